Context: an optimization exercise on an open-source flow, tuned for small area. The choices shown serve that exercise and are no tape-out recipe. RTL that was checked went through simulation tests only; none was proved equivalent to the original. The runs stand in the order in which they began. Some may have run side by side, so a run need not build on the results above it, and the first need not be the original design. Some runs may be left out. An edit can pass the tests and still lose a function that they never use. Only the layout flow was run in runs 7 and 8; the RTL was not checked for function there. No driver is modelled on the clock port, so clocking that relies on it looks cheaper here than on a real chip. No activity file was given, so power comes from the tool's default toggle rates.

**design/flow/config.mk**
```make
export PLATFORM = sky130hd
export DESIGN_NAME = spiMemory
export DESIGN_NICKNAME = spiMemory
export VERILOG_FILES = /design/flow/design.v
export SDC_FILE = /design/flow/constraint.sdc
export NUM_CORES = 4
export LEC_CHECK = 0
export CAP_MARGIN = 20
export CORE_MARGIN = 2
export CORE_UTILIZATION = 40
export SLEW_MARGIN = 20
```
**design/flow/constraint.sdc**
```tcl
create_clock -name core_clock -period 10.0 [get_ports {trigger}]
set_input_delay 2.0000 -clock core_clock [delete_from_list [all_inputs] [get_ports {trigger}]]
set_output_delay 2.0000 -clock core_clock [all_outputs]
set_load 0.01 [all_outputs]
```
**design/flow/design.v**
```verilog
package spiMemoryPkg;
    typedef logic [7:0] dataByte_t;
    typedef struct packed {
        logic [7-1:0] address;   
        logic                         readNotWrite;  
    } commandByte_t;
    typedef union packed {
        commandByte_t command;
        dataByte_t    data;
    } shiftWord_t;
    typedef enum logic [2:0] {
        idle, getCommand, decide, readLoad,
        readShift, writeReceive, writeStore, finish
    } controlState_t;
endpackage
`timescale 1ns/1ps
module inputConditioner (
    input  logic trigger,
    input  logic reset,
    input  logic resetValue,    
    input  logic pin,           
    output logic conditioned,   
    output logic risingEdge,    
    output logic fallingEdge    
);
    localparam logic [2-1:0] lastCount =
        2'(3 - 1);
    logic syncFirst;    
    logic syncSecond;   
    logic [2-1:0] counter;
    always_ff @(posedge trigger) begin
        if (reset) begin
            syncFirst   <= resetValue;
            syncSecond  <= resetValue;
            conditioned <= resetValue;
            counter     <= '0;
            risingEdge  <= 1'b0;
            fallingEdge <= 1'b0;
        end else begin
            syncFirst   <= pin;
            syncSecond  <= syncFirst;
            risingEdge  <= 1'b0;   
            fallingEdge <= 1'b0;
            if (syncSecond == conditioned) begin
                counter <= '0;   
            end else if (counter == lastCount) begin
                conditioned <= syncSecond;   
                counter     <= '0;
                risingEdge  <= syncSecond;
                fallingEdge <= ~syncSecond;
            end else begin
                counter <= counter + 1'b1;
            end
        end
    end
endmodule
`timescale 1ns/1ps
module shiftRegister (
    input  logic       trigger,
    input  logic       reset,
    input  logic       shiftEnable,   
    input  logic       loadEnable,    
    input  logic       serialIn,
    input spiMemoryPkg::dataByte_t  parallelIn,
    output spiMemoryPkg::shiftWord_t parallelOut,   
    output logic       serialOut      
);
    always_ff @(posedge trigger) begin
        if (reset) begin
            parallelOut <= '0;
        end else if (loadEnable) begin
            parallelOut.data <= parallelIn;   
        end else if (shiftEnable) begin
            parallelOut.data <= {parallelOut.data[6:0], serialIn};
        end
    end
    assign serialOut = parallelOut.data[7];
endmodule
`timescale 1ns/1ps
module spiControl (
    input  logic         trigger,
    input  logic         reset,
    input  logic         sclkRising,        
    input  logic         sclkFalling,
    input  logic         chipSelectLow,     
    input  logic         chipSelectRising,  
    input spiMemoryPkg::commandByte_t command,           
    output logic         shiftEnable,
    output logic         memLoad,
    output logic         memWrite,
    output logic         addressLatch,
    output logic         misoEnable,        
    output logic         misoUpdate         
);
    spiMemoryPkg::controlState_t state;
    spiMemoryPkg::controlState_t nextState;
    logic [2:0]    bitCount;   
    logic          lastBit;
    assign lastBit = (bitCount == 3'd7);
    always_comb begin
        nextState = state;
        if (chipSelectRising) begin
            nextState = spiMemoryPkg::idle;   
        end else begin
            case (state)
                spiMemoryPkg::idle:         if (chipSelectLow) nextState = spiMemoryPkg::getCommand;
                spiMemoryPkg::getCommand:   if (sclkRising && lastBit) nextState = spiMemoryPkg::decide;
                spiMemoryPkg::decide: begin
                    if (command.readNotWrite) begin
                        nextState = spiMemoryPkg::readLoad;
                    end else begin
                        nextState = spiMemoryPkg::writeReceive;
                    end
                end
                spiMemoryPkg::readLoad:     nextState = spiMemoryPkg::readShift;   
                spiMemoryPkg::readShift:    if (sclkRising && lastBit) nextState = spiMemoryPkg::finish;
                spiMemoryPkg::writeReceive: if (sclkRising && lastBit) nextState = spiMemoryPkg::writeStore;
                spiMemoryPkg::writeStore:   nextState = spiMemoryPkg::finish;
                spiMemoryPkg::finish:       if (!chipSelectLow) nextState = spiMemoryPkg::idle;
                default:      nextState = spiMemoryPkg::idle;
            endcase
        end
    end
    assign shiftEnable  = sclkRising && ((state == spiMemoryPkg::getCommand) || (state == spiMemoryPkg::readShift) ||
                                         (state == spiMemoryPkg::writeReceive));
    assign addressLatch = (state == spiMemoryPkg::decide);
    assign memLoad      = (state == spiMemoryPkg::readLoad);
    assign memWrite     = (state == spiMemoryPkg::writeStore) && !chipSelectRising;
    assign misoUpdate   = (state == spiMemoryPkg::readShift) && sclkFalling;
    always_ff @(posedge trigger) begin
        if (reset) begin
            state      <= spiMemoryPkg::idle;
            bitCount   <= '0;
            misoEnable <= 1'b0;
        end else begin
            state <= nextState;
            if (nextState == spiMemoryPkg::idle) begin
                bitCount <= '0;   
            end else if (shiftEnable) begin
                bitCount <= bitCount + 1'b1;   
            end
            misoEnable <= (nextState == spiMemoryPkg::readShift) && (misoEnable || sclkFalling);
        end
    end
endmodule
`timescale 1ns/1ps
module dataMemory (
    input  logic                         trigger,
    input  logic                         reset,
    input  logic                         writeEnable,
    input  logic [7-1:0] address,
    input spiMemoryPkg::dataByte_t                    writeData,
    output spiMemoryPkg::dataByte_t                    readData
);
    spiMemoryPkg::dataByte_t memory [128];
    always_ff @(posedge trigger) begin
        if (reset) begin
            for (int i = 0; i < 128; i++) begin
                memory[i] <= '0;   
            end
        end else if (writeEnable) begin
            memory[address] <= writeData;
        end
    end
    assign readData = memory[address];   
endmodule
`timescale 1ns/1ps
module spiMemory (
    input  logic trigger,
    input  logic reset,
    input  logic sclk,         
    input  logic chipSelect,   
    input  logic mosi,
    output logic miso,
    output logic misoEnable
);
    logic sclkRising, sclkFalling;
    logic chipSelectLevel, chipSelectRising;
    logic mosiLevel;
    logic shiftEnable, memLoad, memWrite, addressLatch, misoUpdate;
    logic serialOut;
    spiMemoryPkg::shiftWord_t shiftWord;
    spiMemoryPkg::dataByte_t  readData;
    logic [7-1:0] address;   
    inputConditioner sclkCond_i (
        .trigger(trigger), .reset(reset), .resetValue(1'b0), .pin(sclk),
        .conditioned(), .risingEdge(sclkRising), .fallingEdge(sclkFalling)
    );
    inputConditioner chipSelectCond_i (
        .trigger(trigger), .reset(reset), .resetValue(1'b1), .pin(chipSelect),
        .conditioned(chipSelectLevel), .risingEdge(chipSelectRising), .fallingEdge()
    );
    inputConditioner mosiCond_i (
        .trigger(trigger), .reset(reset), .resetValue(1'b0), .pin(mosi),
        .conditioned(mosiLevel), .risingEdge(), .fallingEdge()
    );
    shiftRegister shift_i (
        .trigger(trigger), .reset(reset), .shiftEnable(shiftEnable),
        .loadEnable(memLoad), .serialIn(mosiLevel), .parallelIn(readData),
        .parallelOut(shiftWord), .serialOut(serialOut)
    );
    spiControl control_i (
        .trigger(trigger), .reset(reset), .sclkRising(sclkRising),
        .sclkFalling(sclkFalling), .chipSelectLow(!chipSelectLevel),
        .chipSelectRising(chipSelectRising), .command(shiftWord.command),
        .shiftEnable(shiftEnable), .memLoad(memLoad), .memWrite(memWrite),
        .addressLatch(addressLatch), .misoEnable(misoEnable), .misoUpdate(misoUpdate)
    );
    dataMemory memory_i (
        .trigger(trigger), .reset(reset), .writeEnable(memWrite), .address(address),
        .writeData(shiftWord.data), .readData(readData)
    );
    always_ff @(posedge trigger) begin
        if (addressLatch) address <= shiftWord.command.address;   
    end
    always_ff @(posedge trigger) begin
        if (reset) begin
            miso <= 1'b0;
        end else if (misoUpdate) begin
            miso <= serialOut;
        end
    end
endmodule
```
**design/flow/run.sh**
```bash
#!/bin/bash
# synth_recipe.tcl (not shown) runs the flow's synth.tcl, then flattens the netlist and writes it again
# the make line also repeats each setting of config.mk as NAME=value (left out here)
make -C /OpenROAD-flow-scripts/flow DESIGN_CONFIG=/design/flow/config.mk WORK_HOME=/design/flow/orfs CLKGATE_MAP_FILE= SYNTH_SCRIPT=/design/flow/synth_recipe.tcl finish
```
==> results of run 1 <==
## worst reg2reg max path: stages (launching register included)
cell and delay [ps]:
dfxtp_4 890, buf_4 710, mux4_2 630, mux2i_1 480, o22ai_1 160, or4_1 480
a31oi_1 420, nor4_1 100
## per-stage QoR
step	std cells	power [W]	hold slack, ps
final	5094	0.00948	409
after CTS	5094	0.00954	412
after detailed placement	4881	0.00539	404
after global routing	5094	0.00973	426
after global placement	4881	0.00538	400
after floorplan	3439	0.00530	389
## cell type report
cell class                      instances  share of cell area [%]
Sequential cell                      1072                    58.2
Multi-Input combinational cell       2115                    30.6
Clock buffer                          138                    5.47
Tap cell                             1637                    3.74
Clock inverter                         75                    1.29
Timing Repair Buffer                   50                   0.739
Inverter                                7                  0.0480
## power groups by stage
stage	sequential [W]	clock [W]	combinational, W
floorplan	0.00516	0	0.000146
global placement	0.00518	0	0.000203
detailed placement	0.00518	0	0.000206
CTS	0.00509	0.00425	0.000207
global route	0.00510	0.00442	0.000219
finish	0.00509	0.00419	0.000204
## final timing paths
| path | end | slack (ps) | cells after the start |
|---|---|---|---|
| hold reg to reg | mosiCond_i.counter[0]$_SDFF_PP0_ | 410 | 1 |
| setup / recovery | memory_i.memory[82][2]$_SDFFCE_PN0P_ | 5510 | 8 |
| setup reg to reg | shift_i.parallelOut[6]$_SDFFE_PP0P_ | 5990 | 7 |
| hold / removal | mosiCond_i.counter[0]$_SDFF_PP0_ | 410 | 1 |
## cell families (layout without fill, tap and decap cells)
| family | after synthesis | count (layout) | share of synthesized area [%] |
|---|---|---|---|
| buffers and inverters | 252 | 270 | 2.79 |
| adders and majority gates | 5 | 5 | 0.125 |
| and+or+nand+nor | 1510 | 1510 | 17.7 |
| muxes | 394 | 394 | 12.7 |
| xor gates and xnor gates | 4 | 4 | 0.0703 |
| DFF | 1072 | 1072 | 63.7 |
| AOI/OAI and AO/OA | 202 | 202 | 2.85 |
## registers in the layout (all words and copies together) (netlist names), 2 cells and up, named ones only
name,count
address,7
chipSelectCond_i.counter,2
control_i.bitCount,3
control_i.state,3
memory_i.memory,1024
mosiCond_i.counter,2
sclkCond_i.counter,2
shift_i.parallelOut,8
## layout by cell type (no fill, tap or decap), types with 8 or more instances in the layout
cell and n:
o221ai_1 33, o21ai_0 11, mux2i_1 174, nand2b_1 9
o22ai_1 36, dfxtp_1 28, o211ai_1 10, dfxtp_4 11
mux2_2 34, a211oi_1 13, buf_4 43, nand3_1 24
nor2b_1 20, a22oi_1 30, or2_2 131, bufinv_16 10
nor2_1 177, clkinvlp_4 10, clkinv_1 19, mux4_1 21
nor3_1 15, a21oi_1 28, clkbuf_1 19, clkbuf_16 114
o21ai_1 9, or3_1 8, mux4_2 162, and2_1 1025
clkinv_2 24, nand2_1 66, edfxtp_1 1031, nand4_1 9
## layer usage
metal | wire, um | part of all wire, % | up-vias | GRT usage, %
met4 | 2610 | 2.1 | 2 | 5.29
met5 | 13 | 0.010 | - | 0
met3 | 7440 | 5.9 | 154 | 2.61
li1 | - | - | 12400 | -
met1 | 55500 | 44 | 14100 | 28.0
met2 | 61200 | 48 | 847 | 32.8
==> qor.yml, run 1 <==
routing:
  wl_um: 127000
  first_iter_violations: 2630
  drtAntennaViolNets: 0
  wl_per_cell_um: 24.9
  dr.pass1.iters: 5
  vias: 27500
  via_per_inst: 5.40
  drc: 0
synthesis:
  synthFlopType: "edfxtp_1"
  syn_area_sq_um: 49900
  ys_async_sr_fraction_pct: 0
  ys_ff_latch: 1072
  ys_seq_area_share_pct: 63.7
  synth_top_area_share_pct: 62.1
  synthTopCellsByArea: "edfxtp_1 (62%), and2_1 (13%), mux4_2 (7.3%)"
  synth_edf_count: 1031
  synthDistinctLibCells: 64
  yosys.area.top_type: "edfxtp_1"
  yosysMostFrequentCell: "edfxtp_1"
  netlist_instances: 3439
  netlist_top_cells_count: "edfxtp_1 (1,031), and2_1 (1,025), nor2_1 (178)"
  syn_area_per_cell_sq_um: 14.5
  synth_nets: 3449
  ys_warn_count: 5
worst_setup_path:
  slowest_delay_ps: 840
  endpoint_kind: "flop"
  cp_slowest_cell: "nand3b_1"
  crit_path_start: "reset"
  path_delay_family: "simple AND/OR/NAND/NOR gates"
  worst_ep_arrival_time_ps: 4880
  cp_max_fo: 28
  path_cells: "buf_6 > nor2_1 > nand3_1 > nor2_1 > nand3b_1 > buf_4 > nor2_1 > or2_2"
  worstSetupStartpointType: "input port"
  cpMostUsedCell: "nor2_1"
  cp.required_ps: 10390
  cp.buffers_inverters: 2
  worstSetupPathType: "in2reg"
finish:
  syn2layout_area_growth_pct: 9.72
  multi_input_area_sq_um: 16700
  final_util_pct: 44.3
  antenna_cells: 0
  drive_gt1_share_pct: 16.6
  finalInstanceArea_sq_um: 54700
  fillers: 10900
  nets: 3368
  ff_latch_area_sq_um: 31800
timing:
  tightest_slew_ps: 1130
  timing.final.crit_period_ps: 4490
  worst_slack_ps: 5510
  period_share_pct: 44.9
  skew_ps: 27.8
  fmax_ghz: 0.223
  drv_slew: 0
  setup_viol: 0
  timing.slew.headroom_pct: 24.6
  tns_ps: 0
  hold_violations: 0
  rsz0062_at_grt: "no"
die:
  die_w_um: 357
  core_sq_um: 124000
  dieHeight_um: 357
  ios: 7
  initial_core_util_pct: 40.3
  die_area_sq_um: 128000
  core.rowCount: 129
clock_network:
  clkTransAtPathRegs_ps: 60
  cts-root-buf: "clkbuf_16"
  cts_tree: "built"
  clockBufferDepth: 3
  clkLatencyLatePin_ps: 710
  cts_sinks: 1072
  holdBufCountCts: 0
  cts_setup_buffers: 0
  cts_buffers: 112
  ctsResizeCount: 0
  htree_num_levels: 3
placed_design:
  hpwl_um: 77300
  place_area_sq_um: 51000
  place_ws_ps: 4860
  gp_routability_congestion: 0.811
  portBuffers: 6
job:
  cap_violations: 0
min_path:
  hold_class: "reg2reg"
  hp-start: "mosiCond_i.counter[0]$_SDFF_PP0_"
power:
  p_int_w: 0.00751
  ir_worst_vdd_mv: 0.139
  leakagePower_nw: 19.7
  switchingPower_w: 0.00198
  pwr_density_cell_nw_per_um2: 173
  clockPowerShare_pct: 44.2
  swShare_pct: 20.8
  p_seq_share_pct: 53.6
  combPwrFrac_pct: 2.2
global_routing:
  overflow: 0
  grt_first_pass_wirelength_um: 187000
  grt_usage_pct: 19.9
  antenna_found_initial: 3
  grt_max_degree: 99
  grt_pass1_vias: 27500
status:
  status: "complete, no violations"
==> run 2, diff against run 1 <==
==> design/flow/design.v (replaced) <==
package spiMemoryPkg;
    typedef logic [7:0] dataByte_t;
    typedef struct packed {
        logic [7-1:0] address;   
        logic                         readNotWrite;  
    } commandByte_t;
    typedef union packed {
        commandByte_t command;
        dataByte_t    data;
    } shiftWord_t;
    typedef enum logic [2:0] {
        idle, getCommand, decide, readLoad,
        readShift, writeReceive, writeStore, finish
    } controlState_t;
endpackage
`timescale 1ns/1ps
module inputConditioner (
    input  logic trigger,
    input  logic reset,
    input  logic resetValue,    
    input  logic pin,           
    output logic conditioned,   
    output logic risingEdge,    
    output logic fallingEdge    
);
    localparam logic [2-1:0] lastCount =
        2'(3 - 1);
    logic syncFirst;    
    logic syncSecond;   
    logic [2-1:0] counter;
    always_ff @(posedge trigger) begin
        if (reset) begin
            syncFirst   <= resetValue;
            syncSecond  <= resetValue;
            conditioned <= resetValue;
            counter     <= '0;
            risingEdge  <= 1'b0;
            fallingEdge <= 1'b0;
        end else begin
            syncFirst   <= pin;
            syncSecond  <= syncFirst;
            risingEdge  <= 1'b0;   
            fallingEdge <= 1'b0;
            if (syncSecond == conditioned) begin
                counter <= '0;   
            end else if (counter == lastCount) begin
                conditioned <= syncSecond;   
                counter     <= '0;
                risingEdge  <= syncSecond;
                fallingEdge <= ~syncSecond;
            end else begin
                counter <= counter + 1'b1;
            end
        end
    end
endmodule
`timescale 1ns/1ps
module spiControl (
    input  logic       trigger,
    input  logic       reset,
    input  logic       sclkRising,        
    input  logic       sclkFalling,
    input  logic       chipSelectLow,     
    input  logic       chipSelectRising,  
    input  logic       readNotWrite,      
    output logic       memWrite,
    output logic       inCommand,
    output logic       inReadShift,
    output logic [2:0] bitCount,          
    output logic       misoEnable         
);
    spiMemoryPkg::controlState_t state;
    spiMemoryPkg::controlState_t nextState;
    logic          lastBit;
    logic          shiftEnable;
    assign lastBit = (bitCount == 3'd7);
    always_comb begin
        nextState = state;
        if (chipSelectRising) begin
            nextState = spiMemoryPkg::idle;   
        end else begin
            case (state)
                spiMemoryPkg::idle:         if (chipSelectLow) nextState = spiMemoryPkg::getCommand;
                spiMemoryPkg::getCommand:   if (sclkRising && lastBit) nextState = spiMemoryPkg::decide;
                spiMemoryPkg::decide: begin
                    if (readNotWrite) begin
                        nextState = spiMemoryPkg::readLoad;
                    end else begin
                        nextState = spiMemoryPkg::writeReceive;
                    end
                end
                spiMemoryPkg::readLoad:     nextState = spiMemoryPkg::readShift;
                spiMemoryPkg::readShift:    if (sclkRising && lastBit) nextState = spiMemoryPkg::finish;
                spiMemoryPkg::writeReceive: if (sclkRising && lastBit) nextState = spiMemoryPkg::writeStore;
                spiMemoryPkg::writeStore:   nextState = spiMemoryPkg::finish;
                spiMemoryPkg::finish:       if (!chipSelectLow) nextState = spiMemoryPkg::idle;
                default:      nextState = spiMemoryPkg::idle;
            endcase
        end
    end
    assign inCommand   = (state == spiMemoryPkg::getCommand);
    assign inReadShift = (state == spiMemoryPkg::readShift);
    assign shiftEnable = sclkRising && (inCommand || inReadShift ||
                                        (state == spiMemoryPkg::writeReceive));
    assign memWrite    = (state == spiMemoryPkg::writeStore) && !chipSelectRising;
    always_ff @(posedge trigger) begin
        if (reset) begin
            state      <= spiMemoryPkg::idle;
            bitCount   <= '0;
            misoEnable <= 1'b0;
        end else begin
            state <= nextState;
            if (nextState == spiMemoryPkg::idle) begin
                bitCount <= '0;   
            end else if (shiftEnable) begin
                bitCount <= bitCount + 1'b1;   
            end
            misoEnable <= (nextState == spiMemoryPkg::readShift) && (misoEnable || sclkFalling);
        end
    end
endmodule
`timescale 1ns/1ps
module spiMemory (
    input  logic trigger,
    input  logic reset,
    input  logic sclk,         
    input  logic chipSelect,   
    input  logic mosi,
    output logic miso,
    output logic misoEnable
);
    localparam int RING  = 32;                   
    localparam int RINGS = 1024 / RING;          
    localparam int WPR   = RING / 8;             
    logic sclkRising, sclkFalling;
    logic chipSelectLevel, chipSelectRising;
    logic mosiLevel;
    inputConditioner sclkCond_i (
        .trigger(trigger), .reset(reset), .resetValue(1'b0), .pin(sclk),
        .conditioned(), .risingEdge(sclkRising), .fallingEdge(sclkFalling)
    );
    inputConditioner chipSelectCond_i (
        .trigger(trigger), .reset(reset), .resetValue(1'b1), .pin(chipSelect),
        .conditioned(chipSelectLevel), .risingEdge(chipSelectRising), .fallingEdge()
    );
    inputConditioner mosiCond_i (
        .trigger(trigger), .reset(reset), .resetValue(1'b0), .pin(mosi),
        .conditioned(mosiLevel), .risingEdge(), .fallingEdge()
    );
    logic       inCommand, inReadShift, memWrite, addressLatch;
    logic [2:0] bitCount;
    spiControl control_i (
        .trigger(trigger), .reset(reset), .sclkRising(sclkRising),
        .sclkFalling(sclkFalling), .chipSelectLow(!chipSelectLevel),
        .chipSelectRising(chipSelectRising), .readNotWrite(shiftWord[0]),
        .memWrite(memWrite), .inCommand(inCommand), .inReadShift(inReadShift),
        .bitCount(bitCount), .misoEnable(misoEnable)
    );
    logic [7:0] shiftWord;
    always_ff @(posedge trigger) begin
        if (sclkRising) shiftWord <= {shiftWord[6:0], mosiLevel};
    end
    logic [6:0] address;
    assign addressLatch = inCommand && sclkRising && (bitCount == 3'd6);
    always_ff @(posedge trigger) begin
        if (addressLatch) address <= {shiftWord[5:0], mosiLevel};
    end
    logic [4:0] phase;
    always_ff @(posedge trigger) begin
        if (reset) phase <= '0;
        else       phase <= phase + 1'b1;
    end
    logic writing, clearing;
    logic [7:0] writeData;
    always_ff @(posedge trigger) begin
        if (reset) begin
            writing  <= 1'b0;
            clearing <= 1'b1;
        end else begin
            if (memWrite)          writing <= 1'b1;
            else if (addressLatch) writing <= 1'b0;
            if (addressLatch)      clearing <= 1'b0;
        end
        if (memWrite) writeData <= shiftWord;
    end
    logic [1023:0] mem;
    logic          newBit;
    logic [2:0]    bitSel;
    logic          wordHit;
    assign bitSel  = ~phase[2:0];                         
    assign wordHit = (~phase[4:3] == address[1:0]);       
    assign newBit  = clearing ? 1'b0 : writeData[bitSel];
    for (genvar r = 0; r < RINGS; r++) begin : g_ring
        logic insert;
        assign insert = clearing || (writing && wordHit && (address[6:2] == r));
        always_ff @(posedge trigger) begin
            mem[r*RING] <= insert ? newBit : mem[r*RING + RING - 1];
            for (int p = 1; p < RING; p++) mem[r*RING + p] <= mem[r*RING + p - 1];
        end
    end
    logic [127:0] taps;
    for (genvar t = 0; t < 128; t++) begin : g_tap
        assign taps[t] = mem[t*8 + 7];
    end
    logic [1:0] tapWord;
    logic       tapBit;
    assign tapWord = address[1:0] + phase[4:3];
    assign tapBit  = taps[{address[6:2], tapWord}];
    logic [7:0] readRing;
    always_ff @(posedge trigger) begin
        readRing <= {readRing[6:0], tapBit};
    end
    logic [2:0] misoSel;
    assign misoSel = phase[2:0] + ~bitCount;
    always_ff @(posedge trigger) begin
        if (reset) begin
            miso <= 1'b0;
        end else if (inReadShift && sclkFalling) begin
            miso <= readRing[misoSel];
        end
    end
endmodule
==> run 2 against run 1 <==
  * Via count shrank 65%
  * Design area shrank 47%
  * First-iteration DRC count shrank 84%
  * Worst hold slack lost 90 ps
  * Fmax grew 28%
  * Synthesized area shrank 51%
  * Critical path type is now reg2out
  * Critical endpoint is now misoEnable
==> qor.yml, run 2 <==
timing:
  skew_ps: 9.10
  timing.slew.headroom_pct: 32.8
  rsz0062_at_grt: "no"
  setup_viol: 0
  tns_ps: 0
  period_share_pct: 35.0
  timing.final.crit_period_ps: 3500
  fmax_ghz: 0.286
  drv_slew: 0
  hold_violations: 0
  tightest_slew_ps: 1010
global_routing:
  overflow: 0
  grt_use_met2_pct: 14.9
  grt_use_met1_pct: 14.1
  grt_first_pass_wirelength_um: 50500
  antenna_found_initial: 1
  grt_usage_pct: 10.2
  top_usage_layer: "met2"
  grt_pass1_vias: 9611
  grtUsageMet3_pct: 3.06
  grt_max_degree: 41
synthesis:
  synth_compound_area_share_pct: 1.15
  ys_async_sr_fraction_pct: 0
  ys_ff_latch: 1088
  synth_edf_count: 23
  yosys.area.top_type: "dfxtp_1"
  synth_comb_area_leader: "multiplexers"
  syn_area_per_cell_sq_um: 17.7
  synthAdderAreaFrac_pct: 0.537
  ys_warn_count: 3
  synthFlopType: "dfxtp_1"
  synthXorXnorAreaFrac_pct: 0.390
  netlist_instances: 1398
  synthDistinctLibCells: 44
  yosysMostFrequentCell: "dfxtp_1"
  syn_area_sq_um: 24700
  synth_mux_area_share_pct: 5.28
  yosys.area_share.simple_pct: 2.81
  synth_nets: 1413
  ys_seq_area_share_pct: 89.2
  netlist_top_cells_count: "dfxtp_1 (1,065), mux2i_1 (39), mux4_2 (39)"
  synthTopCellsByArea: "dfxtp_1 (86%), mux4_2 (3.6%), edfxtp_1 (2.8%)"
  synth_top_area_share_pct: 86.4
clock_network:
  holdBufCountCts: 0
  cts_buffers: 94
  clkLatencyLatePin_ps: 620
  htree_num_levels: 3
  cts_setup_buffers: 0
  clockBufferDepth: 3
  clkTransAtPathRegs_ps: 60
  ctsResizeCount: 0
  cts_tree: "built"
  cts_sinks: 1088
  cts-root-buf: "clkbuf_16"
min_path:
  min_path_cells: 0
  hold_end: "mem[785]$_DFF_P_"
  hp-start: "mem[784]$_DFF_P_"
  hold_class: "reg2reg"
die:
  initial_core_util_pct: 40.2
  core_sq_um: 61400
  dieHeight_um: 252
  die_w_um: 252
  ios: 7
  die_area_sq_um: 63700
  core.rowCount: 91
status:
  status: "complete, no violations"
routing:
  dr.pass1.iters: 4
  first_iter_violations: 430
  drc: 0
  wl_um: 31400
  via_per_inst: 4.06
  wl_per_cell_um: 13.4
  vias: 9504
  drtAntennaViolNets: 0
worst_setup_path:
  worst_ep_arrival_time_ps: 1500
  path_delay_family: "buffers and inverters"
  path_cells: "clkdlybuf4s50_1"
  r2r_slack_ps: 7160
  worstSetupPathType: "reg2out"
  slowest_delay_ps: 550
  timing.rr.start: "address[3]$_DFFE_PP_"
  rr_worst_depth: 6
  regToRegEndpoint: "readRing[0]$_DFF_P_"
  cp_max_fo: 2
  cp.required_ps: 8000
  endpoint_kind: "output pin"
  cp.buffers_inverters: 1
  cp_slowest_cell: "clkdlybuf4s50_1"
  worstSetupStartpointType: "flop"
finish:
  largest_reg_flops: 1024
  drive_gt1_share_pct: 13.4
  syn2layout_area_growth_pct: 16.9
  nets: 1489
  largest-register: "mem"
  final_cell_mix: "dfxtp_1 (1,064), clkbuf_16 (97), mux4_2 (39), mux2i_1 (39), nor2_1 (25)"
  final_common_cell: "dfxtp_1"
placed_design:
  gp_routability_congestion: 0.709
  hpwl_um: 17600
  portBuffers: 6
job:
  cap_violations: 0
## run 2: cell count changes in the layout (fill, tap and decap cells not counted), sizes merged, moves of 35 or more
cell	change
or2	-128
nor2	-153
nand2	-44
mux2i	-135
and2	-1025
edfxtp	-1008
buf	-42
dfxtp	+1024
o22ai	-35
mux4	-144
## run 2: cells by family after synthesis
family          after synthesis
flops                      1088
simple gates                130
mux                          81
compound gates               41
buf+inv                      37
xor+xnor                     11
fa+ha+maj                    10
## run 2: final cells by class
cell class	count	area [sq um]
Clock inverter	40	432
Tap cell	790	988
Clock buffer	132	2800
Fill cell	5073	32500
Timing Repair Buffer	9	82.6
Sequential cell	1088	22000
Inverter	8	30.0
Multi-Input combinational cell	273	2510
Antenna cell	1	2.50
## run 2: worst max-delay path by stage
stage,depth (start not counted),slack (ps),from,end
final,1,6500,control_i.misoEnable$_SDFF_PP0_,misoEnable
after global routing,4,6420,reset,control_i.bitCount[1]$_SDFFE_PP0P_
after CTS,1,6450,control_i.misoEnable$_SDFF_PP0_,misoEnable
after detailed placement,4,6040,reset,control_i.bitCount[1]$_SDFFE_PP0P_
after global placement,4,6110,reset,control_i.bitCount[1]$_SDFFE_PP0P_
after floorplan,4,7130,reset,control_i.bitCount[1]$_SDFFE_PP0P_
## run 2: metrics by stage
stage / instance area [sq um] / std cells / utilization (%) / worst slack [ps] / hold WS [ps]
after floorplan: 24700 / 1398 / - / 7130 / 310
after global placement: 25600 / 2168 / 41.7 / 6110 / 310
after detailed placement: 25600 / 2168 / 41.7 / 6040 / 312
after CTS: 28900 / 2340 / 47.0 / 6450 / 319
after global routing: 28900 / 2340 / 47.0 / 6420 / 320
final: 28900 / 2341 / 47.0 / 6500 / 319
## run 2: metal layers
| metal | vias up | wire length [um] |
|---|---|---|
| met3 | 74 | 1320 |
| met1 | 4592 | 16000 |
| li1 | 4725 | - |
| met5 | - | 0 |
| met4 | 0 | 800 |
| met2 | 113 | 13300 |
Power of run 2 is not shown: the default activity estimate is doubtful for this run.
==> run 3, diff against run 2 <==
--- a/design/flow/config.mk
+++ b/design/flow/config.mk
@@ -9,3 +9,6 @@
 export CORE_MARGIN = 2
-export CORE_UTILIZATION = 40
+export CORE_UTILIZATION = 60
+export CTS_BUF_LIST = sky130_fd_sc_hd__clkbuf_8
+export CTS_CLUSTER_DIAMETER = 50
+export CTS_CLUSTER_SIZE = 20
 export SLEW_MARGIN = 20
==> run 3 against run 2 <==
  * Sequential cell count stayed put
  * Clock skew is 23 ps higher
  * Routed wire length is 2.2% lower
  * Utilization is 18 points higher
  * Via count is 3.2% lower
  * Register-to-register slack worse by 530 ps
  * Global-route usage is 4.7 points higher
  * Synthesized area stayed put
  * Clock-buffer cell count is 59 lower
==> qor.yml, run 3 <==
status:
  status: "complete, no violations"
die:
  core.rowCount: 74
  die_w_um: 207
  die_area_sq_um: 42800
  core_sq_um: 40700
  ios: 7
  initial_core_util_pct: 60.6
  dieHeight_um: 207
finish:
  largest_reg_flops: 1024
  nets: 1462
  syn2layout_area_growth_pct: 7.08
  drive_gt1_share_pct: 9.13
  final_common_cell: "dfxtp_1"
  largest-register: "mem"
  antenna_cells: 0
  final_cell_mix: "dfxtp_1 (1,065), clkbuf_8 (73), mux4_2 (39), mux2i_1 (39), nor2_1 (25)"
timing:
  skew_ps: 31.6
  tightest_slew_ps: 1010
  setup_viol: 0
  rsz0062_at_grt: "no"
  tns_ps: 0
  hold_violations: 0
  timing.final.crit_period_ps: 3510
  fmax_ghz: 0.285
  period_share_pct: 35.1
  drv_slew: 0
  timing.slew.headroom_pct: 32.8
worst_setup_path:
  cp.buffers_inverters: 1
  slowest_delay_ps: 530
  endpoint_kind: "output pin"
  cp.required_ps: 8000
  cp_slowest_cell: "clkdlybuf4s50_1"
  worst_ep_arrival_time_ps: 1510
  worstSetupStartpointType: "flop"
  path_cells: "clkdlybuf4s50_1"
  path_delay_family: "buffers and inverters"
  worstSetupPathType: "reg2out"
  cp_max_fo: 2
routing:
  first_iter_violations: 439
  drtAntennaViolNets: 0
  dr.pass1.iters: 4
  via_per_inst: 4.60
  wl_per_cell_um: 15.3
  drc: 0
  wl_um: 30700
  vias: 9198
synthesis:
  synth_top_area_share_pct: 86.4
  ys_warn_count: 3
  netlist_instances: 1398
  synth_edf_count: 23
  synth_compound_area_share_pct: 1.15
  synthDistinctLibCells: 44
  ys_async_sr_fraction_pct: 0
  synthAdderAreaFrac_pct: 0.537
  syn_area_sq_um: 24700
  yosys.area.top_type: "dfxtp_1"
  syn_area_per_cell_sq_um: 17.7
  synthXorXnorAreaFrac_pct: 0.390
  ys_seq_area_share_pct: 89.2
  synthTopCellsByArea: "dfxtp_1 (86%), mux4_2 (3.6%), edfxtp_1 (2.8%)"
  synthFlopType: "dfxtp_1"
  ys_ff_latch: 1088
  synth_comb_area_leader: "multiplexers"
  synth_nets: 1413
  netlist_top_cells_count: "dfxtp_1 (1,065), mux2i_1 (39), mux4_2 (39)"
  yosysMostFrequentCell: "dfxtp_1"
  synth_mux_area_share_pct: 5.28
  yosys.area_share.simple_pct: 2.81
global_routing:
  antenna_found_initial: 0
  grt_usage_pct: 14.9
  grt_use_met2_pct: 21.3
  grt_first_pass_wirelength_um: 47700
  grt_pass1_vias: 8927
  overflow: 0
  grtUsageMet3_pct: 3.74
  top_usage_layer: "met1"
  grt_max_degree: 35
  grt_use_met1_pct: 21.8
clock_network:
  ctsResizeCount: 0
  cts_tree: "built"
  clockBufferDepth: 3
  cts-root-buf: "clkbuf_8"
  cts_buffers: 66
  clkLatencyLatePin_ps: 650
  cts_sinks: 1088
  clkTransAtPathRegs_ps: 120
  holdBufCountCts: 0
  cts_setup_buffers: 0
  htree_num_levels: 3
min_path:
  hold_class: "reg2reg"
placed_design:
  hpwl_um: 18700
  portBuffers: 6
  gp_routability_congestion: 0.728
job:
  cap_violations: 0
run 3: cell counts after synthesis:
No cell type changed its count.
run 3: kinds of logic after synthesis:
kind of cell / after synthesis
AO/OA/AOI/OAI: 41
adder cells (fa/ha/maj): 10
multiplexers: 81
AND/OR/NAND/NOR: 130
buffers and inverters: 37
XOR/XNOR: 11
flip-flops: 1088
run 3: final cells by class:
| class | count | area (sq um) |
|---|---|---|
| inverter | 8 | 30.0 |
| fill | 2943 | 14300 |
| clock inverter | 15 | 114 |
| sequential | 1088 | 22000 |
| multi-input combinational | 273 | 2510 |
| timing repair buffer | 10 | 90.1 |
| clock buffer | 73 | 1000 |
| tap | 532 | 666 |
run 3: through the flow:
step / instances / setup slack [ps] / area, sq um / util, % / hold WS (ps)
6_report: 1999 / 6490 / 26400 / 64.9 / 322
5_1_grt: 1999 / 6350 / 26400 / 64.9 / 333
4_1_cts: 1999 / 6410 / 26400 / 64.9 / 325
3_5_place_dp: 1911 / 6070 / 25300 / 62.1 / 312
3_3_place_gp: 1911 / 6100 / 25300 / 62.1 / 310
2_1_floorplan: 1398 / 7130 / 24700 / - / 310
run 3: path summary, 6_finish.rpt:
path	start	endpoint	slack, ps	cells after the start
setup / recovery	control_i.misoEnable$_SDFF_PP0_	misoEnable	6490	1
hold / removal	mem[28]$_DFF_P_	mem[29]$_DFF_P_	320	0
setup reg to reg	address[2]$_DFFE_PP_	readRing[0]$_DFF_P_	6630	6
hold reg to reg	mem[28]$_DFF_P_	mem[29]$_DFF_P_	320	0
run 3: layer usage:
metal  part of all wire [%]  routed length (um)  vias to the layer above
met5                      0                   0                        -
met4                    3.0                 905                        0
met1                     52               15900                     4418
li1                       -                   -                     4599
met2                     42               12800                      115
met3                    3.5                1090                       66
Power of run 3 is not shown: the default activity estimate is doubtful for this run.
==> run 4, diff against run 3 <==
--- a/design/flow/config.mk
+++ b/design/flow/config.mk
@@ -10,5 +10,5 @@
 export CORE_UTILIZATION = 60
-export CTS_BUF_LIST = sky130_fd_sc_hd__clkbuf_8
-export CTS_CLUSTER_DIAMETER = 50
-export CTS_CLUSTER_SIZE = 20
+export CTS_BUF_LIST = sky130_fd_sc_hd__clkbuf_16
+export CTS_CLUSTER_DIAMETER = 60
+export CTS_CLUSTER_SIZE = 30
 export SLEW_MARGIN = 20
==> run 4 against run 3 <==
  * Still clean
  * Sequential share of layout area shrank 1.1 points
  * Synthesized cell count did not move
  * Die area is the same
  * Largest cell class unchanged
==> qor.yml, run 4 <==
synthesis:
  synth_compound_area_share_pct: 1.15
  netlist_top_cells_count: "dfxtp_1 (1,065), mux2i_1 (39), mux4_2 (39)"
  syn_area_sq_um: 24700
  synthDistinctLibCells: 44
  netlist_instances: 1398
  yosys.area.top_type: "dfxtp_1"
  yosys.area_share.simple_pct: 2.81
  synthXorXnorAreaFrac_pct: 0.390
  synth_edf_count: 23
  syn_area_per_cell_sq_um: 17.7
  synthFlopType: "dfxtp_1"
  synth_top_area_share_pct: 86.4
  synth_nets: 1413
  ys_ff_latch: 1088
  synthTopCellsByArea: "dfxtp_1 (86%), mux4_2 (3.6%), edfxtp_1 (2.8%)"
  ys_warn_count: 3
  synthAdderAreaFrac_pct: 0.537
  synth_mux_area_share_pct: 5.28
  ys_seq_area_share_pct: 89.2
  yosysMostFrequentCell: "dfxtp_1"
  synth_comb_area_leader: "multiplexers"
  ys_async_sr_fraction_pct: 0
finish:
  largest_reg_flops: 1024
  fin_cells: 1983
  antenna_cells: 0
  drive_gt1_share_pct: 8.06
  final_cell_mix: "dfxtp_1 (1,065), clkbuf_16 (49), mux4_2 (39), mux2i_1 (39), nor2_1 (25)"
  syn2layout_area_growth_pct: 8.56
  final_common_cell: "dfxtp_1"
  largest-register: "mem"
  finalInstanceArea_sq_um: 26800
  nets: 1443
timing:
  worst_slack_ps: 6530
  skew_ps: 24.1
  tightest_slew_ps: 1010
  period_share_pct: 34.7
  tns_ps: 0
  drv_slew: 0
  timing.final.crit_period_ps: 3470
  rsz0062_at_grt: "no"
  fmax_ghz: 0.288
  hold_violations: 0
  timing.slew.headroom_pct: 32.6
  setup_viol: 0
worst_setup_path:
  path_cells: "clkdlybuf4s50_1"
  cp.buffers_inverters: 1
  cp_max_fo: 2
  worstSetupStartpointType: "flop"
  path_delay_family: "buffers and inverters"
  worst_ep_arrival_time_ps: 1470
  cp.required_ps: 8000
  worstSetupPathType: "reg2out"
  endpoint_kind: "output pin"
  slowest_delay_ps: 530
  cp_slowest_cell: "clkdlybuf4s50_1"
job:
  cap_violations: 0
global_routing:
  grt_use_met1_pct: 21.8
  top_usage_layer: "met1"
  grtUsageMet3_pct: 3.12
  grt_pass1_vias: 8698
  overflow: 0
  grt_max_degree: 35
  grt_usage_pct: 14.6
  grt_first_pass_wirelength_um: 47100
  antenna_found_initial: 0
  grt_use_met2_pct: 21.2
clock_network:
  clockBufferDepth: 3
  cts_sinks: 1088
  cts_setup_buffers: 0
  htree_num_levels: 2
  cts_tree: "built"
  clkLatencyLatePin_ps: 600
  clkTransAtPathRegs_ps: 100
  cts_buffers: 47
  holdBufCountCts: 0
  cts-root-buf: "clkbuf_16"
  ctsResizeCount: 0
routing:
  first_iter_violations: 503
  via_per_inst: 4.57
  drtAntennaViolNets: 0
  vias: 9070
  wl_per_cell_um: 15.4
  dr.pass1.iters: 4
  drc: 0
  wl_um: 30500
min_path:
  hold_class: "reg2reg"
placed_design:
  dpl.cell_count: 1911
  place_area_sq_um: 25300
  gp_routability_congestion: 0.728
  portBuffers: 6
  hpwl_um: 18700
  place_ws_ps: 6070
die:
  ios: 7
  dieHeight_um: 207
  core_sq_um: 40700
  initial_core_util_pct: 60.6
  die_area_sq_um: 42800
  core.rowCount: 74
  die_w_um: 207
status:
  status: "complete, no violations"
[run 4: metrics by stage]
stage               hold slack (ps)  util (%)
global route                    315      65.8
global placement                310      62.1
floorplan                       310         -
finish                          319      65.8
CTS                             319      65.8
detailed placement              312      62.1
[run 4: cells by family after synthesis]
kind of cell    Yosys count
flops                  1088
xor+xnor                 11
buf+inv                  37
mux                      81
fa+ha+maj                10
compound gates           41
simple gates            130
[run 4: path summary, 6_finish.rpt]
kind,from,to,slack [ps],depth (start not counted)
setup / recovery,control_i.misoEnable$_SDFF_PP0_,misoEnable,6530,1
hold / removal,mem[801]$_DFF_P_,mem[802]$_DFF_P_,320,0
setup reg to reg,address[2]$_DFFE_PP_,readRing[0]$_DFF_P_,6620,6
hold reg to reg,mem[801]$_DFF_P_,mem[802]$_DFF_P_,320,0
[run 4: per-layer routing]
metal	up-vias	wire [um]
met1	4348	16200
met5	-	0
met2	79	12500
li1	4581	-
met3	62	955
met4	0	873
[run 4: area by class of cell]
| cell class | instances | area, sq um |
|---|---|---|
| clock buffers | 49 | 1230 |
| clock inverters | 23 | 259 |
| fillers | 2900 | 13900 |
| inverters | 8 | 30.0 |
| multi-input cells | 273 | 2510 |
| flip-flops and latches | 1088 | 22000 |
| well taps | 532 | 666 |
| repair buffers | 10 | 90.1 |
Power of run 4 is not shown: the default activity estimate is doubtful for this run.
==> run 5, diff against run 4 <==
==> design/flow/flow/run.sh (new file) <==
#!/bin/bash
# Standard layout, with clock tree synthesis arguments of our own:
# clkbuf_8 leaf clusters and no dummy loads.
set -euo pipefail
export CTS_ARGS="-sink_clustering_enable -repair_clock_nets -dont_use_dummy_load -sink_clustering_size 20 -sink_clustering_max_diameter 50 -buf_list sky130_fd_sc_hd__clkbuf_8"
bash standard.sh > standard.log 2>&1
==> design/flow/standard.sh (new file) <==
#!/bin/bash
# synth_recipe.tcl (not shown) runs the flow's synth.tcl, then flattens the netlist and writes it again
# the make line also repeats each setting of config.mk as NAME=value (left out here)
make -C /OpenROAD-flow-scripts/flow DESIGN_CONFIG=/design/flow/config.mk WORK_HOME=/design/flow/orfs CLKGATE_MAP_FILE= SYNTH_SCRIPT=/design/flow/synth_recipe.tcl "${@:-finish}"
--- a/design/flow/config.mk
+++ b/design/flow/config.mk
@@ -10,5 +10,2 @@
 export CORE_UTILIZATION = 60
-export CTS_BUF_LIST = sky130_fd_sc_hd__clkbuf_16
-export CTS_CLUSTER_DIAMETER = 60
-export CTS_CLUSTER_SIZE = 30
 export SLEW_MARGIN = 20
removed: design/flow/run.sh
==> run 5 against run 4 <==
  * Clock skew is 23 ps higher
  * Synthesized area stayed put
  * Critical path type unchanged
  * Register-to-register slack better by 40 ps
  * Still clean
  * Utilization is 1.4 points lower
  * Design area is 2.2% lower
  * Global-route usage is 0.22 points higher
  * Sequential share of layout area is 1.8 points higher
  * Cell count is 0.30% lower
==> qor.yml, run 5 <==
global_routing:
  grtUsageMet3_pct: 3.78
  antenna_found_initial: 0
  grt_max_degree: 35
  overflow: 0
  grt_first_pass_wirelength_um: 47500
  grt_use_met1_pct: 21.8
  grt_usage_pct: 14.8
  grt_pass1_vias: 8882
  grt_use_met2_pct: 21.2
  top_usage_layer: "met1"
worst_setup_path:
  endpoint_kind: "output pin"
  timing.rr.start: "address[2]$_DFFE_PP_"
  worstSetupPathType: "reg2out"
  endpoint: "misoEnable"
  cp_slowest_cell: "clkdlybuf4s50_1"
  cp.required_ps: 8000
  cp.buffers_inverters: 1
  crit_path_start: "control_i.misoEnable$_SDFF_PP0_"
  cp_max_fo: 2
  regToRegEndpoint: "readRing[0]$_DFF_P_"
  path_delay_family: "buffers and inverters"
  worstSetupStartpointType: "flop"
  path_cells: "clkdlybuf4s50_1"
  r2r_slack_ps: 6660
  worst_ep_arrival_time_ps: 1490
  crit_cells: 1
  slowest_delay_ps: 530
  rr_worst_depth: 6
clock_network:
  holdBufCountCts: 0
  htree_num_levels: 3
  cts_buffers: 66
  clkTransAtPathRegs_ps: 110
  clockBufferDepth: 3
  ctsResizeCount: 0
  clkLatencyLatePin_ps: 640
  cts-root-buf: "clkbuf_8"
  cts_sinks: 1088
  cts_setup_buffers: 0
  cts_tree: "built"
synthesis:
  synth_nets: 1413
  synth_mux_area_share_pct: 5.28
  ys_async_sr_fraction_pct: 0
  synthFlopType: "dfxtp_1"
  synthXorXnorAreaFrac_pct: 0.390
  ys_seq_area_share_pct: 89.2
  synthAdderAreaFrac_pct: 0.537
  synth_compound_area_share_pct: 1.15
  yosysMostFrequentCell: "dfxtp_1"
  netlist_top_cells_count: "dfxtp_1 (1,065), mux2i_1 (39), mux4_2 (39)"
  ys_warn_count: 3
  synthDistinctLibCells: 44
  yosys.area_share.simple_pct: 2.81
  syn_area_sq_um: 24700
  synth_edf_count: 23
  netlist_instances: 1398
  yosys.area.top_type: "dfxtp_1"
  synthTopCellsByArea: "dfxtp_1 (86%), mux4_2 (3.6%), edfxtp_1 (2.8%)"
  synth_comb_area_leader: "multiplexers"
  syn_area_per_cell_sq_um: 17.7
  synth_top_area_share_pct: 86.4
  ys_ff_latch: 1088
timing:
  drv_slew: 0
  worst_slack_ps: 6510
  fmax_ghz: 0.287
  tns_ps: 0
  timing.slew.headroom_pct: 33.0
  tightest_slew_ps: 1000
  hold_violations: 0
  skew_ps: 47.0
  setup_viol: 0
  period_share_pct: 34.9
  timing.final.crit_period_ps: 3490
  rsz0062_at_grt: "no"
routing:
  via_per_inst: 4.63
  drtAntennaViolNets: 0
  wl_per_cell_um: 15.4
  vias: 9155
  first_iter_violations: 433
  dr.pass1.iters: 4
  drc: 0
  wl_um: 30500
min_path:
  hold_class: "reg2reg"
  min_path_cells: 0
die:
  ios: 7
  dieHeight_um: 207
  core_sq_um: 40700
  die_area_sq_um: 42800
  die_w_um: 207
  initial_core_util_pct: 60.6
  core.rowCount: 74
finish:
  antenna_cells: 0
  syn2layout_area_growth_pct: 6.23
  ff_latch_area_sq_um: 22000
  fillers: 2955
  fin_cells: 1977
  largest_reg_flops: 1024
  drive_gt1_share_pct: 8.10
  largest-register: "mem"
  nets: 1462
  final_cell_mix: "dfxtp_1 (1,065), clkbuf_8 (66), mux4_2 (39), mux2i_1 (39), nor2_1 (25)"
  final_common_cell: "dfxtp_1"
  multi_input_area_sq_um: 2510
status:
  status: "complete, no violations"
placed_design:
  dpl.cell_count: 1911
  portBuffers: 6
  hpwl_um: 18700
  gp_routability_congestion: 0.728
  place_ws_ps: 6070
job:
  cap_violations: 0
==> run 5: cell types whose count changed in the layout (fill, tap and decap cells not counted), sizes merged <==
cell,before,now
clkbuf,49,66
clkinv,7,0
bufinv,1,0
inv,23,8
==> run 5: how the worst min path moves through the flow <==
stage                        end              start  slack (ps)
2_1_floorplan  mem[1001]$_DFF_P_  mem[1000]$_DFF_P_         310
3_3_place_gp    mem[527]$_DFF_P_   mem[526]$_DFF_P_         310
3_5_place_dp    mem[135]$_DFF_P_   mem[134]$_DFF_P_         310
4_1_cts         mem[188]$_DFF_P_   mem[187]$_DFF_P_         310
5_1_grt         mem[637]$_DFF_P_   mem[636]$_DFF_P_         310
6_report        mem[188]$_DFF_P_   mem[187]$_DFF_P_         300
==> run 5: kinds of logic (layout without fill, tap and decap cells) <==
group | count (synthesis) | after routing
flip-flops | 1088 | 1088
AND/OR/NAND/NOR | 130 | 130
multiplexers | 81 | 81
AO/OA/AOI/OAI | 41 | 41
buffers and inverters | 37 | 84
XOR/XNOR | 11 | 11
adder cells (fa/ha/maj) | 10 | 10
==> run 5: final cells by class <==
class | instances | share of cell area, %
clock buffers | 66 | 3.47
inverters | 8 | 0.115
multi-input cells | 273 | 9.57
flip-flops and latches | 1088 | 84.0
well taps | 532 | 2.54
repair buffers | 10 | 0.344
==> run 5: per-layer routing <==
layer	vias to the layer above	part of all wire, %
met4	0	2.8
li1	4573	-
met2	109	41
met5	-	0
met3	57	3.8
met1	4416	52
==> run 5: per-stage QoR <==
| step | area (sq um) | utilization (%) | hold WS, ps |
|---|---|---|---|
| 3_3_place_gp | 25300 | 62.1 | 310 |
| 5_1_grt | 26200 | 64.3 | 308 |
| 2_1_floorplan | 24700 | - | 310 |
| 6_report | 26200 | 64.3 | 302 |
| 4_1_cts | 26200 | 64.3 | 310 |
| 3_5_place_dp | 25300 | 62.1 | 312 |
Power of run 5 is not shown: the default activity estimate is doubtful for this run.
==> run 6, diff against run 5 <==
==> design/flow/run.sh (new file) <==
#!/bin/bash
# synth_recipe.tcl (not shown) runs the flow's synth.tcl, then flattens the netlist and writes it again
# the make line also repeats each setting of config.mk as NAME=value (left out here)
make -C /OpenROAD-flow-scripts/flow DESIGN_CONFIG=/design/flow/config.mk WORK_HOME=/design/flow/orfs CLKGATE_MAP_FILE= SYNTH_SCRIPT=/design/flow/synth_recipe.tcl finish
--- a/design/flow/config.mk
+++ b/design/flow/config.mk
@@ -9,3 +9,6 @@
 export CORE_MARGIN = 2
-export CORE_UTILIZATION = 60
+export CORE_UTILIZATION = 50
+export CTS_BUF_LIST = sky130_fd_sc_hd__clkbuf_8
+export CTS_CLUSTER_DIAMETER = 40
+export CTS_CLUSTER_SIZE = 18
 export SLEW_MARGIN = 20
removed: design/flow/flow/run.sh
removed: design/flow/standard.sh
==> run 6 against run 5 <==
  * Cell count grew 12%
  * Worst setup slack lost 92 ps
  * Via count increased by 3.6%
  * First-iteration DRC count shrank 12%
  * Clock-buffer cell count increased by 36
  * Sequential cell count unchanged
  * Worst hold slack improved by 15 ps
  * Fmax fell by 2.6%
  * Routed wire length up 1.8%
  * Utilization decreased by 7.8 points
  * Clock skew shrank 20 ps
  * Synthesized cell count unchanged
  * Critical endpoint unchanged
==> qor.yml, run 6 <==
global_routing:
  antenna_found_initial: 1
  overflow: 0
  grt_usage_pct: 12.9
  grt_first_pass_wirelength_um: 50100
  grt_pass1_vias: 9502
  grt_max_degree: 41
placed_design:
  gp_routability_congestion: 0.695
  portBuffers: 6
  hpwl_um: 17700
timing:
  hold_violations: 0
  skew_ps: 26.9
  tns_ps: 0
  tightest_slew_ps: 1080
  period_share_pct: 35.8
  fmax_ghz: 0.280
  setup_viol: 0
  drv_slew: 0
  timing.slew.headroom_pct: 28.1
  timing.final.crit_period_ps: 3580
  rsz0062_at_grt: "no"
routing:
  wl_um: 31100
  via_per_inst: 4.30
  drc: 0
  first_iter_violations: 381
  vias: 9488
  wl_per_cell_um: 14.1
  drtAntennaViolNets: 0
  dr.pass1.iters: 6
synthesis:
  syn_area_per_cell_sq_um: 17.7
  yosysMostFrequentCell: "dfxtp_1"
  synth_top_area_share_pct: 86.4
  synthTopCellsByArea: "dfxtp_1 (86%), mux4_2 (3.6%), edfxtp_1 (2.8%)"
  netlist_instances: 1398
  synth_nets: 1413
  synthFlopType: "dfxtp_1"
  ys_ff_latch: 1088
  ys_seq_area_share_pct: 89.2
  syn_area_sq_um: 24700
  yosys.area.top_type: "dfxtp_1"
  ys_warn_count: 3
  ys_async_sr_fraction_pct: 0
  synth_edf_count: 23
  netlist_top_cells_count: "dfxtp_1 (1,065), mux2i_1 (39), mux4_2 (39)"
  synthDistinctLibCells: 44
worst_setup_path:
  worst_ep_arrival_time_ps: 1580
  cp_slowest_cell: "clkdlybuf4s50_1"
  cp.required_ps: 8000
  path_cells: "clkdlybuf4s50_1"
  timing.rr.start: "address[2]$_DFFE_PP_"
  worstSetupPathType: "reg2out"
  cp.buffers_inverters: 1
  cp_max_fo: 2
  slowest_delay_ps: 550
  crit_path_start: "control_i.misoEnable$_SDFF_PP0_"
  worstSetupStartpointType: "flop"
  path_delay_family: "buffers and inverters"
  endpoint_kind: "output pin"
clock_network:
  ctsResizeCount: 0
  htree_num_levels: 3
  clockBufferDepth: 3
  clkTransAtPathRegs_ps: 100
  clkLatencyLatePin_ps: 680
  cts_buffers: 92
  cts-root-buf: "clkbuf_8"
  cts_tree: "built"
  cts_setup_buffers: 0
  cts_sinks: 1088
  holdBufCountCts: 0
die:
  die_area_sq_um: 51100
  core.rowCount: 81
  initial_core_util_pct: 50.5
  die_w_um: 226
  core_sq_um: 48800
  dieHeight_um: 226
  ios: 7
finish:
  syn2layout_area_growth_pct: 11.9
  nets: 1488
  multi_input_area_sq_um: 2510
  final_common_cell: "dfxtp_1"
  fillers: 3866
  largest_reg_flops: 1024
  largest-register: "mem"
  ff_latch_area_sq_um: 22000
  drive_gt1_share_pct: 13.4
  final_cell_mix: "dfxtp_1 (1,065), clkbuf_8 (102), mux4_2 (39), mux2i_1 (39), nor2_1 (25)"
status:
  status: "complete, no violations"
min_path:
  hp-start: "mem[248]$_DFF_P_"
  hold_class: "reg2reg"
job:
  cap_violations: 0
## run 6: cell count changes in the layout (fill, tap and decap cells not counted), moves of 5 or more
cell	previous run	this run
bufinv_16	0	8
clkbuf_8	66	102
clkinv_4	0	6
clkinv_8	0	7
clkinvlp_4	0	6
inv_1	8	13
inv_6	0	9
inv_8	0	11
## run 6: logic make-up after synthesis
family / Yosys count / share of synthesized area [%]
AO/OA/AOI/OAI: 41 / 1.15
XOR/XNOR: 11 / 0.390
adder cells (fa/ha/maj): 10 / 0.537
buffers and inverters: 37 / 0.639
flip-flops: 1088 / 89.2
multiplexers: 81 / 5.28
AND/OR/NAND/NOR: 130 / 2.81
## run 6: cell type report
cell class / instances / share of cell area [%]
Antenna cell: 2 / 0.0181
Clock buffer: 102 / 5.09
Clock inverter: 58 / 2.63
Inverter: 8 / 0.109
Multi-Input combinational cell: 273 / 9.09
Sequential cell: 1088 / 79.7
Tap cell: 664 / 3.01
Timing Repair Buffer: 10 / 0.326
## run 6: worst paths after layout
kind / cells past startpoint / to / slack, ps
max: 1 / misoEnable / 6420
min: 0 / mem[249]$_DFF_P_ / 320
max reg2reg: 6 / readRing[0]$_DFF_P_ / 7120
min reg2reg: 0 / mem[249]$_DFF_P_ / 320
## run 6: routing by layer
layer | track usage (%) | vias up | share of wire, %
li1 | - | 4706 | -
met1 | 18.6 | 4587 | 52
met2 | 18.2 | 131 | 42
met3 | 3.67 | 64 | 4.1
met4 | 5.28 | 0 | 2.8
met5 | 0 | - | 0
## run 6: per-stage QoR
step | hold WS (ps) | std cells | cell area (sq um) | worst slack, ps | util [%]
floorplan | 310 | 1398 | 24700 | 7130 | -
detailed placement | 312 | 2043 | 25500 | 6050 | 52.1
global placement | 310 | 2043 | 25500 | 6090 | 52.1
CTS | 322 | 2203 | 27600 | 6350 | 56.5
finish | 316 | 2205 | 27600 | 6420 | 56.5
global route | 317 | 2203 | 27600 | 6340 | 56.5
Power of run 6 is not shown: the default activity estimate is doubtful for this run.
==> run 7, diff against run 6 <==
--- a/design/flow/design.v
+++ b/design/flow/design.v
@@ -25,7 +25,5 @@
 );
-    localparam logic [2-1:0] lastCount =
-        2'(3 - 1);
     logic syncFirst;    
     logic syncSecond;   
-    logic [2-1:0] counter;
+    logic [1:0] counter;   
     always_ff @(posedge trigger) begin
@@ -35,5 +33,3 @@
             conditioned <= resetValue;
-            counter     <= '0;
-            risingEdge  <= 1'b0;
-            fallingEdge <= 1'b0;
+            counter     <= 2'd0;
         end else begin
@@ -41,16 +37,14 @@
             syncSecond  <= syncFirst;
-            risingEdge  <= 1'b0;   
-            fallingEdge <= 1'b0;
             if (syncSecond == conditioned) begin
-                counter <= '0;   
-            end else if (counter == lastCount) begin
+                counter <= 2'd0;   
+            end else if (counter == 2'd2) begin
                 conditioned <= syncSecond;   
-                counter     <= '0;
-                risingEdge  <= syncSecond;
-                fallingEdge <= ~syncSecond;
+                counter     <= 2'd3;
             end else begin
-                counter <= counter + 1'b1;
-            end
-        end
-    end
+                counter <= (counter == 2'd3) ? 2'd1 : counter + 1'b1;
+            end
+        end
+    end
+    assign risingEdge  = (counter == 2'd3) &&  conditioned;
+    assign fallingEdge = (counter == 2'd3) && !conditioned;
 endmodule
@@ -121,3 +115,2 @@
 endmodule
-`timescale 1ns/1ps
 module spiMemory (
@@ -131,5 +124,3 @@
 );
-    localparam int RING  = 32;                   
-    localparam int RINGS = 1024 / RING;          
-    localparam int WPR   = RING / 8;             
+    localparam int RING = 32;    
     logic sclkRising, sclkFalling;
@@ -185,31 +176,49 @@
     end
+    logic       hit8, hit16, hit32;
+    logic [1:0] octet;   
+    assign hit8  = (phase[2:0] == ~address[2:0]);
+    assign hit16 = hit8  && (phase[3] == ~address[3]);
+    assign hit32 = hit16 && (phase[4] == ~address[4]);
+    assign octet = address[4:3] + phase[4:3];
     logic [1023:0] mem;
-    logic          newBit;
-    logic [2:0]    bitSel;
-    logic          wordHit;
-    assign bitSel  = ~phase[2:0];                         
-    assign wordHit = (~phase[4:3] == address[1:0]);       
-    assign newBit  = clearing ? 1'b0 : writeData[bitSel];
-    for (genvar r = 0; r < RINGS; r++) begin : g_ring
-        logic insert;
-        assign insert = clearing || (writing && wordHit && (address[6:2] == r));
-        always_ff @(posedge trigger) begin
-            mem[r*RING] <= insert ? newBit : mem[r*RING + RING - 1];
-            for (int p = 1; p < RING; p++) mem[r*RING + p] <= mem[r*RING + p - 1];
-        end
-    end
-    logic [127:0] taps;
-    for (genvar t = 0; t < 128; t++) begin : g_tap
-        assign taps[t] = mem[t*8 + 7];
-    end
-    logic [1:0] tapWord;
-    logic       tapBit;
-    assign tapWord = address[1:0] + phase[4:3];
-    assign tapBit  = taps[{address[6:2], tapWord}];
-    logic [7:0] readRing;
-    always_ff @(posedge trigger) begin
-        readRing <= {readRing[6:0], tapBit};
-    end
-    logic [2:0] misoSel;
-    assign misoSel = phase[2:0] + ~bitCount;
+    logic [3:0]    insert;   
+    for (genvar r = 0; r < 4; r++) begin : g_insert
+        assign insert[r] = clearing || (writing && hit32 && (address[6:5] == r));
+    end
+    for (genvar b = 0; b < 8; b++) begin : g_plane
+        for (genvar r = 0; r < 4; r++) begin : g_ring
+            localparam int BASE = (b*4 + r) * RING;
+            always_ff @(posedge trigger) begin
+                mem[BASE] <= insert[r] ? (writeData[b] && !clearing) : mem[BASE + RING - 1];
+                for (int p = 1; p < RING; p++) mem[BASE + p] <= mem[BASE + p - 1];
+            end
+        end
+    end
+    logic [7:0] tapBit;
+    logic [7:0] capture;
+    for (genvar b = 0; b < 8; b++) begin : g_tap
+        localparam int PLANE = b * 4 * RING;
+        logic [15:0] taps;
+        for (genvar r = 0; r < 4; r++) begin : g_r
+            for (genvar m = 0; m < 4; m++) begin : g_m
+                assign taps[r*4 + m] = mem[PLANE + r*RING + m*8 + 7];
+            end
+        end
+        if (b >= 6) begin : g_t8
+            assign tapBit[b]  = taps[{address[6:5], octet}];
+            assign capture[b] = hit8;
+        end else if (b >= 4) begin : g_t16
+            assign tapBit[b]  = taps[{address[6:5], octet[1], 1'b1}];
+            assign capture[b] = hit16;
+        end else begin : g_t32
+            assign tapBit[b]  = taps[{address[6:5], 2'b11}];
+            assign capture[b] = hit32;
+        end
+    end
+    logic [7:0] readByte;
+    always_ff @(posedge trigger) begin
+        for (int b = 0; b < 8; b++) begin
+            if (capture[b]) readByte[b] <= tapBit[b];
+        end
+    end
     always_ff @(posedge trigger) begin
@@ -218,3 +227,3 @@
         end else if (inReadShift && sclkFalling) begin
-            miso <= readRing[misoSel];
+            miso <= readByte[~bitCount];
         end
==> design/flow/flow/run.sh (new file) <==
#!/bin/bash
# Standard layout, with clock tree synthesis arguments of our own:
# clkbuf_8 leaf clusters and no dummy loads.
set -euo pipefail
export CTS_ARGS="-sink_clustering_enable -repair_clock_nets -dont_use_dummy_load -sink_clustering_size 20 -sink_clustering_max_diameter 50 -buf_list sky130_fd_sc_hd__clkbuf_8"
bash standard.sh > standard.log 2>&1
==> design/flow/standard.sh (new file) <==
#!/bin/bash
# synth_recipe.tcl (not shown) runs the flow's synth.tcl, then flattens the netlist and writes it again
# the make line also repeats each setting of config.mk as NAME=value (left out here)
make -C /OpenROAD-flow-scripts/flow DESIGN_CONFIG=/design/flow/config.mk WORK_HOME=/design/flow/orfs CLKGATE_MAP_FILE= SYNTH_SCRIPT=/design/flow/synth_recipe.tcl "${@:-finish}"
--- a/design/flow/config.mk
+++ b/design/flow/config.mk
@@ -9,6 +9,3 @@
 export CORE_MARGIN = 2
-export CORE_UTILIZATION = 50
-export CTS_BUF_LIST = sky130_fd_sc_hd__clkbuf_8
-export CTS_CLUSTER_DIAMETER = 40
-export CTS_CLUSTER_SIZE = 18
+export CORE_UTILIZATION = 60
 export SLEW_MARGIN = 20
removed: design/flow/run.sh
==> run 7 against run 6 <==
  * Clock skew increased by 23 ps
  * First-iteration DRC count increased by 1.6%
  * Synthesized area decreased by 1.7%
  * Via count decreased by 8.3%
  * Fmax increased by 2.9%
  * Largest cell class unchanged
==> qor.yml, run 7 <==
finish:
  syn2layout_area_growth_pct: 6.46
  largest_reg_flops: 1024
  multi_input_area_sq_um: 2110
  ff_latch_area_sq_um: 22000
  largest-register: "mem"
  drive_gt1_share_pct: 6.13
  fillers: 2848
  nets: 1439
  final_cell_mix: "dfxtp_1 (1,054), mux2i_1 (69), clkbuf_8 (67)"
  final_common_cell: "dfxtp_1"
timing:
  fmax_ghz: 0.288
  timing.final.crit_period_ps: 3480
  skew_ps: 50.4
  hold_violations: 0
  tightest_slew_ps: 1040
  timing.slew.headroom_pct: 30.9
  setup_viol: 0
  rsz0062_at_grt: "no"
  drv_slew: 0
  period_share_pct: 34.8
  tns_ps: 0
worst_setup_path:
  path_delay_family: "buffers and inverters"
  cp.required_ps: 8000
  worstSetupStartpointType: "flop"
  timing.rr.start: "phase[3]$_SDFF_PP0_"
  endpoint_kind: "output pin"
  cp_max_fo: 2
  cp.buffers_inverters: 1
  worstSetupPathType: "reg2out"
  r2r_slack_ps: 6840
  rr_worst_depth: 4
  cp_slowest_cell: "clkdlybuf4s50_1"
  path_cells: "clkdlybuf4s50_1"
  slowest_delay_ps: 540
  worst_ep_arrival_time_ps: 1480
  regToRegEndpoint: "readByte[5]$_DFFE_PP_"
synthesis:
  synthDistinctLibCells: 48
  ys_ff_latch: 1085
  synthTopCellsByArea: "dfxtp_1 (87%), edfxtp_1 (3.8%), mux2i_1 (2.8%)"
  synth_mux_area_share_pct: 3.93
  yosys.area.top_type: "dfxtp_1"
  yosys.area_share.simple_pct: 2.79
  synth_compound_area_share_pct: 0.773
  synth_comb_area_leader: "multiplexers"
  netlist_instances: 1363
  yosysMostFrequentCell: "dfxtp_1"
  syn_area_sq_um: 24300
  synth_top_area_share_pct: 86.9
  syn_area_per_cell_sq_um: 17.8
  netlist_top_cells_count: "dfxtp_1 (1,054), mux2i_1 (69), nand2b_1 (42)"
  ys_seq_area_share_pct: 90.8
  synth_edf_count: 31
  synthXorXnorAreaFrac_pct: 0.521
  ys_warn_count: 3
  ys_async_sr_fraction_pct: 0
  synthAdderAreaFrac_pct: 0.670
  synthFlopType: "dfxtp_1"
  synth_nets: 1381
clock_network:
  cts-root-buf: "clkbuf_8"
  htree_num_levels: 3
  cts_tree: "built"
  clkLatencyLatePin_ps: 630
  cts_setup_buffers: 0
  clkTransAtPathRegs_ps: 110
  ctsResizeCount: 0
  cts_buffers: 67
  clockBufferDepth: 3
  holdBufCountCts: 0
  cts_sinks: 1085
routing:
  vias: 8704
  drc: 0
  wl_per_cell_um: 14.5
  wl_um: 28200
  dr.pass1.iters: 4
  drtAntennaViolNets: 0
  first_iter_violations: 387
  via_per_inst: 4.48
global_routing:
  grt_max_degree: 42
  grt_usage_pct: 14.2
  grt_pass1_vias: 8684
  grt_first_pass_wirelength_um: 45200
  antenna_found_initial: 0
  overflow: 0
min_path:
  hp-start: "mem[864]$_DFF_P_"
  hold_class: "reg2reg"
  min_path_cells: 0
  hold_end: "mem[865]$_DFF_P_"
placed_design:
  portBuffers: 6
  gp_routability_congestion: 0.737
  hpwl_um: 16400
die:
  die_w_um: 205
  die_area_sq_um: 42100
  core.rowCount: 73
  initial_core_util_pct: 60.9
  core_sq_um: 39800
  ios: 7
  dieHeight_um: 205
status:
  status: "complete, no violations"
job:
  cap_violations: 0
## run 7: cell types whose count changed in the layout (fill, tap and decap cells not counted), sizes merged, moves of 12 or more
cell and change:
nand2b +18, inv -23, clkbuf -35, mux4 -29
nand2 -12, o31ai -12, clkinv -16, mux2i +30
## run 7: metrics by stage
| stage | util (%) | cells | area (sq um) | worst slack (ps) | hold WS, ps |
|---|---|---|---|---|---|
| final | 64.9 | 1945 | 25800 | 6520 | 265 |
| after global routing | 64.9 | 1944 | 25800 | 6440 | 258 |
| after CTS | 64.9 | 1944 | 25800 | 6450 | 270 |
| after detailed placement | 62.6 | 1877 | 24900 | 6190 | 312 |
| after global placement | 62.6 | 1877 | 24900 | 6250 | 310 |
| after floorplan | - | 1363 | 24300 | 7050 | 310 |
## run 7: worst max-delay path by stage
stage,from,end,depth (start not counted)
floorplan,reset,control_i.misoEnable$_SDFF_PP0_,4
global placement,reset,control_i.bitCount[1]$_SDFFE_PP0P_,4
detailed placement,reset,control_i.bitCount[1]$_SDFFE_PP0P_,4
CTS,control_i.misoEnable$_SDFF_PP0_,misoEnable,1
global route,control_i.misoEnable$_SDFF_PP0_,misoEnable,1
finish,control_i.misoEnable$_SDFF_PP0_,misoEnable,1
## run 7: worst register-to-register path, delay by kind of cell (launching register included)
| family | cells | cell delay [ps] |
|---|---|---|
| XOR/XNOR | 1 | 770 |
| flip-flops | 1 | 380 |
| adder cells (fa/ha/maj) | 1 | 860 |
| multiplexers | 2 | 920 |
## run 7: area by class of cell
class / count / share of cell area [%]
Antenna cell: 1 / 0.00969
Tap cell: 525 / 2.54
Sequential cell: 1085 / 85.3
Multi-Input combinational cell: 247 / 8.16
Inverter: 13 / 0.189
Timing Repair Buffer: 7 / 0.262
Clock buffer: 67 / 3.57
## run 7: cells by family (layout without fill, tap and decap cells)
family                   count (synthesis)  after routing
flip-flops                            1085           1085
multiplexers                            81             81
other                                    0              1
adder cells (fa/ha/maj)                 13             13
buffers and inverters                   31             87
XOR/XNOR                                12             12
AO/OA/AOI/OAI                           25             25
AND/OR/NAND/NOR                        116            116
## run 7: routing by layer
layer  part of all wire, %  wire length (um)  up-vias  track usage, %
met5                     0                 0        -               0
met4                   3.1               871        0            5.81
met3                   3.6              1020       74            3.74
met2                    39             11100       89            20.0
met1                    54             15300     4118            21.0
li1                      -                 -     4423               -
Power of run 7 is not shown: the default activity estimate is doubtful for this run.
==> run 8, diff against run 7 <==
==> design/flow/run.sh (new file) <==
#!/bin/bash
# synth_recipe.tcl (not shown) runs the flow's synth.tcl, then flattens the netlist and writes it again
# the make line also repeats each setting of config.mk as NAME=value (left out here)
make -C /OpenROAD-flow-scripts/flow DESIGN_CONFIG=/design/flow/config.mk WORK_HOME=/design/flow/orfs CLKGATE_MAP_FILE= SYNTH_SCRIPT=/design/flow/synth_recipe.tcl finish
--- a/design/flow/config.mk
+++ b/design/flow/config.mk
@@ -10,2 +10,5 @@
 export CORE_UTILIZATION = 60
+export CTS_BUF_LIST = sky130_fd_sc_hd__clkbuf_8
+export CTS_CLUSTER_DIAMETER = 50
+export CTS_CLUSTER_SIZE = 20
 export SLEW_MARGIN = 20
removed: design/flow/flow/run.sh
removed: design/flow/standard.sh
==> run 8 against run 7 <==
  * Synthesized cell count unchanged
  * Still clean
  * Worst setup slack got worse by 42 ps
  * First-iteration DRC count increased by 6.7%
  * Critical path depth is the same
  * Critical endpoint unchanged
  * Synthesized area unchanged
  * Die area stayed put
==> qor.yml, run 8 <==
global_routing:
  grt_first_pass_wirelength_um: 45500
  grt_pass1_vias: 8723
  antenna_found_initial: 0
  grt_use_met1_pct: 21.2
  grt_max_degree: 42
  grt_use_met2_pct: 19.9
  overflow: 0
  top_usage_layer: "met1"
  grt_usage_pct: 14.3
  grtUsageMet3_pct: 3.77
worst_setup_path:
  worstSetupPathType: "reg2out"
  worst_ep_arrival_time_ps: 1520
  r2r_slack_ps: 6820
  path_cells: "clkdlybuf4s50_1"
  slowest_delay_ps: 540
  rr_worst_depth: 4
  regToRegEndpoint: "readByte[4]$_DFFE_PP_"
  cp_max_fo: 2
  cp_slowest_cell: "clkdlybuf4s50_1"
  timing.rr.start: "phase[3]$_SDFF_PP0_"
  cp.required_ps: 8000
  path_delay_family: "buffers and inverters"
  crit_cells: 1
  crit_path_start: "control_i.misoEnable$_SDFF_PP0_"
  endpoint_kind: "output pin"
  cp.buffers_inverters: 1
  worstSetupStartpointType: "flop"
  endpoint: "misoEnable"
clock_network:
  cts_tree: "built"
  cts_buffers: 67
  cts-root-buf: "clkbuf_8"
  cts_setup_buffers: 0
  clockBufferDepth: 3
  clkTransAtPathRegs_ps: 110
  cts_sinks: 1085
  ctsResizeCount: 0
  holdBufCountCts: 0
  htree_num_levels: 3
  clkLatencyLatePin_ps: 650
timing:
  timing.slew.headroom_pct: 30.8
  tightest_slew_ps: 1040
  fmax_ghz: 0.284
  tns_ps: 0
  worst_slack_ps: 6480
  hold_violations: 0
  period_share_pct: 35.2
  skew_ps: 24.8
  timing.final.crit_period_ps: 3520
  drv_slew: 0
  setup_viol: 0
  rsz0062_at_grt: "no"
die:
  die_area_sq_um: 42100
  initial_core_util_pct: 60.9
  ios: 7
  core.rowCount: 73
  core_sq_um: 39800
  die_w_um: 205
  dieHeight_um: 205
synthesis:
  syn_area_per_cell_sq_um: 17.8
  syn_area_sq_um: 24300
  netlist_instances: 1363
  ys_async_sr_fraction_pct: 0
  synth_nets: 1381
  synthFlopType: "dfxtp_1"
  ys_ff_latch: 1085
  synthTopCellsByArea: "dfxtp_1 (87%), edfxtp_1 (3.8%), mux2i_1 (2.8%)"
  synth_edf_count: 31
  yosysMostFrequentCell: "dfxtp_1"
  synthDistinctLibCells: 48
  netlist_top_cells_count: "dfxtp_1 (1,054), mux2i_1 (69), nand2b_1 (42)"
  synth_top_area_share_pct: 86.9
  ys_warn_count: 3
  ys_seq_area_share_pct: 90.8
  yosys.area.top_type: "dfxtp_1"
routing:
  drtAntennaViolNets: 0
  wl_per_cell_um: 14.4
  dr.pass1.iters: 4
  via_per_inst: 4.44
  first_iter_violations: 413
  vias: 8739
  drc: 0
  wl_um: 28300
min_path:
  hold_class: "reg2reg"
  min_path_cells: 0
finish:
  syn2layout_area_growth_pct: 7.44
  largest-register: "mem"
  final_common_cell: "dfxtp_1"
  nets: 1439
  fillers: 2818
  final_cell_mix: "dfxtp_1 (1,054), clkbuf_8 (75), mux2i_1 (69)"
  drive_gt1_share_pct: 7.22
  largest_reg_flops: 1024
placed_design:
  hpwl_um: 16400
  gp_routability_congestion: 0.737
  portBuffers: 6
  place_ws_ps: 6190
status:
  status: "complete, no violations"
job:
  cap_violations: 0
run 8: cell count changes in the layout (fill, tap and decap cells not counted):
cell	delta
bufinv_16	+1
clkbuf_8	+8
clkinv_4	+1
clkinvlp_4	+1
inv_1	+5
inv_12	+1
inv_4	+1
inv_6	+2
inv_8	+2
run 8: logic make-up (layout without fill, tap and decap cells):
kind of cell	count (synthesis)	count (layout)	share of synthesized area [%]
flops	1085	1085	90.8
simple gates	116	116	2.79
mux	81	81	3.93
buf+inv	31	109	0.536
compound gates	25	25	0.773
fa+ha+maj	13	13	0.670
xor+xnor	12	12	0.521
other cells	0	1	0
run 8: per-layer routing:
layer | wire length [um] | part of all wire (%)
met2 | 11200 | 39
met4 | 850 | 3.0
met3 | 1110 | 3.9
met1 | 15200 | 54
met5 | 0 | 0
run 8: cell type report:
type	count	area (sq um)	area share, %
clock buffers	75	1030	3.96
repair buffers	7	67.6	0.259
flip-flops and latches	1085	22000	84.5
diodes	1	2.50	0.00960
clock inverters	14	128	0.489
inverters	13	48.8	0.187
well taps	525	657	2.52
multi-input cells	247	2110	8.09
run 8: metrics by stage:
| step | hold WS (ps) | area, sq um | instances | util (%) |
|---|---|---|---|---|
| final | 312 | 26100 | 1967 | 65.5 |
| after global routing | 309 | 26100 | 1966 | 65.5 |
| after CTS | 309 | 26100 | 1966 | 65.5 |
| after detailed placement | 312 | 24900 | 1877 | 62.6 |
| after global placement | 310 | 24900 | 1877 | 62.6 |
| after floorplan | 310 | 24300 | 1363 | - |
run 8: worst min-delay path by stage:
stage / end / slack, ps / start
floorplan: mem[1001]$_DFF_P_ / 310 / mem[1000]$_DFF_P_
global placement: mem[937]$_DFF_P_ / 310 / mem[936]$_DFF_P_
detailed placement: mem[354]$_DFF_P_ / 310 / mem[353]$_DFF_P_
CTS: mem[873]$_DFF_P_ / 310 / mem[872]$_DFF_P_
global route: mem[769]$_DFF_P_ / 310 / mem[768]$_DFF_P_
finish: mem[875]$_DFF_P_ / 310 / mem[874]$_DFF_P_
Power of run 8 is not shown: the default activity estimate is doubtful for this run.
==> run 9, diff against run 8 <==
--- a/design/flow/design.v
+++ b/design/flow/design.v
@@ -167,4 +167,5 @@
         if (reset) begin
-            writing  <= 1'b0;
-            clearing <= 1'b1;
+            writing   <= 1'b0;
+            clearing  <= 1'b1;
+            writeData <= '0;
         end else begin
@@ -173,4 +174,4 @@
             if (addressLatch)      clearing <= 1'b0;
-        end
-        if (memWrite) writeData <= shiftWord;
+            if (memWrite)          writeData <= shiftWord;
+        end
     end
@@ -191,3 +192,3 @@
             always_ff @(posedge trigger) begin
-                mem[BASE] <= insert[r] ? (writeData[b] && !clearing) : mem[BASE + RING - 1];
+                mem[BASE] <= insert[r] ? writeData[b] : mem[BASE + RING - 1];
                 for (int p = 1; p < RING; p++) mem[BASE + p] <= mem[BASE + p - 1];
==> run 9 against run 8 <==
  * Register-to-register slack better by 50 ps
  * Clock-buffer cell count decreased by 4
  * Critical path type unchanged
  * Synthesized cell count is 2.4% lower
  * Still clean on timing, DRC and antenna
  * Worst setup slack worse by 130 ps
  * Routed wire length decreased by 2.9%
==> qor.yml, run 9 <==
timing:
  period_share_pct: 36.5
  skew_ps: 19.0
  tightest_slew_ps: 997
  hold_violations: 0
  timing.hold.ws_ps: 325
  rsz0062_at_grt: "no"
  tns_ps: 0
  timing.final.crit_period_ps: 3650
  setup_viol: 0
  timing.slew.headroom_pct: 33.5
  drv_slew: 0
  fmax_ghz: 0.274
die:
  dieHeight_um: 204
  ios: 7
  core.rowCount: 73
  die_w_um: 204
  die_area_sq_um: 41700
  initial_core_util_pct: 60.6
  core_sq_um: 39600
worst_setup_path:
  slowest_delay_ps: 590
  cp.required_ps: 8000
  cp.buffers_inverters: 1
  path_delay_family: "buffers and inverters"
  worstSetupPathType: "reg2out"
  path_cells: "clkdlybuf4s50_1"
  crit_path_start: "miso$_SDFFE_PP0P_"
  endpoint_kind: "output pin"
  cp_max_fo: 2
  worstSetupStartpointType: "flop"
  timing.rr.start: "phase[3]$_SDFF_PP0_"
  cp_slowest_cell: "clkdlybuf4s50_1"
  worst_ep_arrival_time_ps: 1650
global_routing:
  overflow: 0
  antenna_found_initial: 1
  grt_max_degree: 25
  grt_first_pass_wirelength_um: 44200
  grt_usage_pct: 13.9
  grt_pass1_vias: 8456
min_path:
  hold_class: "reg2reg"
  hp-start: "mem[248]$_DFF_P_"
placed_design:
  gp_routability_congestion: 0.740
  dpl.cell_count: 1846
  place_area_sq_um: 24700
  portBuffers: 6
  hpwl_um: 16000
synthesis:
  synthTopCellsByArea: "dfxtp_1 (88%), edfxtp_1 (2.9%), mux2i_1 (1.8%)"
  synthDistinctLibCells: 45
  ys_ff_latch: 1085
  synth_edf_count: 23
  syn_area_per_cell_sq_um: 18.1
  ys_async_sr_fraction_pct: 0
  synth_top_area_share_pct: 88.4
  ys_warn_count: 3
  syn_area_sq_um: 24000
  synth_nets: 1348
  netlist_top_cells_count: "dfxtp_1 (1,062), mux2i_1 (44), mux2_2 (34)"
  synthFlopType: "dfxtp_1"
  yosys.area.top_type: "dfxtp_1"
  ys_seq_area_share_pct: 91.3
  yosysMostFrequentCell: "dfxtp_1"
  netlist_instances: 1330
routing:
  drtAntennaViolNets: 0
  dr.pass1.iters: 4
  drc: 0
  wl_um: 27500
  vias: 8582
  wl_per_cell_um: 14.2
  via_per_inst: 4.43
  first_iter_violations: 418
finish:
  largest-register: "mem"
  final_cell_mix: "dfxtp_1 (1,062), clkbuf_8 (71), mux2i_1 (44)"
  largest_reg_flops: 1024
  final_common_cell: "dfxtp_1"
  finalInstanceArea_sq_um: 25900
  fillers: 2825
  syn2layout_area_growth_pct: 7.60
  nets: 1408
  antenna_cells: 0
  drive_gt1_share_pct: 9.97
  fin_cells: 1939
clock_network:
  cts-root-buf: "clkbuf_8"
  cts_tree: "built"
  ctsResizeCount: 0
  cts_buffers: 67
  clockBufferDepth: 3
  clkTransAtPathRegs_ps: 110
  clkLatencyLatePin_ps: 640
  cts_setup_buffers: 0
  htree_num_levels: 3
  cts_sinks: 1085
  holdBufCountCts: 0
status:
  status: "complete, no violations"
job:
  cap_violations: 0
[run 9: cell count changes after synthesis, sizes merged, moves of 5 or more]
cell	delta
dfxtp	+8
edfxtp	-8
mux2	+32
mux2i	-25
nand2b	-41
nor2	+5
[run 9: cells by family (layout without fill, tap and decap cells)]
group	Yosys count	count (layout)	share of synthesized area [%]
mux	88	88	4.36
compound gates	29	29	0.952
buf+inv	27	111	0.505
simple gates	76	76	1.67
fa+ha+maj	13	13	0.677
xor+xnor	12	12	0.526
flops	1085	1085	91.3
[run 9: metal layers]
metal | wire, um | up-vias | track usage [%]
met2 | 11100 | 105 | 19.4
met5 | 0 | - | 0
met4 | 1050 | 0 | 7.43
met1 | 14500 | 4062 | 20.2
li1 | - | 4341 | -
met3 | 909 | 74 | 3.27
[run 9: layout make-up]
cell class                      count  area, sq um  share of cell area (%)
Clock buffer                       71          977                    3.78
Clock inverter                     22          206                   0.798
Inverter                           12         45.0                   0.174
Multi-Input combinational cell    218         1970                    7.62
Sequential cell                  1085        22000                    84.9
Tap cell                          525          657                    2.54
Timing Repair Buffer                6         60.1                   0.232
[run 9: path summary, 6_finish.rpt]
check                          endpoint  slack (ps)  cells past startpoint
setup reg to reg  readByte[5]$_DFFE_PP_        6870                      4
hold / removal         mem[249]$_DFF_P_         330                      0
hold reg to reg        mem[249]$_DFF_P_         330                      0
setup / recovery                   miso        6350                      1
[run 9: through the flow]
stage                     setup slack (ps)  util, %
after detailed placement              6010     62.3
after floorplan                       7420        -
after CTS                             6270     65.3
final                                 6350     65.3
after global routing                  6240     65.3
after global placement                6030     62.3
Power of run 9 is not shown: the default activity estimate is doubtful for this run.
==> run 10, diff against run 9 <==
==> design/flow/flow/run.sh (new file) <==
#!/bin/bash
# Standard layout, with clock tree synthesis arguments of our own:
# clkbuf_8 leaf clusters and no dummy loads.
set -euo pipefail
export CTS_ARGS="-sink_clustering_enable -repair_clock_nets -dont_use_dummy_load -sink_clustering_size 20 -sink_clustering_max_diameter 50 -buf_list sky130_fd_sc_hd__clkbuf_8"
bash standard.sh > standard.log 2>&1
==> design/flow/standard.sh (new file) <==
#!/bin/bash
# synth_recipe.tcl (not shown) runs the flow's synth.tcl, then flattens the netlist and writes it again
# the make line also repeats each setting of config.mk as NAME=value (left out here)
make -C /OpenROAD-flow-scripts/flow DESIGN_CONFIG=/design/flow/config.mk WORK_HOME=/design/flow/orfs CLKGATE_MAP_FILE= SYNTH_SCRIPT=/design/flow/synth_recipe.tcl "${@:-finish}"
--- a/design/flow/config.mk
+++ b/design/flow/config.mk
@@ -10,5 +10,2 @@
 export CORE_UTILIZATION = 60
-export CTS_BUF_LIST = sky130_fd_sc_hd__clkbuf_8
-export CTS_CLUSTER_DIAMETER = 50
-export CTS_CLUSTER_SIZE = 20
 export SLEW_MARGIN = 20
removed: design/flow/run.sh
==> run 10 against run 9 <==
  * Still clean
  * Synthesized area unchanged
  * Clock skew up 30 ps
  * Fmax grew 1.4%
  * Worst hold slack got worse by 32 ps
  * Worst setup slack improved by 50 ps
  * Sequential cell count unchanged
  * Die area did not move
  * Register-to-register slack barely moved
  * Sequential share of layout area grew 0.87 points
  * First-iteration DRC count is 20% lower
  * Non-clock buffer count stayed put
==> qor.yml, run 10 <==
finish:
  final_common_cell: "dfxtp_1"
  antenna_cells: 0
  largest_reg_flops: 1024
  nets: 1408
  drive_gt1_share_pct: 8.72
  largest-register: "mem"
  syn2layout_area_growth_pct: 6.52
  final_cell_mix: "dfxtp_1 (1,062), clkbuf_8 (67), mux2i_1 (44)"
routing:
  wl_met2_um: 10900
  first_iter_violations: 333
  wl_per_cell_um: 14.3
  dr.max_layer_used: "met4"
  route.met3.wl_um: 1030
  via_per_inst: 4.46
  wl_um: 27300
  drc: 0
  vias: 8525
  dr.pass1.iters: 4
  drtAntennaViolNets: 0
  routedLengthMet1_um: 14200
clock_network:
  cts_sinks: 1085
  ctsResizeCount: 0
  htree_num_levels: 3
  clockBufferDepth: 3
  cts_tree: "built"
  clkTransAtPathRegs_ps: 100
  cts-root-buf: "clkbuf_8"
  cts_buffers: 67
  cts_setup_buffers: 0
  holdBufCountCts: 0
  clkLatencyLatePin_ps: 640
worst_setup_path:
  cp_slowest_cell: "clkdlybuf4s50_1"
  worst_ep_arrival_time_ps: 1600
  endpoint_kind: "output pin"
  worstSetupPathType: "reg2out"
  path_delay_family: "buffers and inverters"
  cp.buffers_inverters: 1
  slowest_delay_ps: 600
  timing.rr.start: "phase[3]$_SDFF_PP0_"
  path_cells: "clkdlybuf4s50_1"
  regToRegEndpoint: "readByte[5]$_DFFE_PP_"
  worstSetupStartpointType: "flop"
  cp.required_ps: 8000
  r2r_slack_ps: 6870
  rr_worst_depth: 4
  cp_max_fo: 2
synthesis:
  synth_edf_count: 23
  synthTopCellsByArea: "dfxtp_1 (88%), edfxtp_1 (2.9%), mux2i_1 (1.8%)"
  ys_seq_area_share_pct: 91.3
  synthFlopType: "dfxtp_1"
  yosysMostFrequentCell: "dfxtp_1"
  netlist_instances: 1330
  netlist_top_cells_count: "dfxtp_1 (1,062), mux2i_1 (44), mux2_2 (34)"
  ys_ff_latch: 1085
  ys_warn_count: 3
  synthDistinctLibCells: 45
  ys_async_sr_fraction_pct: 0
  synth_nets: 1348
  syn_area_sq_um: 24000
  syn_area_per_cell_sq_um: 18.1
  synth_top_area_share_pct: 88.4
  yosys.area.top_type: "dfxtp_1"
die:
  ios: 7
  core.rowCount: 73
  dieHeight_um: 204
  die_w_um: 204
  core_sq_um: 39600
  die_area_sq_um: 41700
  initial_core_util_pct: 60.6
global_routing:
  grt_usage_pct: 13.8
  grt_pass1_vias: 8415
  grt_max_degree: 25
  overflow: 0
  grt_first_pass_wirelength_um: 43800
  antenna_found_initial: 1
timing:
  timing.final.crit_period_ps: 3600
  skew_ps: 48.9
  tightest_slew_ps: 982
  hold_violations: 0
  setup_viol: 0
  tns_ps: 0
  timing.slew.headroom_pct: 34.5
  rsz0062_at_grt: "no"
  period_share_pct: 36.0
  drv_slew: 0
  fmax_ghz: 0.278
placed_design:
  portBuffers: 6
  hpwl_um: 16000
  gp_routability_congestion: 0.740
min_path:
  hold_class: "reg2reg"
  hold_end: "mem[963]$_DFF_P_"
  min_path_cells: 0
  hp-start: "mem[962]$_DFF_P_"
status:
  status: "complete, no violations"
job:
  cap_violations: 0
==> run 10: cell counts after synthesis <==
Identical to the previous run, type by type.
==> run 10: cell type report <==
class | count | area [sq um]
sequential | 1085 | 22000
fill | 2857 | 14000
multi-input combinational | 218 | 1970
clock buffer | 67 | 922
tap | 525 | 657
timing repair buffer | 6 | 60.1
inverter | 12 | 45.0
==> run 10: cells by family after synthesis <==
family / count (synthesis) / share of synthesized area (%)
flops: 1085 / 91.3
xor+xnor: 12 / 0.526
compound gates: 29 / 0.952
fa+ha+maj: 13 / 0.677
mux: 88 / 4.36
simple gates: 76 / 1.67
buf+inv: 27 / 0.505
==> run 10: worst max-delay path by stage <==
stage                      startpoint                                     to  slack (ps)  depth (start not counted)
finish              miso$_SDFFE_PP0P_                                   miso        6400                          1
CTS                 miso$_SDFFE_PP0P_                                   miso        6320                          1
global route        miso$_SDFFE_PP0P_                                   miso        6310                          1
floorplan                       reset  chipSelectCond_i.syncFirst$_SDFF_PP1_        7420                          2
global placement                reset        control_i.misoEnable$_SDFF_PP0_        6030                          4
detailed placement              reset        control_i.misoEnable$_SDFF_PP0_        6010                          4
==> run 10: through the flow <==
stage | util [%] | instances | setup WS [ps] | hold slack [ps] | area [sq um]
2_1_floorplan | - | 1330 | 7420 | 310 | 24000
3_3_place_gp | 62.3 | 1846 | 6030 | 310 | 24700
3_5_place_dp | 62.3 | 1846 | 6010 | 312 | 24700
4_1_cts | 64.6 | 1913 | 6320 | 285 | 25600
5_1_grt | 64.6 | 1913 | 6310 | 291 | 25600
6_report | 64.6 | 1913 | 6400 | 293 | 25600
==> run 10: per-layer routing <==
| metal | track usage (%) | vias up |
|---|---|---|
| met5 | 0 | - |
| met4 | 7.48 | 0 |
| met1 | 20.0 | 4023 |
| li1 | - | 4313 |
| met2 | 19.2 | 105 |
| met3 | 3.16 | 84 |
Power of run 10 is not shown: the default activity estimate is doubtful for this run.
==> run 11, diff against run 10 <==
--- a/design/flow/design.v
+++ b/design/flow/design.v
@@ -163,9 +163,7 @@
     end
-    logic writing, clearing;
-    logic [7:0] writeData;
-    always_ff @(posedge trigger) begin
-        if (reset) begin
-            writing   <= 1'b0;
-            clearing  <= 1'b1;
-            writeData <= '0;
+    logic writing, clearing, busy;
+    always_ff @(posedge trigger) begin
+        if (reset) begin
+            writing  <= 1'b0;
+            clearing <= 1'b1;
         end else begin
@@ -174,5 +172,5 @@
             if (addressLatch)      clearing <= 1'b0;
-            if (memWrite)          writeData <= shiftWord;
-        end
-    end
+        end
+    end
+    assign busy = writing || clearing;
     logic       hit8, hit16, hit32;
@@ -192,3 +190,3 @@
             always_ff @(posedge trigger) begin
-                mem[BASE] <= insert[r] ? writeData[b] : mem[BASE + RING - 1];
+                mem[BASE] <= insert[r] ? dataByte[b] : mem[BASE + RING - 1];
                 for (int p = 1; p < RING; p++) mem[BASE + p] <= mem[BASE + p - 1];
@@ -218,6 +216,12 @@
     end
-    logic [7:0] readByte;
-    always_ff @(posedge trigger) begin
-        for (int b = 0; b < 8; b++) begin
-            if (capture[b]) readByte[b] <= tapBit[b];
+    logic [7:0] dataByte;
+    always_ff @(posedge trigger) begin
+        if (reset) begin
+            dataByte <= '0;
+        end else if (memWrite) begin
+            dataByte <= shiftWord;
+        end else if (!busy) begin
+            for (int b = 0; b < 8; b++) begin
+                if (capture[b]) dataByte[b] <= tapBit[b];
+            end
         end
@@ -228,3 +232,3 @@
         end else if (inReadShift && sclkFalling) begin
-            miso <= readByte[~bitCount];
+            miso <= dataByte[~bitCount];
         end
==> run 11 against run 10 <==
  * Highest routed layer unchanged
  * Design area fell by 1.4%
  * Still clean
  * Non-clock buffer count rose by 3
  * Synthesized area is 1.5% lower
  * Via count down 0.25%
==> qor.yml, run 11 <==
synthesis:
  ys_warn_count: 3
  ys_async_sr_fraction_pct: 0
  synth_edf_count: 15
  ys_seq_area_share_pct: 91.7
  yosys.area.top_type: "dfxtp_1"
  synth_top_area_share_pct: 89.8
  synthFlopType: "dfxtp_1"
  yosysMostFrequentCell: "dfxtp_1"
  syn_area_sq_um: 23700
  syn_area_per_cell_sq_um: 17.9
  synthDistinctLibCells: 44
  ys_ff_latch: 1077
  synth_nets: 1342
  synthTopCellsByArea: "dfxtp_1 (90%), edfxtp_1 (1.9%), mux2_2 (1.7%)"
  netlist_top_cells_count: "dfxtp_1 (1,062), mux2_2 (36), nor2_1 (31)"
  netlist_instances: 1324
timing:
  tightest_slew_ps: 937
  timing.final.crit_period_ps: 3580
  skew_ps: 52.4
  drv_slew: 0
  timing.slew.headroom_pct: 37.3
  hold_violations: 0
  setup_viol: 0
  tns_ps: 0
  fmax_ghz: 0.279
  period_share_pct: 35.8
  rsz0062_at_grt: "no"
worst_setup_path:
  cp.buffers_inverters: 1
  cp_max_fo: 2
  endpoint_kind: "output pin"
  path_cells: "clkdlybuf4s50_1"
  worstSetupPathType: "reg2out"
  worstSetupStartpointType: "flop"
  cp_slowest_cell: "clkdlybuf4s50_1"
  cp.required_ps: 8000
  path_delay_family: "buffers and inverters"
  slowest_delay_ps: 560
  worst_ep_arrival_time_ps: 1580
finish:
  nets: 1402
  largestRegisters: "mem: 1024 flops, dataByte: 8 flops, shiftWord: 8 flops"
  drive_gt1_share_pct: 9.19
  syn2layout_area_growth_pct: 6.61
  final_common_cell: "dfxtp_1"
  largest-register: "mem"
  final_cell_mix: "dfxtp_1 (1,062), clkbuf_8 (66), mux2_2 (36)"
  largest_reg_flops: 1024
clock_network:
  clockBufferDepth: 3
  holdBufCountCts: 0
  cts_tree: "built"
  clkTransAtPathRegs_ps: 110
  cts_setup_buffers: 0
  cts_sinks: 1077
  cts_buffers: 66
  clkLatencyLatePin_ps: 630
  htree_num_levels: 3
  ctsResizeCount: 0
  cts-root-buf: "clkbuf_8"
die:
  ios: 7
  core_sq_um: 38800
  initial_core_util_pct: 61.0
  die_w_um: 203
  die_area_sq_um: 41100
  dieHeight_um: 203
  core.rowCount: 72
global_routing:
  overflow: 0
  antenna_found_initial: 1
  grt_pass1_vias: 8295
  grt_max_degree: 34
  grt_usage_pct: 13.6
  grt_first_pass_wirelength_um: 43000
routing:
  wl_um: 26500
  via_per_inst: 4.47
  drtAntennaViolNets: 0
  vias: 8504
  drc: 0
  first_iter_violations: 352
  wl_per_cell_um: 13.9
  dr.pass1.iters: 4
placed_design:
  gp_routability_congestion: 0.734
  portBuffers: 6
  hpwl_um: 15200
min_path:
  hold_class: "reg2reg"
job:
  cap_violations: 0
status:
  status: "complete, no violations"
-- run 11: changes by cell type after synthesis, moves of 4 or more --
cell / before / now
mux2i_1: 44 / 12
edfxtp_1: 23 / 15
nand3_1: 2 / 10
buf_2: 4 / 11
nand2_1: 10 / 17
a21oi_1: 3 / 9
nand2b_1: 1 / 6
a311oi_1: 0 / 4
a31o_2: 0 / 4
a31oi_2: 4 / 0
a32o_1: 4 / 0
clkbuf_1: 9 / 5
o22ai_1: 4 / 0
xor2_1: 5 / 9
-- run 11: final timing paths --
check / from / end / slack [ps] / cells after the start
max: miso$_SDFFE_PP0P_ / miso / 6420 / 1
min: mem[422]$_DFF_P_ / mem[423]$_DFF_P_ / 310 / 0
max reg2reg: address[3]$_DFFE_PP_ / mem[384]$_DFF_P_ / 7300 / 4
min reg2reg: mem[422]$_DFF_P_ / mem[423]$_DFF_P_ / 310 / 0
-- run 11: layout make-up --
| type | count | area, sq um |
|---|---|---|
| diodes | 1 | 2.50 |
| clock buffers | 66 | 908 |
| fillers | 2713 | 13600 |
| inverters | 13 | 48.8 |
| multi-input cells | 217 | 1840 |
| flip-flops and latches | 1077 | 21700 |
| well taps | 518 | 648 |
| repair buffers | 9 | 82.6 |
-- run 11: per-stage QoR --
step	utilization (%)	worst slack, ps	hold WS [ps]	instances	instance area [sq um]
2_1_floorplan	-	7280	310	1324	23700
5_1_grt	65.0	6330	307	1900	25200
3_3_place_gp	62.7	6420	310	1834	24300
6_report	65.0	6420	308	1901	25200
3_5_place_dp	62.7	6400	312	1834	24300
4_1_cts	65.0	6350	305	1900	25200
-- run 11: cell families (layout without fill, tap and decap cells) --
family                   count (synthesis)  after routing  share of synthesized area, %
other                                    0              1                             0
adder cells (fa/ha/maj)                 13             13                         0.687
AO/OA/AOI/OAI                           41             41                          1.35
multiplexers                            61             61                          3.46
AND/OR/NAND/NOR                         90             90                          1.84
buffers and inverters                   30             88                         0.534
XOR/XNOR                                12             12                         0.444
flip-flops                            1077           1077                          91.7
-- run 11: metal layers --
layer	wire [um]	GRT usage, %	vias to the layer above
li1	-	-	4295
met1	14400	20.4	4029
met2	10100	18.2	108
met3	1030	3.79	72
met4	979	6.49	0
met5	0	0	-
Power of run 11 is not shown: the default activity estimate is doubtful for this run.
==> run 12, diff against run 11 <==
==> design/flow/flow/run.sh (replaced) <==
#!/bin/bash
# Standard layout, with clock tree synthesis arguments of our own.
set -euo pipefail
export CTS_ARGS="-sink_clustering_enable -repair_clock_nets -dont_use_dummy_load -sink_clustering_size 36 -sink_clustering_max_diameter 60 -buf_list sky130_fd_sc_hd__clkbuf_16"
bash standard.sh > standard.log 2>&1
==> run 12 against run 11 <==
  * Still clean on timing, DRC and antenna
  * Utilization grew 0.37 points
  * Die area is the same
  * Via count shrank 2.2%
  * Synthesized area is the same
  * Critical endpoint unchanged
  * Highest routed layer unchanged
==> qor.yml, run 12 <==
status:
  status: "complete, no violations"
worst_setup_path:
  path_cells: "clkdlybuf4s50_1"
  cp_max_fo: 2
  cp.required_ps: 8000
  path_delay_family: "buffers and inverters"
  cp.buffers_inverters: 1
  endpoint_kind: "output pin"
  crit_cells: 1
  cp_slowest_cell: "clkdlybuf4s50_1"
  worst_ep_arrival_time_ps: 1550
  worstSetupPathType: "reg2out"
  worstSetupStartpointType: "flop"
  r2r_slack_ps: 7360
  crit_path_start: "miso$_SDFFE_PP0P_"
  slowest_delay_ps: 560
  regToRegEndpoint: "mem[0]$_DFF_P_"
  timing.rr.start: "address[3]$_DFFE_PP_"
  rr_worst_depth: 4
placed_design:
  dpl.cell_count: 1834
  place_ws_ps: 6400
  portBuffers: 6
  gp_routability_congestion: 0.734
  hpwl_um: 15200
timing:
  skew_ps: 52.6
  timing.final.crit_period_ps: 3550
  rsz0062_at_grt: "no"
  fmax_ghz: 0.282
  worst_slack_ps: 6450
  drv_slew: 0
  timing.hold.ws_ps: 288
  tns_ps: 0
  setup_viol: 0
  hold_violations: 0
  tightest_slew_ps: 915
  timing.slew.headroom_pct: 38.8
  period_share_pct: 35.5
clock_network:
  clockBufferDepth: 3
  htree_num_levels: 2
  holdBufCountCts: 0
  cts_buffers: 42
  clkTransAtPathRegs_ps: 120
  cts_setup_buffers: 0
  ctsResizeCount: 0
  cts_sinks: 1077
  cts-root-buf: "clkbuf_16"
  cts_tree: "built"
  clkLatencyLatePin_ps: 600
global_routing:
  grt_max_degree: 37
  antenna_found_initial: 1
  grt_usage_pct: 13.4
  overflow: 0
  grt_first_pass_wirelength_um: 42600
  grt_pass1_vias: 8133
finish:
  largest-register: "mem"
  nets: 1378
  largestRegisters: "mem: 1024 flops, dataByte: 8 flops, shiftWord: 8 flops"
  syn2layout_area_growth_pct: 7.21
  final_cell_mix: "dfxtp_1 (1,062), clkbuf_16 (42), mux2_2 (36)"
  fillers: 2671
  drive_gt1_share_pct: 7.58
  largest_reg_flops: 1024
  final_common_cell: "dfxtp_1"
  fin_cells: 1877
die:
  die_w_um: 203
  core_sq_um: 38800
  core.rowCount: 72
  dieHeight_um: 203
  die_area_sq_um: 41100
  initial_core_util_pct: 61.0
  ios: 7
synthesis:
  ys_ff_latch: 1077
  synthDistinctLibCells: 44
  synthXorXnorAreaFrac_pct: 0.444
  yosysMostFrequentCell: "dfxtp_1"
  syn_area_sq_um: 23700
  synth_comb_area_leader: "multiplexers"
  ys_async_sr_fraction_pct: 0
  synthTopCellsByArea: "dfxtp_1 (90%), edfxtp_1 (1.9%), mux2_2 (1.7%)"
  synth_top_area_share_pct: 89.8
  synthFlopType: "dfxtp_1"
  ys_seq_area_share_pct: 91.7
  synth_compound_area_share_pct: 1.35
  netlist_top_cells_count: "dfxtp_1 (1,062), mux2_2 (36), nor2_1 (31)"
  netlist_instances: 1324
  synth_edf_count: 15
  yosys.area.top_type: "dfxtp_1"
  ys_warn_count: 3
  synth_nets: 1342
  syn_area_per_cell_sq_um: 17.9
  synthAdderAreaFrac_pct: 0.687
  synth_mux_area_share_pct: 3.46
  yosys.area_share.simple_pct: 1.84
routing:
  vias: 8316
  drtAntennaViolNets: 0
  wl_um: 26300
  first_iter_violations: 359
  dr.pass1.iters: 4
  drc: 0
  wl_per_cell_um: 14.0
  via_per_inst: 4.43
min_path:
  hold_end: "mem[486]$_DFF_P_"
  min_path_cells: 0
  hp-start: "mem[485]$_DFF_P_"
  hold_class: "reg2reg"
job:
  cap_violations: 0
run 12: layout make-up:
type	count	area, sq um	share of cell area (%)
multi-input combinational	217	1840	7.26
timing repair buffer	9	82.6	0.325
antenna	1	2.50	0.00986
tap	518	648	2.55
sequential	1077	21700	85.5
inverter	13	48.8	0.192
clock buffer	42	1050	4.14
run 12: kinds of logic after synthesis:
family | count (synthesis)
DFF | 1077
and+or+nand+nor | 90
muxes | 61
AOI/OAI and AO/OA | 41
buffers and inverters | 30
adders and majority gates | 13
xor gates and xnor gates | 12
run 12: worst max path at each step:
stage	to	slack, ps
2_1_floorplan	control_i.bitCount[1]$_SDFFE_PP0P_	7280
3_3_place_gp	control_i.bitCount[1]$_SDFFE_PP0P_	6420
3_5_place_dp	control_i.bitCount[1]$_SDFFE_PP0P_	6400
4_1_cts	miso	6400
5_1_grt	miso	6400
6_report	miso	6450
run 12: per-layer routing:
layer	GRT usage (%)	up-vias	part of all wire, %
met5	0	-	0
met4	6.07	0	3.5
met2	18.4	82	38
li1	-	4256	-
met3	2.70	62	3.6
met1	20.5	3916	55
run 12: worst reg2reg max path: stages (launching register included):
cell and delay [ps]:
edfxtp_1 380, ha_1 690, nand3_1 270, o41ai_4 790, mux2_2 420
run 12: stage by stage:
step / area [sq um] / util [%]
final: 25400 / 65.4
after global placement: 24300 / 62.7
after floorplan: 23700 / -
after global routing: 25400 / 65.4
after detailed placement: 24300 / 62.7
after CTS: 25400 / 65.4
Power of run 12 is not shown: the default activity estimate is doubtful for this run.
==> run 13, diff against run 12 <==
--- a/design/flow/design.v
+++ b/design/flow/design.v
@@ -58,3 +58,3 @@
     input  logic       chipSelectRising,  
-    input  logic       readNotWrite,      
+    input  logic       mosiLevel,         
     output logic       memWrite,
@@ -62,2 +62,3 @@
     output logic       inReadShift,
+    output logic       inWrite,           
     output logic [2:0] bitCount,          
@@ -65,7 +66,12 @@
 );
-    spiMemoryPkg::controlState_t state;
-    spiMemoryPkg::controlState_t nextState;
-    logic          lastBit;
-    logic          shiftEnable;
-    assign lastBit = (bitCount == 3'd7);
+    localparam logic [2:0] IDLE        = 3'b000;
+    localparam logic [2:0] COMMAND     = 3'b001;
+    localparam logic [2:0] READ_SHIFT  = 3'b011;
+    localparam logic [2:0] WRITE_RECV  = 3'b101;
+    localparam logic [2:0] WRITE_STORE = 3'b100;
+    localparam logic [2:0] FINISH      = 3'b110;
+    logic [2:0] state;
+    logic [2:0] nextState;
+    logic       byteDone;
+    assign byteDone = sclkRising && (bitCount == 3'd7);
     always_comb begin
@@ -73,20 +79,12 @@
         if (chipSelectRising) begin
-            nextState = spiMemoryPkg::idle;   
+            nextState = IDLE;   
         end else begin
             case (state)
-                spiMemoryPkg::idle:         if (chipSelectLow) nextState = spiMemoryPkg::getCommand;
-                spiMemoryPkg::getCommand:   if (sclkRising && lastBit) nextState = spiMemoryPkg::decide;
-                spiMemoryPkg::decide: begin
-                    if (readNotWrite) begin
-                        nextState = spiMemoryPkg::readLoad;
-                    end else begin
-                        nextState = spiMemoryPkg::writeReceive;
-                    end
-                end
-                spiMemoryPkg::readLoad:     nextState = spiMemoryPkg::readShift;
-                spiMemoryPkg::readShift:    if (sclkRising && lastBit) nextState = spiMemoryPkg::finish;
-                spiMemoryPkg::writeReceive: if (sclkRising && lastBit) nextState = spiMemoryPkg::writeStore;
-                spiMemoryPkg::writeStore:   nextState = spiMemoryPkg::finish;
-                spiMemoryPkg::finish:       if (!chipSelectLow) nextState = spiMemoryPkg::idle;
-                default:      nextState = spiMemoryPkg::idle;
+                IDLE:        if (chipSelectLow) nextState = COMMAND;
+                COMMAND:     if (byteDone) nextState = mosiLevel ? READ_SHIFT : WRITE_RECV;
+                READ_SHIFT:  if (byteDone) nextState = FINISH;
+                WRITE_RECV:  if (byteDone) nextState = WRITE_STORE;
+                WRITE_STORE: nextState = FINISH;
+                FINISH:      nextState = FINISH;
+                default:     nextState = IDLE;
             endcase
@@ -94,10 +92,9 @@
     end
-    assign inCommand   = (state == spiMemoryPkg::getCommand);
-    assign inReadShift = (state == spiMemoryPkg::readShift);
-    assign shiftEnable = sclkRising && (inCommand || inReadShift ||
-                                        (state == spiMemoryPkg::writeReceive));
-    assign memWrite    = (state == spiMemoryPkg::writeStore) && !chipSelectRising;
-    always_ff @(posedge trigger) begin
-        if (reset) begin
-            state      <= spiMemoryPkg::idle;
+    assign inCommand   = (state == COMMAND);
+    assign inReadShift = (state == READ_SHIFT);
+    assign inWrite     = (state == WRITE_RECV) || (state == WRITE_STORE);
+    assign memWrite    = (state == WRITE_STORE) && !chipSelectRising;
+    always_ff @(posedge trigger) begin
+        if (reset) begin
+            state      <= IDLE;
             bitCount   <= '0;
@@ -106,8 +103,9 @@
             state <= nextState;
-            if (nextState == spiMemoryPkg::idle) begin
+            if (state == IDLE) begin
                 bitCount <= '0;   
-            end else if (shiftEnable) begin
+            end else if (sclkRising && (inCommand || inReadShift || (state == WRITE_RECV))) begin
                 bitCount <= bitCount + 1'b1;   
             end
-            misoEnable <= (nextState == spiMemoryPkg::readShift) && (misoEnable || sclkFalling);
+            misoEnable <= inReadShift && !chipSelectRising &&
+                          (sclkFalling || (misoEnable && !byteDone));
         end
@@ -140,3 +138,3 @@
     );
-    logic       inCommand, inReadShift, memWrite, addressLatch;
+    logic       inCommand, inReadShift, inWrite, memWrite, addressLatch;
     logic [2:0] bitCount;
@@ -145,9 +143,10 @@
         .sclkFalling(sclkFalling), .chipSelectLow(!chipSelectLevel),
-        .chipSelectRising(chipSelectRising), .readNotWrite(shiftWord[0]),
+        .chipSelectRising(chipSelectRising), .mosiLevel(mosiLevel),
         .memWrite(memWrite), .inCommand(inCommand), .inReadShift(inReadShift),
+        .inWrite(inWrite),
         .bitCount(bitCount), .misoEnable(misoEnable)
     );
-    logic [7:0] shiftWord;
-    always_ff @(posedge trigger) begin
-        if (sclkRising) shiftWord <= {shiftWord[6:0], mosiLevel};
+    logic [5:0] shiftWord;
+    always_ff @(posedge trigger) begin
+        if (sclkRising) shiftWord <= {shiftWord[4:0], mosiLevel};
     end
@@ -220,4 +219,4 @@
             dataByte <= '0;
-        end else if (memWrite) begin
-            dataByte <= shiftWord;
+        end else if (inWrite) begin
+            if (sclkRising) dataByte <= {dataByte[6:0], mosiLevel};
         end else if (!busy) begin
==> design/flow/flow/run.sh (replaced) <==
#!/bin/bash
# Standard layout, with our own clock tree synthesis arguments and
# a plain buffer on each port.
set -euo pipefail
export CTS_ARGS="-sink_clustering_enable -repair_clock_nets -dont_use_dummy_load -sink_clustering_size 22 -sink_clustering_max_diameter 40 -buf_list sky130_fd_sc_hd__clkbuf_8 -root_buf sky130_fd_sc_hd__clkbuf_16"
export BUFFER_PORTS_ARGS="-buffer_cell sky130_fd_sc_hd__buf_1"
bash standard.sh > standard.log 2>&1
==> run 13 against run 12 <==
  * Critical path depth unchanged
  * Utilization increased by 0.27 points
  * Design area increased by 0.18%
  * Cell count increased by 1.9%
==> qor.yml, run 13 <==
status:
  status: "complete, no violations"
finish:
  final_common_cell: "dfxtp_1"
  fillers: 2746
  nets: 1414
  largest-register: "mem"
  largestRegisters: "mem: 1024 flops, dataByte: 8 flops, address: 7 flops"
  largest_reg_flops: 1024
  final_cell_mix: "dfxtp_1 (1,062), clkbuf_8 (73), mux2_2 (35)"
  antenna_cells: 0
  drive_gt1_share_pct: 9.97
  syn2layout_area_growth_pct: 7.67
timing:
  hold_violations: 0
  skew_ps: 53.1
  timing.final.crit_period_ps: 3050
  tns_ps: 0
  drv_slew: 0
  rsz0062_at_grt: "no"
  timing.slew.headroom_pct: 25.7
  fmax_ghz: 0.327
  tightest_slew_ps: 1110
  setup_viol: 0
  period_share_pct: 30.5
clock_network:
  holdBufCountCts: 0
  clkTransAtPathRegs_ps: 110
  ctsResizeCount: 0
  cts_setup_buffers: 0
  clkLatencyLatePin_ps: 570
  cts-root-buf: "clkbuf_16"
  cts_buffers: 82
  clockBufferDepth: 3
  htree_num_levels: 3
  cts_tree: "built"
  cts_sinks: 1075
worst_setup_path:
  crit_cells: 1
  worst_ep_arrival_time_ps: 1050
  endpoint: "miso"
  regToRegEndpoint: "dataByte[6]$_SDFFE_PP0P_"
  cp_max_fo: 2
  crit_path_start: "miso$_SDFFE_PP0P_"
  r2r_slack_ps: 7490
  endpoint_kind: "output pin"
  worstSetupPathType: "reg2out"
  timing.rr.start: "address[5]$_DFFE_PP_"
  cp_slowest_cell: "dfxtp_1"
  cp.required_ps: 8000
  path_delay_family: "flip-flops"
  rr_worst_depth: 5
  path_cells: "buf_1"
  slowest_delay_ps: 340
  cp.buffers_inverters: 1
  worstSetupStartpointType: "flop"
die:
  die_w_um: 202
  die_area_sq_um: 41000
  initial_core_util_pct: 61.0
  core_sq_um: 38700
  core.rowCount: 72
  dieHeight_um: 202
  ios: 7
synthesis:
  netlist_instances: 1322
  ys_ff_latch: 1075
  yosysMostFrequentCell: "dfxtp_1"
  ys_warn_count: 3
  synth_top_area_share_pct: 90.0
  synth_edf_count: 13
  synth_nets: 1340
  yosys.area.top_type: "dfxtp_1"
  synthDistinctLibCells: 47
  ys_seq_area_share_pct: 91.7
  synthTopCellsByArea: "dfxtp_1 (90%), mux2_2 (1.7%), edfxtp_1 (1.7%)"
  ys_async_sr_fraction_pct: 0
  netlist_top_cells_count: "dfxtp_1 (1,062), mux2_2 (35), nor2_1 (33)"
  syn_area_per_cell_sq_um: 17.9
  synthFlopType: "dfxtp_1"
  syn_area_sq_um: 23600
global_routing:
  grt_usage_pct: 13.8
  grt_max_degree: 31
  overflow: 0
  antenna_found_initial: 1
  grt_pass1_vias: 8438
  grt_first_pass_wirelength_um: 43400
placed_design:
  portBuffers: 6
  hpwl_um: 15600
  gp_routability_congestion: 0.758
routing:
  drtAntennaViolNets: 0
  wl_per_cell_um: 14.0
  wl_um: 26800
  first_iter_violations: 425
  vias: 8613
  via_per_inst: 4.50
  drc: 0
  dr.pass1.iters: 4
min_path:
  hold_class: "reg2reg"
job:
  cap_violations: 0
run 13: kinds of logic after synthesis:
kind of cell | count (synthesis) | share of synthesized area [%]
DFF | 1075 | 91.7
and+or+nand+nor | 86 | 1.76
muxes | 59 | 3.32
AOI/OAI and AO/OA | 49 | 1.53
buffers and inverters | 28 | 0.583
adders and majority gates | 13 | 0.689
xor gates and xnor gates | 12 | 0.445
run 13: routing by layer:
layer,up-vias,share of wire [%],global-route usage (%)
li1,4316,-,-
met1,4097,53,20.9
met2,123,38,18.2
met3,77,4.6,3.76
met4,0,3.6,6.67
met5,-,0,0
run 13: how the worst min path moves through the flow:
| stage | start | to | slack, ps | cells after the start |
|---|---|---|---|---|
| final | mem[888]$_DFF_P_ | mem[889]$_DFF_P_ | 270 | 0 |
| after global routing | mem[418]$_DFF_P_ | mem[419]$_DFF_P_ | 280 | 0 |
| after detailed placement | mem[586]$_DFF_P_ | mem[587]$_DFF_P_ | 310 | 0 |
| after global placement | mem[560]$_DFF_P_ | mem[561]$_DFF_P_ | 310 | 0 |
| after floorplan | mem[1000]$_DFF_P_ | mem[1001]$_DFF_P_ | 310 | 0 |
| after CTS | mem[888]$_DFF_P_ | mem[889]$_DFF_P_ | 270 | 0 |
run 13: area by class of cell:
| type | instances | area [sq um] | share of cell area (%) |
|---|---|---|---|
| timing repair buffer | 7 | 30.0 | 0.118 |
| clock buffer | 82 | 1230 | 4.84 |
| inverter | 11 | 41.3 | 0.162 |
| multi-input combinational | 219 | 1830 | 7.20 |
| tap | 518 | 648 | 2.55 |
| sequential | 1075 | 21700 | 85.1 |
run 13: metrics by stage:
stage / instance area, sq um / utilization [%] / hold WS, ps / setup WS [ps] / cells
global placement: 24200 / 62.5 / 310 / 7160 / 1830
floorplan: 23600 / - / 310 / 7380 / 1322
CTS: 25400 / 65.6 / 274 / 6890 / 1912
finish: 25400 / 65.6 / 275 / 6950 / 1912
detailed placement: 24200 / 62.5 / 312 / 7090 / 1830
global route: 25400 / 65.6 / 276 / 6860 / 1912
Power of run 13 is not shown: the default activity estimate is doubtful for this run.
==> run 14, diff against run 13 <==
==> design/flow/flow/run.sh (replaced) <==
#!/bin/bash
# Standard layout, with our own clock tree synthesis arguments and
# a plain buffer on each port.
set -euo pipefail
export CTS_ARGS="-sink_clustering_enable -repair_clock_nets -dont_use_dummy_load -sink_clustering_size 20 -sink_clustering_max_diameter 50 -buf_list sky130_fd_sc_hd__clkbuf_8"
export BUFFER_PORTS_ARGS="-buffer_cell sky130_fd_sc_hd__buf_1"
bash standard.sh > standard.log 2>&1
==> run 14 against run 13 <==
  * Fmax decreased by 3.6%
  * Still clean
  * Clock-buffer cell count down 21
  * Critical path type unchanged
  * Clock skew up 1.1 ps
  * Cell count is 1.0% lower
==> qor.yml, run 14 <==
synthesis:
  yosysMostFrequentCell: "dfxtp_1"
  synth_edf_count: 13
  ys_async_sr_fraction_pct: 0
  synthTopCellsByArea: "dfxtp_1 (90%), mux2_2 (1.7%), edfxtp_1 (1.7%)"
  netlist_instances: 1322
  ys_warn_count: 3
  netlist_top_cells_count: "dfxtp_1 (1,062), mux2_2 (35), nor2_1 (33)"
  synthDistinctLibCells: 47
  yosys.area.top_type: "dfxtp_1"
  ys_seq_area_share_pct: 91.7
  synth_top_area_share_pct: 90.0
  synth_nets: 1340
  syn_area_sq_um: 23600
  ys_ff_latch: 1075
  synthFlopType: "dfxtp_1"
  syn_area_per_cell_sq_um: 17.9
worst_setup_path:
  worstSetupStartpointType: "flop"
  path_delay_family: "flip-flops"
  worstSetupPathType: "reg2out"
  slowest_delay_ps: 350
  cp.required_ps: 8000
  cp_slowest_cell: "dfxtp_1"
  cp_max_fo: 2
  worst_ep_arrival_time_ps: 1170
  crit_path_start: "miso$_SDFFE_PP0P_"
  cp.buffers_inverters: 1
  endpoint_kind: "output pin"
  timing.rr.start: "address[5]$_DFFE_PP_"
  path_cells: "buf_1"
  r2r_slack_ps: 7470
finish:
  final_util_pct: 64.6
  largest_reg_flops: 1024
  largestRegisters: "mem: 1024 flops, dataByte: 8 flops, address: 7 flops"
  final_cell_mix: "dfxtp_1 (1,062), clkbuf_8 (61), mux2_2 (35)"
  syn2layout_area_growth_pct: 6.03
  drive_gt1_share_pct: 8.59
  final_common_cell: "dfxtp_1"
  finalInstanceArea_sq_um: 25000
  nets: 1393
  largest-register: "mem"
clock_network:
  clkLatencyLatePin_ps: 670
  cts_tree: "built"
  ctsResizeCount: 0
  cts_sinks: 1075
  clockBufferDepth: 3
  cts-root-buf: "clkbuf_8"
  cts_setup_buffers: 0
  cts_buffers: 61
  htree_num_levels: 2
  clkTransAtPathRegs_ps: 110
  holdBufCountCts: 0
die:
  ios: 7
  die_w_um: 202
  initial_core_util_pct: 61.0
  die_area_sq_um: 41000
  dieHeight_um: 202
  core.rowCount: 72
  core_sq_um: 38700
placed_design:
  place_area_sq_um: 24200
  gp_routability_congestion: 0.758
  hpwl_um: 15600
  portBuffers: 6
global_routing:
  grt_first_pass_wirelength_um: 42900
  grt_pass1_vias: 8263
  grt_max_degree: 31
  antenna_found_initial: 0
  overflow: 0
  grt_usage_pct: 13.6
min_path:
  hp-start: "mem[180]$_DFF_P_"
  hold_class: "reg2reg"
routing:
  wl_um: 26500
  via_per_inst: 4.46
  drtAntennaViolNets: 0
  drc: 0
  dr.pass1.iters: 4
  vias: 8441
  first_iter_violations: 366
  wl_per_cell_um: 14.0
timing:
  setup_viol: 0
  tns_ps: 0
  tightest_slew_ps: 1090
  timing.final.crit_period_ps: 3170
  drv_slew: 0
  timing.slew.headroom_pct: 26.8
  period_share_pct: 31.7
  timing.hold.ws_ps: 266
  fmax_ghz: 0.316
  hold_violations: 0
  skew_ps: 54.2
  rsz0062_at_grt: "no"
status:
  status: "complete, no violations"
job:
  cap_violations: 0
## run 14: cell counts after synthesis
Identical to the previous run, type by type.
## run 14: metrics by stage
stage	std cells	worst slack [ps]
6_report	1892	6830
3_3_place_gp	1830	7160
5_1_grt	1891	6720
4_1_cts	1891	6730
3_5_place_dp	1830	7090
2_1_floorplan	1322	7380
## run 14: final timing paths
check / endpoint / cells after the start
max: miso / 1
min: mem[181]$_DFF_P_ / 0
max reg2reg: dataByte[6]$_SDFFE_PP0P_ / 5
min reg2reg: mem[181]$_DFF_P_ / 0
## run 14: area by class of cell
cell class / count / area (sq um)
Sequential cell: 1075 / 21700
Fill cell: 2781 / 13700
Multi-Input combinational cell: 219 / 1830
Clock buffer: 61 / 840
Tap cell: 518 / 648
Inverter: 11 / 41.3
Timing Repair Buffer: 7 / 30.0
Antenna cell: 1 / 2.50
## run 14: cells by family after synthesis
family / share of synthesized area, %
fa+ha+maj: 0.689
xor+xnor: 0.445
mux: 3.32
flops: 91.7
simple gates: 1.76
compound gates: 1.53
buf+inv: 0.583
## run 14: routing by layer
layer | global-route usage [%] | share of wire (%) | wire length (um)
met1 | 20.8 | 55 | 14500
met2 | 18.2 | 38 | 10100
met3 | 3.19 | 4.3 | 1150
met4 | 5.97 | 3.0 | 794
met5 | 0 | 0 | 0
Power of run 14 is not shown: the default activity estimate is doubtful for this run.
==> run 15, diff against run 14 <==
--- a/design/flow/config.mk
+++ b/design/flow/config.mk
@@ -9,3 +9,3 @@
 export CORE_MARGIN = 2
-export CORE_UTILIZATION = 60
+export CORE_UTILIZATION = 70
 export SLEW_MARGIN = 20
==> run 15 against run 14 <==
  * Synthesized cell count did not move
  * Sequential share of layout area rose by 0.29 points
  * Clock-buffer cell count did not move
  * Die area fell by 14%
  * Clock skew fell by 1.7 ps
  * Still clean
  * First-iteration DRC count rose by 33%
  * Cell count fell by 3.6%
  * Non-clock buffer count did not move
  * Utilization rose by 10 points
  * Critical path depth did not move
  * Via count rose by 0.14%
  * Worst setup slack barely moved
==> qor.yml, run 15 <==
synthesis:
  yosys.area.top_type: "dfxtp_1"
  ys_seq_area_share_pct: 91.7
  syn_area_sq_um: 23600
  ys_ff_latch: 1075
  syn_area_per_cell_sq_um: 17.9
  synth_edf_count: 13
  netlist_instances: 1322
  synth_nets: 1340
  ys_warn_count: 3
  synthTopCellsByArea: "dfxtp_1 (90%), mux2_2 (1.7%), edfxtp_1 (1.7%)"
  synthFlopType: "dfxtp_1"
  yosysMostFrequentCell: "dfxtp_1"
  netlist_top_cells_count: "dfxtp_1 (1,062), mux2_2 (35), nor2_1 (33)"
  synthDistinctLibCells: 47
  ys_async_sr_fraction_pct: 0
  synth_top_area_share_pct: 90.0
global_routing:
  grt_max_degree: 31
  antenna_found_initial: 1
  grt_usage_pct: 15.5
  overflow: 0
  grt_pass1_vias: 8262
  grt_first_pass_wirelength_um: 42100
routing:
  dr.pass1.iters: 4
  wl_per_cell_um: 14.5
  vias: 8453
  drtAntennaViolNets: 0
  first_iter_violations: 485
  via_per_inst: 4.64
  wl_um: 26500
  drc: 0
timing:
  timing.hold.ws_ps: 287
  rsz0062_at_grt: "no"
  setup_viol: 0
  fmax_ghz: 0.316
  period_share_pct: 31.7
  timing.slew.headroom_pct: 32.6
  skew_ps: 52.5
  hold_violations: 0
  drv_slew: 0
  tns_ps: 0
  tightest_slew_ps: 1010
  timing.final.crit_period_ps: 3170
clock_network:
  clkLatencyLatePin_ps: 670
  clkTransAtPathRegs_ps: 100
  cts_sinks: 1075
  htree_num_levels: 2
  cts-root-buf: "clkbuf_8"
  ctsResizeCount: 0
  cts_tree: "built"
  cts_setup_buffers: 0
  holdBufCountCts: 0
  clockBufferDepth: 3
  cts_buffers: 61
die:
  core_sq_um: 33400
  initial_core_util_pct: 70.8
  core.rowCount: 67
  die_w_um: 188
  dieHeight_um: 188
  ios: 7
  die_area_sq_um: 35200
finish:
  final_common_cell: "dfxtp_1"
  nets: 1393
  largest_reg_flops: 1024
  drive_gt1_share_pct: 8.59
  largestRegisters: "mem: 1024 flops, dataByte: 8 flops, address: 7 flops"
  final_cell_mix: "dfxtp_1 (1,062), clkbuf_8 (61), mux2_2 (35)"
  fillers: 2069
  fin_cells: 1823
  multi_input_area_sq_um: 1830
  ff_latch_area_sq_um: 21700
  finalInstanceArea_sq_um: 25000
  largest-register: "mem"
  syn2layout_area_growth_pct: 5.67
worst_setup_path:
  cp_max_fo: 2
  endpoint_kind: "output pin"
  worstSetupPathType: "reg2out"
  path_delay_family: "flip-flops"
  path_cells: "buf_1"
  cp.required_ps: 8000
  worst_ep_arrival_time_ps: 1170
  cp_slowest_cell: "dfxtp_1"
  slowest_delay_ps: 340
  worstSetupStartpointType: "flop"
  cp.buffers_inverters: 1
placed_design:
  hpwl_um: 15900
  gp_routability_congestion: 0.776
  dpl.cell_count: 1760
  portBuffers: 6
  place_area_sq_um: 24100
min_path:
  hold_class: "reg2reg"
status:
  status: "complete, no violations"
job:
  cap_violations: 0
==> run 15: through the flow <==
| step | worst slack (ps) | util [%] |
|---|---|---|
| after detailed placement | 7070 | 72.3 |
| final | 6830 | 74.8 |
| after CTS | 6750 | 74.8 |
| after floorplan | 7380 | - |
| after global placement | 7160 | 72.3 |
| after global routing | 6760 | 74.8 |
==> run 15: cells by family (layout without fill, tap and decap cells) <==
| group | count (synthesis) | count (layout) | share of synthesized area (%) |
|---|---|---|---|
| adder cells (fa/ha/maj) | 13 | 13 | 0.689 |
| AO/OA/AOI/OAI | 49 | 49 | 1.53 |
| XOR/XNOR | 12 | 12 | 0.445 |
| AND/OR/NAND/NOR | 86 | 86 | 1.76 |
| other | 0 | 2 | 0 |
| buffers and inverters | 28 | 79 | 0.583 |
| flip-flops | 1075 | 1075 | 91.7 |
| multiplexers | 59 | 59 | 3.32 |
==> run 15: worst paths after layout <==
check | from | to | slack [ps] | cells after the start
hold / removal | mem[545]$_DFF_P_ | mem[546]$_DFF_P_ | 290 | 0
setup / recovery | miso$_SDFFE_PP0P_ | miso | 6830 | 1
setup reg to reg | address[5]$_DFFE_PP_ | mem[544]$_DFF_P_ | 7540 | 4
hold reg to reg | mem[545]$_DFF_P_ | mem[546]$_DFF_P_ | 290 | 0
==> run 15: cell type report <==
type                    instances  area share, %
flip-flops and latches       1075           86.7
multi-input cells             219           7.33
clock buffers                  61           3.36
well taps                     448           2.25
inverters                      11          0.165
repair buffers                  7          0.120
diodes                          2         0.0201
==> run 15: routing by layer <==
metal | routed length, um | vias to the layer above | share of wire, % | track usage [%]
li1 | - | 4267 | - | -
met1 | 14300 | 4024 | 54 | 23.9
met2 | 10400 | 104 | 39 | 21.4
met3 | 1000 | 58 | 3.8 | 3.33
met4 | 755 | 0 | 2.9 | 7.09
met5 | 0 | - | 0 | 0
Power of run 15 is not shown: the default activity estimate is doubtful for this run.
==> run 16, diff against run 15 <==
==> design/flow/flow/run.sh (replaced) <==
#!/bin/bash
# Standard layout, with our own clock tree synthesis arguments and
# a plain buffer on each port.
set -euo pipefail
export CTS_ARGS="-sink_clustering_enable -repair_clock_nets -dont_use_dummy_load -sink_clustering_size 21 -sink_clustering_max_diameter 70 -buf_list sky130_fd_sc_hd__clkbuf_8"
export BUFFER_PORTS_ARGS="-buffer_cell sky130_fd_sc_hd__buf_1"
bash standard.sh > standard.log 2>&1
--- a/design/flow/config.mk
+++ b/design/flow/config.mk
@@ -9,3 +9,3 @@
 export CORE_MARGIN = 2
-export CORE_UTILIZATION = 70
+export CORE_UTILIZATION = 60
 export SLEW_MARGIN = 20
==> run 16 against run 15 <==
  * Still clean on timing, DRC and antenna
  * Die area rose by 16%
  * Worst setup slack got worse by 32 ps
  * Sequential share of layout area fell by 0.10 points
  * Global-route usage fell by 2.0 points
  * Via count fell by 0.78%
  * Design area rose by 0.12%
  * Cell count rose by 3.6%
  * Critical path depth did not move
  * Critical path type unchanged
==> qor.yml, run 16 <==
timing:
  timing.final.crit_period_ps: 3200
  period_share_pct: 32.0
  setup_viol: 0
  fmax_ghz: 0.313
  skew_ps: 74.5
  timing.slew.headroom_pct: 27.5
  tns_ps: 0
  hold_violations: 0
  tightest_slew_ps: 1080
  drv_slew: 0
  rsz0062_at_grt: "no"
clock_network:
  clkLatencyLatePin_ps: 670
  cts-root-buf: "clkbuf_8"
  holdBufCountCts: 0
  clockBufferDepth: 3
  ctsResizeCount: 0
  cts_setup_buffers: 0
  cts_tree: "built"
  htree_num_levels: 2
  cts_buffers: 57
  cts_sinks: 1075
  clkTransAtPathRegs_ps: 120
worst_setup_path:
  worst_ep_arrival_time_ps: 1200
  worstSetupStartpointType: "flop"
  cp_max_fo: 2
  cp.required_ps: 8000
  path_delay_family: "flip-flops"
  slowest_delay_ps: 360
  worstSetupPathType: "reg2out"
  endpoint_kind: "output pin"
  path_cells: "buf_1"
  cp.buffers_inverters: 1
  cp_slowest_cell: "dfxtp_1"
global_routing:
  overflow: 0
  grt_pass1_vias: 8221
  grt_usage_pct: 13.5
  grt_max_degree: 31
  antenna_found_initial: 0
  grt_first_pass_wirelength_um: 42800
synthesis:
  netlist_top_cells_count: "dfxtp_1 (1,062), mux2_2 (35), nor2_1 (33)"
  synthDistinctLibCells: 47
  synthTopCellsByArea: "dfxtp_1 (90%), mux2_2 (1.7%), edfxtp_1 (1.7%)"
  yosysMostFrequentCell: "dfxtp_1"
  syn_area_sq_um: 23600
  syn_area_per_cell_sq_um: 17.9
  ys_ff_latch: 1075
  ys_async_sr_fraction_pct: 0
  yosys.area.top_type: "dfxtp_1"
  ys_seq_area_share_pct: 91.7
  netlist_instances: 1322
  synth_top_area_share_pct: 90.0
  synth_nets: 1340
  synthFlopType: "dfxtp_1"
  ys_warn_count: 3
  synth_edf_count: 13
finish:
  largest_reg_flops: 1024
  nets: 1389
  fillers: 2789
  syn2layout_area_growth_pct: 5.80
  fin_cells: 1888
  largest-register: "mem"
  drive_gt1_share_pct: 8.33
  largestRegisters: "mem: 1024 flops, dataByte: 8 flops, address: 7 flops"
  final_common_cell: "dfxtp_1"
  final_cell_mix: "dfxtp_1 (1,062), clkbuf_8 (57), mux2_2 (35)"
routing:
  via_per_inst: 4.44
  drtAntennaViolNets: 0
  vias: 8387
  dr.pass1.iters: 4
  first_iter_violations: 338
  drc: 0
  wl_um: 26400
  wl_per_cell_um: 14.0
die:
  initial_core_util_pct: 61.0
  die_area_sq_um: 41000
  dieHeight_um: 202
  core_sq_um: 38700
  core.rowCount: 72
  ios: 7
  die_w_um: 202
placed_design:
  portBuffers: 6
  dpl.cell_count: 1830
  hpwl_um: 15600
  gp_routability_congestion: 0.758
min_path:
  hold_class: "reg2reg"
status:
  status: "complete, no violations"
job:
  cap_violations: 0
==> run 16: cell count changes in the layout (fill, tap and decap cells not counted), sizes merged <==
cell    delta
diode      -1
clkbuf     -4
==> run 16: through the flow <==
stage          hold WS (ps)  setup WS (ps)  instance area (sq um)  utilization [%]
2_1_floorplan           310           7380                  23600                -
3_3_place_gp            310           7160                  24200             62.5
3_5_place_dp            312           7090                  24200             62.5
4_1_cts                 323           6720                  25000             64.5
5_1_grt                 331           6700                  25000             64.5
6_report                327           6800                  25000             64.5
==> run 16: path summary, 6_finish.rpt <==
path	to	depth (start not counted)	slack, ps	startpoint
worst max-delay path	miso	1	6800	miso$_SDFFE_PP0P_
worst min-delay path	mem[630]$_DFF_P_	0	330	mem[629]$_DFF_P_
worst max register to register	dataByte[6]$_SDFFE_PP0P_	5	7470	address[5]$_DFFE_PP_
worst min register to register	mem[630]$_DFF_P_	0	330	mem[629]$_DFF_P_
==> run 16: cell type report <==
class                           count  area [sq um]  area share, %
Tap cell                          518           648           2.59
Antenna cell                        1          2.50         0.0100
Clock buffer                       57           785           3.14
Inverter                           11          41.3          0.165
Sequential cell                  1075         21700           86.6
Timing Repair Buffer                7          30.0          0.120
Multi-Input combinational cell    219          1830           7.33
==> run 16: logic make-up (layout without fill, tap and decap cells) <==
family / count (synthesis) / after routing / synth area share (%)
flip-flops: 1075 / 1075 / 91.7
AND/OR/NAND/NOR: 86 / 86 / 1.76
multiplexers: 59 / 59 / 3.32
AO/OA/AOI/OAI: 49 / 49 / 1.53
buffers and inverters: 28 / 75 / 0.583
adder cells (fa/ha/maj): 13 / 13 / 0.689
XOR/XNOR: 12 / 12 / 0.445
other: 0 / 1 / 0
==> run 16: routing by layer <==
layer	global-route usage (%)	share of wire [%]	vias up
li1	-	-	4255
met1	20.8	55	3973
met2	18.3	38	99
met3	3.37	4.2	60
met4	5.06	2.9	0
met5	0	0	-
Power of run 16 is not shown: the default activity estimate is doubtful for this run.
==> run 17, diff against run 16 <==
==> design/flow/flow/run.sh (replaced) <==
#!/bin/bash
# Standard layout, with our own clock tree synthesis arguments and
# a plain buffer on each port.
set -euo pipefail
export CTS_ARGS="-sink_clustering_enable -repair_clock_nets -dont_use_dummy_load -sink_clustering_size 11 -sink_clustering_max_diameter 40 -buf_list {sky130_fd_sc_hd__clkbuf_4 sky130_fd_sc_hd__clkbuf_8}"
export BUFFER_PORTS_ARGS="-buffer_cell sky130_fd_sc_hd__buf_1"
bash standard.sh > standard.log 2>&1
==> run 17 against run 16 <==
  * Clock skew decreased by 35 ps
  * Register-to-register slack improved by 20 ps
  * Utilization increased by 1.9 points
  * Global-route usage increased by 0.51 points
  * Via count increased by 4.0%
  * Clock-buffer cell count increased by 54
==> qor.yml, run 17 <==
status:
  status: "complete, no violations"
die:
  dieHeight_um: 202
  die_w_um: 202
  initial_core_util_pct: 61.0
  die_area_sq_um: 41000
  ios: 7
  core.rowCount: 72
  core_sq_um: 38700
synthesis:
  yosysMostFrequentCell: "dfxtp_1"
  synthTopCellsByArea: "dfxtp_1 (90%), mux2_2 (1.7%), edfxtp_1 (1.7%)"
  ys_seq_area_share_pct: 91.7
  synthFlopType: "dfxtp_1"
  synth_mux_area_share_pct: 3.32
  yosys.area_share.simple_pct: 1.76
  synth_compound_area_share_pct: 1.53
  syn_area_per_cell_sq_um: 17.9
  netlist_instances: 1322
  yosys.area.top_type: "dfxtp_1"
  synth_edf_count: 13
  ys_async_sr_fraction_pct: 0
  synth_nets: 1340
  netlist_top_cells_count: "dfxtp_1 (1,062), mux2_2 (35), nor2_1 (33)"
  ys_warn_count: 3
  ys_ff_latch: 1075
  synthAdderAreaFrac_pct: 0.689
  synthDistinctLibCells: 47
  synth_top_area_share_pct: 90.0
  synth_comb_area_leader: "multiplexers"
  syn_area_sq_um: 23600
  synthXorXnorAreaFrac_pct: 0.445
worst_setup_path:
  cp_max_fo: 2
  path_delay_family: "flip-flops"
  worstSetupStartpointType: "flop"
  worst_ep_arrival_time_ps: 1140
  cp.required_ps: 8000
  worstSetupPathType: "reg2out"
  cp.buffers_inverters: 1
  slowest_delay_ps: 340
  path_cells: "buf_1"
  cp_slowest_cell: "dfxtp_1"
  endpoint_kind: "output pin"
placed_design:
  gp_routability_congestion: 0.758
  portBuffers: 6
  hpwl_um: 15600
timing:
  rsz0062_at_grt: "no"
  skew_ps: 39.5
  setup_viol: 0
  hold_violations: 0
  tns_ps: 0
  fmax_ghz: 0.318
  timing.slew.headroom_pct: 26.9
  timing.final.crit_period_ps: 3140
  drv_slew: 0
  tightest_slew_ps: 1090
  period_share_pct: 31.4
clock_network:
  clockBufferDepth: 3
  cts_setup_buffers: 0
  cts_tree: "built"
  ctsResizeCount: 0
  htree_num_levels: 3
  clkTransAtPathRegs_ps: 70
  cts_sinks: 1075
  holdBufCountCts: 0
  cts-root-buf: "clkbuf_8"
  clkLatencyLatePin_ps: 660
  cts_buffers: 111
routing:
  wl_um: 27000
  first_iter_violations: 330
  drc: 0
  drtAntennaViolNets: 0
  wl_per_cell_um: 13.9
  dr.pass1.iters: 4
  via_per_inst: 4.49
  vias: 8724
finish:
  syn2layout_area_growth_pct: 8.95
  largest-register: "mem"
  nets: 1443
  final_common_cell: "dfxtp_1"
  largest_reg_flops: 1024
  largestRegisters: "mem: 1024 flops, dataByte: 8 flops, address: 7 flops"
  final_cell_mix: "dfxtp_1 (1,062), clkbuf_8 (111), mux2_2 (35)"
  drive_gt1_share_pct: 11.8
global_routing:
  overflow: 0
  grt_usage_pct: 14.0
  grt_first_pass_wirelength_um: 44300
  grt_pass1_vias: 8698
  grt_max_degree: 31
  antenna_found_initial: 1
job:
  cap_violations: 0
min_path:
  hold_class: "reg2reg"
-- run 17: cell counts after synthesis --
Identical to the previous run, type by type.
-- run 17: layer usage --
metal  routed length, um  track usage, %  up-vias
li1                    -               -     4377
met1               14300            20.7     4144
met2               10600            18.9      139
met3                1240            4.45       64
met4                 773            6.20        0
met5                   0               0        -
-- run 17: worst paths after layout --
kind                             start                        to  slack, ps  cells past startpoint
setup / recovery     miso$_SDFFE_PP0P_                      miso       6860                      1
hold / removal        mem[180]$_DFF_P_          mem[181]$_DFF_P_        300                      0
setup reg to reg  address[5]$_DFFE_PP_  dataByte[6]$_SDFFE_PP0P_       7490                      5
hold reg to reg       mem[180]$_DFF_P_          mem[181]$_DFF_P_        300                      0
-- run 17: metrics by stage --
stage	instances	hold slack (ps)	cell area, sq um	setup WS (ps)	utilization, %
6_report	1943	300	25700	6860	66.4
3_3_place_gp	1830	310	24200	7160	62.5
4_1_cts	1941	304	25700	6770	66.4
3_5_place_dp	1830	312	24200	7090	62.5
5_1_grt	1941	304	25700	6750	66.4
2_1_floorplan	1322	310	23600	7380	-
-- run 17: logic make-up after synthesis --
family / after synthesis
AO/OA/AOI/OAI: 49
XOR/XNOR: 12
adder cells (fa/ha/maj): 13
buffers and inverters: 28
flip-flops: 1075
multiplexers: 59
AND/OR/NAND/NOR: 86
-- run 17: final cells by class --
| type | instances | area, sq um |
|---|---|---|
| repair buffers | 7 | 30.0 |
| inverters | 11 | 41.3 |
| diodes | 2 | 5.00 |
| multi-input cells | 219 | 1830 |
| clock buffers | 111 | 1530 |
| well taps | 518 | 648 |
| fillers | 2724 | 13000 |
| flip-flops and latches | 1075 | 21700 |
Power of run 17 is not shown: the default activity estimate is doubtful for this run.
==> run 18, diff against run 17 <==
--- a/design/flow/design.v
+++ b/design/flow/design.v
@@ -27,3 +27,3 @@
     logic syncSecond;   
-    logic [1:0] counter;   
+    logic [1:0] counter;
     always_ff @(posedge trigger) begin
@@ -33,3 +33,3 @@
             conditioned <= resetValue;
-            counter     <= 2'd0;
+            counter     <= 2'b00;
         end else begin
@@ -38,13 +38,13 @@
             if (syncSecond == conditioned) begin
-                counter <= 2'd0;   
-            end else if (counter == 2'd2) begin
+                counter <= 2'b00;   
+            end else if (counter == 2'b11) begin
                 conditioned <= syncSecond;   
-                counter     <= 2'd3;
+                counter     <= 2'b10;
             end else begin
-                counter <= (counter == 2'd3) ? 2'd1 : counter + 1'b1;
-            end
-        end
-    end
-    assign risingEdge  = (counter == 2'd3) &&  conditioned;
-    assign fallingEdge = (counter == 2'd3) && !conditioned;
+                counter <= {counter[0], 1'b1};
+            end
+        end
+    end
+    assign risingEdge  = (counter == 2'b10) &&  conditioned;
+    assign fallingEdge = (counter == 2'b10) && !conditioned;
 endmodule
==> design/flow/flow/run.sh (replaced) <==
#!/bin/bash
# Standard layout, with our own clock tree synthesis arguments and
# a plain buffer on each port.
set -euo pipefail
export CTS_ARGS="-sink_clustering_enable -repair_clock_nets -dont_use_dummy_load -sink_clustering_size 11 -sink_clustering_max_diameter 40 -buf_list sky130_fd_sc_hd__clkbuf_4"
export BUFFER_PORTS_ARGS="-buffer_cell sky130_fd_sc_hd__buf_1"
bash standard.sh > standard.log 2>&1
==> run 18 against run 17 <==
  * Sequential cell count stayed put
  * Sequential share of layout area up 2.6 points
  * Clock-buffer cell count increased by 1
  * Clock skew rose by 43 ps
  * Synthesized area is 0.39% lower
  * Routed wire length down 0.92%
  * Non-clock buffer count increased by 1
  * Utilization shrank 1.8 points
  * Die area decreased by 0.38%
  * Critical endpoint unchanged
==> qor.yml, run 18 <==
routing:
  wl_per_cell_um: 13.8
  dr.pass1.iters: 5
  wl_um: 26700
  dr.max_layer_used: "met4"
  via_per_inst: 4.51
  first_iter_violations: 279
  drtAntennaViolNets: 0
  vias: 8692
  drc: 0
  route.met3.wl_um: 1320
  routedLengthMet1_um: 14300
  wl_met2_um: 10500
global_routing:
  grt_max_degree: 34
  overflow: 0
  grt_first_pass_wirelength_um: 44000
  grt_pass1_vias: 8689
  antenna_found_initial: 3
  grt_usage_pct: 13.9
clock_network:
  clockBufferDepth: 3
  clkTransAtPathRegs_ps: 100
  holdBufCountCts: 0
  cts_buffers: 112
  clkLatencyLatePin_ps: 810
  htree_num_levels: 3
  cts_tree: "built"
  cts_sinks: 1075
  cts-root-buf: "clkbuf_4"
  cts_setup_buffers: 0
  ctsResizeCount: 0
timing:
  worst_slack_ps: 6660
  tightest_slew_ps: 945
  setup_viol: 0
  rsz0062_at_grt: "no"
  timing.final.crit_period_ps: 3340
  timing.hold.ws_ps: 246
  drv_slew: 0
  skew_ps: 82.2
  period_share_pct: 33.4
  tns_ps: 0
  hold_violations: 0
  fmax_ghz: 0.299
  timing.slew.headroom_pct: 37.0
worst_setup_path:
  worst_ep_arrival_time_ps: 1340
  cp_slowest_cell: "dfxtp_1"
  cp.required_ps: 8000
  path_cells: "buf_1"
  endpoint_kind: "output pin"
  cp.buffers_inverters: 1
  worstSetupStartpointType: "flop"
  cp_max_fo: 2
  crit_path_start: "miso$_SDFFE_PP0P_"
  timing.rr.start: "address[3]$_DFFE_PP_"
  worstSetupPathType: "reg2out"
  path_delay_family: "flip-flops"
  slowest_delay_ps: 340
placed_design:
  portBuffers: 6
  dpl.cell_count: 1816
  place_ws_ps: 6900
  gp_routability_congestion: 0.775
  hpwl_um: 15400
min_path:
  hp-start: "mem[416]$_DFF_P_"
  hold_class: "reg2reg"
synthesis:
  synth_top_area_share_pct: 90.4
  ys_warn_count: 3
  netlist_instances: 1308
  synth_nets: 1318
  netlist_top_cells_count: "dfxtp_1 (1,062), mux2_2 (29), nand2_1 (26)"
  yosysMostFrequentCell: "dfxtp_1"
  synth_edf_count: 13
  ys_seq_area_share_pct: 92.0
  syn_area_sq_um: 23500
  yosys.area.top_type: "dfxtp_1"
  synthFlopType: "dfxtp_1"
  synthDistinctLibCells: 50
  ys_async_sr_fraction_pct: 0
  ys_ff_latch: 1075
  syn_area_per_cell_sq_um: 18.0
  synthTopCellsByArea: "dfxtp_1 (90%), edfxtp_1 (1.7%), mux2_2 (1.4%)"
finish:
  fin_cells: 1929
  largest-register: "mem"
  final_cell_mix: "dfxtp_1 (1,062), clkbuf_4 (112), mux2_2 (29)"
  largest_reg_flops: 1024
  ff_latch_area_sq_um: 21700
  nets: 1422
  largestRegisters: "mem: 1024 flops, dataByte: 8 flops, address: 7 flops"
  syn2layout_area_growth_pct: 6.10
  fillers: 2789
  drive_gt1_share_pct: 11.9
  final_common_cell: "dfxtp_1"
  multi_input_area_sq_um: 1770
status:
  status: "complete, no violations"
die:
  initial_core_util_pct: 60.9
  core_sq_um: 38600
  core.rowCount: 72
  die_w_um: 202
  ios: 7
  dieHeight_um: 202
  die_area_sq_um: 40800
job:
  cap_violations: 0
## run 18: area by class of cell
class	instances	share of cell area, %
multi-input combinational	212	7.10
antenna	1	0.0100
sequential	1075	86.7
tap	518	2.60
inverter	3	0.0451
clock buffer	112	3.37
timing repair buffer	8	0.150
## run 18: path summary, 6_finish.rpt
kind / to / slack (ps) / cells past startpoint
max: miso / 6660 / 1
min: mem[417]$_DFF_P_ / 250 / 0
max reg2reg: mem[32]$_DFF_P_ / 7540 / 5
min reg2reg: mem[417]$_DFF_P_ / 250 / 0
## run 18: routing by layer
layer  vias up  track usage [%]
met1      4107             20.8
li1       4389                -
met5         -                0
met3        46             4.26
met2       150             18.3
met4         0             6.91
## run 18: kinds of logic after synthesis
group | after synthesis | synth area share [%]
flops | 1075 | 92.0
simple gates | 91 | 1.86
xor+xnor | 12 | 0.511
mux | 59 | 3.44
compound gates | 45 | 1.46
buf+inv | 21 | 0.441
fa+ha+maj | 5 | 0.266
## run 18: per-stage QoR
stage / area, sq um / util, %
3_5_place_dp: 24100 / 62.4
4_1_cts: 25000 / 64.6
5_1_grt: 25000 / 64.6
6_report: 25000 / 64.6
3_3_place_gp: 24100 / 62.4
2_1_floorplan: 23500 / -
Power of run 18 is not shown: the default activity estimate is doubtful for this run.
==> run 19, diff against run 18 <==
==> design/flow/flow/run.sh (replaced) <==
#!/bin/bash
# Standard layout, with our own clock tree synthesis arguments and
# a plain buffer on each port.
set -euo pipefail
export CTS_ARGS="-sink_clustering_enable -repair_clock_nets -dont_use_dummy_load -sink_clustering_size 21 -sink_clustering_max_diameter 70 -buf_list sky130_fd_sc_hd__clkbuf_8"
export BUFFER_PORTS_ARGS="-buffer_cell sky130_fd_sc_hd__buf_1"
bash standard.sh > standard.log 2>&1
==> run 19 against run 18 <==
  * Clock-buffer cell count shrank 55
  * Synthesized area did not move
  * Register-to-register slack gained 20 ps
  * Synthesized cell count unchanged
  * Global-route usage shrank 0.35 points
  * Worst hold slack better by 13 ps
  * First-iteration DRC count grew 26%
  * Routed wire length down 0.86%
  * Critical endpoint unchanged
==> qor.yml, run 19 <==
global_routing:
  grt_usage_pct: 13.6
  overflow: 0
  grt_max_degree: 34
  antenna_found_initial: 4
  grt_first_pass_wirelength_um: 42900
  grt_pass1_vias: 8161
clock_network:
  cts-root-buf: "clkbuf_8"
  cts_buffers: 57
  clockBufferDepth: 3
  clkLatencyLatePin_ps: 660
  holdBufCountCts: 0
  cts_setup_buffers: 0
  ctsResizeCount: 0
  cts_tree: "built"
  clkTransAtPathRegs_ps: 120
  htree_num_levels: 2
  cts_sinks: 1075
synthesis:
  yosys.area.top_type: "dfxtp_1"
  synthDistinctLibCells: 50
  syn_area_sq_um: 23500
  synth_nets: 1318
  yosysMostFrequentCell: "dfxtp_1"
  netlist_instances: 1308
  synthTopCellsByArea: "dfxtp_1 (90%), edfxtp_1 (1.7%), mux2_2 (1.4%)"
  ys_ff_latch: 1075
  synth_top_area_share_pct: 90.4
  syn_area_per_cell_sq_um: 18.0
  synth_edf_count: 13
  synthFlopType: "dfxtp_1"
  ys_warn_count: 3
  ys_async_sr_fraction_pct: 0
  ys_seq_area_share_pct: 92.0
  netlist_top_cells_count: "dfxtp_1 (1,062), mux2_2 (29), nand2_1 (26)"
routing:
  wl_per_cell_um: 14.1
  vias: 8333
  wl_um: 26500
  drtAntennaViolNets: 0
  dr.pass1.iters: 4
  via_per_inst: 4.45
  drc: 0
  first_iter_violations: 352
timing:
  tightest_slew_ps: 952
  timing.final.crit_period_ps: 3230
  drv_slew: 0
  setup_viol: 0
  fmax_ghz: 0.309
  skew_ps: 57.5
  hold_violations: 0
  tns_ps: 0
  period_share_pct: 32.3
  rsz0062_at_grt: "no"
  timing.slew.headroom_pct: 36.6
worst_setup_path:
  cp.required_ps: 8000
  endpoint_kind: "output pin"
  slowest_delay_ps: 360
  worstSetupStartpointType: "flop"
  worst_ep_arrival_time_ps: 1230
  worstSetupPathType: "reg2out"
  cp_slowest_cell: "dfxtp_1"
  cp_max_fo: 2
  cp.buffers_inverters: 1
  path_delay_family: "flip-flops"
  path_cells: "buf_1"
die:
  core_sq_um: 38600
  dieHeight_um: 202
  die_w_um: 202
  initial_core_util_pct: 60.9
  die_area_sq_um: 40800
  ios: 7
  core.rowCount: 72
finish:
  largest-register: "mem"
  final_cell_mix: "dfxtp_1 (1,062), clkbuf_8 (57), mux2_2 (29)"
  fin_cells: 1874
  drive_gt1_share_pct: 8.34
  largestRegisters: "mem: 1024 flops, dataByte: 8 flops, address: 7 flops"
  nets: 1367
  largest_reg_flops: 1024
  final_common_cell: "dfxtp_1"
  syn2layout_area_growth_pct: 5.87
  finalInstanceArea_sq_um: 24900
placed_design:
  place_area_sq_um: 24100
  portBuffers: 6
  gp_routability_congestion: 0.775
  hpwl_um: 15400
  dpl.cell_count: 1816
min_path:
  hold_class: "reg2reg"
job:
  cap_violations: 0
status:
  status: "complete, no violations"
run 19: per-layer routing:
| layer | vias up | wire length, um | global-route usage [%] |
|---|---|---|---|
| li1 | 4222 | - | - |
| met1 | 3952 | 14600 | 21.3 |
| met2 | 98 | 10000 | 17.8 |
| met3 | 61 | 1110 | 3.71 |
| met4 | 0 | 688 | 4.96 |
| met5 | - | 0 | 0 |
run 19: cell families after synthesis:
kind of cell,count (synthesis),synth area share [%]
flops,1075,92.0
xor+xnor,12,0.511
compound gates,45,1.46
buf+inv,21,0.441
fa+ha+maj,5,0.266
mux,59,3.44
simple gates,91,1.86
run 19: final cells by class:
| class | count | area (sq um) |
|---|---|---|
| Antenna cell | 1 | 2.50 |
| Tap cell | 518 | 648 |
| Inverter | 3 | 11.3 |
| Fill cell | 2724 | 13700 |
| Sequential cell | 1075 | 21700 |
| Multi-Input combinational cell | 212 | 1770 |
| Timing Repair Buffer | 8 | 37.5 |
| Clock buffer | 57 | 785 |
run 19: path summary, 6_finish.rpt:
kind | cells after the start | startpoint | endpoint | slack (ps)
setup / recovery | 1 | miso$_SDFFE_PP0P_ | miso | 6770
hold / removal | 0 | mem[364]$_DFF_P_ | mem[365]$_DFF_P_ | 260
setup reg to reg | 5 | address[3]$_DFFE_PP_ | mem[928]$_DFF_P_ | 7560
hold reg to reg | 0 | mem[364]$_DFF_P_ | mem[365]$_DFF_P_ | 260
run 19: stage by stage:
step | hold slack (ps) | utilization (%) | setup WS, ps
after floorplan | 310 | - | 7390
after global placement | 310 | 62.4 | 6980
after detailed placement | 312 | 62.4 | 6900
after CTS | 258 | 64.4 | 6670
after global routing | 249 | 64.4 | 6670
final | 259 | 64.4 | 6770
Power of run 19 is not shown: the default activity estimate is doubtful for this run.
==> run 20, diff against run 19 <==
==> design/flow/flow/run.sh (replaced) <==
#!/bin/bash
# Standard layout, with our own clock tree synthesis arguments and
# a plain buffer on each port.
set -euo pipefail
export CTS_ARGS="-sink_clustering_enable -repair_clock_nets -dont_use_dummy_load -sink_clustering_size 12 -sink_clustering_max_diameter 40 -buf_list sky130_fd_sc_hd__clkbuf_4"
export BUFFER_PORTS_ARGS="-buffer_cell sky130_fd_sc_hd__buf_1"
bash standard.sh > standard.log 2>&1
==> run 20 against run 19 <==
  * Largest cell class unchanged
  * Clock-buffer cell count up 49
  * Sequential cell count stayed put
  * Global-route usage is 0.33 points higher
  * Routed wire length is 0.78% higher
  * Die area stayed put
  * First-iteration DRC count down 6.0%
  * Cell count rose by 2.7%
  * Design area about the same
  * Fmax is 3.0% lower
  * Non-clock buffer count unchanged
  * Critical path depth is the same
  * Critical path type unchanged
==> qor.yml, run 20 <==
clock_network:
  cts_buffers: 106
  clockBufferDepth: 3
  clkTransAtPathRegs_ps: 110
  htree_num_levels: 3
  cts-root-buf: "clkbuf_4"
  clkLatencyLatePin_ps: 820
  cts_sinks: 1075
  cts_setup_buffers: 0
  cts_tree: "built"
  holdBufCountCts: 0
  ctsResizeCount: 0
timing:
  timing.final.crit_period_ps: 3330
  setup_viol: 0
  drv_slew: 0
  tightest_slew_ps: 958
  timing.slew.headroom_pct: 36.2
  hold_violations: 0
  period_share_pct: 33.3
  tns_ps: 0
  rsz0062_at_grt: "no"
  fmax_ghz: 0.300
  skew_ps: 52.6
die:
  die_w_um: 202
  ios: 7
  core_sq_um: 38600
  die_area_sq_um: 40800
  dieHeight_um: 202
  core.rowCount: 72
  initial_core_util_pct: 60.9
worst_setup_path:
  slowest_delay_ps: 340
  worst_ep_arrival_time_ps: 1330
  cp_slowest_cell: "dfxtp_1"
  cp.required_ps: 8000
  cp.buffers_inverters: 1
  path_delay_family: "flip-flops"
  worstSetupStartpointType: "flop"
  worstSetupPathType: "reg2out"
  cp_max_fo: 2
  endpoint_kind: "output pin"
  path_cells: "buf_1"
global_routing:
  grt_max_degree: 34
  grt_pass1_vias: 8584
  grt_first_pass_wirelength_um: 43900
  grt_usage_pct: 13.9
  overflow: 0
  antenna_found_initial: 5
synthesis:
  syn_area_per_cell_sq_um: 18.0
  yosysMostFrequentCell: "dfxtp_1"
  ys_warn_count: 3
  syn_area_sq_um: 23500
  ys_async_sr_fraction_pct: 0
  yosys.area.top_type: "dfxtp_1"
  synth_edf_count: 13
  ys_ff_latch: 1075
  synthDistinctLibCells: 50
  synth_top_area_share_pct: 90.4
  synthFlopType: "dfxtp_1"
  ys_seq_area_share_pct: 92.0
  synth_nets: 1318
  synthTopCellsByArea: "dfxtp_1 (90%), edfxtp_1 (1.7%), mux2_2 (1.4%)"
  netlist_top_cells_count: "dfxtp_1 (1,062), mux2_2 (29), nand2_1 (26)"
  netlist_instances: 1308
placed_design:
  gp_routability_congestion: 0.775
  hpwl_um: 15400
  portBuffers: 6
  place_area_sq_um: 24100
finish:
  ff_latch_area_sq_um: 21700
  fillers: 2784
  final_cell_mix: "dfxtp_1 (1,062), clkbuf_4 (106), mux2_2 (29)"
  largest-register: "mem"
  drive_gt1_share_pct: 11.5
  syn2layout_area_growth_pct: 5.93
  nets: 1416
  largest_reg_flops: 1024
  finalInstanceArea_sq_um: 24900
  final_common_cell: "dfxtp_1"
  multi_input_area_sq_um: 1770
  largestRegisters: "mem: 1024 flops, dataByte: 8 flops, address: 7 flops"
routing:
  wl_um: 26700
  via_per_inst: 4.47
  drc: 0
  dr.pass1.iters: 4
  first_iter_violations: 331
  wl_per_cell_um: 13.9
  drtAntennaViolNets: 0
  vias: 8614
min_path:
  hold_class: "reg2reg"
status:
  status: "complete, no violations"
job:
  cap_violations: 0
[run 20: cell counts after synthesis]
No cell type changed its count.
[run 20: area by class of cell]
class / instances / area share (%)
Inverter: 3 / 0.0452
Clock buffer: 106 / 3.19
Multi-Input combinational cell: 212 / 7.11
Sequential cell: 1075 / 86.9
Antenna cell: 3 / 0.0301
Tap cell: 518 / 2.60
Timing Repair Buffer: 8 / 0.151
[run 20: metrics by stage]
stage          utilization, %  worst slack [ps]  cells  hold WS, ps
6_report                 64.5              6670   1925          286
5_1_grt                  64.5              6530   1924          287
4_1_cts                  64.5              6560   1922          288
3_5_place_dp             62.4              6900   1816          312
3_3_place_gp             62.4              6980   1816          310
2_1_floorplan               -              7390   1308          310
[run 20: cells by family (layout without fill, tap and decap cells)]
group / after synthesis / after routing / share of synthesized area [%]
AO/OA/AOI/OAI: 45 / 45 / 1.46
XOR/XNOR: 12 / 12 / 0.511
adder cells (fa/ha/maj): 5 / 5 / 0.266
buffers and inverters: 21 / 117 / 0.441
flip-flops: 1075 / 1075 / 92.0
multiplexers: 59 / 59 / 3.44
other: 0 / 3 / 0
AND/OR/NAND/NOR: 91 / 91 / 1.86
[run 20: worst paths after layout]
kind / start / endpoint / slack, ps / depth (start not counted)
worst min register to register: mem[364]$_DFF_P_ / mem[365]$_DFF_P_ / 290 / 0
worst max register to register: address[5]$_DFFE_PP_ / dataByte[6]$_SDFFE_PP0P_ / 7580 / 4
worst min-delay path: mem[364]$_DFF_P_ / mem[365]$_DFF_P_ / 290 / 0
worst max-delay path: miso$_SDFFE_PP0P_ / miso / 6670 / 1
[run 20: metal layers]
layer | wire, um | vias to the layer above | track usage, % | share of wire, %
li1 | - | 4381 | - | -
met1 | 14400 | 4055 | 21.0 | 54
met2 | 10400 | 123 | 18.1 | 39
met3 | 1220 | 55 | 4.32 | 4.6
met4 | 657 | 0 | 6.54 | 2.5
met5 | 0 | - | 0 | 0
Power of run 20 is not shown: the default activity estimate is doubtful for this run.
==> run 21, diff against run 20 <==
==> design/flow/flow/run.sh (replaced) <==
#!/bin/bash
# Standard layout with our own clock tree: small clock buffers in clusters
# of up to 14 flip-flops, no dummy loads, then any clock buffer whose loads
# would see a slow edge upsized before routing; a plain buffer on each port.
set -euo pipefail
export CTS_ARGS="-sink_clustering_enable -repair_clock_nets -dont_use_dummy_load -sink_clustering_size 14 -sink_clustering_max_diameter 60 -buf_list sky130_fd_sc_hd__clkbuf_4"
export BUFFER_PORTS_ARGS="-buffer_cell sky130_fd_sc_hd__buf_1"
bash standard.sh cts > standard_cts.log 2>&1
RESULTS=$PWD/orfs/results/sky130hd/spiMemory/base CLOCK_SLEW_LIMIT=0.110 \
  openroad -no_init -exit flow/fix_cts.tcl > fix_cts.log 2>&1
bash standard.sh > standard.log 2>&1
==> design/flow/flow/fix_cts.tcl (new file) <==
set results $::env(RESULTS)
set platform $::env(FLOW_HOME)/platforms/sky130hd
read_liberty $platform/lib/sky130_fd_sc_hd__tt_025C_1v80.lib
read_db $results/4_cts.odb
read_sdc $results/4_cts.sdc
source $platform/setRC.tcl

proc clock_buffers {} {
  set bufs {}
  foreach inst [get_cells *] {
    if {[string match "sky130_fd_sc_hd__clkbuf_*" [get_property $inst ref_name]]} {
      lappend bufs $inst
    }
  }
  return $bufs
}

# Worst slew at the input pins a cell's output drives, and whether any of
# them is a flip-flop clock pin
proc load_slew {inst} {
  set out [get_pins -of_objects $inst -filter "direction == output"]
  set net [get_nets -of_objects $out]
  set worst 0
  foreach p [get_pins -of_objects $net -filter "direction == input"] {
    set s [get_property $p slew_max]
    if {$s > $worst} { set worst $s }
  }
  return $worst
}

proc upsize {inst} {
  set ref [get_property $inst ref_name]
  set next [dict get {sky130_fd_sc_hd__clkbuf_1 sky130_fd_sc_hd__clkbuf_2
                      sky130_fd_sc_hd__clkbuf_2 sky130_fd_sc_hd__clkbuf_4
                      sky130_fd_sc_hd__clkbuf_4 sky130_fd_sc_hd__clkbuf_8
                      sky130_fd_sc_hd__clkbuf_8 sky130_fd_sc_hd__clkbuf_16
                      sky130_fd_sc_hd__clkbuf_16 sky130_fd_sc_hd__clkbuf_16} $ref]
  if {$next ne $ref} {
    puts "upsize [get_name $inst] $ref -> $next"
    replace_cell $inst $next
    return 1
  }
  return 0
}

set limit $::env(CLOCK_SLEW_LIMIT)
for {set pass 0} {$pass < 4} {incr pass} {
  estimate_parasitics -placement
  set changed 0
  foreach inst [clock_buffers] {
    if {[load_slew $inst] > $limit} { incr changed [upsize $inst] }
  }
  puts "pass $pass: upsized $changed clock buffers"
  if {$changed == 0} { break }
}

detailed_placement
check_placement -verbose
estimate_parasitics -placement
foreach inst [clock_buffers] {
  set s [load_slew $inst]
  if {$s > $limit} { puts "still slow: [get_name $inst] $s" }
}
write_db $results/4_cts.odb
--- a/design/flow/config.mk
+++ b/design/flow/config.mk
@@ -9,3 +9,3 @@
 export CORE_MARGIN = 2
-export CORE_UTILIZATION = 60
+export CORE_UTILIZATION = 75
 export SLEW_MARGIN = 20
==> run 21 against run 20 <==
  * Still clean on timing, DRC and antenna
  * First-iteration DRC count is 27% higher
  * Routed wire length is 16% higher
  * Sequential share of layout area is 1.1 points lower
  * Global-route usage is 6.1 points higher
==> qor.yml, run 21 <==
finish:
  largest_reg_flops: 1024
  largestRegisters: "mem: 1024 flops, dataByte: 8 flops, address: 7 flops"
  drive_gt1_share_pct: 10.3
  final_common_cell: "dfxtp_1"
  fillers: 1447
  final_cell_mix: "dfxtp_1 (1,062), clkbuf_8 (76), mux2_2 (29)"
  largest-register: "mem"
  syn2layout_area_growth_pct: 7.33
  nets: 1396
worst_setup_path:
  timing.rr.start: "address[5]$_DFFE_PP_"
  cp.required_ps: 8000
  slowest_delay_ps: 350
  regToRegEndpoint: "dataByte[6]$_SDFFE_PP0P_"
  cp_max_fo: 2
  endpoint_kind: "output pin"
  rr_worst_depth: 4
  worstSetupPathType: "reg2out"
  worst_ep_arrival_time_ps: 1080
  path_cells: "buf_1"
  cp_slowest_cell: "dfxtp_1"
  r2r_slack_ps: 7540
  path_delay_family: "flip-flops"
  worstSetupStartpointType: "flop"
  cp.buffers_inverters: 1
job:
  cap_violations: 0
min_path:
  min_path_cells: 0
  hp-start: "mem[442]$_DFF_P_"
  hold_end: "mem[443]$_DFF_P_"
  hold_class: "reg2reg"
synthesis:
  ys_async_sr_fraction_pct: 0
  ys_warn_count: 3
  synthFlopType: "dfxtp_1"
  ys_seq_area_share_pct: 92.0
  synthDistinctLibCells: 50
  netlist_instances: 1308
  ys_ff_latch: 1075
  syn_area_sq_um: 23500
  netlist_top_cells_count: "dfxtp_1 (1,062), mux2_2 (29), nand2_1 (26)"
  yosysMostFrequentCell: "dfxtp_1"
  synth_top_area_share_pct: 90.4
  syn_area_per_cell_sq_um: 18.0
  synth_edf_count: 13
  synth_nets: 1318
  yosys.area.top_type: "dfxtp_1"
  synthTopCellsByArea: "dfxtp_1 (90%), edfxtp_1 (1.7%), mux2_2 (1.4%)"
placed_design:
  portBuffers: 6
  gp_routability_congestion: 0.804
  hpwl_um: 17700
timing:
  skew_ps: 33.5
  timing.final.crit_period_ps: 3080
  period_share_pct: 30.8
  setup_viol: 0
  rsz0062_at_grt: "no"
  tightest_slew_ps: 984
  fmax_ghz: 0.325
  drv_slew: 0
  tns_ps: 0
  timing.slew.headroom_pct: 34.4
  hold_violations: 0
global_routing:
  grt_usage_pct: 20.0
  antenna_found_initial: 2
  grt_first_pass_wirelength_um: 49900
  grt_pass1_vias: 9288
  grt_max_degree: 34
  overflow: 0
clock_network:
  clockBufferDepth: 3
  cts_sinks: 1075
  cts_buffers: 86
  cts_setup_buffers: 0
  cts_tree: "built"
  holdBufCountCts: 0
  cts-root-buf: "clkbuf_4"
  clkLatencyLatePin_ps: 550
  ctsResizeCount: 0
  clkTransAtPathRegs_ps: 80
  htree_num_levels: 3
die:
  die_area_sq_um: 32800
  initial_core_util_pct: 76.5
  core.rowCount: 64
  ios: 7
  die_w_um: 181
  dieHeight_um: 181
  core_sq_um: 30700
routing:
  via_per_inst: 4.94
  wl_per_cell_um: 17.4
  wl_um: 31000
  dr.pass1.iters: 5
  vias: 8802
  drc: 0
  first_iter_violations: 421
  drtAntennaViolNets: 0
status:
  status: "complete, no violations"
-- run 21: layer usage --
layer  GRT usage (%)  wire length [um]
met2            31.2             14200
met4            8.65              1080
met5               0                 0
met1            28.0             14700
met3            3.69              1060
-- run 21: through the flow --
stage,hold WS (ps),setup WS [ps],instances,utilization [%],instance area [sq um]
global placement,310,6990,1694,77.9,24000
detailed placement,312,6900,1694,77.9,24000
floorplan,310,7390,1308,-,23500
finish,296,6920,1782,82.1,25300
CTS,268,6640,1780,80.0,24600
global route,302,6880,1780,82.1,25200
-- run 21: cell families (layout without fill, tap and decap cells) --
kind of cell | count (synthesis) | count (layout) | share of synthesized area, %
and+or+nand+nor | 91 | 91 | 1.86
AOI/OAI and AO/OA | 45 | 45 | 1.46
muxes | 59 | 59 | 3.44
buffers and inverters | 21 | 97 | 0.441
xor gates and xnor gates | 12 | 12 | 0.511
DFF | 1075 | 1075 | 92.0
adders and majority gates | 5 | 5 | 0.266
other | 0 | 2 | 0
-- run 21: worst max-delay path by stage --
stage	start	end	slack, ps	cells past startpoint
6_report	control_i.misoEnable$_SDFF_PP0_	misoEnable	6920	1
5_1_grt	control_i.misoEnable$_SDFF_PP0_	misoEnable	6880	1
4_1_cts	control_i.misoEnable$_SDFF_PP0_	misoEnable	6640	1
3_5_place_dp	reset	control_i.state[2]$_SDFFE_PP0P_	6900	4
3_3_place_gp	reset	control_i.state[2]$_SDFFE_PP0P_	6990	4
2_1_floorplan	reset	control_i.state[2]$_SDFFE_PP0P_	7390	2
-- run 21: layout make-up --
type	instances	area, sq um	area share, %
multi-input cells	212	1770	7.02
clock buffers	86	1280	5.06
repair buffers	8	37.5	0.149
inverters	3	11.3	0.0446
diodes	2	5.00	0.0198
well taps	396	495	1.96
flip-flops and latches	1075	21700	85.7
-- run 21: worst reg2reg max path: cells and delay by family, from the launching register on --
family / cells / cell delay, ps
AOI/OAI and AO/OA: 2 / 680
buffers and inverters: 1 / 170
DFF: 1 / 1010
muxes: 1 / 470
Power of run 21 is not shown: the default activity estimate is doubtful for this run.
==> run 22, diff against run 21 <==
--- a/design/flow/flow/run.sh
+++ b/design/flow/flow/run.sh
@@ -8,3 +8,3 @@
 bash standard.sh cts > standard_cts.log 2>&1
-RESULTS=$PWD/orfs/results/sky130hd/spiMemory/base CLOCK_SLEW_LIMIT=0.110 \
+RESULTS=$PWD/orfs/results/sky130hd/spiMemory/base TREE_SLEW_LIMIT=0.150 LEAF_SLEW_LIMIT=0.118 \
   openroad -no_init -exit flow/fix_cts.tcl > fix_cts.log 2>&1
--- a/design/flow/flow/fix_cts.tcl
+++ b/design/flow/flow/fix_cts.tcl
@@ -45,11 +45,27 @@
 
-set limit $::env(CLOCK_SLEW_LIMIT)
-for {set pass 0} {$pass < 4} {incr pass} {
-  estimate_parasitics -placement
-  set changed 0
-  foreach inst [clock_buffers] {
-    if {[load_slew $inst] > $limit} { incr changed [upsize $inst] }
+# A clock buffer is a leaf when it drives flip-flops, else part of the tree
+proc is_leaf {inst} {
+  set out [get_pins -of_objects $inst -filter "direction == output"]
+  set net [get_nets -of_objects $out]
+  foreach p [get_pins -of_objects $net -filter "direction == input"] {
+    if {[string match "sky130_fd_sc_hd__df*" [get_property [get_cells -of_objects $p] ref_name]]} {
+      return 1
+    }
   }
-  puts "pass $pass: upsized $changed clock buffers"
-  if {$changed == 0} { break }
+  return 0
+}
+
+# First the tree, so the leaves see fast input edges, then the leaves
+foreach {kind limit} [list 0 $::env(TREE_SLEW_LIMIT) 1 $::env(LEAF_SLEW_LIMIT)] {
+  for {set pass 0} {$pass < 4} {incr pass} {
+    estimate_parasitics -placement
+    set changed 0
+    foreach inst [clock_buffers] {
+      if {[is_leaf $inst] == $kind && [load_slew $inst] > $limit} {
+        incr changed [upsize $inst]
+      }
+    }
+    puts "leaf $kind pass $pass: upsized $changed clock buffers"
+    if {$changed == 0} { break }
+  }
 }
@@ -60,4 +76,3 @@
 foreach inst [clock_buffers] {
-  set s [load_slew $inst]
-  if {$s > $limit} { puts "still slow: [get_name $inst] $s" }
+  puts "clock buffer [get_name $inst] [get_property $inst ref_name] leaf [is_leaf $inst] load slew [load_slew $inst]"
 }
==> run 22 against run 21 <==
  * Via count down 1.1%
  * Register-to-register slack about the same
  * Highest routed layer unchanged
  * Die area unchanged
  * Sequential share of layout area up 0.36 points
  * Worst setup slack worse by 13 ps
  * Clock skew up 33 ps
  * First-iteration DRC count up 6.2%
  * Non-clock buffer count unchanged
==> qor.yml, run 22 <==
status:
  status: "complete, no violations"
synthesis:
  yosys.area.top_type: "dfxtp_1"
  syn_area_per_cell_sq_um: 18.0
  syn_area_sq_um: 23500
  synthDistinctLibCells: 50
  synth_top_area_share_pct: 90.4
  synthFlopType: "dfxtp_1"
  ys_ff_latch: 1075
  synth_edf_count: 13
  ys_async_sr_fraction_pct: 0
  ys_seq_area_share_pct: 92.0
  yosysMostFrequentCell: "dfxtp_1"
  synth_nets: 1318
  synthTopCellsByArea: "dfxtp_1 (90%), edfxtp_1 (1.7%), mux2_2 (1.4%)"
  netlist_instances: 1308
  ys_warn_count: 3
  netlist_top_cells_count: "dfxtp_1 (1,062), mux2_2 (29), nand2_1 (26)"
finish:
  largest-register: "mem"
  final_common_cell: "dfxtp_1"
  final_util_pct: 81.8
  largestRegisters: "mem: 1024 flops, dataByte: 8 flops, address: 7 flops"
  final_cell_mix: "dfxtp_1 (1,062), clkbuf_8 (82), mux2_2 (29)"
  drive_gt1_share_pct: 10.3
  fillers: 1469
  nets: 1396
  syn2layout_area_growth_pct: 6.88
  largest_reg_flops: 1024
worst_setup_path:
  worstSetupPathType: "reg2out"
  cp.buffers_inverters: 1
  cp_slowest_cell: "dfxtp_1"
  slowest_delay_ps: 350
  worst_ep_arrival_time_ps: 1090
  endpoint_kind: "output pin"
  cp_max_fo: 2
  cp.required_ps: 8000
  worstSetupStartpointType: "flop"
  path_delay_family: "flip-flops"
  path_cells: "buf_1"
routing:
  dr.pass1.iters: 4
  wl_met2_um: 14000
  via_per_inst: 4.89
  drtAntennaViolNets: 0
  route.met3.wl_um: 1200
  vias: 8704
  wl_per_cell_um: 17.3
  drc: 0
  routedLengthMet1_um: 14600
  dr.max_layer_used: "met4"
  wl_um: 30800
  first_iter_violations: 447
clock_network:
  clockBufferDepth: 3
  cts_tree: "built"
  cts_sinks: 1075
  cts_buffers: 86
  ctsResizeCount: 0
  cts_setup_buffers: 0
  clkLatencyLatePin_ps: 600
  htree_num_levels: 3
  clkTransAtPathRegs_ps: 80
  holdBufCountCts: 0
  cts-root-buf: "clkbuf_4"
global_routing:
  overflow: 0
  antenna_found_initial: 2
  grt_pass1_vias: 9300
  grt_usage_pct: 19.8
  grt_first_pass_wirelength_um: 49400
  grt_max_degree: 34
timing:
  tightest_slew_ps: 997
  hold_violations: 0
  fmax_ghz: 0.323
  drv_slew: 0
  tns_ps: 0
  timing.slew.headroom_pct: 33.5
  skew_ps: 66.2
  timing.final.crit_period_ps: 3090
  period_share_pct: 30.9
  setup_viol: 0
  worst_slack_ps: 6910
  rsz0062_at_grt: "no"
  timing.hold.ws_ps: 276
die:
  initial_core_util_pct: 76.5
  ios: 7
  dieHeight_um: 181
  die_area_sq_um: 32800
  core.rowCount: 64
  core_sq_um: 30700
  die_w_um: 181
min_path:
  hold_class: "reg2reg"
placed_design:
  place_ws_ps: 6900
  gp_routability_congestion: 0.804
  portBuffers: 6
  hpwl_um: 17700
job:
  cap_violations: 0
==> run 22: layout make-up <==
cell class	instances	area [sq um]	area share, %
sequential	1075	21700	86.1
inverter	3	11.3	0.0448
antenna	1	2.50	0.00995
tap	396	495	1.97
multi-input combinational	212	1770	7.05
clock buffer	86	1180	4.68
timing repair buffer	8	37.5	0.149
==> run 22: final timing paths <==
| kind | startpoint | to | slack (ps) | cells past startpoint |
|---|---|---|---|---|
| max | control_i.misoEnable$_SDFF_PP0_ | misoEnable | 6910 | 1 |
| min | mem[419]$_DFF_P_ | mem[420]$_DFF_P_ | 280 | 0 |
| max reg2reg | address[5]$_DFFE_PP_ | dataByte[6]$_SDFFE_PP0P_ | 7530 | 4 |
| min reg2reg | mem[419]$_DFF_P_ | mem[420]$_DFF_P_ | 280 | 0 |
==> run 22: per-layer routing <==
layer  GRT usage [%]  up-vias
met5               0        -
met1            27.9     4184
li1                -     4292
met2            30.7      154
met3            3.73       74
met4            8.46        0
==> run 22: per-stage QoR <==
stage | cell area (sq um) | instances
global placement | 24000 | 1694
finish | 25100 | 1781
global route | 25100 | 1780
detailed placement | 24000 | 1694
CTS | 24600 | 1780
floorplan | 23500 | 1308
==> run 22: logic make-up after synthesis <==
kind of cell	synth area share, %
AND/OR/NAND/NOR	1.86
adder cells (fa/ha/maj)	0.266
XOR/XNOR	0.511
flip-flops	92.0
AO/OA/AOI/OAI	1.46
multiplexers	3.44
buffers and inverters	0.441
Power of run 22 is not shown: the default activity estimate is doubtful for this run.
==> run 23, diff against run 22 <==
==> design/flow/flow/run.sh (replaced) <==
#!/bin/bash
# Standard layout with our own clock tree: small clock buffers in clusters
# of up to 13 flip-flops, no dummy loads, then any clock buffer whose loads
# would see a slow edge upsized before routing; a plain buffer on each port.
set -euo pipefail
export CTS_ARGS="-sink_clustering_enable -repair_clock_nets -dont_use_dummy_load -sink_clustering_size 13 -sink_clustering_max_diameter 50 -buf_list sky130_fd_sc_hd__clkbuf_4"
export BUFFER_PORTS_ARGS="-buffer_cell sky130_fd_sc_hd__buf_1"
bash standard.sh cts > standard_cts.log 2>&1
RESULTS=$PWD/orfs/results/sky130hd/spiMemory/base TREE_SLEW_LIMIT=0.300 LEAF_SLEW_LIMIT=0.120 \
  openroad -no_init -exit flow/fix_cts.tcl > fix_cts.log 2>&1
bash standard.sh > standard.log 2>&1
==> run 23 against run 22 <==
  * Still clean
  * Worst hold slack lost 33 ps
  * Sequential cell count is the same
  * Register-to-register slack gained 60 ps
  * Global-route usage shrank 1.2 points
  * Synthesized area is the same
  * Clock-buffer cell count grew 6
  * Sequential share of layout area grew 1.1 points
==> qor.yml, run 23 <==
timing:
  timing.final.crit_period_ps: 3350
  tightest_slew_ps: 970
  hold_violations: 0
  period_share_pct: 33.5
  timing.slew.headroom_pct: 35.4
  rsz0062_at_grt: "no"
  skew_ps: 129
  setup_viol: 0
  drv_slew: 0
  tns_ps: 0
  fmax_ghz: 0.299
worst_setup_path:
  path_delay_family: "flip-flops"
  rr_worst_depth: 5
  regToRegEndpoint: "mem[800]$_DFF_P_"
  path_cells: "buf_1"
  endpoint_kind: "output pin"
  worstSetupStartpointType: "flop"
  slowest_delay_ps: 370
  crit_cells: 1
  cp_max_fo: 2
  cp.required_ps: 8000
  timing.rr.start: "address[3]$_DFFE_PP_"
  endpoint: "misoEnable"
  r2r_slack_ps: 7590
  cp.buffers_inverters: 1
  cp_slowest_cell: "dfxtp_1"
  worstSetupPathType: "reg2out"
  worst_ep_arrival_time_ps: 1350
  crit_path_start: "control_i.misoEnable$_SDFF_PP0_"
synthesis:
  yosys.area.top_type: "dfxtp_1"
  syn_area_per_cell_sq_um: 18.0
  yosysMostFrequentCell: "dfxtp_1"
  netlist_top_cells_count: "dfxtp_1 (1,062), mux2_2 (29), nand2_1 (26)"
  synthFlopType: "dfxtp_1"
  synthDistinctLibCells: 50
  netlist_instances: 1308
  ys_async_sr_fraction_pct: 0
  synth_edf_count: 13
  ys_ff_latch: 1075
  synth_top_area_share_pct: 90.4
  synthTopCellsByArea: "dfxtp_1 (90%), edfxtp_1 (1.7%), mux2_2 (1.4%)"
  synth_nets: 1318
  ys_seq_area_share_pct: 92.0
  ys_warn_count: 3
  syn_area_sq_um: 23500
die:
  ios: 7
  dieHeight_um: 181
  core_sq_um: 30700
  die_w_um: 181
  core.rowCount: 64
  initial_core_util_pct: 76.5
  die_area_sq_um: 32800
finish:
  nets: 1402
  largest_reg_flops: 1024
  syn2layout_area_growth_pct: 5.52
  final_util_pct: 80.7
  fin_cells: 1788
  drive_gt1_share_pct: 10.6
  largest-register: "mem"
  largestRegisters: "mem: 1024 flops, dataByte: 8 flops, address: 7 flops"
  final_cell_mix: "dfxtp_1 (1,062), clkbuf_4 (66), mux2_2 (29)"
  final_common_cell: "dfxtp_1"
min_path:
  hold_class: "reg2reg"
  hp-start: "mem[934]$_DFF_P_"
routing:
  via_per_inst: 4.88
  first_iter_violations: 420
  drtAntennaViolNets: 0
  wl_per_cell_um: 16.1
  dr.pass1.iters: 4
  drc: 0
  vias: 8734
  wl_um: 28900
status:
  status: "complete, no violations"
clock_network:
  cts_setup_buffers: 0
  cts_sinks: 1075
  clkLatencyLatePin_ps: 800
  htree_num_levels: 3
  cts_tree: "built"
  cts_buffers: 92
  clockBufferDepth: 3
  ctsResizeCount: 0
  clkTransAtPathRegs_ps: 130
  holdBufCountCts: 0
  cts-root-buf: "clkbuf_4"
global_routing:
  grt_use_met2_pct: 27.6
  grtUsageMet3_pct: 4.05
  grt_max_degree: 34
  grt_pass1_vias: 9095
  grt_usage_pct: 18.6
  grt_first_pass_wirelength_um: 46700
  top_usage_layer: "met2"
  antenna_found_initial: 4
  grt_use_met1_pct: 26.7
  overflow: 0
placed_design:
  portBuffers: 6
  dpl.cell_count: 1694
  hpwl_um: 17700
  gp_routability_congestion: 0.804
job:
  cap_violations: 0
==> run 23: cell counts after synthesis <==
Identical to the previous run, type by type.
==> run 23: cells by family (layout without fill, tap and decap cells) <==
family	after synthesis	in the layout	synth area share [%]
XOR/XNOR	12	12	0.511
other	0	2	0
adder cells (fa/ha/maj)	5	5	0.266
multiplexers	59	59	3.44
flip-flops	1075	1075	92.0
buffers and inverters	21	103	0.441
AO/OA/AOI/OAI	45	45	1.46
AND/OR/NAND/NOR	91	91	1.86
==> run 23: how the worst min path moves through the flow <==
stage / end / slack [ps] / cells past startpoint
after detailed placement: mem[361]$_DFF_P_ / 310 / 0
after global placement: mem[925]$_DFF_P_ / 310 / 0
after floorplan: mem[1001]$_DFF_P_ / 310 / 0
final: mem[935]$_DFF_P_ / 240 / 0
after CTS: mem[344]$_DFF_P_ / 250 / 0
after global routing: mem[860]$_DFF_P_ / 220 / 0
==> run 23: through the flow <==
step                      hold WS (ps)  instance area, sq um  setup WS [ps]
after floorplan                    310                 23500           7390
after global placement             310                 24000           6990
after detailed placement           312                 24000           6900
after CTS                          255                 24700           6630
after global routing               219                 24800           6580
final                              243                 24800           6650
==> run 23: final cells by class <==
cell class              instances  area [sq um]
diodes                          2          5.00
clock buffers                  92           853
fillers                      1572          5920
inverters                       3          11.3
multi-input cells             212          1770
flip-flops and latches       1075         21700
well taps                     396           495
repair buffers                  8          37.5
==> run 23: routing by layer <==
metal  up-vias  routed length (um)
met3        73                1190
met2       162               12600
met1      4156               14100
met5         -                  13
met4         2                 877
li1       4341                   -
Power of run 23 is not shown: the default activity estimate is doubtful for this run.
==> run 24, diff against run 23 <==
==> design/flow/flow/run.sh (replaced) <==
#!/bin/bash
# Standard layout, with our own clock tree synthesis arguments and
# a plain buffer on each port.
set -euo pipefail
export CTS_ARGS="-sink_clustering_enable -repair_clock_nets -dont_use_dummy_load -sink_clustering_size 12 -sink_clustering_max_diameter 50 -buf_list sky130_fd_sc_hd__clkbuf_4"
export BUFFER_PORTS_ARGS="-buffer_cell sky130_fd_sc_hd__buf_1"
bash standard.sh > standard.log 2>&1
removed: design/flow/flow/fix_cts.tcl
==> run 24 against run 23 <==
  * Global-route usage shrank 0.12 points
  * Worst hold slack gained 54 ps
  * Cell count grew 0.45%
  * Clock skew shrank 89 ps
  * Design area shrank 0.43%
  * Sequential cell count is the same
  * Non-clock buffer count is the same
  * Worst setup slack gained 79 ps
  * Sequential share of layout area grew 0.38 points
  * Utilization shrank 0.35 points
==> qor.yml, run 24 <==
clock_network:
  clkTransAtPathRegs_ps: 120
  clockBufferDepth: 3
  cts_sinks: 1075
  cts-root-buf: "clkbuf_4"
  cts_buffers: 99
  htree_num_levels: 3
  cts_tree: "built"
  holdBufCountCts: 0
  cts_setup_buffers: 0
  ctsResizeCount: 0
  clkLatencyLatePin_ps: 750
routing:
  wl_um: 28800
  wl_per_cell_um: 16.1
  drtAntennaViolNets: 0
  first_iter_violations: 435
  drc: 0
  vias: 8760
  via_per_inst: 4.88
  dr.pass1.iters: 12
placed_design:
  gp_routability_congestion: 0.804
  place_area_sq_um: 24000
  hpwl_um: 17700
  portBuffers: 6
synthesis:
  netlist_instances: 1308
  synth_nets: 1318
  ys_ff_latch: 1075
  ys_warn_count: 3
  synthDistinctLibCells: 50
  synthFlopType: "dfxtp_1"
  synth_top_area_share_pct: 90.4
  synth_edf_count: 13
  yosys.area.top_type: "dfxtp_1"
  ys_async_sr_fraction_pct: 0
  yosysMostFrequentCell: "dfxtp_1"
  syn_area_sq_um: 23500
  synthTopCellsByArea: "dfxtp_1 (90%), edfxtp_1 (1.7%), mux2_2 (1.4%)"
  syn_area_per_cell_sq_um: 18.0
  ys_seq_area_share_pct: 92.0
  netlist_top_cells_count: "dfxtp_1 (1,062), mux2_2 (29), nand2_1 (26)"
worst_setup_path:
  cp_max_fo: 2
  cp.required_ps: 8000
  slowest_delay_ps: 370
  endpoint_kind: "output pin"
  path_cells: "buf_1"
  worst_ep_arrival_time_ps: 1270
  worstSetupStartpointType: "flop"
  cp.buffers_inverters: 1
  cp_slowest_cell: "dfxtp_1"
  path_delay_family: "flip-flops"
  worstSetupPathType: "reg2out"
finish:
  largest-register: "mem"
  largestRegisters: "mem: 1024 flops, dataByte: 8 flops, address: 7 flops"
  largest_reg_flops: 1024
  final_common_cell: "dfxtp_1"
  syn2layout_area_growth_pct: 5.06
  final_cell_mix: "dfxtp_1 (1,062), clkbuf_4 (99), mux2_2 (29)"
  nets: 1409
  finalInstanceArea_sq_um: 24700
  fillers: 1599
  drive_gt1_share_pct: 11.1
status:
  status: "complete, no violations"
global_routing:
  overflow: 0
  grt_usage_pct: 18.4
  grt_first_pass_wirelength_um: 46400
  antenna_found_initial: 3
  grt_pass1_vias: 9038
  grt_max_degree: 34
die:
  core.rowCount: 64
  initial_core_util_pct: 76.5
  die_area_sq_um: 32800
  ios: 7
  dieHeight_um: 181
  die_w_um: 181
  core_sq_um: 30700
timing:
  period_share_pct: 32.7
  skew_ps: 39.9
  hold_violations: 0
  timing.final.crit_period_ps: 3270
  drv_slew: 0
  rsz0062_at_grt: "no"
  fmax_ghz: 0.306
  setup_viol: 0
  timing.slew.headroom_pct: 35.4
  tightest_slew_ps: 969
  tns_ps: 0
job:
  cap_violations: 0
min_path:
  hold_class: "reg2reg"
-- run 24: cell counts after synthesis --
Identical to the previous run, type by type.
-- run 24: layout make-up --
cell class / count / area (sq um) / area share (%)
Clock buffer: 99 / 743 / 3.01
Inverter: 3 / 11.3 / 0.0456
Multi-Input combinational cell: 212 / 1770 / 7.17
Sequential cell: 1075 / 21700 / 87.6
Antenna cell: 3 / 7.51 / 0.0304
Tap cell: 396 / 495 / 2.00
Timing Repair Buffer: 8 / 37.5 / 0.152
-- run 24: final timing paths --
kind                                                       from          endpoint  slack [ps]  cells past startpoint
worst min-delay path                           mem[505]$_DFF_P_  mem[506]$_DFF_P_         300                      0
worst max-delay path            control_i.misoEnable$_SDFF_PP0_        misoEnable        6730                      1
worst min register to register                 mem[505]$_DFF_P_  mem[506]$_DFF_P_         300                      0
worst max register to register             address[3]$_DFFE_PP_  mem[800]$_DFF_P_        7640                      5
-- run 24: through the flow --
step / setup WS (ps) / hold slack [ps] / cells / utilization [%]
final: 6730 / 297 / 1796 / 80.4
after floorplan: 7390 / 310 / 1308 / -
after global routing: 6620 / 297 / 1795 / 80.4
after global placement: 6990 / 310 / 1694 / 77.9
after CTS: 6650 / 294 / 1793 / 80.4
after detailed placement: 6900 / 312 / 1694 / 77.9
-- run 24: metal layers --
| layer | global-route usage [%] | vias up | share of wire (%) |
|---|---|---|---|
| met4 | 7.77 | 0 | 2.5 |
| li1 | - | 4365 | - |
| met1 | 26.7 | 4178 | 50 |
| met2 | 27.3 | 160 | 44 |
| met5 | 0 | - | 0 |
| met3 | 4.23 | 57 | 3.8 |
-- run 24: cell families after synthesis --
logic type / synth area share (%)
and+or+nand+nor: 1.86
DFF: 92.0
muxes: 3.44
buffers and inverters: 0.441
xor gates and xnor gates: 0.511
AOI/OAI and AO/OA: 1.46
adders and majority gates: 0.266
Power of run 24 is not shown: the default activity estimate is doubtful for this run.
==> run 25, diff against run 24 <==
--- a/design/flow/config.mk
+++ b/design/flow/config.mk
@@ -9,3 +9,3 @@
 export CORE_MARGIN = 2
-export CORE_UTILIZATION = 75
+export CORE_UTILIZATION = 85
 export SLEW_MARGIN = 20
==> run 25 against run 24 <==
  * Synthesized area did not move
  * Synthesized cell count did not move
  * The flow now stops in detailed placement
==> qor.yml, run 25 <==
status:
  status: "stopped before the end"
  lastStage: "detailed placement"
  error: "Error: detail_place.tcl, 38 bad optional access"
synthesis:
  yosys.area.top_type: "dfxtp_1"
  synth_top_area_share_pct: 90.4
  synth_nets: 1318
  synth_edf_count: 13
  ys_warn_count: 3
  ys_ff_latch: 1075
  ys_async_sr_fraction_pct: 0
  syn_area_sq_um: 23500
  syn_area_per_cell_sq_um: 18.0
  yosysMostFrequentCell: "dfxtp_1"
  netlist_top_cells_count: "dfxtp_1 (1,062), mux2_2 (29), nand2_1 (26)"
  synthDistinctLibCells: 50
  synthFlopType: "dfxtp_1"
  ys_seq_area_share_pct: 92.0
  netlist_instances: 1308
  synthTopCellsByArea: "dfxtp_1 (90%), edfxtp_1 (1.7%), mux2_2 (1.4%)"
die:
  ios: 7
  core.rowCount: 60
  initial_core_util_pct: 86.8
  dieHeight_um: 170
  die_w_um: 170
placed_design:
  gp_routability_congestion: 0.778
  portBuffers: 6
run 25: cell counts after synthesis:
No cell type changed its count.
run 25: how the worst max path moves through the flow:
stage,start,end,cells after the start
global placement,reset,control_i.state[2]$_SDFFE_PP0P_,4
floorplan,reset,control_i.state[2]$_SDFFE_PP0P_,2
run 25: power groups by stage:
| stage | clock network, W | registers, W | logic (W) |
|---|---|---|---|
| floorplan | 0 | 0.00439 | 0.00000637 |
| global placement | 0 | 0.00439 | 0.00000830 |
run 25: cell families after synthesis:
logic type	Yosys count	synth area share, %
buffers and inverters	21	0.441
multiplexers	59	3.44
adder cells (fa/ha/maj)	5	0.266
AO/OA/AOI/OAI	45	1.46
AND/OR/NAND/NOR	91	1.86
XOR/XNOR	12	0.511
flip-flops	1075	92.0
run 25: metrics by stage:
step / hold slack (ps) / power (W) / instances / area [sq um] / worst slack (ps)
floorplan: 310 / 0.00439 / 1308 / 23500 / 7390
global placement: 310 / 0.00440 / 1670 / 23900 / 7000
==> run 26, diff against run 25 <==
==> design/flow/flow/run.sh (replaced) <==
#!/bin/bash
# Standard layout, with our own clock tree synthesis arguments and
# a plain buffer on each port.
set -euo pipefail
export CTS_ARGS="-sink_clustering_enable -repair_clock_nets -dont_use_dummy_load -sink_clustering_size 12 -sink_clustering_max_diameter 60 -buf_list sky130_fd_sc_hd__clkbuf_4"
export BUFFER_PORTS_ARGS="-buffer_cell sky130_fd_sc_hd__buf_1"
bash standard.sh > standard.log 2>&1
--- a/design/flow/config.mk
+++ b/design/flow/config.mk
@@ -9,3 +9,3 @@
 export CORE_MARGIN = 2
-export CORE_UTILIZATION = 85
+export CORE_UTILIZATION = 80
 export SLEW_MARGIN = 20
==> run 26 against run 25 <==
  * Synthesized area stayed put
  * Synthesized cell count stayed put
  * The run again fails in detailed placement
==> qor.yml, run 26 <==
status:
  status: "stopped before the end"
  lastStage: "detailed placement"
  error: "[ERROR DPL-0033] detailed placement checks failed during check placement."
synthesis:
  synth_edf_count: 13
  ys_async_sr_fraction_pct: 0
  synth_top_area_share_pct: 90.4
  netlist_top_cells_count: "dfxtp_1 (1,062), mux2_2 (29), nand2_1 (26)"
  syn_area_per_cell_sq_um: 18.0
  ys_seq_area_share_pct: 92.0
  ys_warn_count: 3
  yosysMostFrequentCell: "dfxtp_1"
  synthFlopType: "dfxtp_1"
  netlist_instances: 1308
  synthDistinctLibCells: 50
  synthTopCellsByArea: "dfxtp_1 (90%), edfxtp_1 (1.7%), mux2_2 (1.4%)"
  syn_area_sq_um: 23500
  yosys.area.top_type: "dfxtp_1"
  synth_nets: 1318
  ys_ff_latch: 1075
die:
  initial_core_util_pct: 81.5
  die_w_um: 175
  dieHeight_um: 175
  core.rowCount: 62
  ios: 7
placed_design:
  hpwl_um: 22800
  portBuffers: 6
  gp_routability_congestion: 0.789
==> run 26: cell counts after synthesis <==
Identical to the previous run, type by type.
==> run 26: logic make-up after synthesis <==
| kind of cell | share of synthesized area [%] |
|---|---|
| muxes | 3.44 |
| DFF | 92.0 |
| AOI/OAI and AO/OA | 1.46 |
| and+or+nand+nor | 1.86 |
| adders and majority gates | 0.266 |
| xor gates and xnor gates | 0.511 |
| buffers and inverters | 0.441 |
==> run 26: power groups by stage <==
| stage | Combinational (W) | Sequential [W] | Clock (W) |
|---|---|---|---|
| after floorplan | 0.00000637 | 0.00439 | 0 |
| after global placement | 0.00000845 | 0.00439 | 0 |
==> run 26: metrics by stage <==
step              cell area (sq um)  hold slack, ps
floorplan                     23500             310
global placement              24000             310
==> run 26: worst max path at each step <==
stage,from,endpoint,slack [ps],depth (start not counted)
floorplan,reset,control_i.state[2]$_SDFFE_PP0P_,7390,2
global placement,reset,control_i.state[2]$_SDFFE_PP0P_,6990,4
==> run 27, diff against run 26 <==
==> design/flow/flow/run.sh (replaced) <==
#!/bin/bash
# Standard layout, with our own clock tree synthesis arguments and
# a plain buffer on each port.
set -euo pipefail
export CTS_ARGS="-sink_clustering_enable -repair_clock_nets -dont_use_dummy_load -sink_clustering_size 12 -sink_clustering_max_diameter 50 -buf_list sky130_fd_sc_hd__clkbuf_4"
export BUFFER_PORTS_ARGS="-buffer_cell sky130_fd_sc_hd__buf_1"
bash standard.sh > standard.log 2>&1
--- a/design/flow/config.mk
+++ b/design/flow/config.mk
@@ -9,3 +9,3 @@
 export CORE_MARGIN = 2
-export CORE_UTILIZATION = 80
+export CORE_UTILIZATION = 70
 export SLEW_MARGIN = 20
==> run 27 against run 26 <==
  * Synthesized cell count is the same
  * Now clean on timing, DRC and antenna
  * Synthesized area unchanged
==> qor.yml, run 27 <==
clock_network:
  clockBufferDepth: 3
  cts_tree: "built"
  clkTransAtPathRegs_ps: 120
  holdBufCountCts: 0
  htree_num_levels: 3
  cts_sinks: 1075
  cts_buffers: 99
  clkLatencyLatePin_ps: 800
  cts_setup_buffers: 0
  ctsResizeCount: 0
  cts-root-buf: "clkbuf_4"
synthesis:
  synthDistinctLibCells: 50
  yosysMostFrequentCell: "dfxtp_1"
  ys_async_sr_fraction_pct: 0
  syn_area_per_cell_sq_um: 18.0
  netlist_instances: 1308
  ys_ff_latch: 1075
  ys_warn_count: 3
  yosys.area.top_type: "dfxtp_1"
  ys_seq_area_share_pct: 92.0
  syn_area_sq_um: 23500
  synth_nets: 1318
  synthFlopType: "dfxtp_1"
  synthTopCellsByArea: "dfxtp_1 (90%), edfxtp_1 (1.7%), mux2_2 (1.4%)"
  netlist_top_cells_count: "dfxtp_1 (1,062), mux2_2 (29), nand2_1 (26)"
  synth_top_area_share_pct: 90.4
  synth_edf_count: 13
worst_setup_path:
  cp_slowest_cell: "dfxtp_1"
  slowest_delay_ps: 350
  cp.buffers_inverters: 1
  path_delay_family: "flip-flops"
  endpoint_kind: "output pin"
  worstSetupPathType: "reg2out"
  regToRegEndpoint: "dataByte[6]$_SDFFE_PP0P_"
  cp_max_fo: 2
  worst_ep_arrival_time_ps: 1370
  worstSetupStartpointType: "flop"
  r2r_slack_ps: 7660
  timing.rr.start: "address[5]$_DFFE_PP_"
  rr_worst_depth: 4
  path_cells: "buf_1"
  cp.required_ps: 8000
min_path:
  hp-start: "mem[363]$_DFF_P_"
  hold_end: "mem[364]$_DFF_P_"
  min_path_cells: 0
  hold_class: "reg2reg"
global_routing:
  grt_usage_pct: 16.1
  overflow: 0
  grt_first_pass_wirelength_um: 43500
  grt_max_degree: 34
  grt_pass1_vias: 8660
  antenna_found_initial: 2
placed_design:
  place_area_sq_um: 24000
  gp_routability_congestion: 0.735
  portBuffers: 6
  hpwl_um: 15600
die:
  ios: 7
  dieHeight_um: 187
  core_sq_um: 33300
  initial_core_util_pct: 70.7
  core.rowCount: 67
  die_w_um: 187
  die_area_sq_um: 35100
routing:
  wl_per_cell_um: 14.4
  wl_um: 26600
  first_iter_violations: 373
  dr.pass1.iters: 4
  drtAntennaViolNets: 0
  drc: 0
  vias: 8600
  via_per_inst: 4.65
finish:
  largest-register: "mem"
  final_common_cell: "dfxtp_1"
  finalInstanceArea_sq_um: 24800
  final_cell_mix: "dfxtp_1 (1,062), clkbuf_4 (99), mux2_2 (29)"
  drive_gt1_share_pct: 11.1
  largest_reg_flops: 1024
  largestRegisters: "mem: 1024 flops, dataByte: 8 flops, address: 7 flops"
  final_util_pct: 74.5
  syn2layout_area_growth_pct: 5.34
  nets: 1409
timing:
  fmax_ghz: 0.297
  drv_slew: 0
  tightest_slew_ps: 876
  period_share_pct: 33.7
  hold_violations: 0
  setup_viol: 0
  tns_ps: 0
  skew_ps: 44.5
  timing.final.crit_period_ps: 3370
  timing.slew.headroom_pct: 41.6
  rsz0062_at_grt: "no"
job:
  cap_violations: 0
status:
  status: "complete, no violations"
## run 27: worst max-delay path by stage
stage | startpoint | to | depth (start not counted)
floorplan | reset | control_i.state[2]$_SDFFE_PP0P_ | 2
global placement | reset | control_i.state[2]$_SDFFE_PP0P_ | 4
detailed placement | reset | control_i.state[2]$_SDFFE_PP0P_ | 4
CTS | miso$_SDFFE_PP0P_ | miso | 1
global route | miso$_SDFFE_PP0P_ | miso | 1
finish | miso$_SDFFE_PP0P_ | miso | 1
## run 27: final cells by class
class | count | area, sq um
Clock buffer | 99 | 743
Sequential cell | 1075 | 21700
Inverter | 3 | 11.3
Multi-Input combinational cell | 212 | 1770
Timing Repair Buffer | 8 | 37.5
Fill cell | 2065 | 8500
Tap cell | 448 | 561
Antenna cell | 3 | 7.51
## run 27: logic make-up (layout without fill, tap and decap cells)
kind of cell	count (synthesis)	after routing	share of synthesized area, %
flip-flops	1075	1075	92.0
AO/OA/AOI/OAI	45	45	1.46
adder cells (fa/ha/maj)	5	5	0.266
AND/OR/NAND/NOR	91	91	1.86
XOR/XNOR	12	12	0.511
other	0	3	0
multiplexers	59	59	3.44
buffers and inverters	21	110	0.441
## run 27: per-stage QoR
step           hold WS, ps  instances  setup WS, ps
2_1_floorplan          310       1308          7390
3_3_place_gp           310       1746          6980
3_5_place_dp           312       1746          6890
4_1_cts                298       1845          6500
5_1_grt                304       1847          6510
6_report               295       1848          6630
## run 27: routing by layer
metal  share of wire [%]  global-route usage, %  wire length (um)  vias up
met4                 2.6                   7.42               691        0
met1                  54                   24.5             14200     4061
li1                    -                      -                 -     4360
met2                  39                   21.4             10500      125
met3                 4.4                   4.60              1160       54
met5                   0                      0                 0        -
Power of run 27 is not shown: the default activity estimate is doubtful for this run.
==> run 28, diff against run 27 <==
--- a/design/flow/design.v
+++ b/design/flow/design.v
@@ -113,2 +113,3 @@
 endmodule
+`timescale 1ns/1ps
 module spiMemory (
@@ -162,2 +163,3 @@
     end
+    logic [7:0] dataByte;
     logic writing, clearing, busy;
@@ -215,3 +217,2 @@
     end
-    logic [7:0] dataByte;
     always_ff @(posedge trigger) begin
==> run 28 against run 27 <==
  * Routed wire length is the same
  * Fmax unchanged
  * Synthesized cell count unchanged
  * Global-route usage unchanged
  * Critical path depth unchanged
  * Utilization unchanged
  * Clock skew did not move
  * Synthesized area stayed put
  * Design area stayed put
  * Non-clock buffer count unchanged
  * Via count unchanged
  * Sequential cell count unchanged
  * Still clean on timing, DRC and antenna
==> qor.yml, run 28 <==
global_routing:
  grt_usage_pct: 16.1
  antenna_found_initial: 2
  grt_first_pass_wirelength_um: 43500
  grt_max_degree: 34
  overflow: 0
  grt_pass1_vias: 8660
timing:
  tightest_slew_ps: 876
  setup_viol: 0
  rsz0062_at_grt: "no"
  drv_slew: 0
  timing.final.crit_period_ps: 3370
  hold_violations: 0
  fmax_ghz: 0.297
  tns_ps: 0
  skew_ps: 44.5
  period_share_pct: 33.7
  timing.slew.headroom_pct: 41.6
worst_setup_path:
  rr_worst_depth: 4
  cp_slowest_cell: "dfxtp_1"
  crit_cells: 1
  cp_max_fo: 2
  slowest_delay_ps: 350
  path_cells: "buf_1"
  worstSetupPathType: "reg2out"
  timing.rr.start: "address[5]$_DFFE_PP_"
  endpoint_kind: "output pin"
  worstSetupStartpointType: "flop"
  path_delay_family: "flip-flops"
  worst_ep_arrival_time_ps: 1370
  cp.required_ps: 8000
  r2r_slack_ps: 7660
  cp.buffers_inverters: 1
  regToRegEndpoint: "dataByte[6]$_SDFFE_PP0P_"
routing:
  wl_um: 26600
  route.met3.wl_um: 1160
  wl_per_cell_um: 14.4
  via_per_inst: 4.65
  drtAntennaViolNets: 0
  wl_met2_um: 10500
  dr.pass1.iters: 4
  vias: 8600
  first_iter_violations: 373
  dr.max_layer_used: "met4"
  routedLengthMet1_um: 14200
  drc: 0
synthesis:
  ys_warn_count: 3
  synth_edf_count: 13
  ys_seq_area_share_pct: 92.0
  yosys.area.top_type: "dfxtp_1"
  syn_area_sq_um: 23500
  synthDistinctLibCells: 50
  synthTopCellsByArea: "dfxtp_1 (90%), edfxtp_1 (1.7%), mux2_2 (1.4%)"
  syn_area_per_cell_sq_um: 18.0
  ys_ff_latch: 1075
  ys_async_sr_fraction_pct: 0
  synth_top_area_share_pct: 90.4
  netlist_top_cells_count: "dfxtp_1 (1,062), mux2_2 (29), nand2_1 (26)"
  synthFlopType: "dfxtp_1"
  netlist_instances: 1308
  yosysMostFrequentCell: "dfxtp_1"
  synth_nets: 1318
status:
  status: "complete, no violations"
die:
  die_w_um: 187
  ios: 7
  core_sq_um: 33300
  die_area_sq_um: 35100
  core.rowCount: 67
  dieHeight_um: 187
  initial_core_util_pct: 70.7
clock_network:
  cts_buffers: 99
  cts_setup_buffers: 0
  clockBufferDepth: 3
  ctsResizeCount: 0
  cts-root-buf: "clkbuf_4"
  clkTransAtPathRegs_ps: 120
  cts_sinks: 1075
  htree_num_levels: 3
  clkLatencyLatePin_ps: 800
  holdBufCountCts: 0
  cts_tree: "built"
placed_design:
  gp_routability_congestion: 0.735
  place_area_sq_um: 24000
  portBuffers: 6
  hpwl_um: 15600
finish:
  final_cell_mix: "dfxtp_1 (1,062), clkbuf_4 (99), mux2_2 (29)"
  largest_reg_flops: 1024
  drive_gt1_share_pct: 11.1
  final_common_cell: "dfxtp_1"
  largest-register: "mem"
  largestRegisters: "mem: 1024 flops, dataByte: 8 flops, address: 7 flops"
  syn2layout_area_growth_pct: 5.34
  nets: 1409
  finalInstanceArea_sq_um: 24800
min_path:
  hp-start: "mem[363]$_DFF_P_"
  hold_end: "mem[364]$_DFF_P_"
  hold_class: "reg2reg"
  min_path_cells: 0
job:
  cap_violations: 0
==> run 28: cell counts in the layout (fill, tap and decap cells not counted) <==
No cell type changed its count.
==> run 28: worst max-delay path by stage <==
| stage | start | to |
|---|---|---|
| final | miso$_SDFFE_PP0P_ | miso |
| after floorplan | reset | control_i.state[2]$_SDFFE_PP0P_ |
| after global placement | reset | control_i.state[2]$_SDFFE_PP0P_ |
| after detailed placement | reset | control_i.state[2]$_SDFFE_PP0P_ |
| after CTS | miso$_SDFFE_PP0P_ | miso |
| after global routing | miso$_SDFFE_PP0P_ | miso |
==> run 28: cell families (layout without fill, tap and decap cells) <==
kind of cell	Yosys count	after routing	synth area share, %
compound gates	45	45	1.46
xor+xnor	12	12	0.511
fa+ha+maj	5	5	0.266
buf+inv	21	110	0.441
flops	1075	1075	92.0
mux	59	59	3.44
other cells	0	3	0
simple gates	91	91	1.86
==> run 28: per-stage QoR <==
stage	setup WS [ps]	hold WS (ps)	util [%]	cells
5_1_grt	6510	304	74.5	1847
2_1_floorplan	7390	310	-	1308
4_1_cts	6500	298	74.4	1845
3_5_place_dp	6890	312	72.2	1746
3_3_place_gp	6980	310	72.2	1746
6_report	6630	295	74.5	1848
==> run 28: routing by layer <==
metal / vias to the layer above / global-route usage (%)
met1: 4061 / 24.5
li1: 4360 / -
met3: 54 / 4.60
met4: 0 / 7.42
met5: - / 0
met2: 125 / 21.4
==> run 28: cell type report <==
type | instances | area [sq um]
multi-input combinational | 212 | 1770
sequential | 1075 | 21700
antenna | 3 | 7.51
fill | 2065 | 8500
timing repair buffer | 8 | 37.5
tap | 448 | 561
inverter | 3 | 11.3
clock buffer | 99 | 743
Power of run 28 is not shown: the default activity estimate is doubtful for this run.
==> run 29, diff against run 28 <==
--- a/design/flow/design.v
+++ b/design/flow/design.v
@@ -113,3 +113,2 @@
 endmodule
-`timescale 1ns/1ps
 module spiMemory (
@@ -163,3 +162,2 @@
     end
-    logic [7:0] dataByte;
     logic writing, clearing, busy;
@@ -217,2 +215,3 @@
     end
+    logic [7:0] dataByte;
     always_ff @(posedge trigger) begin
==> design/flow/flow/run.sh (replaced) <==
#!/bin/bash
# Standard layout, with our own clock tree synthesis arguments and
# a plain buffer on each port.
set -euo pipefail
export CTS_ARGS="-sink_clustering_enable -repair_clock_nets -dont_use_dummy_load -sink_clustering_size 21 -sink_clustering_max_diameter 70 -buf_list sky130_fd_sc_hd__clkbuf_8"
export BUFFER_PORTS_ARGS="-buffer_cell sky130_fd_sc_hd__buf_1"
bash standard.sh > standard.log 2>&1
--- a/design/flow/config.mk
+++ b/design/flow/config.mk
@@ -9,3 +9,3 @@
 export CORE_MARGIN = 2
-export CORE_UTILIZATION = 70
+export CORE_UTILIZATION = 75
 export SLEW_MARGIN = 20
==> run 29 against run 28 <==
  * Design area decreased by 0.12%
  * Global-route usage increased by 2.7 points
  * Clock-buffer cell count decreased by 42
  * Still clean on timing, DRC and antenna
  * Via count decreased by 0.43%
  * Non-clock buffer count unchanged
==> qor.yml, run 29 <==
finish:
  finalInstanceArea_sq_um: 24800
  largest_reg_flops: 1024
  drive_gt1_share_pct: 8.34
  final_util_pct: 80.5
  syn2layout_area_growth_pct: 5.22
  ff_latch_area_sq_um: 21700
  final_cell_mix: "dfxtp_1 (1,062), clkbuf_8 (57), mux2_2 (29)"
  nets: 1367
  largest-register: "mem"
  final_common_cell: "dfxtp_1"
  largestRegisters: "mem: 1024 flops, dataByte: 8 flops, address: 7 flops"
  multi_input_area_sq_um: 1770
  fillers: 1557
die:
  core.rowCount: 64
  die_area_sq_um: 32800
  core_sq_um: 30700
  dieHeight_um: 181
  ios: 7
  initial_core_util_pct: 76.5
  die_w_um: 181
synthesis:
  yosysMostFrequentCell: "dfxtp_1"
  synthTopCellsByArea: "dfxtp_1 (90%), edfxtp_1 (1.7%), mux2_2 (1.4%)"
  netlist_instances: 1308
  yosys.area.top_type: "dfxtp_1"
  ys_ff_latch: 1075
  syn_area_sq_um: 23500
  ys_async_sr_fraction_pct: 0
  synth_nets: 1318
  synthDistinctLibCells: 50
  synthFlopType: "dfxtp_1"
  syn_area_per_cell_sq_um: 18.0
  netlist_top_cells_count: "dfxtp_1 (1,062), mux2_2 (29), nand2_1 (26)"
  synth_top_area_share_pct: 90.4
  synth_edf_count: 13
  ys_warn_count: 3
  ys_seq_area_share_pct: 92.0
worst_setup_path:
  slowest_delay_ps: 360
  cp.required_ps: 8000
  worstSetupStartpointType: "flop"
  cp_max_fo: 2
  worst_ep_arrival_time_ps: 1180
  path_cells: "buf_1"
  cp.buffers_inverters: 1
  path_delay_family: "flip-flops"
  endpoint_kind: "output pin"
  worstSetupPathType: "reg2out"
  cp_slowest_cell: "dfxtp_1"
global_routing:
  grt_first_pass_wirelength_um: 47200
  antenna_found_initial: 3
  overflow: 0
  grt_usage_pct: 18.8
  grt_max_degree: 34
  grt_pass1_vias: 8766
routing:
  vias: 8563
  drtAntennaViolNets: 0
  drc: 0
  first_iter_violations: 486
  wl_per_cell_um: 17.0
  via_per_inst: 4.89
  wl_um: 29700
  dr.pass1.iters: 4
placed_design:
  place_area_sq_um: 24000
  portBuffers: 6
  hpwl_um: 17700
  gp_routability_congestion: 0.804
timing:
  rsz0062_at_grt: "no"
  timing.hold.ws_ps: 257
  skew_ps: 62.5
  tns_ps: 0
  tightest_slew_ps: 1020
  fmax_ghz: 0.315
  timing.final.crit_period_ps: 3180
  hold_violations: 0
  setup_viol: 0
  timing.slew.headroom_pct: 31.9
  drv_slew: 0
  period_share_pct: 31.8
clock_network:
  cts_setup_buffers: 0
  holdBufCountCts: 0
  cts_tree: "built"
  cts_buffers: 57
  ctsResizeCount: 0
  cts_sinks: 1075
  clkTransAtPathRegs_ps: 120
  htree_num_levels: 2
  cts-root-buf: "clkbuf_8"
  clkLatencyLatePin_ps: 610
  clockBufferDepth: 3
status:
  status: "complete, no violations"
min_path:
  hold_class: "reg2reg"
job:
  cap_violations: 0
## run 29: cell families after synthesis
| group | share of synthesized area (%) |
|---|---|
| adder cells (fa/ha/maj) | 0.266 |
| AO/OA/AOI/OAI | 1.46 |
| flip-flops | 92.0 |
| buffers and inverters | 0.441 |
| XOR/XNOR | 0.511 |
| multiplexers | 3.44 |
| AND/OR/NAND/NOR | 1.86 |
## run 29: path summary, 6_finish.rpt
path | endpoint | from | slack, ps | cells past startpoint
min | mem[324]$_DFF_P_ | mem[323]$_DFF_P_ | 260 | 0
max | misoEnable | control_i.misoEnable$_SDFF_PP0_ | 6820 | 1
max reg2reg | dataByte[6]$_SDFFE_PP0P_ | address[5]$_DFFE_PP_ | 7600 | 4
min reg2reg | mem[324]$_DFF_P_ | mem[323]$_DFF_P_ | 260 | 0
## run 29: layout make-up
| cell class | instances | share of cell area [%] |
|---|---|---|
| inverters | 3 | 0.0455 |
| flip-flops and latches | 1075 | 87.5 |
| well taps | 396 | 2.00 |
| diodes | 1 | 0.0101 |
| clock buffers | 57 | 3.17 |
| repair buffers | 8 | 0.152 |
| multi-input cells | 212 | 7.16 |
## run 29: worst register-to-register path, stage by stage (launching register included)
cell and delay (ps):
edfxtp_1 1040, inv_2 170, mux4_2 470, a32o_1 260, a2111oi_1 350
## run 29: per-layer routing
metal | GRT usage, % | up-vias | wire [um]
li1 | - | 4236 | -
met1 | 27.4 | 4118 | 14400
met2 | 28.6 | 134 | 13200
met3 | 3.81 | 73 | 1290
met4 | 6.67 | 2 | 840
met5 | 0 | - | 11
## run 29: through the flow
step,setup slack [ps],std cells
final,6820,1752
after global routing,6750,1751
after CTS,6770,1751
after detailed placement,6900,1694
after global placement,6990,1694
after floorplan,7390,1308
Power of run 29 is not shown: the default activity estimate is doubtful for this run.

static timing again, ports no longer ideal:
The results above use ideal ports. As a check the final layouts listed here were re-extracted and re-timed, cells and wires unchanged.
Step 1, drivers: a clkbuf_16 drives trigger and a buf_2 each remaining input, both assumed.
Step 2 times the ports against the registers' clock, not the clock port: input delays grow and output delays shrink by t, the midpoint of the rising clock arrivals with the driver on.
Slacks: no drivers / after step 1 / after step 2; pairs: no drivers / after step 1.
| run | t (ns) | slack for setup (ns) | hold slack, ns | clock arrival spread, ns | cell pins on the clock port's net |
|---|---|---|---|---|---|
| run 1 | 0.771 | 5.509 / 5.550 / 4.779 | 0.409 / 0.409 / 0.409 | 0.030 / 0.030 | 1 |
| run 2 | 0.669 | 6.500 / 6.444 / 5.976 | 0.319 / 0.319 / 0.319 | 0.013 / 0.013 | 1 |
| run 3 | 0.683 | 6.485 / 6.434 / 6.060 | 0.322 / 0.322 / 0.322 | 0.032 / 0.033 | 1 |
| run 4 | 0.645 | 6.530 / 6.478 / 6.060 | 0.319 / 0.319 / 0.319 | 0.026 / 0.027 | 1 |
| run 5 | 0.667 | 6.514 / 6.463 / 6.058 | 0.302 / 0.302 / 0.302 | 0.048 / 0.048 | 1 |
| run 6 | 0.720 | 6.423 / 6.369 / 6.064 | 0.316 / 0.316 / 0.316 | 0.033 / 0.033 | 1 |
| run 7 | 0.661 | 6.524 / 6.472 / 6.181 | 0.265 / 0.265 / 0.265 | 0.058 / 0.058 | 1 |
| run 8 | 0.680 | 6.482 / 6.434 / 6.220 | 0.312 / 0.312 / 0.312 | 0.032 / 0.032 | 1 |
| run 9 | 0.683 | 6.354 / 6.306 / 6.048 | 0.325 / 0.325 / 0.325 | 0.022 / 0.023 | 1 |
| run 10 | 0.663 | 6.404 / 6.354 / 6.039 | 0.293 / 0.293 / 0.293 | 0.068 / 0.068 | 1 |
| run 11 | 0.659 | 6.421 / 6.370 / 6.397 | 0.308 / 0.308 / 0.308 | 0.058 / 0.058 | 1 |
| run 12 | 0.623 | 6.453 / 6.401 / 6.374 | 0.288 / 0.288 / 0.288 | 0.057 / 0.057 | 1 |
| run 13 | 0.603 | 6.945 / 6.891 / 7.071 | 0.275 / 0.275 / 0.275 | 0.061 / 0.060 | 1 |
| run 14 | 0.693 | 6.832 / 6.781 / 7.096 | 0.266 / 0.266 / 0.266 | 0.055 / 0.054 | 1 |
| run 15 | 0.683 | 6.833 / 6.782 / 7.109 | 0.287 / 0.287 / 0.287 | 0.065 / 0.065 | 1 |
| run 16 | 0.686 | 6.801 / 6.751 / 7.130 | 0.327 / 0.327 / 0.327 | 0.075 / 0.074 | 1 |
| run 17 | 0.686 | 6.856 / 6.806 / 7.078 | 0.300 / 0.300 / 0.300 | 0.041 / 0.041 | 1 |
| run 18 | 0.818 | 6.661 / 6.611 / 6.884 | 0.246 / 0.246 / 0.246 | 0.082 / 0.082 | 1 |
| run 19 | 0.690 | 6.766 / 6.715 / 6.924 | 0.259 / 0.259 / 0.259 | 0.067 / 0.068 | 1 |
| run 20 | 0.839 | 6.668 / 6.618 / 6.916 | 0.286 / 0.286 / 0.286 | 0.053 / 0.053 | 1 |
| run 21 | 0.587 | 6.922 / 6.872 / 6.835 | 0.296 / 0.296 / 0.296 | 0.043 / 0.043 | 1 |
| run 22 | 0.613 | 6.909 / 6.859 / 6.813 | 0.276 / 0.276 / 0.276 | 0.068 / 0.067 | 1 |
| run 23 | 0.783 | 6.652 / 6.602 / 6.887 | 0.243 / 0.243 / 0.243 | 0.130 / 0.130 | 1 |
| run 24 | 0.772 | 6.731 / 6.687 / 6.890 | 0.297 / 0.297 / 0.297 | 0.052 / 0.051 | 1 |
| run 27 | 0.826 | 6.628 / 6.580 / 6.880 | 0.295 / 0.295 / 0.295 | 0.052 / 0.053 | 1 |
| run 28 | 0.826 | 6.628 / 6.580 / 6.880 | 0.295 / 0.295 / 0.295 | 0.052 / 0.053 | 1 |
| run 29 | 0.648 | 6.821 / 6.773 / 6.866 | 0.257 / 0.257 / 0.257 | 0.101 / 0.101 | 1 |
After both steps every run listed still meets setup and hold. The setup slack of run 1, which loses most, moves by +0.041 ns with the drivers and by -0.730 ns with both steps.
